Background: an optimization exercise with open tools, aiming at small area. Do not read the settings as production practice. At most, simulation tests tie the RTL to the original design; equivalence was not proved. Runs are listed by start time; runs that overlapped did not see each other's results, and the first one shown may already differ from the original design. Some runs may be left out. An edit can pass the tests and still lose a function that they never use. The RTL of runs 2, 5 to 7 and 12 to 14 was laid out without a check of its function. No activity file was given, so power comes from the tool's default toggle rates.

==> flow/design.v <==
`default_nettype none
package cpu_pkg;
    typedef logic [31:0] word_t;
    typedef logic [31:0] instr_t;
    typedef logic [4:0]  reg_addr_t;
    typedef logic [16:0] imm_t;
    typedef logic [26:0] target_t;
    typedef logic [15:0] fill_count_t;    
    typedef logic [3:0]  fill_data_t;
    localparam logic [4:0] op_rtype = 5'b00000;
    localparam logic [4:0] op_j     = 5'b00001;
    localparam logic [4:0] op_bne   = 5'b00010;
    localparam logic [4:0] op_addi  = 5'b00101;
    localparam logic [4:0] op_sw    = 5'b00111;
    localparam logic [4:0] op_lw    = 5'b01000;
    localparam logic [4:0] op_fill  = 5'b01001;
    localparam logic [4:0] alu_add  = 5'b00000;
    localparam logic [4:0] alu_sub  = 5'b00001;
    localparam logic [4:0] alu_and  = 5'b00010;
    localparam logic [4:0] alu_or   = 5'b00011;
    localparam logic [4:0] alu_sll  = 5'b00100;
    localparam logic [4:0] alu_sra  = 5'b00101;
    localparam logic [1:0] fill_idle    = 2'd0;
    localparam logic [1:0] fill_write   = 2'd1;
    localparam logic [1:0] fill_release = 2'd2;
    localparam int opcode_lsb = 27;
    localparam int rd_lsb     = 22;
    localparam int rs_lsb     = 17;
    localparam int rt_lsb     = 12;
    localparam int shamt_lsb  = 7;
    localparam int alu_op_lsb = 2;
    localparam instr_t nop_instr = '0;    
    localparam fill_data_t lfsr_seed     = 4'b0001;
    localparam fill_data_t lfsr_tap_mask = 4'b1100;    
    function automatic logic [4:0] opcode_of(instr_t instr);
        opcode_of = instr[opcode_lsb +: 5];
    endfunction
    function automatic reg_addr_t rd_of(instr_t instr);
        rd_of = instr[rd_lsb +: 5];
    endfunction
    function automatic reg_addr_t rs_of(instr_t instr);
        rs_of = instr[rs_lsb +: 5];
    endfunction
    function automatic reg_addr_t rt_of(instr_t instr);
        rt_of = instr[rt_lsb +: 5];
    endfunction
    function automatic reg_addr_t src_a_of(instr_t instr);
        src_a_of = ((opcode_of(instr) == op_bne) || (opcode_of(instr) == op_sw)) ? rd_of(instr) : rs_of(instr);
    endfunction
    function automatic reg_addr_t src_b_of(instr_t instr);
        src_b_of = ((opcode_of(instr) == op_bne) || (opcode_of(instr) == op_sw)) ? rs_of(instr) : rt_of(instr);
    endfunction
    function automatic logic writes_reg(instr_t instr);
        writes_reg = ((opcode_of(instr) == op_rtype) || (opcode_of(instr) == op_addi)
                || (opcode_of(instr) == op_lw)) && (rd_of(instr) != '0);
    endfunction
    function automatic logic produces(instr_t instr, reg_addr_t src);
        produces = writes_reg(instr) && (rd_of(instr) == src);
    endfunction
endpackage
`default_nettype wire
`default_nettype none
module fill_fsm (
    input  logic        clock,
    input  logic        reset,
    input  logic        fill_start,
    output logic        fill_busy,
    output logic        fill_release,
    input  logic        last_word
);
    logic [1:0] state;
    always_ff @(posedge clock or posedge reset) begin
        if (reset) begin
            state <= cpu_pkg::fill_idle;
        end else begin
            case (state)
                cpu_pkg::fill_idle:    if (fill_start) state <= cpu_pkg::fill_write;
                cpu_pkg::fill_write:   if (last_word) state <= cpu_pkg::fill_release;
                cpu_pkg::fill_release: state <= cpu_pkg::fill_idle;    
                default:               state <= cpu_pkg::fill_idle;
            endcase
        end
    end
    assign fill_busy    = (state != cpu_pkg::fill_idle);
    assign fill_release = (state == cpu_pkg::fill_release);
endmodule
`default_nettype wire
`default_nettype none
module fill_counter (
    input  logic                  clock,
    input  logic                  reset,
    input  logic                  start,
    input  cpu_pkg::fill_count_t  length,
    input  logic                  writing,
    output logic                  last_word
);
    cpu_pkg::fill_count_t remaining;
    always_ff @(posedge clock or posedge reset) begin
        if (reset) begin
            remaining <= '0;
        end else if (start) begin
            remaining <= length;
        end else if (writing) begin
            remaining <= remaining - 1'b1;
        end
    end
    assign last_word = (remaining == cpu_pkg::fill_count_t'(1));
endmodule
`default_nettype wire
`default_nettype none
module fill_store_unit (
    input  logic     clock,
    input  logic     reset,
    input  logic           fill_start,
    input  cpu_pkg::word_t fill_base,
    output logic           fill_write_en,
    output cpu_pkg::word_t fill_address,
    output cpu_pkg::word_t fill_write_data,
    input  logic     writing
);
    cpu_pkg::word_t      base;
    cpu_pkg::word_t      offset;
    cpu_pkg::fill_data_t lfsr;
    logic                feedback;
    always_ff @(posedge clock) begin
        if (fill_start) begin
            base   <= fill_base;
            offset <= '0;
        end else if (writing) begin
            offset <= offset + 32'd1;
        end
    end
    assign feedback = ^(lfsr & cpu_pkg::lfsr_tap_mask);
    always_ff @(posedge clock or posedge reset) begin
        if (reset) begin
            lfsr <= cpu_pkg::lfsr_seed;
        end else begin
            lfsr <= {lfsr[2:0], feedback};
        end
    end
    assign fill_write_en   = writing;
    assign fill_address    = base + offset;
    assign fill_write_data = cpu_pkg::word_t'(lfsr);    
endmodule
`default_nettype wire
`default_nettype none
module front_end (
    input  logic                clock,
    input  logic                reset,
    output cpu_pkg::word_t      imem_address,
    input  cpu_pkg::instr_t     imem_data,
    input  logic                redirect,
    input  cpu_pkg::word_t      redirect_target,
    input  logic                freeze,
    input  cpu_pkg::instr_t     ex_instr,
    output cpu_pkg::reg_addr_t  reg_read_addr_a,
    output cpu_pkg::reg_addr_t  reg_read_addr_b,
    output cpu_pkg::word_t      fd_pc,
    output cpu_pkg::instr_t     fd_instr,
    output logic                stall
);
    cpu_pkg::word_t     pc;
    logic [4:0]         fd_op;
    assign imem_address = pc;
    always_ff @(posedge clock or posedge reset) begin
        if (reset) begin
            pc       <= '0;
            fd_pc    <= '0;
            fd_instr <= cpu_pkg::nop_instr;
        end else if (redirect) begin
            pc       <= redirect_target;
            fd_instr <= cpu_pkg::nop_instr;    
        end else if (!(stall || freeze)) begin
            pc       <= pc + 32'd1;
            fd_pc    <= pc;
            fd_instr <= imem_data;
        end
    end
    assign fd_op           = cpu_pkg::opcode_of(fd_instr);
    assign reg_read_addr_a = cpu_pkg::src_a_of(fd_instr);
    assign reg_read_addr_b = cpu_pkg::src_b_of(fd_instr);
    assign stall = 1'b0;
endmodule
`default_nettype wire
`default_nettype none
module execute_stage (
    input  logic             clock,
    input  logic             reset,
    input  cpu_pkg::word_t   fd_pc,
    input  cpu_pkg::instr_t  fd_instr,
    input  cpu_pkg::word_t   reg_read_data_a,
    input  cpu_pkg::word_t   reg_read_data_b,
    input  logic             stall,
    output logic             fill_start,
    output cpu_pkg::word_t   fill_base,
    output cpu_pkg::fill_count_t fill_length,
    input  logic             fill_busy,
    input  logic             fill_release,
    input  cpu_pkg::instr_t  fwd_mem_instr,
    input  cpu_pkg::word_t   fwd_mem_value,
    input  cpu_pkg::instr_t  fwd_wb_instr,
    input  cpu_pkg::word_t   fwd_wb_value,
    output cpu_pkg::instr_t  ex_instr,
    output cpu_pkg::word_t   ex_result,
    output cpu_pkg::word_t   ex_store_data,
    output logic             redirect,
    output cpu_pkg::word_t   redirect_target
);
    cpu_pkg::word_t     dx_pc;
    cpu_pkg::word_t     dx_a;
    cpu_pkg::word_t     dx_b;
    logic [4:0]         op;
    logic [4:0]         alu_op;
    logic [4:0]         shamt;
    cpu_pkg::imm_t      imm;
    cpu_pkg::target_t   target;
    cpu_pkg::word_t     imm_ext;
    cpu_pkg::reg_addr_t src_a;
    cpu_pkg::reg_addr_t src_b;
    cpu_pkg::word_t     op_a;
    cpu_pkg::word_t     op_b;
    cpu_pkg::word_t     alu_result;
    logic               hold;
    assign hold = fill_start || fill_busy;
    always_ff @(posedge clock or posedge reset) begin
        if (reset) begin
            ex_instr <= cpu_pkg::nop_instr;
        end else if (fill_release) begin
            ex_instr <= cpu_pkg::nop_instr;    
        end else if (!hold) begin
            ex_instr <= (redirect || stall) ? cpu_pkg::nop_instr : fd_instr;
        end
    end
    always_ff @(posedge clock) begin
        if (!hold) begin
            dx_pc <= fd_pc;
            dx_a  <= cpu_pkg::produces(fwd_wb_instr, cpu_pkg::src_a_of(fd_instr))
                   ? fwd_wb_value : reg_read_data_a;
            dx_b  <= cpu_pkg::produces(fwd_wb_instr, cpu_pkg::src_b_of(fd_instr))
                   ? fwd_wb_value : reg_read_data_b;
        end
    end
    assign op      = cpu_pkg::opcode_of(ex_instr);
    assign alu_op  = ex_instr[cpu_pkg::alu_op_lsb +: 5];
    assign shamt   = ex_instr[cpu_pkg::shamt_lsb +: 5];
    assign imm     = ex_instr[16:0];
    assign target  = ex_instr[26:0];
    assign imm_ext = {{15{imm[16]}}, imm};
    assign src_a = cpu_pkg::src_a_of(ex_instr);
    assign src_b = cpu_pkg::src_b_of(ex_instr);
    assign op_a = cpu_pkg::produces(fwd_mem_instr, src_a) ? fwd_mem_value
                : cpu_pkg::produces(fwd_wb_instr, src_a)  ? fwd_wb_value : dx_a;
    assign op_b = cpu_pkg::produces(fwd_mem_instr, src_b) ? fwd_mem_value
                : cpu_pkg::produces(fwd_wb_instr, src_b)  ? fwd_wb_value : dx_b;
    always_comb begin
        case (alu_op)
            cpu_pkg::alu_sub: alu_result = op_a - op_b;
            cpu_pkg::alu_and: alu_result = op_a & op_b;
            cpu_pkg::alu_or:  alu_result = op_a | op_b;
            cpu_pkg::alu_sll: alu_result = op_a << shamt;
            cpu_pkg::alu_sra: alu_result = $signed(op_a) >>> shamt;
            default:          alu_result = op_a + op_b;
        endcase
    end
    always_comb begin
        case (op)
            cpu_pkg::op_addi, cpu_pkg::op_lw: ex_result = op_a + imm_ext;
            cpu_pkg::op_sw:                   ex_result = op_b + imm_ext;
            default:                          ex_result = alu_result;
        endcase
    end
    assign ex_store_data = op_a;    
    assign redirect        = (op == cpu_pkg::op_j) || ((op == cpu_pkg::op_bne) && (op_a != op_b));
    assign redirect_target = (op == cpu_pkg::op_j) ? {dx_pc[31:27], target}
                           : dx_pc + 32'd1 + imm_ext;
    assign fill_start  = (op == cpu_pkg::op_fill) && (fill_length != '0) && !fill_busy;
    assign fill_base   = op_a;
    assign fill_length = imm[15:0];
endmodule
`default_nettype wire
`default_nettype none
module mem_wb_unit (
    input  logic                clock,
    input  logic                reset,
    input  cpu_pkg::instr_t     ex_instr,
    input  cpu_pkg::word_t      ex_result,
    input  cpu_pkg::word_t      ex_store_data,
    input  logic                fill_busy,
    input  logic                fill_write_en,
    input  cpu_pkg::word_t      fill_address,
    input  cpu_pkg::word_t      fill_write_data,
    output cpu_pkg::word_t      dmem_address,
    output cpu_pkg::word_t      dmem_write_data,
    output logic                dmem_write_enable,
    input  cpu_pkg::word_t      dmem_read_data,
    output cpu_pkg::instr_t     fwd_mem_instr,
    output cpu_pkg::instr_t     fwd_wb_instr,
    output cpu_pkg::word_t      fwd_mem_value,
    output cpu_pkg::word_t      fwd_wb_value,
    output logic                reg_write_enable,
    output cpu_pkg::reg_addr_t  reg_write_addr,
    output cpu_pkg::word_t      reg_write_data
);
    cpu_pkg::instr_t  em_instr;
    cpu_pkg::instr_t  mw_instr;
    cpu_pkg::word_t   em_result;
    cpu_pkg::word_t   em_store_data;
    cpu_pkg::word_t   mw_value;
    cpu_pkg::word_t   mem_value;
    logic [4:0]       em_op;
    always_ff @(posedge clock or posedge reset) begin
        if (reset) begin
            em_instr <= cpu_pkg::nop_instr;
            mw_instr <= cpu_pkg::nop_instr;
        end else begin
            em_instr <= fill_busy ? cpu_pkg::nop_instr : ex_instr;    
            mw_instr <= em_instr;
        end
    end
    always_ff @(posedge clock) begin
        em_result     <= ex_result;
        em_store_data <= ex_store_data;
        mw_value      <= mem_value;
    end
    assign em_op     = cpu_pkg::opcode_of(em_instr);
    assign mem_value = (em_op == cpu_pkg::op_lw) ? dmem_read_data : em_result;
    assign dmem_address      = fill_write_en ? fill_address : em_result;
    assign dmem_write_data   = fill_write_en ? fill_write_data : em_store_data;
    assign dmem_write_enable = fill_write_en || (em_op == cpu_pkg::op_sw);
    assign fwd_mem_instr = em_instr;
    assign fwd_mem_value = mem_value;
    assign fwd_wb_instr  = mw_instr;
    assign fwd_wb_value  = mw_value;
    assign reg_write_enable = cpu_pkg::writes_reg(mw_instr);
    assign reg_write_addr   = cpu_pkg::rd_of(mw_instr);
    assign reg_write_data   = mw_value;
endmodule
`default_nettype wire
`default_nettype none
module processor (
    input  logic                clock,
    input  logic                reset,
    output cpu_pkg::word_t      imem_address,
    input  cpu_pkg::word_t      imem_data,
    output cpu_pkg::word_t      dmem_address,
    output cpu_pkg::word_t      dmem_write_data,
    output logic                dmem_write_enable,
    input  cpu_pkg::word_t      dmem_read_data,
    output logic                reg_write_enable,
    output cpu_pkg::reg_addr_t  reg_write_addr,
    output cpu_pkg::word_t      reg_write_data,
    output cpu_pkg::reg_addr_t  reg_read_addr_a,
    output cpu_pkg::reg_addr_t  reg_read_addr_b,
    input  cpu_pkg::word_t      reg_read_data_a,
    input  cpu_pkg::word_t      reg_read_data_b
);
    cpu_pkg::word_t  fd_pc;
    cpu_pkg::instr_t fd_instr;
    logic            stall;
    logic            redirect;
    cpu_pkg::word_t  redirect_target;
    cpu_pkg::instr_t ex_instr;
    cpu_pkg::word_t  ex_result;
    cpu_pkg::word_t  ex_store_data;
    cpu_pkg::instr_t fwd_mem_instr;
    cpu_pkg::word_t  fwd_mem_value;
    cpu_pkg::instr_t fwd_wb_instr;
    cpu_pkg::word_t  fwd_wb_value;
    logic            front_freeze;
    logic            fill_writing;
    logic            last_word;
    logic            fill_start;
    cpu_pkg::word_t  fill_base;
    cpu_pkg::fill_count_t fill_length;
    logic            fill_busy;
    logic            fill_release;
    logic            fill_write_en;
    cpu_pkg::word_t  fill_address;
    cpu_pkg::word_t  fill_write_data;
    assign front_freeze = fill_start || fill_busy;
    assign fill_writing = fill_busy && !fill_release;
    front_end u_front_end (
        .clock           (clock),
        .reset           (reset),
        .imem_address    (imem_address),
        .imem_data       (imem_data),
        .redirect        (redirect),
        .redirect_target (redirect_target),
        .freeze          (front_freeze),
        .ex_instr        (ex_instr),
        .reg_read_addr_a (reg_read_addr_a),
        .reg_read_addr_b (reg_read_addr_b),
        .fd_pc           (fd_pc),
        .fd_instr        (fd_instr),
        .stall           (stall)
    );
    execute_stage u_execute_stage (
        .clock           (clock),
        .reset           (reset),
        .fd_pc           (fd_pc),
        .fd_instr        (fd_instr),
        .reg_read_data_a (reg_read_data_a),
        .reg_read_data_b (reg_read_data_b),
        .stall           (stall),
        .fill_start      (fill_start),
        .fill_base       (fill_base),
        .fill_length     (fill_length),
        .fill_busy       (fill_busy),
        .fill_release    (fill_release),
        .fwd_mem_instr   (fwd_mem_instr),
        .fwd_mem_value   (fwd_mem_value),
        .fwd_wb_instr    (fwd_wb_instr),
        .fwd_wb_value    (fwd_wb_value),
        .ex_instr        (ex_instr),
        .ex_result       (ex_result),
        .ex_store_data   (ex_store_data),
        .redirect        (redirect),
        .redirect_target (redirect_target)
    );
    mem_wb_unit u_mem_wb_unit (
        .clock             (clock),
        .reset             (reset),
        .ex_instr          (ex_instr),
        .ex_result         (ex_result),
        .ex_store_data     (ex_store_data),
        .fill_busy         (fill_busy),
        .fill_write_en     (fill_write_en),
        .fill_address      (fill_address),
        .fill_write_data   (fill_write_data),
        .dmem_address      (dmem_address),
        .dmem_write_data   (dmem_write_data),
        .dmem_write_enable (dmem_write_enable),
        .dmem_read_data    (dmem_read_data),
        .fwd_mem_instr     (fwd_mem_instr),
        .fwd_wb_instr      (fwd_wb_instr),
        .fwd_mem_value     (fwd_mem_value),
        .fwd_wb_value      (fwd_wb_value),
        .reg_write_enable  (reg_write_enable),
        .reg_write_addr    (reg_write_addr),
        .reg_write_data    (reg_write_data)
    );
    fill_fsm u_fill_fsm (
        .clock     (clock),
        .reset     (reset),
        .fill_start   (fill_start),
        .fill_busy    (fill_busy),
        .fill_release (fill_release),
        .last_word (last_word)
    );
    fill_counter u_fill_counter (
        .clock     (clock),
        .reset     (reset),
        .start     (fill_start),
        .length    (fill_length),
        .writing   (fill_writing),
        .last_word (last_word)
    );
    fill_store_unit u_fill_store_unit (
        .clock   (clock),
        .reset   (reset),
        .fill_start      (fill_start),
        .fill_base       (fill_base),
        .fill_write_en   (fill_write_en),
        .fill_address    (fill_address),
        .fill_write_data (fill_write_data),
        .writing (fill_writing)
    );
endmodule
`default_nettype wire
==> flow/run.sh <==
#!/bin/bash
# synth_recipe.tcl (not shown) runs the flow's synth.tcl, then flattens the netlist and writes it again
# the make line also repeats each setting of config.mk as NAME=value (left out here)
make -C /OpenROAD-flow-scripts/flow DESIGN_CONFIG=/design/flow/config.mk WORK_HOME=/design/flow/orfs CLKGATE_MAP_FILE= SYNTH_SCRIPT=/design/flow/synth_recipe.tcl finish
==> flow/config.mk <==
export PLATFORM = sky130hd
export DESIGN_NAME = processor
export DESIGN_NICKNAME = processor
export VERILOG_FILES = /design/flow/design.v
export SDC_FILE = /design/flow/constraint.sdc
export NUM_CORES = 4
export LEC_CHECK = 0
export CAP_MARGIN = 20
export CORE_MARGIN = 2
export CORE_UTILIZATION = 40
export SLEW_MARGIN = 20
==> flow/constraint.sdc <==
create_clock -name core_clock -period 10.0 [get_ports {clock}]
set_input_delay 2.0000 -clock core_clock [delete_from_list [all_inputs] [get_ports {clock}]]
set_output_delay 2.0000 -clock core_clock [all_outputs]
set_load 0.01 [all_outputs]
==> results.yml, run 1 <==
run_status:
  outcome: "complete, no violations"
sta:
  min_period_over_period_pct: 80.4
  drv_slew: 0
  hold_viol: 0
  min_period_ns: 8.04
  worst_slew_pin_slew_ns: 1.31
  rsz0062_at_grt: "false"
  fin_skew_ns: 0.0590
  timing.slew.headroom_pct: 10.1
  fin_tns_setup_ns: 0
  max_freq_ghz: 0.124
  finalSetupViolCount: 0
cts:
  htreeDepth: 2
  cts_hold_buf: 0
  clock_latency_ns: 0.67
  cts_max_path_buffers: 3
  cts_tree: "done"
  cts_inserted_buffers: 51
  cts_setup_buffers: 0
  cts.sink_count: 426
  ctsResizeCount: 0
  path_clk_slew_ns: 0.06
  clockRootBuffer: "clkbuf_16"
yosys:
  synth_top_area_share_pct: 12.9
  yosysSeqAreaShare_pct: 32.5
  ys_warn_count: 6
  synth_ff_type: "dfrtp_1"
  ys_ff_latch: 426
  ys_types: 104
  syn_area_um2: 32800
  synth_area_per_cell_um2: 8.85
  synth_edf_count: 128
  syn_inst: 3705
  netlist.top_cell.by_area: "dfrtp_1"
  ys_top_cells_by_area: "dfrtp_1, edfxtp_1, dfxtp_1"
  ys_async_sr_fraction_pct: 39.9
die:
  die_h_um: 290
  die-area_um2: 84300
  core_area_um2: 81600
  die_x_um: 290
  initial_utilization_pct: 40.2
  boundaryPins: 275
  core.rowCount: 105
global_routing:
  antenna_found_initial: 7
  grt_usage_pct: 34.0
  grt_pass1_vias: 30491
  gr-total-overflow: 0
  grt_first_pass_wirelength_um: 215000
  grt_max_degree: 89
detailed_routing:
  drc: 0
  drtPass1Iterations: 8
  totalWireLength_um: 148000
  drt_iter0_drc: 4257
  vias: 32109
  wire_per_inst_um: 29.4
  viasPerCell: 6.38
  postRouteAntennaNets: 0
final_layout:
  drive_above_1_share_pct: 12.0
  fin_nets: 4245
  most-common-layout-cells: "nand2_1, clkdlybuf4s50_1, nor2_1"
  syn2layout_area_growth_pct: 18.1
  layout.cells.most_common: "nand2_1"
placed_design:
  gp_congestion: 1.05
  port_buffers: 274
  dp_hpwl_um: 111000
worst_setup_path:
  critPathCaptureType: "flip-flop"
  cpPeakStageDelay_ns: 1.16
  worstPathRequired_ns: 10.53
  start_kind: "flip-flop"
  path_buf_inv: 4
  cp_cell_sequence: "or3b_1 -> nor2_4 -> mux2i_1 -> xnor2_1 -> nor4_1 -> nand3_2 -> o21ai_0 -> inv_1 -> ha_1 -> nor3_1 -> nand4_1 -> or3_1 -> nor2_1 -> nor4_2 -> buf_4 -> or2_2 -> buf_4 -> nor2_4 -> buf_12 -> mux2_2"
  critical_path.top_delay_family: "simple AND/OR/NAND/NOR gates"
  criticalPathCategory: "reg -> reg"
  cp_slowest_cell: "o21ai_0"
  critPathArrivalTime_ns: 8.57
  worstPathMaxFanout: 54
job:
  maxCapViolations: 0
worst_hold_path:
  hp-class: "reg -> reg"
-- flip-flops by register name, summed over array words and instances, names as in the netlist, 32 cells and up --
name                         count
u_execute_stage.dx_b            32
u_execute_stage.ex_instr        32
u_mem_wb_unit.em_result         32
u_fill_store_unit.offset        32
u_front_end.fd_pc               32
u_fill_store_unit.base          32
u_mem_wb_unit.mw_value          32
u_execute_stage.dx_a            32
u_front_end.fd_instr            32
u_front_end.pc                  32
u_mem_wb_unit.em_store_data     32
u_execute_stage.dx_pc           32
-- path summary, 6_finish.rpt --
check                                              from                        end  slack [ns]  cells past startpoint
min                           u_fill_store_unit.lfsr[1]  u_fill_store_unit.lfsr[2]        0.37                      0
min in group asynchronous                         reset   u_front_end.fd_instr[26]        1.85                      2
min reg2reg                   u_fill_store_unit.lfsr[1]  u_fill_store_unit.lfsr[2]        0.37                      0
max in group asynchronous                         reset        u_fill_fsm.state[0]        6.84                      3
max reg2reg                u_execute_stage.ex_instr[30]      u_front_end.fd_pc[19]        1.96                     20
max                        u_execute_stage.ex_instr[30]      u_front_end.fd_pc[19]        1.96                     20
-- kinds of logic (layout without fill, tap and decap cells) --
kind of cell / count (synthesis) / after routing / synth area share, %
xor gates and xnor gates: 173 / 173 / 4.69
other: 0 / 2 / 0
buffers and inverters: 388 / 644 / 4.81
and+or+nand+nor: 1071 / 1071 / 15.4
adders and majority gates: 197 / 197 / 7.63
muxes: 313 / 313 / 11.0
DFF: 426 / 426 / 32.5
AOI/OAI and AO/OA: 1137 / 1137 / 24.0
-- metrics by stage --
step                      area (um^2)  std cells  setup slack (ns)  util, %  hold WS [ns]
after detailed placement        36900       4935              2.16     45.2         0.363
after floorplan                 32800       3705              3.40        -         0.349
final                           38700       5033              1.96     47.5         0.368
after CTS                       38700       5031              2.13     47.5         0.374
after global routing            38700       5031              1.41     47.5         0.390
after global placement          36900       4935              2.19     45.2         0.350
-- worst reg2reg max path: stages, from the launching register on --
cell and delay [ns]:
dfrtp_1 0.46, or3b_1 0.55, nor2_4 0.26, mux2i_1 0.32, xnor2_1 0.11, nor4_1 0.37, nand3_2 0.66, o21ai_0 1.17
inv_1 0.13, ha_1 0.49, nor3_1 0.33, nand4_1 0.19, or3_1 0.38, nor2_1 0.45, nor4_2 0.09, buf_4 0.23
or2_2 0.33, buf_4 0.27, nor2_4 0.36, buf_12 0.31, mux2_2 0.44
-- metal layers --
metal  global-route usage, %  vias to the layer above  part of all wire [%]
met1                    48.1                    15777                    43
li1                        -                    14230                     -
met2                    50.1                     1772                    42
met5                   0.454                        -                 0.047
met3                    9.25                      320                    11
met4                    11.2                       10                   3.5
-- cell type report --
cell class,count,area [um^2]
Antenna cell,2,5.00
Clock buffer,67,1450
Clock inverter,29,372
Fill cell,7981,42900
Inverter,163,619
Multi-Input combinational cell,2891,20700
Sequential cell,426,10700
Tap cell,1070,1340
Timing Repair Buffer,385,3600
-- Yosys cell counts (all sizes together), types with 30 or more instances --
cell / n
a211oi: 42
mux2: 173
o31ai: 41
o211ai: 39
a221oi: 41
xnor2: 97
edfxtp: 128
nor2b: 55
dfxtp: 128
buf: 78
o21bai: 36
a21o: 66
o21ai: 217
ha: 192
inv: 160
a31oi: 52
nand3: 88
and2: 30
nor2: 276
nand2: 367
and3: 41
a22o: 49
clkbuf: 147
dfrtp: 169
nor3: 49
mux2i: 120
nand4: 49
xor2: 76
a22oi: 34
a21oi: 264
Power of run 1 is not shown: the default activity estimate is doubtful for this run.
==> run 2: changes to the inputs <==
==> flow/design.v (replaced) <==
`default_nettype none
module processor (
    input  logic        clock,
    input  logic        reset,
    output logic [31:0] imem_address,
    input  logic [31:0] imem_data,
    output logic [31:0] dmem_address,
    output logic [31:0] dmem_write_data,
    output logic        dmem_write_enable,
    input  logic [31:0] dmem_read_data,
    output logic        reg_write_enable,
    output logic [4:0]  reg_write_addr,
    output logic [31:0] reg_write_data,
    output logic [4:0]  reg_read_addr_a,
    output logic [4:0]  reg_read_addr_b,
    input  logic [31:0] reg_read_data_a,
    input  logic [31:0] reg_read_data_b
);
    logic [31:0] pc;
    logic        ex;         
    logic        nx;         
    logic        taken;      
    logic [15:0] cnt;        
    logic [3:0]  lfsr;
    logic [3:1]  creg;       
    logic [31:0] ins;
    logic [4:0]  op;
    logic [4:0]  rd, rs, rt, shamt;
    logic        is_r, is_j, is_bne, is_imm, is_sw, is_lw, is_fill;
    logic        f_sub, f_logic, f_or, f_shift, f_sra;
    assign ins     = imem_data;
    assign op      = ins[31:27];
    assign rd      = ins[26:22];
    assign rs      = ins[21:17];
    assign rt      = ins[16:12];
    assign shamt   = ins[11:7];
    assign is_r    = ~op[3] & ~op[2] & ~op[1] & ~op[0];
    assign is_j    = ~op[3] & ~op[2] & ~op[1] &  op[0];
    assign is_bne  = ~op[2] &  op[1];
    assign is_imm  =  op[2];                   
    assign is_sw   =  op[2] &  op[1];
    assign is_lw   =  op[3] & ~op[0];
    assign is_fill =  op[3] &  op[0];
    assign f_sub   = ~ins[4] & ~ins[3] &  ins[2];
    assign f_logic = ~ins[4] &  ins[3];
    assign f_or    =  ins[2];
    assign f_shift =  ins[4];
    assign f_sra   =  ins[2];
    assign reg_read_addr_a = ex ? rs : 5'd0;
    assign reg_read_addr_b = (ex & (is_r | is_bne | is_sw)) ? (is_r ? rt : rd) : 5'd0;
    logic [31:0] x, y, s;
    logic [32:0] c;
    logic [3:0]  cout;
    logic        use_imm, use_tgt, inv, cin, pc_lo;
    logic [31:0] b_val, imm_val;
    logic        settled;
    assign use_imm = (ex & (is_imm | is_lw)) | (nx & taken & ~is_j);
    assign use_tgt = nx & taken & is_j;
    assign inv     = ex & ((is_r & f_sub) | is_bne);
    assign cin     = inv | (nx & ~(taken & is_j));
    assign pc_lo   = nx & ~(taken & is_j);
    assign imm_val = {{5{use_imm & ins[16]}},
                      use_tgt ? ins[26:17] : {10{use_imm & ins[16]}},
                      (use_imm | use_tgt) ? ins[16:0] : 17'd0};
    assign b_val   = is_sw ? 32'd0 : reg_read_data_b;    
    assign x = reg_read_data_a | (pc & {{5{nx}}, {27{pc_lo}}});
    assign y = ((b_val ^ {32{inv}}) | imm_val) | {16'd0, cnt};
    genvar k;
    generate
        for (k = 0; k < 32; k++) begin : g_add
            logic cin_k;
            if (k == 0)           assign cin_k = cin;
            else if (k % 8 == 0)  assign cin_k = creg[k / 8];
            else                  assign cin_k = c[k];
            assign c[k+1] = (x[k] & y[k]) | (x[k] & cin_k) | (y[k] & cin_k);
            assign s[k]   = x[k] ^ y[k] ^ cin_k;
        end
    endgenerate
    assign cout    = {c[32], c[24], c[16], c[8]};
    assign settled = (creg == cout[2:0]);
    logic [31:0] sh_in, sh_r, sh_out;
    logic        sh_fill;
    function automatic logic [31:0] rev(input logic [31:0] v);
        for (int i = 0; i < 32; i++) rev[i] = v[31 - i];
    endfunction
    assign sh_fill = f_sra & reg_read_data_a[31];
    assign sh_in   = f_sra ? reg_read_data_a : rev(reg_read_data_a);
    assign sh_r    = 32'($signed({sh_fill, sh_in}) >>> shamt);
    assign sh_out  = f_sra ? sh_r : rev(sh_r);
    logic [31:0] lg;
    assign lg = (x & y) | (x & {32{f_or}}) | (y & {32{f_or}});    
    always_comb begin
        if (is_lw)                  reg_write_data = dmem_read_data;
        else if (is_r & f_shift)    reg_write_data = sh_out;
        else if (is_r & f_logic)    reg_write_data = lg;
        else                        reg_write_data = s;
    end
    logic fill_done, fill_go, step;
    assign fill_done = (cnt == ins[15:0]);
    assign step      = ex & settled;
    assign fill_go   = ex & is_fill & ~fill_done;
    assign reg_write_enable  = step & (is_r | (is_imm & ~is_sw) | is_lw);
    assign reg_write_addr    = rd;
    assign dmem_address      = s;
    assign dmem_write_data   = {reg_read_data_b[31:4], reg_read_data_b[3:0] | (is_fill ? lfsr : 4'd0)};
    assign dmem_write_enable = step & (is_sw | (is_fill & ~fill_done));
    assign imem_address      = pc;
    logic ex_next;
    assign ex_next = ex ? (fill_go | (~settled & ~is_fill)) : settled;
    always_ff @(posedge clock or posedge reset) begin
        if (reset) begin
            ex   <= 1'b0;
            nx   <= 1'b0;
            lfsr <= 4'b0001;
        end else begin
            ex   <= ex_next;
            nx   <= (ex | nx) & ~ex_next;
            if (step & fill_go) lfsr <= {lfsr[2:0], lfsr[3] ^ lfsr[2]};
        end
    end
    always_ff @(posedge clock) begin
        creg <= cout[2:0];
        if (~ex & settled) pc <= s;
        if (ex) taken <= is_j | (is_bne & (|s));
        cnt  <= fill_go ? (settled ? cnt + 16'd1 : cnt) : 16'd0;
    end
endmodule
`default_nettype wire
==> run 2 against run 1 <==
Effect of this change:
- synthesized cell count decreased by 69%
- cell area decreased by 65%
- via count decreased by 67%
- register-to-register slack improved by 1.1 ns
- worst setup slack got worse by 1.8 ns
- first-iteration DRC count decreased by 72%
- core utilization increased by 8.4 points
- still clean on timing, DRC and antenna
- critical path depth unchanged
- wire length decreased by 71%
==> results.yml, run 2 <==
run_status:
  outcome: "complete, no violations"
detailed_routing:
  drc: 0
  drtPass1Iterations: 8
  wire_per_inst_um: 24.5
  totalWireLength_um: 42800
  viasPerCell: 5.97
  postRouteAntennaNets: 0
  drt_iter0_drc: 1200
  vias: 10454
pwr:
  pwr-share-comb_pct: 75.5
  power.share.clock_pct: 10.4
  power_density_nw_per_um2: 254
  power_frac_seq_pct: 14.1
  p_int_w: 0.00190
  p_leak_nw: 5.40
  swShare_pct: 44.4
  ir_drop_mv: 0.131
  p_sw_w: 0.00152
worst_setup_path:
  worstPathRequired_ns: 8.00
  start_kind: "input pin"
  cpPeakStageDelay_ns: 0.55
  r2r_start: "ex"
  criticalPathCategory: "in -> out"
  worstPathMaxFanout: 6
  cp_slowest_cell: "fa_2"
  startpoint: "imem_data[28]"
  path_buf_inv: 6
  critPathCaptureType: "primary output"
  critical_path.top_delay_family: "adder cells"
  cp_common_cell: "fa_2"
  critPathArrivalTime_ns: 7.82
  cp_cell_sequence: "clkdlybuf4s50_1 -> buf_4 -> a32oi_4 -> buf_12 -> xor2_1 -> a21o_1 -> inv_1 -> fa_2 -> fa_2 -> fa_2 -> fa_2 -> fa_2 -> fa_2 -> fa_2 -> fa_2 -> inv_1 -> a21oi_1 -> o2bb2ai_1 -> nand3_1 -> clkdlybuf4s50_1"
placed_design:
  pre_cts_ws_ns: -0.794
  port_buffers: 273
  gp_congestion: 0.974
  dp_hpwl_um: 33600
yosys:
  synth_ff_type: "edfxtp_1"
  yosysSeqAreaShare_pct: 15.6
  ys_ff_latch: 58
  synth_edf_count: 33
  ys_types: 82
  synth_area_per_cell_um2: 8.38
  netlist.top_cell.by_area: "mux4_2"
  ys_warn_count: 1
  ys_async_sr_fraction_pct: 10.3
  synthTopCellsByCount: "nand2_1, inv_1, nor2_1"
  syn_area_um2: 9750
  yosys.cell_count.top_type: "nand2_1"
  ys_top_cells_by_area: "mux4_2, edfxtp_1, fa_1"
  synth_top_area_share_pct: 11.8
  syn_inst: 1163
sta:
  drv_slew: 0
  finalSetupViolCount: 0
  timing.hold.ws_ns: 0.515
  worst_slew_pin_slew_ns: 1.01
  max_freq_ghz: 0.102
  fin_skew_ns: 0.00795
  worst_slack_ns: 0.176
  hold_viol: 0
  min_period_ns: 9.82
  min_period_over_period_pct: 98.2
  timing.slew.headroom_pct: 32.2
global_routing:
  grt_usage_pct: 32.6
  gr-total-overflow: 0
  antenna_found_initial: 0
  grt_pass1_vias: 10360
  grt_max_degree: 54
  grt_first_pass_wirelength_um: 63300
cts:
  cts.sink_count: 58
  cts_inserted_buffers: 9
  cts_tree: "done"
  cts_max_path_buffers: 2
  htreeDepth: 3
  clockRootBuffer: "clkbuf_16"
  clock_latency_ns: 0.36
  path_clk_slew_ns: 0.06
  cts_hold_buf: 0
final_layout:
  top_regs: "pc x32, cnt x16, lfsr x4"
  ff_latch_area_um2: 1520
  fin_nets: 1616
  antenna_cells: 0
  most-common-layout-cells: "clkdlybuf4s50_1, nor2_1, inv_1"
  syn2layout_area_growth_pct: 38.1
  nFillCells: 2301
  fin_util_pct: 55.8
  largest_reg_flops: 32
  largest_register: "pc"
  layout.cells.most_common: "clkdlybuf4s50_1"
  drive_above_1_share_pct: 18.2
  multi_input_area_um2: 7350
worst_hold_path:
  min_from: "lfsr[0]"
  hp-class: "reg -> reg"
die:
  core.rowCount: 57
  boundaryPins: 275
  die_x_um: 160
  die-area_um2: 25600
  initial_utilization_pct: 40.4
  core_area_um2: 24100
  die_h_um: 160
job:
  maxCapViolations: 0
run 2: worst paths after layout:
kind | to | slack, ns | depth (start not counted)
setup / recovery | reg_write_data[23] | 0.18 | 20
min in group asynchronous | nx | 1.85 | 2
hold / removal | lfsr[0] | 0.52 | 2
setup reg to reg | cnt[15] | 3.04 | 24
max in group asynchronous | lfsr[0] | 7.89 | 2
hold reg to reg | lfsr[0] | 0.52 | 2
run 2: tightest hold or removal path, stage by stage, from the launching register on:
cell and delay (ns):
dfstp_2 0.38, nor2_1 0.09, a21oi_1 0.04
run 2: area by class of cell:
type / count / area share (%)
Multi-Input combinational cell: 883 / 54.6
Timing Repair Buffer: 368 / 25.8
Sequential cell: 58 / 11.3
Tap cell: 324 / 3.01
Inverter: 102 / 2.84
Clock buffer: 11 / 2.05
Clock inverter: 5 / 0.418
run 2: routing by layer:
layer  share of wire (%)  vias up  global-route usage (%)
met3                 9.1       89                    6.39
met1                  40     5096                    43.7
met2                  46      565                    51.9
li1                    -     4704                       -
met5                   0        -                       0
met4                 4.2        0                    12.9
run 2: cells by family after synthesis:
group	after synthesis	synth area share [%]
xor+xnor	67	6.02
buf+inv	222	10.8
fa+ha+maj	64	10.6
mux	125	19.8
compound gates	314	22.3
simple gates	313	14.9
flops	58	15.6
run 2: timing repair:
action,CTS,global route
pin swaps,9,9
hold endpoints to repair,0,0
setup buffers,4,2
gates resized for setup,41,21
endpoints found under the setup margin,13,8
run 2: power by group through the flow:
stage	clock (W)	combinational, W	sequential, W
after floorplan	0	0.00114	0.000480
after global placement	0	0.00247	0.000483
after detailed placement	0	0.00248	0.000483
after CTS	0.000355	0.00254	0.000480
after global routing	0.000363	0.00275	0.000488
final	0.000354	0.00258	0.000481
run 2: per-stage QoR:
step / area (um^2) / std cells / total power (W) / TNS [ns]
final: 13500 / 1751 / 0.00342 / 0
after global routing: 13500 / 1751 / 0.00360 / -0.00450
after CTS: 13400 / 1749 / 0.00337 / 0
after detailed placement: 12900 / 1729 / 0.00296 / -3.88
after global placement: 12900 / 1729 / 0.00295 / -3.38
after floorplan: 9750 / 1163 / 0.00162 / 0
==> run 3: changes to the inputs <==
--- a/flow/design.v
+++ b/flow/design.v
@@ -48,4 +48,12 @@
     assign f_sra   =  ins[2];
-    assign reg_read_addr_a = ex ? rs : 5'd0;
-    assign reg_read_addr_b = (ex & (is_r | is_bne | is_sw)) ? (is_r ? rt : rd) : 5'd0;
+    logic sll;
+    assign sll = is_r & f_shift & ~f_sra;
+    assign reg_read_addr_a = (ex & ~sll) ? rs : 5'd0;
+    always_comb begin
+        reg_read_addr_b = 5'd0;
+        if (ex) begin
+            if (is_r)                 reg_read_addr_b = f_shift ? (f_sra ? 5'd0 : rs) : rt;
+            else if (is_bne | is_sw)  reg_read_addr_b = rd;
+        end
+    end
     logic [31:0] x, y, s;
@@ -85,4 +93,4 @@
     endfunction
-    assign sh_fill = f_sra & reg_read_data_a[31];
-    assign sh_in   = f_sra ? reg_read_data_a : rev(reg_read_data_a);
+    assign sh_fill = reg_read_data_a[31];                        
+    assign sh_in   = reg_read_data_a | rev(reg_read_data_b);     
     assign sh_r    = 32'($signed({sh_fill, sh_in}) >>> shamt);
@@ -90,3 +98,3 @@
     logic [31:0] lg;
-    assign lg = (x & y) | (x & {32{f_or}}) | (y & {32{f_or}});    
+    assign lg = (reg_read_data_a & reg_read_data_b) | ((reg_read_data_a | reg_read_data_b) & {32{f_or}});    
     always_comb begin
==> run 3 against run 2 <==
Effect of this change:
- sequential power decreased by about 20%
- final cell count decreased by 9.1%
- clock-buffer cell count increased by 1
- critical endpoint is now dmem_write_enable
- still clean
==> results.yml, run 3 <==
final_layout:
  most-common-layout-cells: "clkdlybuf4s50_1, nor2_1, nand2_1"
  syn2layout_area_growth_pct: 42.2
  top_regs: "pc x32, cnt x16, lfsr x4"
  largest_reg_flops: 32
  final_cell_area_um2: 11800
  largest_register: "pc"
  fin_nets: 1478
  drive_above_1_share_pct: 14.2
  layout.cells.most_common: "clkdlybuf4s50_1"
  instances_no_fill: 1592
  fin_util_pct: 58.0
sta:
  min_period_ns: 9.84
  timing.slew.headroom_pct: 21.5
  fin_tns_setup_ns: 0
  fin_skew_ns: 0.0135
  finalSetupViolCount: 0
  hold_viol: 0
  drv_slew: 0
  max_freq_ghz: 0.102
  min_period_over_period_pct: 98.4
  worst_slew_pin_slew_ns: 1.17
worst_setup_path:
  critPathArrivalTime_ns: 7.84
  start_kind: "input pin"
  cpPeakStageDelay_ns: 0.47
  cp_slowest_cell: "fa_1"
  cp_cell_sequence: "dlygate4sd2_1 -> nor4_4 -> nand3_1 -> a21bo_4 -> xor2_1 -> a211oi_1 -> fa_2 -> fa_1 -> fa_2 -> fa_1 -> fa_2 -> fa_1 -> fa_1 -> fa_2 -> xnor2_2 -> nor3_2 -> nand2_1 -> buf_4 -> nor2_1 -> clkdlybuf4s15_1"
  worstPathMaxFanout: 7
  r2r_cells: 17
  worstPathRequired_ns: 8.00
  r2r_start: "ex"
  r2r_end: "pc[25]"
  criticalPathCategory: "in -> out"
  rrSetupSlack_ns: 3.28
  critPathCaptureType: "primary output"
run_status:
  outcome: "complete, no violations"
die:
  die-area_um2: 21900
  core_area_um2: 20300
  initial_utilization_pct: 40.8
  die_h_um: 148
  core.rowCount: 52
  die_x_um: 148
  boundaryPins: 275
placed_design:
  place_area_um2: 11300
  gp_congestion: 1.03
  dp_hpwl_um: 34100
  dp_cells: 1570
  port_buffers: 273
cts:
  cts_max_path_buffers: 2
  cts.sink_count: 58
  path_clk_slew_ns: 0.06
  cts_hold_buf: 0
  clock_latency_ns: 0.34
  cts_inserted_buffers: 9
  clockRootBuffer: "clkbuf_16"
  cts_tree: "done"
  htreeDepth: 3
yosys:
  yosys.area_share.simple_pct: 21.9
  yosysSeqAreaShare_pct: 18.4
  ys_top_cells_by_area: "edfxtp_1, fa_1, a21oi_1"
  netlist.top_cell.by_area: "edfxtp_1"
  synth_xor_area_share_pct: 7.19
  ys_types: 82
  synthTopCellsByCount: "nor2_1, nand2_1, a21oi_1"
  syn_area_um2: 8280
  synth_area_per_cell_um2: 7.78
  synth_fa_ha_area_share_pct: 9.82
  syn_inst: 1065
  synthMuxAreaShare_pct: 8.88
  ys_warn_count: 1
  synth_edf_count: 33
  synth_ff_type: "edfxtp_1"
  ys_ff_latch: 58
  synth_top_area_share_pct: 12.0
  yosys.cell_count.top_type: "nor2_1"
  ys_async_sr_fraction_pct: 10.3
  synth_compound_area_share_pct: 24.3
  synth_comb_area_leader: "compound AO/OA/AOI/OAI gates"
global_routing:
  grt_first_pass_wirelength_um: 62000
  grt_usage_pct: 38.2
  antenna_found_initial: 3
  gr-total-overflow: 0
  grt_pass1_vias: 9488
  grt_max_degree: 60
detailed_routing:
  drc: 0
  wire_per_inst_um: 26.9
  vias: 9901
  drtPass1Iterations: 6
  totalWireLength_um: 42800
  drt_iter0_drc: 1206
  postRouteAntennaNets: 0
  viasPerCell: 6.22
worst_hold_path:
  holdPathStages: 2
  min_to: "lfsr[0]"
  hp-class: "reg -> reg"
  min_from: "lfsr[0]"
pwr:
  power_density_nw_per_um2: 223
  ir_drop_mv: 0.180
  p_leak_nw: 4.41
job:
  maxCapViolations: 0
run 3: layout make-up:
type / instances / area (um^2)
sequential: 58 / 1520
clock inverter: 4 / 35.0
clock buffer: 12 / 300
inverter: 47 / 176
multi-input combinational: 849 / 6070
tap: 270 / 338
timing repair buffer: 351 / 3330
fill: 1949 / 8520
antenna: 1 / 2.50
run 3: logic make-up (layout without fill, tap and decap cells):
family	count (synthesis)	after routing
XOR/XNOR	68	68
other	0	1
AO/OA/AOI/OAI	310	310
buffers and inverters	158	414
AND/OR/NAND/NOR	378	378
adder cells (fa/ha/maj)	50	50
multiplexers	43	43
flip-flops	58	58
run 3: worst max-delay path: cells and delay by family:
family | cells | cell delay (ns)
xor+xnor | 2 | 0.35
compound gates | 2 | 0.39
fa+ha+maj | 8 | 3.57
simple gates | 5 | 0.84
buf+inv | 3 | 0.69
run 3: how the worst max path moves through the flow:
| stage | startpoint | cells after the start | end | slack [ns] |
|---|---|---|---|---|
| detailed placement | imem_data[27] | 20 | reg_write_enable | -0.70 |
| CTS | imem_data[27] | 23 | reg_write_data[23] | -0.03 |
| floorplan | imem_data[27] | 20 | reg_write_enable | 0.10 |
| global placement | imem_data[27] | 19 | reg_write_enable | -0.72 |
| finish | imem_data[29] | 20 | dmem_write_enable | 0.16 |
| global route | imem_data[29] | 24 | reg_write_data[23] | -0.03 |
run 3: through the flow:
stage          power [W]  setup slack, ns  hold WS, ns
3_5_place_dp     0.00220           -0.696        0.500
4_1_cts          0.00258          -0.0343        0.509
2_1_floorplan    0.00120            0.102        0.463
5_1_grt          0.00273          -0.0272        0.530
3_3_place_gp     0.00220           -0.723        0.492
6_report         0.00262            0.164        0.509
run 3: timing repair:
item | in CTS | in global routing
endpoints found under the setup margin | 12 | 10
pin swaps | 9 | 4
cloned | 0 | 1
gates resized for setup | 38 | 11
setup buffers | 3 | 1
run 3: power breakdown:
group | internal (W) | switching (W)
sequential | 0.000337 | 0.0000459
combinational | 0.000884 | 0.00101
clock | 0.000216 | 0.000131
run 3: layer usage:
metal,share of wire (%),vias to the layer above,GRT usage [%]
li1,-,4334,-
met1,40,4715,50.1
met2,44,715,60.6
met3,11,133,8.89
met4,5.1,4,16.2
met5,0.068,-,0
==> run 4: changes to the inputs <==
--- a/flow/design.v
+++ b/flow/design.v
@@ -88,3 +88,3 @@
     assign settled = (creg == cout[2:0]);
-    logic [31:0] sh_in, sh_r, sh_out;
+    logic [31:0] sh_in, sh_r;
     logic        sh_fill;
@@ -96,11 +96,12 @@
     assign sh_r    = 32'($signed({sh_fill, sh_in}) >>> shamt);
-    assign sh_out  = f_sra ? sh_r : rev(sh_r);
     logic [31:0] lg;
     assign lg = (reg_read_data_a & reg_read_data_b) | ((reg_read_data_a | reg_read_data_b) & {32{f_or}});    
-    always_comb begin
-        if (is_lw)                  reg_write_data = dmem_read_data;
-        else if (is_r & f_shift)    reg_write_data = sh_out;
-        else if (is_r & f_logic)    reg_write_data = lg;
-        else                        reg_write_data = s;
-    end
+    logic sel_lw, sel_sra, sel_sll, sel_lg, sel_s;
+    assign sel_lw  = is_lw;
+    assign sel_sra = is_r & f_shift & f_sra;
+    assign sel_sll = is_r & f_shift & ~f_sra;
+    assign sel_lg  = is_r & ~f_shift & f_logic;
+    assign sel_s   = ~sel_lw & ~(is_r & (f_shift | f_logic));
+    assign reg_write_data = (dmem_read_data & {32{sel_lw}}) | (sh_r & {32{sel_sra}})
+                          | (rev(sh_r) & {32{sel_sll}}) | (lg & {32{sel_lg}}) | (s & {32{sel_s}});
     logic fill_done, fill_go, step;
==> flow/flow/run.sh (new file) <==
#!/bin/bash
# Standard layout (standard synthesis included) with three changes after synthesis:
# port buffers use the smallest buffer cell, CTS adds no dummy loads, and the
# post-route power recovery step downsizes cells that have slack.
set -euo pipefail
export BUFFER_PORTS_ARGS="-buffer_cell sky130_fd_sc_hd__buf_1"
export CTS_ARGS="-sink_clustering_enable -repair_clock_nets -dont_use_dummy_load"
export RECOVER_POWER=100
bash standard.sh finish > make_finish.log 2>&1
==> flow/standard.sh (new file) <==
#!/bin/bash
# synth_recipe.tcl (not shown) runs the flow's synth.tcl, then flattens the netlist and writes it again
# the make line also repeats each setting of config.mk as NAME=value (left out here)
make -C /OpenROAD-flow-scripts/flow DESIGN_CONFIG=/design/flow/config.mk WORK_HOME=/design/flow/orfs CLKGATE_MAP_FILE= SYNTH_SCRIPT=/design/flow/synth_recipe.tcl "${@:-finish}"
removed: flow/run.sh
==> run 4 against run 3 <==
Effect of this change:
- still clean
- core utilization shrank 11 points
- critical path depth rose by 1
- global-route usage decreased by 2.9 points
- hold slack better by 0.023 ns
- combinational power down 28%
- fmax rose by 0.73%
==> results.yml, run 4 <==
detailed_routing:
  totalWireLength_um: 39500
  vias: 9366
  viasPerCell: 6.35
  postRouteAntennaNets: 0
  drtPass1Iterations: 5
  wire_per_inst_um: 26.8
  drc: 0
  drt_iter0_drc: 1077
die:
  die_x_um: 147
  die-area_um2: 21500
  die_h_um: 147
  core_area_um2: 20100
  initial_utilization_pct: 40.4
  core.rowCount: 52
  boundaryPins: 275
final_layout:
  top_regs: "pc x32, cnt x16, lfsr x4"
  largest_reg_flops: 32
  fin_nets: 1369
  largest_register: "pc"
  most-common-layout-cells: "buf_1, nor2_1, nand2_1"
  syn2layout_area_growth_pct: 17.4
  layout.cells.most_common: "buf_1"
  fin_util_pct: 47.5
  drive_above_1_share_pct: 11.1
  instances_no_fill: 1476
cts:
  cts_inserted_buffers: 9
  path_clk_slew_ns: 0.06
  clock_latency_ns: 0.34
  cts.sink_count: 58
  cts_max_path_buffers: 2
  htreeDepth: 3
  cts_tree: "done"
  clockRootBuffer: "clkbuf_16"
worst_setup_path:
  cp_slowest_cell: "a222oi_1"
  r2r_cells: 13
  worstPathRequired_ns: 8.00
  critPathCaptureType: "primary output"
  criticalPathCategory: "in -> out"
  cpPeakStageDelay_ns: 0.52
  path_buf_inv: 6
  crit_cells: 21
  rrSetupSlack_ns: 3.24
  startpoint: "imem_data[28]"
  cp_cell_sequence: "buf_1 -> nor4_2 -> a32o_1 -> nand2_2 -> buf_4 -> xor2_1 -> a21oi_1 -> fa_1 -> inv_1 -> fa_1 -> fa_1 -> fa_1 -> fa_1 -> fa_1 -> fa_1 -> inv_1 -> fa_1 -> inv_1 -> a222oi_1 -> o311ai_0 -> buf_1"
  start_kind: "input pin"
  r2r_end: "pc[18]"
  worstPathMaxFanout: 15
  critical_path.top_delay_family: "adder cells"
  cp_common_cell: "fa_1"
  critPathArrivalTime_ns: 7.76
  r2r_start: "nx"
  endpoint: "reg_write_data[23]"
placed_design:
  dp_hpwl_um: 32000
  dp_cells: 1465
  gp_congestion: 1.08
  port_buffers: 273
yosys:
  synth_edf_count: 33
  netlist.top_cell.by_area: "edfxtp_1"
  yosys.cell_count.top_type: "nor2_1"
  synthTopCellsByCount: "nor2_1, nand2_1, a21oi_1"
  ys_warn_count: 1
  ys_ff_latch: 58
  synth_ff_type: "edfxtp_1"
  ys_async_sr_fraction_pct: 10.3
  synth_top_area_share_pct: 12.2
  syn_inst: 982
  synth_area_per_cell_um2: 8.28
  ys_top_cells_by_area: "edfxtp_1, fa_1, mux4_2"
  yosysSeqAreaShare_pct: 18.7
  syn_area_um2: 8130
  ys_types: 74
run_status:
  outcome: "complete, no violations"
sta:
  finalSetupViolCount: 0
  min_period_ns: 9.76
  worst_slew_pin_slew_ns: 1.06
  hold_viol: 0
  timing.hold.ws_ns: 0.531
  fin_skew_ns: 0.0207
  max_freq_ghz: 0.102
  drv_slew: 0
  timing.slew.headroom_pct: 29.3
  min_period_over_period_pct: 97.6
global_routing:
  antenna_found_initial: 1
  grt_first_pass_wirelength_um: 56500
  grt_max_degree: 55
  grt_pass1_vias: 8832
  grt_usage_pct: 35.3
  gr-total-overflow: 0
pwr:
  p_sw_w: 0.00105
  power_frac_seq_pct: 20.3
  power_density_nw_per_um2: 214
  p_int_w: 0.000991
  swShare_pct: 51.5
  ir_drop_mv: 0.119
  pwr-share-comb_pct: 66.9
  power.share.clock_pct: 12.8
  p_leak_nw: 3.37
worst_hold_path:
  hp-class: "reg -> reg"
  holdPathStages: 1
job:
  maxCapViolations: 0
==> run 4: changes by cell type after synthesis, sizes merged, moves of 7 or more <==
cell	change
a21oi	-46
nor2	-39
nor2b	-10
o21ai	-14
a211oi	-11
a221oi	+8
a221o	+8
o32ai	-11
and3	+7
nand2	-29
mux2i	+8
maj3	+11
o211ai	+12
or2	+21
==> run 4: cell families after synthesis <==
family                   synth area share, %
flip-flops                              18.7
AND/OR/NAND/NOR                         18.5
buffers and inverters                   8.70
adder cells (fa/ha/maj)                 11.4
AO/OA/AOI/OAI                           23.7
XOR/XNOR                                7.33
multiplexers                            11.6
==> run 4: worst min-delay path by stage <==
| stage | slack (ns) | to | startpoint |
|---|---|---|---|
| floorplan | 0.45 | taken | ex |
| global placement | 0.50 | lfsr[0] | lfsr[0] |
| detailed placement | 0.52 | lfsr[1] | lfsr[1] |
| CTS | 0.53 | lfsr[1] | lfsr[1] |
| global route | 0.56 | lfsr[1] | lfsr[1] |
| finish | 0.53 | lfsr[1] | lfsr[1] |
==> run 4: power by group through the flow <==
stage	clock (W)	combinational, W	sequential [W]
5_1_grt	0.000271	0.00145	0.000421
6_report	0.000261	0.00137	0.000415
4_1_cts	0.000264	0.00134	0.000414
3_3_place_gp	0	0.00133	0.000418
3_5_place_dp	0	0.00133	0.000418
2_1_floorplan	0	0.000746	0.000430
==> run 4: layout make-up <==
class / count / area (um^2)
Sequential cell: 58 / 1520
Timing Repair Buffer: 316 / 1340
Antenna cell: 1 / 2.50
Multi-Input combinational cell: 779 / 5960
Inverter: 43 / 161
Clock buffer: 9 / 225
Tap cell: 270 / 338
Fill cell: 2099 / 10600
==> run 4: layer usage <==
| metal | wire length (um) | GRT usage (%) | vias up |
|---|---|---|---|
| met2 | 18300 | 57.3 | 643 |
| met5 | 0 | 0 | - |
| met4 | 1490 | 11.5 | 0 |
| met3 | 4360 | 7.09 | 87 |
| li1 | - | - | 4070 |
| met1 | 15300 | 47.3 | 4566 |
==> run 4: per-stage QoR <==
stage	TNS, ns	power, W	cell area (um^2)	worst slack (ns)
2_1_floorplan	0	0.00118	8150	0.0272
3_3_place_gp	0	0.00174	9310	0.154
3_5_place_dp	0	0.00175	9310	0.0445
4_1_cts	0	0.00201	9530	0.0337
5_1_grt	-0.00532	0.00214	9540	-0.00532
6_report	0	0.00204	9540	0.235
==> run 4: repair_timing <==
action / in CTS / in global routing
gates resized for setup: 0 / 7
setup buffers: 0 / 1
endpoints found under the setup margin: 0 / 5
hold buffers: 0 / 0
==> run 5: changes to the inputs <==
--- a/flow/design.v
+++ b/flow/design.v
@@ -66,3 +66,3 @@
     assign use_tgt = nx & taken & is_j;
-    assign inv     = ex & ((is_r & f_sub) | is_bne);
+    assign inv     = ex & ((is_r & ins[2]) | is_bne);    
     assign cin     = inv | (nx & ~(taken & is_j));
@@ -95,3 +95,13 @@
     assign sh_in   = reg_read_data_a | rev(reg_read_data_b);     
-    assign sh_r    = 32'($signed({sh_fill, sh_in}) >>> shamt);
+    logic [31:0] q1, q2;
+    logic [3:0] d0, d1;
+    logic [63:0] e0, e1, e2;
+    assign d0 = 4'b1 << shamt[1:0];
+    assign d1 = 4'b1 << shamt[3:2];
+    assign e0 = {{32{sh_fill}}, sh_in};
+    assign q1 = ({32{d0[0]}} & e0[31:0]) | ({32{d0[1]}} & e0[32:1]) | ({32{d0[2]}} & e0[33:2]) | ({32{d0[3]}} & e0[34:3]);
+    assign e1 = {{32{sh_fill}}, q1};
+    assign q2 = ({32{d1[0]}} & e1[31:0]) | ({32{d1[1]}} & e1[35:4]) | ({32{d1[2]}} & e1[39:8]) | ({32{d1[3]}} & e1[43:12]);
+    assign e2 = {{32{sh_fill}}, q2};
+    assign sh_r = shamt[4] ? e2[47:16] : e2[31:0];
     logic [31:0] lg;
@@ -99,7 +109,7 @@
     logic sel_lw, sel_sra, sel_sll, sel_lg, sel_s;
-    assign sel_lw  = is_lw;
-    assign sel_sra = is_r & f_shift & f_sra;
-    assign sel_sll = is_r & f_shift & ~f_sra;
-    assign sel_lg  = is_r & ~f_shift & f_logic;
-    assign sel_s   = ~sel_lw & ~(is_r & (f_shift | f_logic));
+    assign sel_lw  = op[3];
+    assign sel_sra = ~op[3] & ~op[2] & f_shift & f_sra;
+    assign sel_sll = ~op[3] & ~op[2] & f_shift & ~f_sra;
+    assign sel_lg  = ~op[3] & ~op[2] & ~f_shift & f_logic;
+    assign sel_s   = ~op[3] & (op[2] | ~(f_shift | f_logic));
     assign reg_write_data = (dmem_read_data & {32{sel_lw}}) | (sh_r & {32{sel_sra}})
@@ -113,3 +123,3 @@
     assign dmem_address      = s;
-    assign dmem_write_data   = {reg_read_data_b[31:4], reg_read_data_b[3:0] | (is_fill ? lfsr : 4'd0)};
+    assign dmem_write_data   = {reg_read_data_b[31:4], reg_read_data_b[3:0] | (op[3] ? lfsr : 4'd0)};
     assign dmem_write_enable = step & (is_sw | (is_fill & ~fill_done));
@@ -129,2 +139,10 @@
     end
+    logic [16:0] cnt_c;
+    assign cnt_c[0] = settled;
+    generate
+        for (k = 0; k < 16; k++) begin : g_cnt
+            assign cnt_c[k+1] = cnt_c[k] & cnt[k];
+            always_ff @(posedge clock) cnt[k] <= fill_go & (cnt[k] ^ cnt_c[k]);
+        end
+    endgenerate
     always_ff @(posedge clock) begin
@@ -133,3 +151,2 @@
         if (ex) taken <= is_j | (is_bne & (|s));
-        cnt  <= fill_go ? (settled ? cnt + 16'd1 : cnt) : 16'd0;
     end
==> flow/flow/run.sh (replaced) <==
#!/bin/bash
# Standard layout (standard synthesis included) with these changes after synthesis:
# port buffers use the smallest buffer cell, CTS uses small clock buffers and adds no
# dummy loads, and the post-route power recovery step downsizes cells that have slack.
set -euo pipefail
export BUFFER_PORTS_ARGS="-buffer_cell sky130_fd_sc_hd__buf_1"
export CTS_ARGS="-sink_clustering_enable -repair_clock_nets -dont_use_dummy_load -buf_list {sky130_fd_sc_hd__clkbuf_2 sky130_fd_sc_hd__clkbuf_4 sky130_fd_sc_hd__clkbuf_8} -root_buf sky130_fd_sc_hd__clkbuf_8"
export RECOVER_POWER=100
bash standard.sh finish > make_finish.log 2>&1
==> run 5 against run 4 <==
Effect of this change:
- the layout now fails its checks (max-capacitance violations, max-slew violations)
- sequential cell count unchanged
- largest cell class unchanged
- synthesized cell count decreased by 8.0%
- sequential power decreased by 5.8%
- clock power decreased by 33%
- first-iteration DRC count increased by 2.3%
- critical endpoint is now dmem_write_enable
==> results.yml, run 5 <==
sta:
  finalSetupViolCount: 0
  hold_viol: 0
  fin_skew_ns: 0.0147
  max_freq_ghz: 0.102
  timing.slew.headroom_pct: -46.9
  rsz0062_at_grt: "false"
  min_period_ns: 9.77
  fin_tns_setup_ns: 0
  timing.hold.ws_ns: 0.561
  min_period_over_period_pct: 97.7
  worst_slew_pin_slew_ns: 2.20
  drv_slew: 126
  worst_slack_ns: 0.234
yosys:
  synth_top_area_share_pct: 13.2
  synth_area_per_cell_um2: 8.32
  synth_fa_ha_area_share_pct: 10.8
  synth_compound_area_share_pct: 24.1
  synthTopCellsByCount: "nor2_1, nand2_1, a21oi_1"
  netlist.top_cell.by_area: "edfxtp_1"
  ys_async_sr_fraction_pct: 10.3
  synth_xor_area_share_pct: 6.30
  yosysSeqAreaShare_pct: 20.3
  synth_comb_area_leader: "compound AO/OA/AOI/OAI gates"
  syn_area_um2: 7510
  yosys.cell_count.top_type: "nor2_1"
  yosys.area_share.simple_pct: 19.1
  synth_edf_count: 33
  synth_ff_type: "edfxtp_1"
  synthMuxAreaShare_pct: 10.4
  ys_warn_count: 1
  syn_inst: 903
  ys_ff_latch: 58
  ys_top_cells_by_area: "edfxtp_1, mux4_2, fa_1"
  ys_types: 67
global_routing:
  grt_first_pass_wirelength_um: 50600
  antenna_found_initial: 0
  grt_max_degree: 61
  grt_usage_pct: 33.9
  gr-total-overflow: 0
  grt_pass1_vias: 8184
pwr:
  power_density_nw_per_um2: 212
  p_leak_nw: 3.39
  swShare_pct: 53.1
  power.share.clock_pct: 9.5
  ir_drop_mv: 0.0949
  p_sw_w: 0.000989
  p_int_w: 0.000874
  pwr-share-comb_pct: 69.5
  power_frac_seq_pct: 21.0
worst_setup_path:
  cp_common_cell: "fa_1"
  criticalPathCategory: "in -> out"
  worstPathRequired_ns: 8.00
  critPathArrivalTime_ns: 7.77
  cpPeakStageDelay_ns: 0.48
  critPathCaptureType: "primary output"
  cp_cell_sequence: "clkbuf_2 -> nor3b_4 -> o211ai_4 -> xor2_1 -> a211oi_1 -> fa_1 -> fa_1 -> fa_1 -> fa_1 -> fa_1 -> fa_1 -> fa_1 -> fa_2 -> xnor2_4 -> nor3_1 -> clkbuf_1 -> and3_1 -> a41o_1 -> buf_1"
  cp_slowest_cell: "fa_1"
  worstPathMaxFanout: 5
  start_kind: "input pin"
placed_design:
  port_buffers: 273
  place_area_um2: 8660
  dp_hpwl_um: 27300
  gp_congestion: 1.03
  pre_cts_ws_ns: -0.259
cts:
  cts_tree: "done"
  ctsResizeCount: 0
  cts_max_path_buffers: 2
  cts_hold_buf: 0
  cts_inserted_buffers: 9
  cts.sink_count: 58
  htreeDepth: 3
  clock_latency_ns: 0.36
  path_clk_slew_ns: 0.07
  cts_setup_buffers: 0
  clockRootBuffer: "clkbuf_8"
job:
  maxCapViolations: 4
worst_hold_path:
  hp-class: "reg -> reg"
final_layout:
  drive_above_1_share_pct: 8.78
  largest_reg_flops: 32
  most-common-layout-cells: "buf_1, nor2_1, nand2_1, a21oi_1, inv_1"
  largest_register: "pc"
  layout.cells.most_common: "buf_1"
  fin_nets: 1306
  final_cell_area_um2: 8790
  antenna_cells: 0
  top_regs: "pc x32, cnt x16, lfsr x4"
  syn2layout_area_growth_pct: 17.1
die:
  die-area_um2: 19900
  die_h_um: 141
  core.rowCount: 50
  boundaryPins: 275
  core_area_um2: 18600
  die_x_um: 141
  initial_utilization_pct: 40.4
detailed_routing:
  drtPass1Iterations: 6
  drt_iter0_drc: 1102
  drc: 0
  wire_per_inst_um: 25.4
  totalWireLength_um: 34600
  postRouteAntennaNets: 0
  viasPerCell: 6.44
  vias: 8768
run_status:
  so_faults: "max-capacitance violations, max-slew violations"
  outcome: "finished with violations"
[run 5: cell families after synthesis]
kind of cell	Yosys count
XOR/XNOR	54
AND/OR/NAND/NOR	306
flip-flops	58
adder cells (fa/ha/maj)	46
AO/OA/AOI/OAI	258
multiplexers	39
buffers and inverters	142
[run 5: worst max-delay path: cells and delay by family]
family	cells	cell delay, ns
XOR/XNOR	2	0.37
buffers and inverters	3	0.50
AND/OR/NAND/NOR	3	0.83
adder cells (fa/ha/maj)	8	3.72
AO/OA/AOI/OAI	3	0.32
[run 5: metrics by stage]
| stage | total power [W] | util [%] | instances |
|---|---|---|---|
| 6_report | 0.00186 | 47.3 | 1362 |
| 5_1_grt | 0.00196 | 47.3 | 1362 |
| 4_1_cts | 0.00182 | 47.3 | 1362 |
| 3_5_place_dp | 0.00165 | 46.6 | 1353 |
| 3_3_place_gp | 0.00164 | 46.6 | 1353 |
| 2_1_floorplan | 0.00113 | - | 903 |
[run 5: per-layer routing]
| layer | vias to the layer above | routed length, um | GRT usage, % | part of all wire [%] |
|---|---|---|---|---|
| li1 | 3775 | - | - | - |
| met2 | 668 | 15500 | 53.0 | 45 |
| met5 | - | 0 | 0 | 0 |
| met4 | 0 | 1580 | 13.5 | 4.6 |
| met3 | 117 | 4030 | 7.40 | 12 |
| met1 | 4208 | 13500 | 45.7 | 39 |
[run 5: area by class of cell]
cell class / instances / area (um^2)
Tap cell: 234 / 293
Inverter: 41 / 154
Multi-Input combinational cell: 703 / 5390
Sequential cell: 58 / 1520
Fill cell: 1924 / 9790
Clock buffer: 9 / 124
Timing Repair Buffer: 317 / 1310
[run 5: final timing paths]
kind                       cells after the start  slack [ns]     startpoint                 to
max                                           19        0.23  imem_data[30]  dmem_write_enable
max reg2reg                                   29        1.65             nx            cnt[15]
min reg2reg                                    1        0.56        lfsr[1]            lfsr[1]
min in group asynchronous                      2        1.52          reset            lfsr[2]
max in group asynchronous                      2        8.22          reset            lfsr[0]
min                                            1        0.56        lfsr[1]            lfsr[1]
[run 5: power groups by stage]
stage,Combinational (W),Clock (W),Sequential [W]
CTS,0.00126,0.000176,0.000384
detailed placement,0.00126,0,0.000389
global placement,0.00126,0,0.000389
floorplan,0.000751,0,0.000381
finish,0.00130,0.000176,0.000391
global route,0.00138,0.000186,0.000394
==> run 6: changes to the inputs <==
--- a/flow/config.mk
+++ b/flow/config.mk
@@ -10,2 +10,3 @@
 export CORE_UTILIZATION = 40
+export GPL_TIMING_DRIVEN = 0
 export SLEW_MARGIN = 20
==> run 6 against run 5 <==
Effect of this change:
- now clean on timing, DRC and antenna
- via count up 5.0%
- sequential cell count unchanged
- cell area up 4.5%
- global-route usage up 4.7 points
- register-to-register slack worse by 0.28 ns
- largest cell class unchanged
- clock skew up 0.0052 ns
- critical endpoint is now reg_write_data[7]
- power up 5.0%
- largest power group unchanged
- fmax up 0.38%
- sequential share of layout area down 0.74 points
- combinational power up 8%
- final cell count up 4.6%
==> results.yml, run 6 <==
worst_setup_path:
  critPathArrivalTime_ns: 7.73
  r2r_cells: 31
  start_kind: "input pin"
  critPathCaptureType: "primary output"
  worstPathMaxFanout: 7
  criticalPathCategory: "in -> out"
  worstPathRequired_ns: 8.00
run_status:
  outcome: "complete, no violations"
yosys:
  syn_area_um2: 7510
  synthTopCellsByCount: "nor2_1, nand2_1, a21oi_1"
  netlist.top_cell.by_area: "edfxtp_1"
  yosysSeqAreaShare_pct: 20.3
  synth_top_area_share_pct: 13.2
  ys_types: 67
  ys_warn_count: 1
  ys_async_sr_fraction_pct: 10.3
  ys_top_cells_by_area: "edfxtp_1, mux4_2, fa_1"
  yosys.cell_count.top_type: "nor2_1"
  synth_ff_type: "edfxtp_1"
  ys_ff_latch: 58
  syn_inst: 903
  synth_area_per_cell_um2: 8.32
  synth_edf_count: 33
die:
  core_area_um2: 18600
  initial_utilization_pct: 40.4
  boundaryPins: 275
  core.rowCount: 50
  die-area_um2: 19900
  die_h_um: 141
  die_x_um: 141
detailed_routing:
  wire_per_inst_um: 27.7
  vias: 9204
  drtPass1Iterations: 5
  viasPerCell: 6.46
  postRouteAntennaNets: 0
  drt_iter0_drc: 1266
  totalWireLength_um: 39500
  drc: 0
sta:
  max_freq_ghz: 0.103
  fin_skew_ns: 0.0198
  hold_viol: 0
  min_period_ns: 9.73
  rsz0062_at_grt: "false"
  drv_slew: 0
  fin_tns_setup_ns: 0
  timing.slew.headroom_pct: 17.2
  worst_slew_pin_slew_ns: 1.23
  min_period_over_period_pct: 97.3
  finalSetupViolCount: 0
final_layout:
  fin_nets: 1368
  largest_reg_flops: 32
  nFillCells: 1962
  largest_register: "pc"
  antenna_cells: 0
  syn2layout_area_growth_pct: 22.3
  top_regs: "pc x32, cnt x16, lfsr x4"
  drive_above_1_share_pct: 11.7
  layout.cells.most_common: "buf_1"
  most-common-layout-cells: "buf_1, nor2_1, nand2_1, a21oi_1, clkbuf_1"
placed_design:
  dp_hpwl_um: 31800
  gp_congestion: 1.03
  port_buffers: 266
cts:
  htreeDepth: 3
  path_clk_slew_ns: 0.07
  cts_hold_buf: 0
  clockRootBuffer: "clkbuf_8"
  cts_tree: "done"
  cts_inserted_buffers: 9
  cts.sink_count: 58
  cts_max_path_buffers: 2
  clock_latency_ns: 0.37
global_routing:
  grt_usage_pct: 38.6
  grt_max_degree: 12
  gr-total-overflow: 0
  antenna_found_initial: 1
  grt_pass1_vias: 8537
  grt_first_pass_wirelength_um: 56000
worst_hold_path:
  holdPathStages: 0
  hp-class: "reg -> reg"
pwr:
  p_leak_nw: 3.58
  total_power_w: 0.00196
  ir_drop_mv: 0.110
  power_density_nw_per_um2: 213
job:
  maxCapViolations: 0
[run 6: cell counts after synthesis]
Identical to the previous run, type by type.
[run 6: critical path, cell delays in order]
cell and delay, ns:
clkbuf_2 0.15, nor3b_4 0.18, o211ai_4 0.39, xor2_1 0.20, a211oi_1 0.09, fa_1 0.43, fa_1 0.47, fa_2 0.41
fa_2 0.41, fa_1 0.45, fa_1 0.47, fa_1 0.47, fa_2 0.56, inv_1 0.09, a221oi_1 0.54, o221ai_1 0.24
buf_1 0.18
[run 6: routing by layer]
layer	global-route usage [%]	routed length (um)
met1	49.7	14400
met2	61.4	18000
met3	8.59	4820
met4	19.0	2310
met5	0	0
[run 6: kinds of logic after synthesis]
family / count (synthesis) / synth area share (%)
flip-flops: 58 / 20.3
buffers and inverters: 142 / 9.18
AO/OA/AOI/OAI: 258 / 24.1
multiplexers: 39 / 10.4
AND/OR/NAND/NOR: 306 / 19.1
XOR/XNOR: 54 / 6.30
adder cells (fa/ha/maj): 46 / 10.8
[run 6: where the power goes]
| part | leakage [nW] | switching [W] | internal [W] | total, W |
|---|---|---|---|---|
| Clock | 0.0647 | 0.0000975 | 0.0000801 | 0.000178 |
| Sequential | 0.531 | 0.0000315 | 0.000345 | 0.000376 |
| Combinational | 2.98 | 0.000918 | 0.000484 | 0.00140 |
| Total | 3.58 | 0.00105 | 0.000908 | 0.00196 |
[run 6: what timing repair did]
action / in CTS / in global routing
resized for setup: 22 / 24
setup endpoints to repair: 14 / 6
setup buffers: 6 / 3
pin swaps: 5 / 7
[run 6: final timing paths]
path	slack [ns]	startpoint	endpoint
worst min register to register	0.49	ex	taken
min in group asynchronous	1.51	reset	lfsr[2]
worst max-delay path	0.27	imem_data[2]	reg_write_data[7]
worst min-delay path	0.49	ex	taken
max in group asynchronous	8.23	reset	lfsr[0]
worst max register to register	1.37	nx	cnt[15]
[run 6: per-stage QoR]
step / hold slack (ns) / instance area (um^2) / utilization (%) / instances / worst slack, ns
floorplan: 0.449 / 7540 / - / 903 / 0.0124
global placement: 0.472 / 8830 / 47.5 / 1403 / -1.20
detailed placement: 0.468 / 8860 / 47.7 / 1406 / -1.39
CTS: 0.484 / 9110 / 49.1 / 1421 / 0.0111
global route: 0.500 / 9190 / 49.4 / 1424 / 0.0129
finish: 0.491 / 9190 / 49.4 / 1424 / 0.271
[run 6: final cells by class]
| type | instances | area [um^2] | share of cell area [%] |
|---|---|---|---|
| buffer | 101 | 584 | 6.36 |
| sequential | 58 | 1520 | 16.6 |
| tap | 234 | 293 | 3.19 |
| clock buffer | 9 | 124 | 1.35 |
| timing repair buffer | 278 | 1080 | 11.8 |
| inverter | 41 | 154 | 1.68 |
| multi-input combinational | 703 | 5430 | 59.1 |
==> run 7: changes to the inputs <==
--- a/flow/flow/run.sh
+++ b/flow/flow/run.sh
@@ -7,3 +7,2 @@
 export CTS_ARGS="-sink_clustering_enable -repair_clock_nets -dont_use_dummy_load -buf_list {sky130_fd_sc_hd__clkbuf_2 sky130_fd_sc_hd__clkbuf_4 sky130_fd_sc_hd__clkbuf_8} -root_buf sky130_fd_sc_hd__clkbuf_8"
-export RECOVER_POWER=100
 bash standard.sh finish > make_finish.log 2>&1
--- a/flow/config.mk
+++ b/flow/config.mk
@@ -10,3 +10,2 @@
 export CORE_UTILIZATION = 40
-export GPL_TIMING_DRIVEN = 0
 export SLEW_MARGIN = 20
==> run 7 against run 6 <==
Effect of this change:
- sequential cell count did not move
- fmax is essentially flat
- core utilization is 1.8 points lower
- global-route usage down 4.7 points
- clock skew down 0.0041 ns
- critical path type unchanged
- worst setup slack got worse by 0.0062 ns
- sequential power up 3%
- via count fell by 4.7%
- sequential share of layout area up 0.62 points
- largest power group unchanged
- still clean
- cell area shrank 3.6%
==> results.yml, run 7 <==
sta:
  drv_slew: 0
  rsz0062_at_grt: "false"
  min_period_over_period_pct: 97.4
  min_period_ns: 9.74
  worst_slew_pin_slew_ns: 0.920
  finalSetupViolCount: 0
  max_freq_ghz: 0.103
  hold_viol: 0
  timing.slew.headroom_pct: 38.5
  fin_skew_ns: 0.0157
detailed_routing:
  drtPass1Iterations: 6
  postRouteAntennaNets: 0
  drc: 0
  viasPerCell: 6.44
  totalWireLength_um: 34600
  drt_iter0_drc: 1222
  vias: 8774
  wire_per_inst_um: 25.4
global_routing:
  grt_pass1_vias: 8184
  grt_first_pass_wirelength_um: 50600
  antenna_found_initial: 0
  grt_max_degree: 61
  grt_usage_pct: 33.9
  gr-total-overflow: 0
worst_setup_path:
  critPathCaptureType: "primary output"
  startpoint: "imem_data[30]"
  r2r_start: "nx"
  critPathArrivalTime_ns: 7.74
  criticalPathCategory: "in -> out"
  start_kind: "input pin"
  worstPathRequired_ns: 8.00
  worstPathMaxFanout: 5
yosys:
  synth_edf_count: 33
  synthTopCellsByCount: "nor2_1, nand2_1, a21oi_1"
  ys_async_sr_fraction_pct: 10.3
  yosysSeqAreaShare_pct: 20.3
  ys_top_cells_by_area: "edfxtp_1, mux4_2, fa_1"
  synth_ff_type: "edfxtp_1"
  yosys.cell_count.top_type: "nor2_1"
  ys_types: 67
  synth_top_area_share_pct: 13.2
  syn_inst: 903
  netlist.top_cell.by_area: "edfxtp_1"
  ys_warn_count: 1
  ys_ff_latch: 58
  syn_area_um2: 7510
  synth_area_per_cell_um2: 8.32
placed_design:
  place_area_um2: 8660
  gp_congestion: 1.03
  port_buffers: 273
  dp_hpwl_um: 27300
  dp_cells: 1353
pwr:
  pwr-share-comb_pct: 69.9
  power_density_nw_per_um2: 212
  p_int_w: 0.000888
  total_power_w: 0.00188
  ir_drop_mv: 0.0952
  power.share.clock_pct: 9.4
  p_sw_w: 0.000989
  power_frac_seq_pct: 20.7
  p_leak_nw: 3.45
  swShare_pct: 52.7
die:
  core_area_um2: 18600
  die_x_um: 141
  die-area_um2: 19900
  core.rowCount: 50
  initial_utilization_pct: 40.4
  die_h_um: 141
  boundaryPins: 275
cts:
  clockRootBuffer: "clkbuf_8"
  htreeDepth: 3
  cts_setup_buffers: 0
  cts_max_path_buffers: 2
  cts.sink_count: 58
  clock_latency_ns: 0.36
  cts_inserted_buffers: 9
  path_clk_slew_ns: 0.07
  cts_tree: "done"
final_layout:
  final_cell_area_um2: 8860
  most-common-layout-cells: "buf_1, nor2_1, nand2_1, a21oi_1, buf_4"
  largest_register: "pc"
  drive_above_1_share_pct: 10.4
  nFillCells: 1907
  fin_nets: 1306
  antenna_cells: 0
  layout.cells.most_common: "buf_1"
  multi_input_area_um2: 5400
  fin_util_pct: 47.7
  syn2layout_area_growth_pct: 17.9
  largest_reg_flops: 32
  top_regs: "pc x32, cnt x16, lfsr x4"
  ff_latch_area_um2: 1520
  instances_no_fill: 1362
worst_hold_path:
  min_from: "lfsr[1]"
  hp-class: "reg -> reg"
run_status:
  outcome: "complete, no violations"
job:
  maxCapViolations: 0
## run 7: cell counts after synthesis
No cell type changed its count.
## run 7: power by group through the flow
stage,logic (W),registers (W),clock network (W)
after detailed placement,0.00126,0.000389,0
after floorplan,0.000751,0.000381,0
after global routing,0.00140,0.000392,0.000186
after CTS,0.00126,0.000384,0.000176
final,0.00131,0.000389,0.000176
after global placement,0.00126,0.000389,0
## run 7: final cells by class
class                           count  share of cell area, %
Clock buffer                        9                   1.40
Sequential cell                    58                   17.2
Inverter                           41                   1.74
Tap cell                          234                   3.31
Timing Repair Buffer              317                   15.4
Multi-Input combinational cell    703                   60.9
## run 7: final timing paths
check,cells past startpoint,slack [ns],end
max,19,0.26,dmem_write_enable
min,1,0.56,lfsr[1]
max reg2reg,29,1.66,cnt[15]
min reg2reg,1,0.56,lfsr[1]
max in group asynchronous,2,8.22,lfsr[0]
min in group asynchronous,2,1.52,lfsr[2]
## run 7: critical path, cell delays in order
cell and delay [ns]:
clkbuf_2 0.13, nor3b_4 0.21, o211ai_4 0.13, xor2_1 0.19
a211oi_1 0.09, fa_1 0.45, fa_1 0.48, fa_1 0.46
fa_1 0.48, fa_1 0.46, fa_1 0.46, fa_1 0.47
fa_2 0.46, xnor2_4 0.18, nor3_1 0.40, buf_4 0.21
and3_1 0.20, a41o_1 0.10, buf_1 0.14
## run 7: cell families (layout without fill, tap and decap cells)
kind of cell    Yosys count  after routing  share of synthesized area [%]
buf+inv                 142            367                           9.18
compound gates          258            258                           24.1
simple gates            306            306                           19.1
mux                      39             39                           10.4
xor+xnor                 54             54                           6.30
flops                    58             58                           20.3
fa+ha+maj                46             46                           10.8
## run 7: per-stage QoR
stage / setup slack [ns] / setup TNS, ns / hold slack [ns]
CTS: 0.0942 / 0 / 0.566
global route: 0.000833 / 0 / 0.588
floorplan: 0.0124 / 0 / 0.449
detailed placement: -0.259 / -0.444 / 0.550
global placement: -0.184 / -0.292 / 0.533
finish: 0.265 / 0 / 0.561
## run 7: repair_timing
action / CTS / global route
hold buffers: 0 / 0
setup endpoints to repair: 0 / 3
resized for setup: 0 / 15
## run 7: metal layers
layer  up-vias  GRT usage (%)  part of all wire (%)
met4         0           13.5                   4.5
met1      4236           45.7                    39
met3       117           7.40                    12
met2       644           53.0                    45
met5         -              0                     0
li1       3777              -                     -
==> run 8: changes to the inputs <==
--- a/flow/design.v
+++ b/flow/design.v
@@ -64,5 +64,5 @@
     logic        settled;
-    assign use_imm = (ex & (is_imm | is_lw)) | (nx & taken & ~is_j);
+    assign use_imm = (ex & (op[2] | is_lw)) | (nx & taken & ~is_j);
     assign use_tgt = nx & taken & is_j;
-    assign inv     = ex & ((is_r & ins[2]) | is_bne);    
+    assign inv     = ex & ~op[3] & ~op[2] & (op[1] | ins[2]);    
     assign cin     = inv | (nx & ~(taken & is_j));
@@ -72,3 +72,3 @@
                       (use_imm | use_tgt) ? ins[16:0] : 17'd0};
-    assign b_val   = is_sw ? 32'd0 : reg_read_data_b;    
+    assign b_val   = op[2] ? 32'd0 : reg_read_data_b;    
     assign x = reg_read_data_a | (pc & {{5{nx}}, {27{pc_lo}}});
@@ -148,3 +148,3 @@
     always_ff @(posedge clock) begin
-        creg <= cout[2:0];
+        creg <= (~ex & settled) ? 3'd0 : cout[2:0];
         if (~ex & settled) pc <= s;
==> flow/flow/run.sh (replaced) <==
#!/bin/bash
# Standard layout (standard synthesis included) with two changes after synthesis:
# port buffers use the smallest buffer cell, and CTS uses small clock buffers and adds
# no dummy loads. make's output goes to make_finish.log, each step's to orfs/logs/.
set -euo pipefail
export BUFFER_PORTS_ARGS="-buffer_cell sky130_fd_sc_hd__buf_1"
export CTS_ARGS="-sink_clustering_enable -repair_clock_nets -dont_use_dummy_load -buf_list {sky130_fd_sc_hd__clkbuf_2 sky130_fd_sc_hd__clkbuf_4 sky130_fd_sc_hd__clkbuf_8} -root_buf sky130_fd_sc_hd__clkbuf_8"
bash standard.sh finish > make_finish.log 2>&1
==> run 8 against run 7 <==
Effect of this change:
- largest power group unchanged
- combinational power fell by 3%
- register-to-register slack got worse by 0.29 ns
- critical path depth rose by 13
- still clean
- clock power fell by 2%
==> results.yml, run 8 <==
detailed_routing:
  viasPerCell: 6.40
  drtPass1Iterations: 6
  totalWireLength_um: 35400
  postRouteAntennaNets: 0
  drc: 0
  vias: 9100
  wire_per_inst_um: 24.9
  drt_iter0_drc: 1177
worst_setup_path:
  start_kind: "input pin"
  cp_common_cell: "ha_1"
  cp_slowest_cell: "fa_1"
  worstPathRequired_ns: 10.23
  path_buf_inv: 2
  cpPeakStageDelay_ns: 0.48
  worstPathMaxFanout: 7
  criticalPathCategory: "in -> reg"
  critPathCaptureType: "flip-flop"
  critPathArrivalTime_ns: 9.86
  critical_path.top_delay_family: "adder cells"
placed_design:
  place_area_um2: 8950
  dp_hpwl_um: 28700
  port_buffers: 273
  gp_congestion: 0.983
  dp_cells: 1407
sta:
  worst_slew_pin_slew_ns: 0.934
  hold_viol: 0
  timing.slew.headroom_pct: 37.3
  timing.hold.ws_ns: 0.524
  finalSetupViolCount: 0
  drv_slew: 0
  max_freq_ghz: 0.104
  min_period_over_period_pct: 96.3
  min_period_ns: 9.63
  fin_skew_ns: 0.0111
cts:
  cts_inserted_buffers: 9
  cts.sink_count: 58
  clockRootBuffer: "clkbuf_8"
  htreeDepth: 3
  clock_latency_ns: 0.36
  path_clk_slew_ns: 0.06
  cts_max_path_buffers: 2
  cts_tree: "done"
final_layout:
  top_regs: "pc x32, cnt x16, lfsr x4"
  fin_nets: 1339
  syn2layout_area_growth_pct: 18.4
  drive_above_1_share_pct: 11.8
  fin_util_pct: 48.7
  most-common-layout-cells: "buf_1, nor2_1, a21oi_1"
  largest_reg_flops: 32
  final_cell_area_um2: 9200
  instances_no_fill: 1422
  layout.cells.most_common: "buf_1"
  largest_register: "pc"
  nFillCells: 1981
yosys:
  synth_top_area_share_pct: 12.8
  ys_top_cells_by_area: "edfxtp_1, fa_1, mux4_2"
  ys_async_sr_fraction_pct: 10.3
  ys_ff_latch: 58
  synth_edf_count: 33
  yosys.cell_count.top_type: "nor2_1"
  ys_warn_count: 1
  synth_area_per_cell_um2: 8.34
  netlist.top_cell.by_area: "edfxtp_1"
  ys_types: 76
  syn_inst: 931
  yosysSeqAreaShare_pct: 19.6
  synth_ff_type: "edfxtp_1"
  syn_area_um2: 7770
  synthTopCellsByCount: "nor2_1, a21oi_1, clkbuf_1"
run_status:
  outcome: "complete, no violations"
die:
  die_x_um: 143
  core.rowCount: 50
  die_h_um: 143
  boundaryPins: 275
  core_area_um2: 18900
  die-area_um2: 20600
  initial_utilization_pct: 41.1
pwr:
  total_power_w: 0.00188
  p_leak_nw: 3.36
  ir_drop_mv: 0.179
  power_density_nw_per_um2: 204
global_routing:
  grt_first_pass_wirelength_um: 50800
  gr-total-overflow: 0
  grt_usage_pct: 33.6
  grt_pass1_vias: 8249
  grt_max_degree: 66
  antenna_found_initial: 0
job:
  maxCapViolations: 0
worst_hold_path:
  hp-class: "reg -> reg"
-- run 8: changes by cell type after synthesis, sizes merged, moves of 13 or more --
cell / previous run / this run
a211oi: 21 / 6
a21oi: 86 / 100
a221oi: 21 / 42
and2: 9 / 22
and3: 26 / 7
nand2: 87 / 36
nor2: 91 / 107
o21ai: 17 / 37
o21bai: 0 / 17
o221ai: 29 / 12
o32ai: 1 / 17
xnor2: 35 / 19
xor2: 19 / 3
-- run 8: tightest hold or removal path: cells and delay by family, from the launching register on --
kind	cells	cell delay, ns
AND/OR/NAND/NOR	1	0.10
AO/OA/AOI/OAI	1	0.05
flip-flops	1	0.37
-- run 8: stage by stage --
step / setup slack [ns] / TNS (ns)
3_5_place_dp: -0.209 / -0.388
4_1_cts: 0.160 / 0
5_1_grt: -0.00474 / -0.00474
2_1_floorplan: 0.0890 / 0
3_3_place_gp: -0.173 / -0.332
6_report: 0.368 / 0
-- run 8: path summary, 6_finish.rpt --
check | startpoint | slack (ns) | end | depth (start not counted)
setup / recovery | imem_data[29] | 0.37 | cnt[15] | 32
hold / removal | lfsr[0] | 0.52 | lfsr[0] | 2
setup reg to reg | ex | 1.37 | cnt[15] | 32
hold reg to reg | lfsr[0] | 0.52 | lfsr[0] | 2
max in group asynchronous | reset | 8.19 | lfsr[0] | 2
min in group asynchronous | reset | 1.54 | lfsr[1] | 2
-- run 8: power by group --
group / internal (W) / total (W) / switching (W)
sequential: 0.000377 / 0.000439 / 0.0000622
combinational: 0.000450 / 0.00127 / 0.000817
clock: 0.0000800 / 0.000172 / 0.0000924
-- run 8: logic make-up (layout without fill, tap and decap cells) --
| kind of cell | count (synthesis) | count (layout) | synth area share (%) |
|---|---|---|---|
| compound gates | 331 | 331 | 29.5 |
| xor+xnor | 22 | 22 | 2.48 |
| fa+ha+maj | 46 | 46 | 10.4 |
| buf+inv | 146 | 376 | 9.02 |
| flops | 58 | 58 | 19.6 |
| mux | 46 | 46 | 11.0 |
| other cells | 0 | 1 | 0 |
| simple gates | 282 | 282 | 18.0 |
-- run 8: timing repair --
action | in CTS | in global routing
hold buffers | 0 | 0
gates resized for setup | 0 | 17
setup buffers | 0 | 4
endpoints found under the setup margin | 0 | 7
-- run 8: area by class of cell --
cell class	count	area, um^2	area share, %
inverter	42	158	1.71
multi-input combinational	727	5640	61.3
tap	260	325	3.54
antenna	1	2.50	0.0272
sequential	58	1520	16.6
clock buffer	9	124	1.35
timing repair buffer	325	1430	15.5
-- run 8: per-layer routing --
layer	share of wire, %	global-route usage [%]
met4	3.5	11.4
met2	46	52.4
met1	40	46.8
met5	0	0
met3	11	6.53
==> run 9: changes to the inputs <==
--- a/flow/config.mk
+++ b/flow/config.mk
@@ -9,3 +9,3 @@
 export CORE_MARGIN = 2
-export CORE_UTILIZATION = 40
+export CORE_UTILIZATION = 50
 export SLEW_MARGIN = 20
==> run 9 against run 8 <==
Effect of this change:
- still clean
- die area down 19%
- synthesized cell count did not move
- worst setup slack improved by 0.050 ns
- synthesized area unchanged
- critical endpoint unchanged
==> results.yml, run 9 <==
detailed_routing:
  viasPerCell: 6.87
  vias: 9212
  wire_per_inst_um: 25.8
  totalWireLength_um: 34600
  drc: 0
  postRouteAntennaNets: 0
  drt_iter0_drc: 1193
  drtPass1Iterations: 6
pwr:
  power_frac_seq_pct: 23.6
  power_density_nw_per_um2: 208
  swShare_pct: 52.0
  p_int_w: 0.000898
  pwr-share-comb_pct: 67.3
  ir_drop_mv: 0.214
  total_power_w: 0.00187
  p_sw_w: 0.000974
  p_leak_nw: 3.29
  power.share.clock_pct: 9.2
die:
  die_x_um: 129
  initial_utilization_pct: 51.1
  core.rowCount: 45
  die_h_um: 129
  die-area_um2: 16600
  boundaryPins: 275
  core_area_um2: 15200
sta:
  min_period_over_period_pct: 95.8
  rsz0062_at_grt: "false"
  max_freq_ghz: 0.104
  timing.hold.ws_ns: 0.528
  finalSetupViolCount: 0
  drv_slew: 0
  hold_viol: 0
  timing.slew.headroom_pct: 32.1
  worst_slew_pin_slew_ns: 1.02
  min_period_ns: 9.58
  fin_skew_ns: 0.0159
  worst_slack_ns: 0.419
run_status:
  outcome: "complete, no violations"
worst_hold_path:
  hp-class: "reg -> reg"
  min_to: "lfsr[0]"
  min_from: "lfsr[0]"
  holdPathStages: 2
final_layout:
  layout.cells.most_common: "buf_1"
  syn2layout_area_growth_pct: 15.6
  drive_above_1_share_pct: 10.9
  fin_util_pct: 59.1
  top_regs: "pc x32, cnt x16, lfsr x4"
  largest_reg_flops: 32
  most-common-layout-cells: "buf_1, nor2_1, a21oi_1"
  fin_nets: 1329
  largest_register: "pc"
global_routing:
  grt_first_pass_wirelength_um: 49800
  grt_usage_pct: 40.6
  grt_pass1_vias: 8097
  gr-total-overflow: 0
  grt_max_degree: 66
  antenna_found_initial: 0
worst_setup_path:
  start_kind: "input pin"
  r2r_end: "cnt[15]"
  cp_slowest_cell: "fa_1"
  critPathArrivalTime_ns: 9.80
  r2r_cells: 32
  worstPathMaxFanout: 6
  crit_cells: 36
  path_buf_inv: 5
  critical_path.top_delay_family: "adder cells"
  criticalPathCategory: "in -> reg"
  critPathCaptureType: "flip-flop"
  r2r_start: "ex"
  cpPeakStageDelay_ns: 0.46
  worstPathRequired_ns: 10.22
  cp_common_cell: "ha_1"
  rrSetupSlack_ns: 1.38
yosys:
  yosys.cell_count.top_type: "nor2_1"
  ys_types: 76
  synth_comb_area_leader: "compound AO/OA/AOI/OAI gates"
  synth_edf_count: 33
  synth_fa_ha_area_share_pct: 10.4
  synth_area_per_cell_um2: 8.34
  ys_async_sr_fraction_pct: 10.3
  synthTopCellsByCount: "nor2_1, a21oi_1, clkbuf_1"
  synth_ff_type: "edfxtp_1"
  synthMuxAreaShare_pct: 11.0
  ys_top_cells_by_area: "edfxtp_1, fa_1, mux4_2"
  syn_area_um2: 7770
  synth_xor_area_share_pct: 2.48
  synth_compound_area_share_pct: 29.5
  netlist.top_cell.by_area: "edfxtp_1"
  yosysSeqAreaShare_pct: 19.6
  ys_ff_latch: 58
  yosys.area_share.simple_pct: 18.0
  synth_top_area_share_pct: 12.8
  syn_inst: 931
  ys_warn_count: 1
cts:
  cts_inserted_buffers: 9
  path_clk_slew_ns: 0.07
  cts.sink_count: 58
  clockRootBuffer: "clkbuf_8"
  cts_max_path_buffers: 2
  clock_latency_ns: 0.36
  htreeDepth: 3
  cts_tree: "done"
placed_design:
  port_buffers: 273
  gp_congestion: 1.08
  dp_hpwl_um: 27700
  pre_cts_ws_ns: -0.148
job:
  maxCapViolations: 0
run 9: logic make-up (layout without fill, tap and decap cells):
group	Yosys count	count (layout)
other	0	1
buffers and inverters	146	366
AND/OR/NAND/NOR	282	282
XOR/XNOR	22	22
multiplexers	46	46
flip-flops	58	58
AO/OA/AOI/OAI	331	331
adder cells (fa/ha/maj)	46	46
run 9: routing by layer:
| metal | vias up | wire, um | GRT usage, % |
|---|---|---|---|
| met5 | - | 0 | 0 |
| met1 | 4366 | 13500 | 57.1 |
| met3 | 106 | 4180 | 7.28 |
| met4 | 0 | 1400 | 15.5 |
| met2 | 755 | 15500 | 62.8 |
| li1 | 3985 | - | - |
run 9: final cells by class:
type / count / area (um^2)
Tap cell: 188 / 235
Sequential cell: 58 / 1520
Fill cell: 1452 / 6220
Multi-Input combinational cell: 727 / 5590
Clock buffer: 9 / 124
Inverter: 42 / 158
Timing Repair Buffer: 315 / 1350
Antenna cell: 1 / 2.50
run 9: worst max-delay path by stage:
stage	to	from
3_5_place_dp	cnt[15]	imem_data[28]
2_1_floorplan	cnt[14]	imem_data[27]
5_1_grt	cnt[15]	imem_data[28]
4_1_cts	cnt[15]	imem_data[28]
3_3_place_gp	cnt[15]	imem_data[28]
6_report	cnt[15]	imem_data[30]
run 9: timing repair:
item	CTS	global route
hold endpoints to repair	0	0
setup buffers	0	1
hold buffers	0	0
setup endpoints to repair	0	2
gates resized for setup	0	9
run 9: tightest hold or removal path: stages (launching register included):
cell,delay (ns)
dfstp_2,0.38
nor2_1,0.10
a21oi_1,0.05
run 9: power groups by stage:
stage | sequential, W | clock, W | combinational (W)
2_1_floorplan | 0.000439 | 0 | 0.000713
3_3_place_gp | 0.000441 | 0 | 0.00121
3_5_place_dp | 0.000441 | 0 | 0.00121
4_1_cts | 0.000437 | 0.000174 | 0.00122
5_1_grt | 0.000447 | 0.000180 | 0.00134
6_report | 0.000441 | 0.000172 | 0.00126
run 9: per-stage QoR:
| stage | instances | cell area (um^2) | TNS (ns) |
|---|---|---|---|
| global placement | 1329 | 8820 | -0.102 |
| CTS | 1338 | 8940 | 0 |
| detailed placement | 1329 | 8820 | -0.271 |
| floorplan | 931 | 7770 | 0 |
| global route | 1339 | 8980 | 0 |
| finish | 1340 | 8980 | 0 |
==> run 10: changes to the inputs <==
--- a/flow/flow/run.sh
+++ b/flow/flow/run.sh
@@ -6,3 +6,3 @@
 export BUFFER_PORTS_ARGS="-buffer_cell sky130_fd_sc_hd__buf_1"
-export CTS_ARGS="-sink_clustering_enable -repair_clock_nets -dont_use_dummy_load -buf_list {sky130_fd_sc_hd__clkbuf_2 sky130_fd_sc_hd__clkbuf_4 sky130_fd_sc_hd__clkbuf_8} -root_buf sky130_fd_sc_hd__clkbuf_8"
+export CTS_ARGS="-sink_clustering_enable -repair_clock_nets -dont_use_dummy_load -buf_list {sky130_fd_sc_hd__clkbuf_2 sky130_fd_sc_hd__clkbuf_4} -root_buf sky130_fd_sc_hd__clkbuf_4"
 bash standard.sh finish > make_finish.log 2>&1
--- a/flow/config.mk
+++ b/flow/config.mk
@@ -7,5 +7,5 @@
 export LEC_CHECK = 0
-export CAP_MARGIN = 20
+export CAP_MARGIN = 0
 export CORE_MARGIN = 2
 export CORE_UTILIZATION = 50
-export SLEW_MARGIN = 20
+export SLEW_MARGIN = 0
==> run 10 against run 9 <==
Effect of this change:
- still clean
- non-clock buffer count shrank 1
- fmax is 0.45% lower
- synthesized area stayed put
- power decreased by 3.0%
- clock skew is 0.010 ns higher
- hold slack improved by 0.0029 ns
- critical path depth shrank 3
- cell area down 0.84%
- global-route usage about the same
- sequential cell count did not move
- final cell count is the same
- wire length fell by 0.25%
- critical path type unchanged
- largest cell class unchanged
==> results.yml, run 10 <==
run_status:
  outcome: "complete, no violations"
cts:
  path_clk_slew_ns: 0.11
  clockRootBuffer: "clkbuf_4"
  htreeDepth: 3
  cts_max_path_buffers: 2
  cts_hold_buf: 0
  clock_latency_ns: 0.45
  cts_setup_buffers: 0
  cts_inserted_buffers: 9
  cts.sink_count: 58
  cts_tree: "done"
yosys:
  ys_warn_count: 1
  synth_area_per_cell_um2: 8.34
  yosysSeqAreaShare_pct: 19.6
  syn_area_um2: 7770
  ys_async_sr_fraction_pct: 10.3
  netlist.top_cell.by_area: "edfxtp_1"
  syn_inst: 931
  synth_top_area_share_pct: 12.8
  synth_ff_type: "edfxtp_1"
  ys_top_cells_by_area: "edfxtp_1, fa_1, mux4_2"
  yosys.cell_count.top_type: "nor2_1"
  ys_ff_latch: 58
  synth_edf_count: 33
  ys_types: 76
  synthTopCellsByCount: "nor2_1, a21oi_1, clkbuf_1"
final_layout:
  syn2layout_area_growth_pct: 14.6
  largest_register: "pc"
  top_regs: "pc x32, cnt x16, lfsr x4"
  most-common-layout-cells: "buf_1, nor2_1, a21oi_1"
  layout.cells.most_common: "buf_1"
  drive_above_1_share_pct: 10.5
  instances_no_fill: 1340
  fin_nets: 1328
  largest_reg_flops: 32
sta:
  worst_slack_ns: 0.375
  hold_viol: 0
  timing.hold.ws_ns: 0.531
  fin_skew_ns: 0.0262
  finalSetupViolCount: 0
  timing.slew.headroom_pct: 32.2
  min_period_over_period_pct: 96.2
  drv_slew: 0
  max_freq_ghz: 0.104
  min_period_ns: 9.62
  fin_tns_setup_ns: 0
  worst_slew_pin_slew_ns: 1.00
  rsz0062_at_grt: "false"
detailed_routing:
  wl_met3_um: 4260
  totalWireLength_um: 34500
  drt_iter0_drc: 1350
  viasPerCell: 6.86
  drc: 0
  drtPass1Iterations: 6
  wl_met2_um: 15400
  vias: 9186
  wl_met1_um: 13400
  top_layer: "met4"
  wire_per_inst_um: 25.7
  postRouteAntennaNets: 0
worst_setup_path:
  cp_common_cell: "ha_1"
  r2r_start: "ex"
  criticalPathCategory: "in -> reg"
  cpPeakStageDelay_ns: 0.48
  worstPathRequired_ns: 10.30
  startpoint: "imem_data[28]"
  worstPathMaxFanout: 13
  critPathArrivalTime_ns: 9.93
  cp_slowest_cell: "fa_1"
  start_kind: "input pin"
  critPathCaptureType: "flip-flop"
global_routing:
  grt_pass1_vias: 8067
  gr-total-overflow: 0
  grt_usage_pct: 40.7
  grt_max_degree: 66
  antenna_found_initial: 1
  grt_first_pass_wirelength_um: 49800
placed_design:
  dp_cells: 1329
  port_buffers: 273
  dp_hpwl_um: 27700
  gp_congestion: 1.08
  pre_cts_ws_ns: -0.148
die:
  boundaryPins: 275
  core_area_um2: 15200
  die-area_um2: 16600
  initial_utilization_pct: 51.1
  core.rowCount: 45
  die_x_um: 129
  die_h_um: 129
job:
  maxCapViolations: 0
pwr:
  ir_drop_mv: 0.214
  total_power_w: 0.00182
  power_density_nw_per_um2: 204
  p_leak_nw: 3.26
worst_hold_path:
  hp-class: "reg -> reg"
  min_from: "lfsr[0]"
-- run 10: cell counts after synthesis --
Identical to the previous run, type by type.
-- run 10: routing by layer --
metal / GRT usage [%] / vias up
met4: 14.5 / 0
met2: 62.8 / 722
met3: 8.36 / 99
met5: 0 / -
met1: 56.9 / 4384
li1: - / 3981
-- run 10: kinds of logic after synthesis --
| kind of cell | Yosys count | share of synthesized area (%) |
|---|---|---|
| flops | 58 | 19.6 |
| xor+xnor | 22 | 2.48 |
| simple gates | 282 | 18.0 |
| fa+ha+maj | 46 | 10.4 |
| compound gates | 331 | 29.5 |
| buf+inv | 146 | 9.02 |
| mux | 46 | 11.0 |
-- run 10: cell type report --
type | instances | area, um^2
fill | 1463 | 6300
multi-input combinational | 727 | 5580
sequential | 58 | 1520
timing repair buffer | 314 | 1340
tap | 188 | 235
inverter | 42 | 158
clock buffer | 9 | 67.6
antenna | 2 | 5.00
-- run 10: worst paths after layout --
check                           endpoint  slack [ns]  depth (start not counted)
worst max-delay path             cnt[15]        0.38                         33
worst min-delay path             lfsr[0]        0.53                          2
worst max register to register   cnt[15]        1.24                         32
worst min register to register   lfsr[0]        0.53                          2
max in group asynchronous        lfsr[0]        8.33                          2
min in group asynchronous        lfsr[1]        1.42                          2
-- run 10: worst max-delay path: cells and delay by family --
kind	cells	cell delay (ns)
AO/OA/AOI/OAI	1	0.33
XOR/XNOR	2	0.33
adder cells (fa/ha/maj)	23	6.52
buffers and inverters	3	0.37
AND/OR/NAND/NOR	4	0.36
-- run 10: report_power, final --
group	switching [W]	internal [W]	leakage, nW
Sequential	0.0000643	0.000376	0.533
Clock	0.0000849	0.0000416	0.0414
Combinational	0.000813	0.000435	2.68
-- run 10: repair_timing --
action / 4_1_cts / 5_1_grt
endpoints found under the hold margin: 0 / 0
setup endpoints to repair: 0 / 2
resized for setup: 0 / 4
-- run 10: stage by stage --
step	area, um^2	utilization, %
6_report	8900	58.6
5_1_grt	8900	58.6
4_1_cts	8880	58.4
3_5_place_dp	8820	58.0
3_3_place_gp	8820	58.0
2_1_floorplan	7770	-
==> run 11: changes to the inputs <==
--- a/flow/flow/run.sh
+++ b/flow/flow/run.sh
@@ -6,3 +6,4 @@
 export BUFFER_PORTS_ARGS="-buffer_cell sky130_fd_sc_hd__buf_1"
-export CTS_ARGS="-sink_clustering_enable -repair_clock_nets -dont_use_dummy_load -buf_list {sky130_fd_sc_hd__clkbuf_2 sky130_fd_sc_hd__clkbuf_4} -root_buf sky130_fd_sc_hd__clkbuf_4"
+export REMOVE_ABC_BUFFERS=1
+export CTS_ARGS="-sink_clustering_enable -repair_clock_nets -dont_use_dummy_load -buf_list {sky130_fd_sc_hd__clkbuf_2 sky130_fd_sc_hd__clkbuf_4 sky130_fd_sc_hd__clkbuf_8} -root_buf sky130_fd_sc_hd__clkbuf_8"
 bash standard.sh finish > make_finish.log 2>&1
--- a/flow/config.mk
+++ b/flow/config.mk
@@ -7,5 +7,6 @@
 export LEC_CHECK = 0
-export CAP_MARGIN = 0
+export CAP_MARGIN = 20
 export CORE_MARGIN = 2
 export CORE_UTILIZATION = 50
-export SLEW_MARGIN = 0
+export GPL_TIMING_DRIVEN = 0
+export SLEW_MARGIN = 20
==> run 11 against run 10 <==
Effect of this change:
- power rose by 5.9%
- first-iteration DRC count rose by 19%
- die area did not move
- synthesized cell count did not move
- still clean
- largest cell class unchanged
- via count rose by 0.74%
- register-to-register slack got worse by 0.17 ns
- final cell count fell by 0.45%
- core utilization rose by 2.1 points
- critical path depth did not move
- worst setup slack got worse by 0.13 ns
- fmax fell by 1.3%
- non-clock buffer count fell by 6
==> results.yml, run 11 <==
sta:
  min_period_ns: 9.76
  fin_skew_ns: 0.0102
  drv_slew: 0
  min_period_over_period_pct: 97.6
  rsz0062_at_grt: "true"
  fin_tns_setup_ns: 0
  hold_viol: 0
  finalSetupViolCount: 0
  timing.slew.headroom_pct: 38.5
  timing.hold.ws_ns: 0.516
  max_freq_ghz: 0.103
  worst_slew_pin_slew_ns: 0.921
cts:
  htreeDepth: 3
  cts_tree: "done"
  clock_latency_ns: 0.38
  clockRootBuffer: "clkbuf_8"
  cts.sink_count: 58
  cts_inserted_buffers: 9
  path_clk_slew_ns: 0.06
  cts_max_path_buffers: 2
yosys:
  ys_ff_latch: 58
  synth_area_per_cell_um2: 8.34
  yosys.cell_count.top_type: "nor2_1"
  ys_types: 76
  synth_ff_type: "edfxtp_1"
  ys_top_cells_by_area: "edfxtp_1, fa_1, mux4_2"
  syn_area_um2: 7770
  ys_warn_count: 1
  synth_edf_count: 33
  yosysSeqAreaShare_pct: 19.6
  syn_inst: 931
  synthTopCellsByCount: "nor2_1, a21oi_1, clkbuf_1"
  synth_top_area_share_pct: 12.8
  netlist.top_cell.by_area: "edfxtp_1"
  ys_async_sr_fraction_pct: 10.3
global_routing:
  gr-total-overflow: 0
  use_met3_pct: 10.5
  grt_max_degree: 38
  grt_use_met2_pct: 61.2
  grt_first_pass_wirelength_um: 50700
  grt_pass1_vias: 8280
  grtUsageMet1_pct: 56.9
  antenna_found_initial: 0
  grt_usage_pct: 41.5
  grt.busiest_layer: "met2"
final_layout:
  largest_register: "pc"
  top_regs: "pc x32, cnt x16, lfsr x4"
  nFillCells: 1436
  fin_nets: 1324
  ff_latch_area_um2: 1520
  fin_util_pct: 60.7
  layout.cells.most_common: "buf_1"
  syn2layout_area_growth_pct: 18.8
  antenna_cells: 0
  largest_reg_flops: 32
  drive_above_1_share_pct: 12.6
  most-common-layout-cells: "buf_1, nor2_1, a21oi_1"
  multi_input_area_um2: 5690
worst_setup_path:
  cpPeakStageDelay_ns: 0.47
  criticalPathCategory: "in -> reg"
  rrSetupSlack_ns: 1.07
  critPathArrivalTime_ns: 9.99
  start_kind: "input pin"
  critPathCaptureType: "flip-flop"
  worstPathMaxFanout: 33
  worstPathRequired_ns: 10.24
  cp_common_cell: "ha_1"
  cp_slowest_cell: "fa_1"
die:
  boundaryPins: 275
  die_x_um: 129
  initial_utilization_pct: 51.1
  die-area_um2: 16600
  die_h_um: 129
  core.rowCount: 45
  core_area_um2: 15200
detailed_routing:
  vias: 9254
  drc: 0
  drtPass1Iterations: 7
  wire_per_inst_um: 26.2
  viasPerCell: 6.94
  postRouteAntennaNets: 0
  totalWireLength_um: 35000
  drt_iter0_drc: 1610
worst_hold_path:
  hp-class: "reg -> reg"
placed_design:
  port_buffers: 273
  gp_congestion: 0.988
  dp_hpwl_um: 26500
pwr:
  p_leak_nw: 3.37
  power_density_nw_per_um2: 208
  ir_drop_mv: 0.180
run_status:
  outcome: "complete, no violations"
job:
  maxCapViolations: 0
## run 11: path summary, 6_finish.rpt
path / endpoint / startpoint / depth (start not counted)
worst max-delay path: cnt[15] / imem_data[2] / 33
worst min-delay path: lfsr[0] / lfsr[0] / 2
worst max register to register: cnt[15] / ex / 32
worst min register to register: lfsr[0] / lfsr[0] / 2
max in group asynchronous: lfsr[0] / reset / 2
min in group asynchronous: ex / reset / 2
## run 11: report_power, final
part	internal [W]	total [W]	switching [W]
sequential	0.000376	0.000441	0.0000651
combinational	0.000478	0.00130	0.000823
clock	0.0000801	0.000179	0.0000986
## run 11: final cells by class
type	instances	share of cell area, %
well taps	188	2.55
clock buffers	9	1.34
flip-flops and latches	58	16.5
multi-input cells	729	61.7
repair buffers	308	16.2
inverters	42	1.71
## run 11: repair_timing
item	CTS	global route
cloned	4	0
endpoints found under the setup margin	23	7
gates resized for setup	25	17
setup buffers	17	8
pin swaps	7	7
hold buffers	0	0
## run 11: cells by family after synthesis
kind of cell | share of synthesized area, %
AOI/OAI and AO/OA | 29.5
and+or+nand+nor | 18.0
buffers and inverters | 9.02
DFF | 19.6
muxes | 11.0
adders and majority gates | 10.4
xor gates and xnor gates | 2.48
## run 11: layer usage
layer,wire [um],vias to the layer above
met2,15100,731
li1,-,3970
met1,13400,4419
met5,0,-
met4,1950,0
met3,4460,134
## run 11: per-stage QoR
stage | setup slack (ns) | instance area (um^2) | power (W) | std cells
6_report | 0.244 | 9230 | 0.00192 | 1334
5_1_grt | -0.0564 | 9230 | 0.00202 | 1334
3_3_place_gp | -3.77 | 8490 | 0.00159 | 1288
4_1_cts | 0.00769 | 9090 | 0.00185 | 1326
3_5_place_dp | -1.82 | 8710 | 0.00162 | 1297
2_1_floorplan | -0.486 | 7230 | 0.00111 | 827
## run 11: worst max-delay path, delay by kind of cell
family / cells / cell delay [ns]
fa+ha+maj: 23 / 6.38
simple gates: 3 / 0.62
buf+inv: 2 / 0.24
xor+xnor: 2 / 0.35
compound gates: 3 / 0.38
==> run 12: changes to the inputs <==
--- a/flow/design.v
+++ b/flow/design.v
@@ -61,4 +61,4 @@
     logic [3:0]  cout;
-    logic        use_imm, use_tgt, inv, cin, pc_lo;
-    logic [31:0] b_val, imm_val;
+    logic        use_imm, use_tgt, t11, t10, t01, t00, cin, pc_lo;
+    logic [31:0] a_val, b_val, ab_val, imm_val;
     logic        settled;
@@ -66,4 +66,9 @@
     assign use_tgt = nx & taken & is_j;
-    assign inv     = ex & ~op[3] & ~op[2] & (op[1] | ins[2]);    
-    assign cin     = inv | (nx & ~(taken & is_j));
+    logic r_ex;
+    assign r_ex    = ex & ~op[3] & ~op[2] & ~op[1] & ~op[0];
+    assign t11     = r_ex & ~ins[2];                                
+    assign t01     = r_ex & (ins[3] | ~ins[2]);                     
+    assign t10     = (ex & is_bne) | (r_ex & ~ins[3] & ins[2]);     
+    assign t00     = (ex & is_bne) | (r_ex & (ins[3] ^ ins[2]));    
+    assign cin     = t00 | (nx & ~(taken & is_j));
     assign pc_lo   = nx & ~(taken & is_j);
@@ -72,5 +77,8 @@
                       (use_imm | use_tgt) ? ins[16:0] : 17'd0};
-    assign b_val   = op[2] ? 32'd0 : reg_read_data_b;    
+    assign a_val   = reg_read_data_a;
+    assign b_val   = reg_read_data_b;
+    assign ab_val  = (a_val & b_val & {32{t11}}) | (a_val & ~b_val & {32{t10}})
+                   | (~a_val & b_val & {32{t01}}) | (~a_val & ~b_val & {32{t00}});
     assign x = reg_read_data_a | (pc & {{5{nx}}, {27{pc_lo}}});
-    assign y = ((b_val ^ {32{inv}}) | imm_val) | {16'd0, cnt};
+    assign y = ab_val | imm_val | {16'd0, cnt};
     genvar k;
@@ -106,5 +114,3 @@
     assign sh_r = shamt[4] ? e2[47:16] : e2[31:0];
-    logic [31:0] lg;
-    assign lg = (reg_read_data_a & reg_read_data_b) | ((reg_read_data_a | reg_read_data_b) & {32{f_or}});    
-    logic sel_lw, sel_sra, sel_sll, sel_lg, sel_s;
+    logic sel_lw, sel_sra, sel_sll, sel_s;
     assign sel_lw  = op[3];
@@ -112,6 +118,5 @@
     assign sel_sll = ~op[3] & ~op[2] & f_shift & ~f_sra;
-    assign sel_lg  = ~op[3] & ~op[2] & ~f_shift & f_logic;
-    assign sel_s   = ~op[3] & (op[2] | ~(f_shift | f_logic));
+    assign sel_s   = ~op[3] & (op[2] | ~f_shift);
     assign reg_write_data = (dmem_read_data & {32{sel_lw}}) | (sh_r & {32{sel_sra}})
-                          | (rev(sh_r) & {32{sel_sll}}) | (lg & {32{sel_lg}}) | (s & {32{sel_s}});
+                          | (rev(sh_r) & {32{sel_sll}}) | (s & {32{sel_s}});
     logic fill_done, fill_go, step;
@@ -148,3 +153,3 @@
     always_ff @(posedge clock) begin
-        creg <= (~ex & settled) ? 3'd0 : cout[2:0];
+        creg <= cout[2:0] & {3{~(nx & settled)}};
         if (~ex & settled) pc <= s;
==> flow/flow/run.sh (replaced) <==
#!/bin/bash
# Standard layout (standard synthesis included) with two changes after synthesis:
# port buffers use the smallest buffer cell, and CTS uses small clock buffers and adds
# no dummy loads. make's output goes to make_finish.log, each step's to orfs/logs/.
set -euo pipefail
export BUFFER_PORTS_ARGS="-buffer_cell sky130_fd_sc_hd__buf_1"
export CTS_ARGS="-sink_clustering_enable -repair_clock_nets -dont_use_dummy_load -buf_list {sky130_fd_sc_hd__clkbuf_2 sky130_fd_sc_hd__clkbuf_4} -root_buf sky130_fd_sc_hd__clkbuf_4"
bash standard.sh finish > make_finish.log 2>&1
--- a/flow/config.mk
+++ b/flow/config.mk
@@ -7,6 +7,5 @@
 export LEC_CHECK = 0
-export CAP_MARGIN = 20
+export CAP_MARGIN = 0
 export CORE_MARGIN = 2
 export CORE_UTILIZATION = 50
-export GPL_TIMING_DRIVEN = 0
-export SLEW_MARGIN = 20
+export SLEW_MARGIN = 0
==> run 12 against run 11 <==
Effect of this change:
- synthesized cell count shrank 11%
- sequential power grew 5.7%
- core utilization shrank 0.17 points
- worst setup slack gained 0.064 ns
- combinational power grew 22%
- cell area shrank 1.0%
- fmax grew 0.66%
- global-route usage shrank 1.0 points
- highest routed layer is now met5
==> results.yml, run 12 <==
cts:
  clock_latency_ns: 0.44
  cts_inserted_buffers: 9
  htreeDepth: 3
  cts.sink_count: 58
  cts_max_path_buffers: 2
  cts_tree: "done"
  path_clk_slew_ns: 0.11
  clockRootBuffer: "clkbuf_4"
pwr:
  swShare_pct: 53.1
  p_sw_w: 0.00116
  p_int_w: 0.00102
  ir_drop_mv: 0.210
  power_frac_seq_pct: 21.4
  power.share.clock_pct: 5.9
  p_leak_nw: 3.40
  total_power_w: 0.00218
  pwr-share-comb_pct: 72.7
  power_density_nw_per_um2: 239
die:
  boundaryPins: 275
  die_h_um: 128
  die_x_um: 128
  core.rowCount: 45
  core_area_um2: 15100
  initial_utilization_pct: 50.9
  die-area_um2: 16400
run_status:
  outcome: "complete, no violations"
yosys:
  ys_async_sr_fraction_pct: 10.3
  syn_area_um2: 7690
  ys_warn_count: 1
  ys_top_cells_by_area: "mux4_2, edfxtp_1, fa_1"
  ys_types: 73
  synth_area_per_cell_um2: 9.28
  synthTopCellsByCount: "nor2_1, nand2_1, a21oi_1"
  ys_ff_latch: 58
  netlist.top_cell.by_area: "mux4_2"
  synth_edf_count: 33
  synth_top_area_share_pct: 14.9
  yosysSeqAreaShare_pct: 19.8
  syn_inst: 828
  yosys.cell_count.top_type: "nor2_1"
  synth_ff_type: "edfxtp_1"
worst_hold_path:
  min_from: "lfsr[1]"
  hp-class: "reg -> reg"
  min_to: "lfsr[2]"
  holdPathStages: 1
final_layout:
  fin_util_pct: 60.5
  fin_nets: 1255
  drive_above_1_share_pct: 18.6
  layout.cells.most_common: "buf_1"
  largest_reg_flops: 32
  top_regs: "pc x32, cnt x16, lfsr x4"
  syn2layout_area_growth_pct: 18.8
  largest_register: "pc"
  most-common-layout-cells: "buf_1, nor2_1, buf_4"
sta:
  timing.slew.headroom_pct: 43.2
  drv_slew: 0
  hold_viol: 0
  rsz0062_at_grt: "false"
  worst_slew_pin_slew_ns: 0.852
  min_period_over_period_pct: 96.9
  max_freq_ghz: 0.103
  fin_skew_ns: 0.0273
  min_period_ns: 9.69
  fin_tns_setup_ns: 0
  finalSetupViolCount: 0
global_routing:
  antenna_found_initial: 2
  gr-total-overflow: 0
  grt.busiest_layer: "met2"
  grt_max_degree: 41
  grtUsageMet1_pct: 53.2
  use_met3_pct: 11.2
  grt_pass1_vias: 7783
  grt_use_met2_pct: 62.6
  grt_usage_pct: 40.5
  grt_first_pass_wirelength_um: 48400
detailed_routing:
  viasPerCell: 6.66
  wire_per_inst_um: 26.6
  vias: 8428
  drt_iter0_drc: 879
  drc: 0
  postRouteAntennaNets: 0
  totalWireLength_um: 33600
  drtPass1Iterations: 8
job:
  maxCapViolations: 0
placed_design:
  dp_hpwl_um: 27500
  port_buffers: 273
  gp_congestion: 0.992
worst_setup_path:
  cpPeakStageDelay_ns: 0.48
  rrSetupSlack_ns: 1.48
  critPathArrivalTime_ns: 9.99
  cp_common_cell: "ha_1"
  cp_slowest_cell: "fa_1"
  r2r_start: "ex"
  worstPathMaxFanout: 4
  startpoint: "imem_data[3]"
  critPathCaptureType: "flip-flop"
  start_kind: "input pin"
  r2r_end: "cnt[15]"
  criticalPathCategory: "in -> reg"
  worstPathRequired_ns: 10.30
  r2r_cells: 32
## run 12: cell types whose count changed in the layout (fill, tap and decap cells not counted), sizes merged, moves of 9 or more
cell	before	now
a21oi	100	56
a221oi	42	3
nor2	108	70
mux4	28	59
buf	304	333
nand2	36	62
nor3	28	5
a211oi	6	28
o21bai	17	0
o32ai	17	0
o21ai	37	48
a21o	17	8
## run 12: metrics by stage
| step | hold slack, ns | cells | area, um^2 | setup slack, ns |
|---|---|---|---|---|
| 6_report | 0.546 | 1265 | 9130 | 0.308 |
| 2_1_floorplan | 0.498 | 828 | 7760 | 0.00489 |
| 3_5_place_dp | 0.525 | 1250 | 8910 | -0.603 |
| 5_1_grt | 0.575 | 1265 | 9130 | 0.0175 |
| 4_1_cts | 0.552 | 1261 | 9020 | 0.00560 |
| 3_3_place_gp | 0.521 | 1250 | 8910 | -0.523 |
## run 12: timing repair
action | CTS | global route
endpoints found under the setup margin | 4 | 8
gates resized for setup | 9 | 23
setup buffers | 2 | 3
hold buffers | 0 | 0
pin swaps | 4 | 11
## run 12: area by class of cell
class | count | area, um^2
Fill cell | 1438 | 5960
Multi-Input combinational cell | 629 | 5630
Sequential cell | 58 | 1520
Timing Repair Buffer | 337 | 1510
Tap cell | 188 | 235
Inverter | 43 | 166
Clock buffer | 9 | 67.6
Antenna cell | 1 | 2.50
## run 12: cells by family (layout without fill, tap and decap cells)
logic type	after synthesis	in the layout	synth area share, %
multiplexers	83	83	21.0
AO/OA/AOI/OAI	234	234	20.9
XOR/XNOR	23	23	2.62
AND/OR/NAND/NOR	242	242	15.6
adder cells (fa/ha/maj)	47	47	10.7
buffers and inverters	141	389	9.36
other	0	1	0
flip-flops	58	58	19.8
## run 12: routing by layer
metal  up-vias  share of wire, %
met3        91                11
met2       609                45
met5         -             0.039
li1       3622                 -
met4         2               4.9
met1      4104                39
## run 12: worst max path at each step
stage                     slack, ns  cells after the start  endpoint
after detailed placement      -0.60                     35   cnt[15]
after global placement        -0.52                     35   cnt[15]
after CTS                     0.006                     36   cnt[15]
after floorplan               0.005                     34   cnt[14]
after global routing           0.02                     35   cnt[15]
final                          0.31                     35   cnt[15]
## run 12: worst max-delay path, delay by kind of cell
family	cells	cell delay, ns
buffers and inverters	3	0.44
AOI/OAI and AO/OA	1	0.06
and+or+nand+nor	5	0.70
muxes	1	0.22
adders and majority gates	23	6.20
xor gates and xnor gates	2	0.37
## run 12: power groups by stage
| stage | clock network [W] | registers, W | logic, W |
|---|---|---|---|
| after floorplan | 0 | 0.000482 | 0.000810 |
| after global placement | 0 | 0.000464 | 0.00149 |
| after detailed placement | 0 | 0.000466 | 0.00150 |
| after CTS | 0.000131 | 0.000460 | 0.00152 |
| after global routing | 0.000139 | 0.000474 | 0.00168 |
| final | 0.000129 | 0.000466 | 0.00159 |
==> run 13: changes to the inputs <==
--- a/flow/design.v
+++ b/flow/design.v
@@ -19,2 +19,3 @@
     logic [31:0] pc;
+    logic [1:0]  st;
     logic        ex;         
@@ -22,2 +23,5 @@
     logic        taken;      
+    assign ex    = ~st[1] & st[0];
+    assign nx    = st[1];
+    assign taken = st[0];
     logic [15:0] cnt;        
@@ -135,8 +139,7 @@
         if (reset) begin
-            ex   <= 1'b0;
-            nx   <= 1'b0;
+            st   <= 2'b00;
             lfsr <= 4'b0001;
         end else begin
-            ex   <= ex_next;
-            nx   <= (ex | nx) & ~ex_next;
+            if (ex)       st <= ex_next ? 2'b01 : {1'b1, is_j | (is_bne & (|s))};
+            else if (settled) st <= 2'b01;
             if (step & fill_go) lfsr <= {lfsr[2:0], lfsr[3] ^ lfsr[2]};
@@ -155,3 +158,2 @@
         if (~ex & settled) pc <= s;
-        if (ex) taken <= is_j | (is_bne & (|s));
     end
==> run 13 against run 12 <==
Effect of this change:
- still clean on timing, DRC and antenna
- fmax shrank 1.4%
- cell area shrank 2.0%
- via count grew 1.6%
- final cell count shrank 1.1%
- die area shrank 2.3%
- clock-buffer cell count is the same
- sequential power shrank 17%
- largest cell class unchanged
- largest power group unchanged
==> results.yml, run 13 <==
cts:
  clock_latency_ns: 0.45
  cts_inserted_buffers: 9
  path_clk_slew_ns: 0.08
  cts_max_path_buffers: 2
  cts.sink_count: 57
  clockRootBuffer: "clkbuf_4"
  cts_tree: "done"
  htreeDepth: 3
yosys:
  syn_area_um2: 7500
  yosysSeqAreaShare_pct: 19.9
  synth_area_per_cell_um2: 9.19
  ys_async_sr_fraction_pct: 10.5
  synth_ff_type: "edfxtp_1"
  synthMuxAreaShare_pct: 21.5
  ys_top_cells_by_area: "mux4_2, edfxtp_1, fa_1"
  ys_ff_latch: 57
  synth_compound_area_share_pct: 21.0
  ys_warn_count: 1
  synth_edf_count: 32
  ys_types: 63
  yosys.area_share.simple_pct: 14.8
  synth_top_area_share_pct: 16.5
  synth_xor_area_share_pct: 2.69
  yosys.cell_count.top_type: "nor2_1"
  syn_inst: 816
  synth_comb_area_leader: "multiplexers"
  synth_fa_ha_area_share_pct: 10.9
  synthTopCellsByCount: "nor2_1, a21oi_1, mux4_2, nand2_1"
  netlist.top_cell.by_area: "mux4_2"
die:
  die_x_um: 126
  boundaryPins: 275
  initial_utilization_pct: 51.4
  core_area_um2: 14600
  core.rowCount: 44
  die-area_um2: 16000
  die_h_um: 126
worst_setup_path:
  cp_cell_sequence: "buf_1 -> or4_4 -> nor2_2 -> nor2_1 -> nor2_2 -> buf_6 -> buf_6 -> mux4_2 -> a211oi_1 -> fa_1 -> fa_1 -> fa_2 -> fa_1 -> fa_1 -> fa_1 -> fa_2 -> xnor2_1 -> xor2_1 -> buf_4 -> buf_4 -> a221o_1 -> buf_1"
  path_buf_inv: 6
  cp_common_cell: "fa_1"
  startpoint: "imem_data[29]"
  worstPathMaxFanout: 16
  cp_slowest_cell: "or4_4"
  criticalPathCategory: "in -> out"
  start_kind: "input pin"
  critical_path.top_delay_family: "adder cells"
  rrSetupSlack_ns: 1.04
  endpoint: "reg_write_data[31]"
  critPathArrivalTime_ns: 7.83
  r2r_start: "st[1]"
  cpPeakStageDelay_ns: 0.55
  worstPathRequired_ns: 8.00
  r2r_cells: 35
  critPathCaptureType: "primary output"
  crit_cells: 22
  r2r_end: "cnt[15]"
final_layout:
  ff_latch_area_um2: 1490
  final_cell_area_um2: 8950
  largest_register: "pc"
  most-common-layout-cells: "buf_1, nor2_1, a21oi_1, buf_4, mux4_2"
  drive_above_1_share_pct: 18.5
  fin_nets: 1243
  largest_reg_flops: 32
  top_regs: "pc x32, cnt x16, lfsr x4"
  multi_input_area_um2: 5470
  fin_util_pct: 61.4
  syn2layout_area_growth_pct: 19.4
  instances_no_fill: 1251
  nFillCells: 1323
  layout.cells.most_common: "buf_1"
global_routing:
  grt_first_pass_wirelength_um: 48700
  gr-total-overflow: 0
  grt_max_degree: 41
  grt_usage_pct: 40.6
  antenna_found_initial: 1
  grt_pass1_vias: 8051
placed_design:
  dp_hpwl_um: 27100
  port_buffers: 273
  dp_cells: 1232
  gp_congestion: 1.01
  place_area_um2: 8770
pwr:
  ir_drop_mv: 0.182
  total_power_w: 0.00200
  p_leak_nw: 3.33
  power_density_nw_per_um2: 224
run_status:
  outcome: "complete, no violations"
detailed_routing:
  drc: 0
  wl_met1_um: 12300
  postRouteAntennaNets: 0
  totalWireLength_um: 33700
  drt_iter0_drc: 1278
  vias: 8562
  wl_met2_um: 15200
  drtPass1Iterations: 7
  top_layer: "met4"
  wire_per_inst_um: 26.9
  viasPerCell: 6.84
  wl_met3_um: 4440
sta:
  min_period_over_period_pct: 98.3
  finalSetupViolCount: 0
  min_period_ns: 9.83
  timing.slew.headroom_pct: 35.2
  max_freq_ghz: 0.102
  fin_skew_ns: 0.0410
  drv_slew: 0
  timing.hold.ws_ns: 0.549
  worst_slew_pin_slew_ns: 0.971
  hold_viol: 0
job:
  maxCapViolations: 0
worst_hold_path:
  holdPathStages: 1
  hp-class: "reg -> reg"
  min_from: "lfsr[1]"
run 13: power by group:
group	internal, W	total (W)	switching, W
clock	0.0000416	0.000128	0.0000862
combinational	0.000556	0.00149	0.000932
sequential	0.000350	0.000389	0.0000381
total	0.000948	0.00200	0.00106
run 13: how the worst min path moves through the flow:
stage / endpoint / slack, ns
after global placement: lfsr[1] / 0.51
after floorplan: lfsr[1] / 0.50
after CTS: lfsr[1] / 0.55
after global routing: lfsr[2] / 0.59
after detailed placement: lfsr[1] / 0.53
final: lfsr[2] / 0.55
run 13: logic make-up after synthesis:
family                   count (synthesis)
adder cells (fa/ha/maj)                 47
multiplexers                            83
AO/OA/AOI/OAI                          231
buffers and inverters                  141
XOR/XNOR                                23
AND/OR/NAND/NOR                        234
flip-flops                              57
run 13: final cells by class:
| cell class | instances | share of cell area, % |
|---|---|---|
| sequential | 57 | 16.7 |
| inverter | 43 | 1.80 |
| tap | 184 | 2.57 |
| antenna | 3 | 0.0838 |
| clock buffer | 9 | 0.755 |
| timing repair buffer | 337 | 17.0 |
| multi-input combinational | 618 | 61.1 |
run 13: worst register-to-register path: cells and delay by family, from the launching register on:
kind	cells	cell delay, ns
AND/OR/NAND/NOR	5	1.41
flip-flops	1	0.38
XOR/XNOR	2	0.37
buffers and inverters	3	0.48
adder cells (fa/ha/maj)	23	5.92
multiplexers	1	0.24
AO/OA/AOI/OAI	1	0.08
run 13: stage by stage:
stage / setup slack (ns) / TNS [ns]
2_1_floorplan: 0.0277 / 0
3_3_place_gp: -0.218 / -0.420
3_5_place_dp: -0.423 / -1.05
4_1_cts: 0.0312 / 0
5_1_grt: -0.0430 / -0.0430
6_report: 0.174 / 0
run 13: per-layer routing:
layer	GRT usage [%]	up-vias
li1	-	3576
met1	53.7	4128
met2	63.4	751
met3	10.1	107
met4	18.5	0
met5	0	-
run 13: timing repair:
action                                  in CTS  in global routing
endpoints found under the setup margin       1                  6
pin swaps                                    0                 25
setup buffers                                2                  5
gates resized for setup                      3                 11
gates cloned                                 0                  0
endpoints found under the hold margin        0                  0
hold buffers                                 0                  0
==> run 14: changes to the inputs <==
--- a/flow/design.v
+++ b/flow/design.v
@@ -19,3 +19,2 @@
     logic [31:0] pc;
-    logic [1:0]  st;
     logic        ex;         
@@ -23,5 +22,2 @@
     logic        taken;      
-    assign ex    = ~st[1] & st[0];
-    assign nx    = st[1];
-    assign taken = st[0];
     logic [15:0] cnt;        
@@ -65,4 +61,4 @@
     logic [3:0]  cout;
-    logic        use_imm, use_tgt, t11, t10, t01, t00, cin, pc_lo;
-    logic [31:0] a_val, b_val, ab_val, imm_val;
+    logic        use_imm, use_tgt, inv, cin, pc_lo;
+    logic [31:0] b_val, imm_val;
     logic        settled;
@@ -70,9 +66,4 @@
     assign use_tgt = nx & taken & is_j;
-    logic r_ex;
-    assign r_ex    = ex & ~op[3] & ~op[2] & ~op[1] & ~op[0];
-    assign t11     = r_ex & ~ins[2];                                
-    assign t01     = r_ex & (ins[3] | ~ins[2]);                     
-    assign t10     = (ex & is_bne) | (r_ex & ~ins[3] & ins[2]);     
-    assign t00     = (ex & is_bne) | (r_ex & (ins[3] ^ ins[2]));    
-    assign cin     = t00 | (nx & ~(taken & is_j));
+    assign inv     = ex & ~op[3] & ~op[2] & (op[1] | ins[2]);    
+    assign cin     = inv | (nx & ~(taken & is_j));
     assign pc_lo   = nx & ~(taken & is_j);
@@ -81,8 +72,5 @@
                       (use_imm | use_tgt) ? ins[16:0] : 17'd0};
-    assign a_val   = reg_read_data_a;
-    assign b_val   = reg_read_data_b;
-    assign ab_val  = (a_val & b_val & {32{t11}}) | (a_val & ~b_val & {32{t10}})
-                   | (~a_val & b_val & {32{t01}}) | (~a_val & ~b_val & {32{t00}});
+    assign b_val   = op[2] ? 32'd0 : reg_read_data_b;    
     assign x = reg_read_data_a | (pc & {{5{nx}}, {27{pc_lo}}});
-    assign y = ab_val | imm_val | {16'd0, cnt};
+    assign y = ((b_val ^ {32{inv}}) | imm_val) | {16'd0, cnt};
     genvar k;
@@ -118,3 +106,5 @@
     assign sh_r = shamt[4] ? e2[47:16] : e2[31:0];
-    logic sel_lw, sel_sra, sel_sll, sel_s;
+    logic [31:0] lg;
+    assign lg = (reg_read_data_a & reg_read_data_b) | ((reg_read_data_a | reg_read_data_b) & {32{f_or}});    
+    logic sel_lw, sel_sra, sel_sll, sel_lg, sel_s;
     assign sel_lw  = op[3];
@@ -122,5 +112,6 @@
     assign sel_sll = ~op[3] & ~op[2] & f_shift & ~f_sra;
-    assign sel_s   = ~op[3] & (op[2] | ~f_shift);
+    assign sel_lg  = ~op[3] & ~op[2] & ~f_shift & f_logic;
+    assign sel_s   = ~op[3] & (op[2] | ~(f_shift | f_logic));
     assign reg_write_data = (dmem_read_data & {32{sel_lw}}) | (sh_r & {32{sel_sra}})
-                          | (rev(sh_r) & {32{sel_sll}}) | (s & {32{sel_s}});
+                          | (rev(sh_r) & {32{sel_sll}}) | (lg & {32{sel_lg}}) | (s & {32{sel_s}});
     logic fill_done, fill_go, step;
@@ -139,7 +130,8 @@
         if (reset) begin
-            st   <= 2'b00;
+            ex   <= 1'b0;
+            nx   <= 1'b0;
             lfsr <= 4'b0001;
         end else begin
-            if (ex)       st <= ex_next ? 2'b01 : {1'b1, is_j | (is_bne & (|s))};
-            else if (settled) st <= 2'b01;
+            ex   <= ex_next;
+            nx   <= (ex | nx) & ~ex_next;
             if (step & fill_go) lfsr <= {lfsr[2:0], lfsr[3] ^ lfsr[2]};
@@ -158,2 +150,3 @@
         if (~ex & settled) pc <= s;
+        if (ex) taken <= is_j | (is_bne & (|s));
     end
==> run 14 against run 13 <==
Effect of this change:
- cell area is 0.39% lower
- core utilization is 2.3 points lower
- wire length is 10% higher
- worst setup slack better by 0.10 ns
- via count is 10% higher
- hold slack worse by 0.0086 ns
- sequential power is 9.0% higher
- clock-buffer cell count stayed put
- sequential cell count is 1 higher
==> results.yml, run 14 <==
run_status:
  outcome: "complete, no violations"
final_layout:
  multi_input_area_um2: 5460
  top_regs: "pc x32, cnt x16, lfsr x4"
  ff_latch_area_um2: 1520
  fin_nets: 1334
  most-common-layout-cells: "buf_1, nor2_1, a21oi_1"
  instances_no_fill: 1345
  drive_above_1_share_pct: 10.4
  nFillCells: 1449
  largest_reg_flops: 32
  syn2layout_area_growth_pct: 16.0
  largest_register: "pc"
  layout.cells.most_common: "buf_1"
worst_setup_path:
  r2r_cells: 31
  rrSetupSlack_ns: 1.19
  r2r_end: "cnt[15]"
  r2r_start: "ex"
  start_kind: "input pin"
  worstPathMaxFanout: 4
  criticalPathCategory: "in -> out"
  worstPathRequired_ns: 8.00
  critPathArrivalTime_ns: 7.72
  critPathCaptureType: "primary output"
global_routing:
  grt_use_met2_pct: 67.9
  gr-total-overflow: 0
  grt_max_degree: 64
  grt_first_pass_wirelength_um: 53500
  use_met3_pct: 12.1
  grt.busiest_layer: "met2"
  antenna_found_initial: 1
  grt_pass1_vias: 8544
  grtUsageMet1_pct: 58.6
  grt_usage_pct: 44.3
yosys:
  yosysSeqAreaShare_pct: 19.8
  ys_warn_count: 1
  syn_inst: 923
  synthTopCellsByCount: "nor2_1, a21oi_1, o21ai_0"
  synth_edf_count: 33
  ys_types: 75
  ys_async_sr_fraction_pct: 10.3
  ys_top_cells_by_area: "edfxtp_1, fa_1, dfxtp_1"
  synth_area_per_cell_um2: 8.33
  ys_ff_latch: 58
  netlist.top_cell.by_area: "edfxtp_1"
  synth_top_area_share_pct: 12.9
  yosys.cell_count.top_type: "nor2_1"
  syn_area_um2: 7690
  synth_ff_type: "edfxtp_1"
detailed_routing:
  vias: 9419
  viasPerCell: 7.00
  totalWireLength_um: 37100
  wire_per_inst_um: 27.6
  postRouteAntennaNets: 0
  drtPass1Iterations: 6
  drt_iter0_drc: 1461
  drc: 0
sta:
  worst_slew_pin_slew_ns: 1.01
  min_period_ns: 9.72
  timing.slew.headroom_pct: 32.7
  min_period_over_period_pct: 97.2
  fin_tns_setup_ns: 0
  finalSetupViolCount: 0
  fin_skew_ns: 0.0317
  timing.hold.ws_ns: 0.540
  rsz0062_at_grt: "false"
  worst_slack_ns: 0.276
  drv_slew: 0
  hold_viol: 0
  max_freq_ghz: 0.103
die:
  initial_utilization_pct: 50.9
  boundaryPins: 275
  die_h_um: 128
  core_area_um2: 15100
  die-area_um2: 16400
  core.rowCount: 45
  die_x_um: 128
placed_design:
  gp_congestion: 1.04
  port_buffers: 273
  pre_cts_ws_ns: -0.109
  dp_hpwl_um: 29400
  dp_cells: 1335
pwr:
  p_leak_nw: 3.17
  total_power_w: 0.00187
  power_density_nw_per_um2: 209
  ir_drop_mv: 0.136
job:
  maxCapViolations: 0
worst_hold_path:
  min_from: "lfsr[1]"
  hp-class: "reg -> reg"
  holdPathStages: 1
  min_to: "lfsr[2]"
cts:
  cts.sink_count: 58
  clockRootBuffer: "clkbuf_4"
  clock_latency_ns: 0.43
  cts_tree: "done"
  cts_inserted_buffers: 9
  cts_setup_buffers: 0
  path_clk_slew_ns: 0.07
  cts_hold_buf: 0
  cts_max_path_buffers: 2
  ctsResizeCount: 0
  htreeDepth: 3
-- run 14: cell type report --
cell class / count / share of cell area [%]
well taps: 188 / 2.64
repair buffers: 329 / 16.5
clock buffers: 9 / 0.758
flip-flops and latches: 58 / 17.1
inverters: 41 / 1.73
diodes: 1 / 0.0281
multi-input cells: 719 / 61.2
-- run 14: worst max path at each step --
| stage | to | startpoint |
|---|---|---|
| floorplan | cnt[14] | imem_data[30] |
| global placement | cnt[15] | imem_data[29] |
| detailed placement | cnt[15] | imem_data[29] |
| CTS | reg_write_data[7] | imem_data[29] |
| global route | cnt[15] | imem_data[29] |
| finish | reg_write_data[7] | imem_data[29] |
-- run 14: report_power, final --
group	total, W	switching [W]	internal [W]
Clock	0.000126	0.0000839	0.0000417
Sequential	0.000424	0.0000565	0.000368
Combinational	0.00132	0.000857	0.000460
Total	0.00187	0.000997	0.000870
-- run 14: cells by family after synthesis --
group	after synthesis	share of synthesized area [%]
XOR/XNOR	23	2.62
AND/OR/NAND/NOR	275	20.1
multiplexers	26	5.60
flip-flops	58	19.8
buffers and inverters	146	9.78
adder cells (fa/ha/maj)	66	13.1
AO/OA/AOI/OAI	329	29.0
-- run 14: through the flow --
step	area, um^2	utilization (%)
after global placement	8850	58.6
after CTS	8920	59.1
after global routing	8920	59.1
after detailed placement	8850	58.6
after floorplan	7730	-
final	8920	59.1
-- run 14: routing by layer --
metal  up-vias  share of wire [%]
met2       812                 45
met4         0                5.1
met5         -                  0
met1      4425                 36
li1       4029                  -
met3       153                 14
-- run 14: worst max-delay path: stages --
cell,delay (ns)
buf_1,0.08
or2_1,0.23
or2_2,0.36
o21ai_0,0.17
a211oi_1,0.09
fa_1,0.44
fa_1,0.46
fa_1,0.48
fa_1,0.47
fa_1,0.46
fa_1,0.48
fa_1,0.46
fa_1,0.60
inv_1,0.10
a222oi_1,0.36
o221ai_1,0.29
buf_1,0.19
==> run 15: changes to the inputs <==
--- a/flow/design.v
+++ b/flow/design.v
@@ -19,2 +19,3 @@
     logic [31:0] pc;
+    logic [1:0]  st;
     logic        ex;         
@@ -22,2 +23,5 @@
     logic        taken;      
+    assign ex    = ~st[1] & st[0];
+    assign nx    = st[1];
+    assign taken = st[0];
     logic [15:0] cnt;        
@@ -130,8 +134,7 @@
         if (reset) begin
-            ex   <= 1'b0;
-            nx   <= 1'b0;
+            st   <= 2'b00;
             lfsr <= 4'b0001;
         end else begin
-            ex   <= ex_next;
-            nx   <= (ex | nx) & ~ex_next;
+            if (ex)       st <= ex_next ? 2'b01 : {1'b1, is_j | (is_bne & (|s))};
+            else if (settled) st <= 2'b01;
             if (step & fill_go) lfsr <= {lfsr[2:0], lfsr[3] ^ lfsr[2]};
@@ -150,3 +153,2 @@
         if (~ex & settled) pc <= s;
-        if (ex) taken <= is_j | (is_bne & (|s));
     end
--- a/flow/flow/run.sh
+++ b/flow/flow/run.sh
@@ -6,3 +6,3 @@
 export BUFFER_PORTS_ARGS="-buffer_cell sky130_fd_sc_hd__buf_1"
-export CTS_ARGS="-sink_clustering_enable -repair_clock_nets -dont_use_dummy_load -buf_list {sky130_fd_sc_hd__clkbuf_2 sky130_fd_sc_hd__clkbuf_4} -root_buf sky130_fd_sc_hd__clkbuf_4"
+export CTS_ARGS="-sink_clustering_enable -repair_clock_nets -dont_use_dummy_load -buf_list {sky130_fd_sc_hd__clkbuf_2 sky130_fd_sc_hd__clkbuf_4 sky130_fd_sc_hd__clkbuf_8} -root_buf sky130_fd_sc_hd__clkbuf_8"
 bash standard.sh finish > make_finish.log 2>&1
==> run 15 against run 14 <==
Effect of this change:
- sequential power down 8.0%
- sequential share of layout area down 0.079 points
- combinational power up 6%
- clock-buffer cell count unchanged
- non-clock buffer count down 7
- first-iteration DRC count down 23%
- hold slack better by 0.034 ns
- synthesized area down 3.5%
- cell area down 1.5%
- critical path type is now in -> reg
- critical endpoint is now cnt[15]
- largest cell class unchanged
- largest power group unchanged
==> results.yml, run 15 <==
placed_design:
  port_buffers: 273
  gp_congestion: 1.02
  dp_hpwl_um: 26200
worst_setup_path:
  criticalPathCategory: "in -> reg"
  critical_path.top_delay_family: "adder cells"
  worstPathMaxFanout: 6
  r2r_cells: 32
  crit_cells: 32
  worstPathRequired_ns: 10.26
  rrSetupSlack_ns: 1.08
  cp_slowest_cell: "or4_4"
  critPathCaptureType: "flip-flop"
  critPathArrivalTime_ns: 10.06
  r2r_start: "st[0]"
  path_buf_inv: 2
  start_kind: "input pin"
  cp_common_cell: "ha_1"
  r2r_end: "cnt[15]"
  cpPeakStageDelay_ns: 0.58
final_layout:
  fin_util_pct: 60.4
  most-common-layout-cells: "buf_1, nor2_1, nand2_1"
  top_regs: "pc x32, cnt x16, lfsr x4"
  syn2layout_area_growth_pct: 18.3
  largest_reg_flops: 32
  nFillCells: 1413
  largest_register: "pc"
  drive_above_1_share_pct: 13.4
  fin_nets: 1252
  antenna_cells: 0
  layout.cells.most_common: "buf_1"
cts:
  cts_hold_buf: 0
  cts_inserted_buffers: 9
  clockRootBuffer: "clkbuf_8"
  clock_latency_ns: 0.37
  htreeDepth: 3
  cts_max_path_buffers: 2
  path_clk_slew_ns: 0.09
  cts.sink_count: 57
  cts_tree: "done"
die:
  die-area_um2: 15800
  initial_utilization_pct: 51.1
  core.rowCount: 44
  die_h_um: 126
  die_x_um: 126
  boundaryPins: 275
  core_area_um2: 14500
sta:
  worst_slew_pin_slew_ns: 1.13
  finalSetupViolCount: 0
  drv_slew: 0
  min_period_ns: 9.80
  fin_skew_ns: 0.0339
  timing.slew.headroom_pct: 24.2
  timing.hold.ws_ns: 0.575
  min_period_over_period_pct: 98.0
  max_freq_ghz: 0.102
  rsz0062_at_grt: "false"
  hold_viol: 0
yosys:
  syn_area_um2: 7420
  synth_top_area_share_pct: 12.9
  yosys.cell_count.top_type: "nor2_1"
  ys_warn_count: 1
  ys_ff_latch: 57
  synthTopCellsByCount: "nor2_1, nand2_1, a21oi_1"
  synth_area_per_cell_um2: 8.84
  yosysSeqAreaShare_pct: 20.1
  syn_inst: 840
  netlist.top_cell.by_area: "edfxtp_1"
  ys_types: 67
  ys_top_cells_by_area: "edfxtp_1, mux4_2, fa_1"
  ys_async_sr_fraction_pct: 10.5
  synth_ff_type: "edfxtp_1"
  synth_edf_count: 32
detailed_routing:
  wire_per_inst_um: 26.1
  drtPass1Iterations: 7
  drc: 0
  vias: 8564
  postRouteAntennaNets: 0
  drt_iter0_drc: 1122
  viasPerCell: 6.81
  totalWireLength_um: 32900
pwr:
  p_leak_nw: 3.23
  power_density_nw_per_um2: 223
  ir_drop_mv: 0.167
worst_hold_path:
  hp-class: "reg -> reg"
  min_to: "lfsr[1]"
  min_from: "lfsr[1]"
  holdPathStages: 1
global_routing:
  grt_usage_pct: 40.3
  antenna_found_initial: 0
  grt_pass1_vias: 7824
  gr-total-overflow: 0
  grt_first_pass_wirelength_um: 48200
  grt_max_degree: 46
run_status:
  outcome: "complete, no violations"
job:
  maxCapViolations: 0
==> run 15: power breakdown <==
part           total [W]  switching, W  internal [W]
Sequential      0.000390     0.0000366      0.000354
Clock           0.000170     0.0000898     0.0000798
Combinational    0.00140      0.000913      0.000489
Total            0.00196       0.00104      0.000923
==> run 15: layer usage <==
layer | track usage [%] | routed length [um]
met2 | 64.0 | 15200
met1 | 52.7 | 12300
met4 | 15.8 | 1320
met5 | 0 | 0
met3 | 11.0 | 4010
==> run 15: how the worst max path moves through the flow <==
stage | start | endpoint | slack (ns)
finish | imem_data[29] | cnt[15] | 0.20
detailed placement | imem_data[29] | cnt[15] | -0.53
CTS | imem_data[29] | cnt[15] | 0.003
global route | imem_data[30] | cnt[15] | 0.002
global placement | imem_data[29] | cnt[15] | -0.38
floorplan | imem_data[29] | cnt[15] | 0.002
==> run 15: logic make-up after synthesis <==
kind of cell | after synthesis | synth area share (%)
fa+ha+maj | 72 | 14.4
compound gates | 260 | 25.0
xor+xnor | 23 | 2.71
mux | 47 | 11.8
flops | 57 | 20.1
simple gates | 244 | 16.4
buf+inv | 137 | 9.52
==> run 15: timing repair <==
item / in CTS / in global routing
resized for setup: 5 / 21
pin swaps: 0 / 6
hold endpoints to repair: 0 / 0
setup buffers: 0 / 2
cloned: 0 / 0
setup endpoints to repair: 1 / 3
==> run 15: worst register-to-register path: cells and delay by family, from the launching register on <==
family                     cells  cell delay, ns
AOI/OAI and AO/OA              2            0.28
and+or+nand+nor                4            1.25
xor gates and xnor gates       2            0.33
buffers and inverters          1            0.16
adders and majority gates     23            6.35
DFF                            1            0.46
==> run 15: final cells by class <==
class	instances	area [um^2]	area share, %
clock buffer	9	124	1.41
inverter	40	153	1.74
multi-input combinational	646	5370	61.1
sequential	57	1490	17.0
tap	184	230	2.62
timing repair buffer	322	1410	16.1
==> run 15: through the flow <==
| stage | worst slack [ns] | TNS (ns) | std cells | total power [W] | instance area, um^2 |
|---|---|---|---|---|---|
| 3_5_place_dp | -0.531 | -1.10 | 1247 | 0.00172 | 8540 |
| 5_1_grt | 0.00224 | 0 | 1258 | 0.00206 | 8780 |
| 6_report | 0.196 | 0 | 1258 | 0.00196 | 8780 |
| 4_1_cts | 0.00290 | 0 | 1256 | 0.00189 | 8680 |
| 3_3_place_gp | -0.379 | -0.867 | 1247 | 0.00171 | 8540 |
| 2_1_floorplan | 0.00202 | 0 | 840 | 0.00116 | 7460 |
==> run 16: changes to the inputs <==
--- a/flow/flow/run.sh
+++ b/flow/flow/run.sh
@@ -6,3 +6,3 @@
 export BUFFER_PORTS_ARGS="-buffer_cell sky130_fd_sc_hd__buf_1"
-export CTS_ARGS="-sink_clustering_enable -repair_clock_nets -dont_use_dummy_load -buf_list {sky130_fd_sc_hd__clkbuf_2 sky130_fd_sc_hd__clkbuf_4 sky130_fd_sc_hd__clkbuf_8} -root_buf sky130_fd_sc_hd__clkbuf_8"
+export CTS_ARGS="-sink_clustering_enable -repair_clock_nets -dont_use_dummy_load -buf_list {sky130_fd_sc_hd__clkbuf_4} -root_buf sky130_fd_sc_hd__clkbuf_8"
 bash standard.sh finish > make_finish.log 2>&1
--- a/flow/config.mk
+++ b/flow/config.mk
@@ -9,3 +9,3 @@
 export CORE_MARGIN = 2
-export CORE_UTILIZATION = 50
+export CORE_UTILIZATION = 55
 export SLEW_MARGIN = 0
==> run 16 against run 15 <==
Effect of this change:
- clock power about the same
- die area decreased by 8.8%
- sequential share of layout area increased by 0.19 points
- clock-buffer cell count unchanged
- synthesized area unchanged
- still clean
==> results.yml, run 16 <==
final_layout:
  fin_nets: 1249
  syn2layout_area_growth_pct: 17.0
  instances_no_fill: 1247
  most-common-layout-cells: "buf_1, nor2_1, nand2_1"
  layout.cells.most_common: "buf_1"
  largest_register: "pc"
  largest_reg_flops: 32
  antenna_cells: 0
  drive_above_1_share_pct: 12.1
  top_regs: "pc x32, cnt x16, lfsr x4"
  fin_util_pct: 65.9
  final_cell_area_um2: 8690
global_routing:
  grt_usage_pct: 43.6
  antenna_found_initial: 0
  gr-total-overflow: 0
  grt_pass1_vias: 7790
  grt_max_degree: 41
  grt_first_pass_wirelength_um: 46900
pwr:
  p_int_w: 0.000903
  p_leak_nw: 3.20
  ir_drop_mv: 0.190
  swShare_pct: 53.5
  power_density_nw_per_um2: 223
  pwr-share-comb_pct: 71.1
  p_sw_w: 0.00104
  power.share.clock_pct: 8.8
  power_frac_seq_pct: 20.1
worst_setup_path:
  rrSetupSlack_ns: 1.18
  cp_common_cell: "ha_1"
  critPathCaptureType: "flip-flop"
  criticalPathCategory: "in -> reg"
  cp_slowest_cell: "fa_1"
  worstPathRequired_ns: 10.28
  critPathArrivalTime_ns: 9.99
  start_kind: "input pin"
  r2r_cells: 31
  worstPathMaxFanout: 5
  cpPeakStageDelay_ns: 0.50
  r2r_start: "st[0]"
  r2r_end: "cnt[15]"
cts:
  cts_hold_buf: 0
  clockRootBuffer: "clkbuf_8"
  htreeDepth: 3
  cts_max_path_buffers: 2
  path_clk_slew_ns: 0.08
  clock_latency_ns: 0.36
  cts_inserted_buffers: 9
  cts.sink_count: 57
  cts_tree: "done"
run_status:
  outcome: "complete, no violations"
yosys:
  synth_ff_type: "edfxtp_1"
  syn_area_um2: 7420
  synth_top_area_share_pct: 12.9
  synth_edf_count: 32
  syn_inst: 840
  yosys.cell_count.top_type: "nor2_1"
  synth_area_per_cell_um2: 8.84
  yosysSeqAreaShare_pct: 20.1
  ys_warn_count: 1
  ys_top_cells_by_area: "edfxtp_1, mux4_2, fa_1"
  ys_async_sr_fraction_pct: 10.5
  netlist.top_cell.by_area: "edfxtp_1"
  ys_types: 67
  synthTopCellsByCount: "nor2_1, nand2_1, a21oi_1"
  ys_ff_latch: 57
detailed_routing:
  drt_iter0_drc: 1402
  viasPerCell: 6.99
  totalWireLength_um: 32200
  postRouteAntennaNets: 0
  wire_per_inst_um: 25.8
  vias: 8721
  drtPass1Iterations: 8
  drc: 0
sta:
  fin_skew_ns: 0.0294
  min_period_ns: 9.71
  timing.slew.headroom_pct: 19.3
  hold_viol: 0
  drv_slew: 0
  worst_slack_ns: 0.285
  worst_slew_pin_slew_ns: 1.21
  finalSetupViolCount: 0
  min_period_over_period_pct: 97.1
  max_freq_ghz: 0.103
die:
  initial_utilization_pct: 56.3
  core_area_um2: 13200
  die_x_um: 120
  die_h_um: 120
  die-area_um2: 14400
  boundaryPins: 275
  core.rowCount: 42
placed_design:
  gp_congestion: 1.03
  place_area_um2: 8510
  pre_cts_ws_ns: -0.369
  port_buffers: 273
  dp_cells: 1237
  dp_hpwl_um: 25700
worst_hold_path:
  holdPathStages: 1
  min_from: "lfsr[1]"
  hp-class: "reg -> reg"
  min_to: "lfsr[2]"
job:
  maxCapViolations: 0
-- run 16: cell counts after synthesis --
Identical to the previous run, type by type.
-- run 16: what timing repair did --
action                     4_1_cts  5_1_grt
resized for setup                0       12
setup endpoints to repair        0        4
setup buffers                    0        1
-- run 16: area by class of cell --
class / count / area (um^2)
repair buffers: 319 / 1370
clock buffers: 9 / 124
fillers: 1218 / 4500
inverters: 40 / 153
flip-flops and latches: 57 / 1490
multi-input cells: 646 / 5320
well taps: 176 / 220
-- run 16: metrics by stage --
step           setup TNS, ns  hold WS [ns]  power (W)
3_5_place_dp          -0.804         0.532    0.00171
2_1_floorplan              0         0.498    0.00116
6_report                   0         0.536    0.00194
5_1_grt              -0.0684         0.557    0.00203
4_1_cts                    0         0.534    0.00188
3_3_place_gp          -0.366         0.529    0.00170
-- run 16: logic make-up after synthesis --
kind of cell	count (synthesis)	share of synthesized area (%)
simple gates	244	16.4
buf+inv	137	9.52
compound gates	260	25.0
flops	57	20.1
mux	47	11.8
fa+ha+maj	72	14.4
xor+xnor	23	2.71
-- run 16: power groups by stage --
| stage | logic, W | registers, W | clock network [W] |
|---|---|---|---|
| detailed placement | 0.00132 | 0.000393 | 0 |
| global placement | 0.00130 | 0.000393 | 0 |
| finish | 0.00138 | 0.000391 | 0.000170 |
| global route | 0.00146 | 0.000394 | 0.000178 |
| CTS | 0.00132 | 0.000388 | 0.000170 |
| floorplan | 0.000750 | 0.000405 | 0 |
-- run 16: layer usage --
metal,track usage (%),part of all wire (%)
met1,56.9,36
met2,68.6,46
met3,11.0,13
met4,19.4,5.4
met5,0,0
-- run 16: worst max-delay path by stage --
stage	slack [ns]	from	end
final	0.29	imem_data[29]	cnt[15]
after CTS	0.002	imem_data[29]	cnt[15]
after global routing	-0.07	imem_data[29]	cnt[15]
after global placement	-0.21	imem_data[29]	cnt[15]
after detailed placement	-0.37	imem_data[29]	cnt[15]
after floorplan	0.002	imem_data[29]	cnt[15]
-- run 16: worst max-delay path, delay by kind of cell --
family	cells	cell delay (ns)
compound gates	1	0.28
fa+ha+maj	23	6.12
simple gates	4	0.72
xor+xnor	2	0.30
buf+inv	5	0.57
==> run 17: changes to the inputs <==
--- a/flow/flow/run.sh
+++ b/flow/flow/run.sh
@@ -6,3 +6,3 @@
 export BUFFER_PORTS_ARGS="-buffer_cell sky130_fd_sc_hd__buf_1"
-export CTS_ARGS="-sink_clustering_enable -repair_clock_nets -dont_use_dummy_load -buf_list {sky130_fd_sc_hd__clkbuf_4} -root_buf sky130_fd_sc_hd__clkbuf_8"
+export CTS_ARGS="-sink_clustering_enable -repair_clock_nets -dont_use_dummy_load -buf_list {sky130_fd_sc_hd__clkbuf_2 sky130_fd_sc_hd__clkbuf_4 sky130_fd_sc_hd__clkbuf_8} -root_buf sky130_fd_sc_hd__clkbuf_8"
 bash standard.sh finish > make_finish.log 2>&1
==> run 17 against run 16 <==
Effect of this change:
- still clean on timing, DRC and antenna
- clock-buffer cell count is the same
- die area is the same
- clock power about the same
- worst setup slack is the same
- register-to-register slack hardly changed
- clock skew unchanged
- core utilization is the same
- sequential power is essentially flat
- synthesized area is the same
- global-route usage unchanged
- wire length unchanged
==> results.yml, run 17 <==
final_layout:
  top_regs: "pc x32, cnt x16, lfsr x4"
  most-common-layout-cells: "buf_1, nor2_1, nand2_1"
  multi_input_area_um2: 5320
  largest_reg_flops: 32
  drive_above_1_share_pct: 12.1
  fin_nets: 1249
  final_cell_area_um2: 8690
  antenna_cells: 0
  largest_register: "pc"
  syn2layout_area_growth_pct: 17.0
  ff_latch_area_um2: 1490
  layout.cells.most_common: "buf_1"
  instances_no_fill: 1247
  nFillCells: 1218
worst_setup_path:
  endpoint: "cnt[15]"
  r2r_cells: 31
  criticalPathCategory: "in -> reg"
  worstPathRequired_ns: 10.28
  critPathCaptureType: "flip-flop"
  cp_common_cell: "ha_1"
  critPathArrivalTime_ns: 9.99
  path_buf_inv: 5
  cpPeakStageDelay_ns: 0.50
  rrSetupSlack_ns: 1.18
  worstPathMaxFanout: 5
  startpoint: "imem_data[29]"
  crit_cells: 35
  cp_slowest_cell: "fa_1"
  r2r_end: "cnt[15]"
  r2r_start: "st[0]"
  start_kind: "input pin"
  critical_path.top_delay_family: "adder cells"
sta:
  fin_tns_setup_ns: 0
  timing.hold.ws_ns: 0.536
  fin_skew_ns: 0.0294
  min_period_over_period_pct: 97.1
  worst_slack_ns: 0.285
  timing.slew.headroom_pct: 19.3
  max_freq_ghz: 0.103
  worst_slew_pin_slew_ns: 1.21
  drv_slew: 0
  min_period_ns: 9.71
  finalSetupViolCount: 0
  hold_viol: 0
cts:
  path_clk_slew_ns: 0.08
  cts_tree: "done"
  clock_latency_ns: 0.36
  clockRootBuffer: "clkbuf_8"
  cts_max_path_buffers: 2
  cts.sink_count: 57
  htreeDepth: 3
  cts_inserted_buffers: 9
die:
  die-area_um2: 14400
  die_h_um: 120
  initial_utilization_pct: 56.3
  boundaryPins: 275
  core_area_um2: 13200
  core.rowCount: 42
  die_x_um: 120
placed_design:
  pre_cts_ws_ns: -0.369
  gp_congestion: 1.03
  place_area_um2: 8510
  dp_hpwl_um: 25700
  dp_cells: 1237
  port_buffers: 273
yosys:
  ys_warn_count: 1
  synth_top_area_share_pct: 12.9
  ys_ff_latch: 57
  ys_async_sr_fraction_pct: 10.5
  ys_top_cells_by_area: "edfxtp_1, mux4_2, fa_1"
  ys_types: 67
  synth_edf_count: 32
  synthTopCellsByCount: "nor2_1, nand2_1, a21oi_1"
  synth_ff_type: "edfxtp_1"
  yosysSeqAreaShare_pct: 20.1
  yosys.cell_count.top_type: "nor2_1"
  netlist.top_cell.by_area: "edfxtp_1"
  synth_area_per_cell_um2: 8.84
  syn_area_um2: 7420
  syn_inst: 840
detailed_routing:
  viasPerCell: 6.99
  postRouteAntennaNets: 0
  totalWireLength_um: 32200
  drtPass1Iterations: 8
  wire_per_inst_um: 25.8
  drc: 0
  vias: 8721
  drt_iter0_drc: 1402
pwr:
  power_density_nw_per_um2: 223
  ir_drop_mv: 0.190
  p_leak_nw: 3.20
run_status:
  outcome: "complete, no violations"
global_routing:
  grt_usage_pct: 43.6
  gr-total-overflow: 0
  grt_first_pass_wirelength_um: 46900
  antenna_found_initial: 0
  grt_max_degree: 41
  grt_pass1_vias: 7790
worst_hold_path:
  hp-class: "reg -> reg"
job:
  maxCapViolations: 0
## run 17: cell counts after synthesis
No cell type changed its count.
## run 17: worst min path at each step
stage | slack, ns | cells after the start | start | endpoint
after floorplan | 0.50 | 1 | lfsr[1] | lfsr[1]
after global placement | 0.53 | 1 | lfsr[1] | lfsr[1]
after detailed placement | 0.53 | 1 | lfsr[1] | lfsr[1]
after CTS | 0.53 | 1 | lfsr[1] | lfsr[2]
after global routing | 0.56 | 1 | lfsr[1] | lfsr[2]
final | 0.54 | 1 | lfsr[1] | lfsr[2]
## run 17: power breakdown
group / leakage, nW / internal [W] / switching [W]
clock network: 0.0647 / 0.0000799 / 0.0000901
logic: 2.61 / 0.000469 / 0.000911
registers: 0.520 / 0.000354 / 0.0000372
total: 3.20 / 0.000903 / 0.00104
## run 17: layout make-up
class	instances	share of cell area, %
tap	176	2.53
multi-input combinational	646	61.3
inverter	40	1.76
sequential	57	17.2
timing repair buffer	319	15.8
clock buffer	9	1.43
## run 17: routing by layer
metal	global-route usage (%)	wire length, um	vias up
met5	0	0	-
met1	56.9	11500	4132
met2	68.6	14600	773
li1	-	-	3661
met4	19.4	1730	0
met3	11.0	4260	155
## run 17: kinds of logic (layout without fill, tap and decap cells)
group                      Yosys count  count (layout)  share of synthesized area (%)
AOI/OAI and AO/OA                  260             260                           25.0
and+or+nand+nor                    244             244                           16.4
adders and majority gates           72              72                           14.4
muxes                               47              47                           11.8
xor gates and xnor gates            23              23                           2.71
buffers and inverters              137             368                           9.52
DFF                                 57              57                           20.1
## run 17: through the flow
stage                     util (%)  total power, W
after floorplan                  -         0.00116
after global placement        64.5         0.00170
after detailed placement      64.5         0.00171
after CTS                     65.4         0.00188
after global routing          65.9         0.00203
final                         65.9         0.00194
## run 17: timing repair
item / 4_1_cts / 5_1_grt
setup endpoints to repair: 0 / 4
resized for setup: 0 / 12
hold buffers: 0 / 0
setup buffers: 0 / 1
hold endpoints to repair: 0 / 0
==> run 18: changes to the inputs <==
--- a/flow/flow/run.sh
+++ b/flow/flow/run.sh
@@ -6,3 +6,3 @@
 export BUFFER_PORTS_ARGS="-buffer_cell sky130_fd_sc_hd__buf_1"
-export CTS_ARGS="-sink_clustering_enable -repair_clock_nets -dont_use_dummy_load -buf_list {sky130_fd_sc_hd__clkbuf_2 sky130_fd_sc_hd__clkbuf_4 sky130_fd_sc_hd__clkbuf_8} -root_buf sky130_fd_sc_hd__clkbuf_8"
+export CTS_ARGS="-sink_clustering_enable -repair_clock_nets -dont_use_dummy_load -sink_clustering_size 20 -sink_clustering_max_diameter 120 -buf_list {sky130_fd_sc_hd__clkbuf_8} -root_buf sky130_fd_sc_hd__clkbuf_8"
 bash standard.sh finish > make_finish.log 2>&1
==> run 18 against run 17 <==
Effect of this change:
- synthesized cell count did not move
- fmax did not move
- sequential cell count did not move
- final cell count did not move
- combinational power barely moved
- clock power barely moved
- critical endpoint unchanged
- largest power group unchanged
==> results.yml, run 18 <==
run_status:
  outcome: "complete, no violations"
cts:
  cts_tree: "done"
  cts.sink_count: 57
  clock_latency_ns: 0.36
  cts_max_path_buffers: 2
  clockRootBuffer: "clkbuf_8"
  cts_inserted_buffers: 9
  path_clk_slew_ns: 0.08
  htreeDepth: 3
placed_design:
  gp_congestion: 1.03
  pre_cts_ws_ns: -0.369
  port_buffers: 273
  dp_hpwl_um: 25700
final_layout:
  ff_latch_area_um2: 1490
  layout.cells.most_common: "buf_1"
  most-common-layout-cells: "buf_1, nor2_1, nand2_1"
  largest_reg_flops: 32
  antenna_cells: 0
  top_regs: "pc x32, cnt x16, lfsr x4"
  fin_nets: 1249
  fin_util_pct: 65.9
  largest_register: "pc"
  nFillCells: 1218
  syn2layout_area_growth_pct: 17.0
  drive_above_1_share_pct: 12.1
  multi_input_area_um2: 5320
global_routing:
  grt_usage_pct: 43.6
  gr-total-overflow: 0
  grt_first_pass_wirelength_um: 46900
  grt_max_degree: 41
  antenna_found_initial: 0
  grt_pass1_vias: 7790
yosys:
  synth_area_per_cell_um2: 8.84
  ys_types: 67
  synthTopCellsByCount: "nor2_1, nand2_1, a21oi_1"
  ys_async_sr_fraction_pct: 10.5
  synth_edf_count: 32
  synth_ff_type: "edfxtp_1"
  ys_ff_latch: 57
  ys_top_cells_by_area: "edfxtp_1, mux4_2, fa_1"
  netlist.top_cell.by_area: "edfxtp_1"
  yosys.cell_count.top_type: "nor2_1"
  syn_inst: 840
  synth_top_area_share_pct: 12.9
  syn_area_um2: 7420
  ys_warn_count: 1
  yosysSeqAreaShare_pct: 20.1
worst_setup_path:
  r2r_start: "st[0]"
  critPathCaptureType: "flip-flop"
  cp_slowest_cell: "fa_1"
  endpoint: "cnt[15]"
  crit_cells: 35
  path_buf_inv: 5
  r2r_end: "cnt[15]"
  startpoint: "imem_data[29]"
  start_kind: "input pin"
  worstPathRequired_ns: 10.28
  r2r_cells: 31
  critPathArrivalTime_ns: 9.99
  cpPeakStageDelay_ns: 0.50
  critical_path.top_delay_family: "adder cells"
  cp_common_cell: "ha_1"
  rrSetupSlack_ns: 1.18
  worstPathMaxFanout: 5
  criticalPathCategory: "in -> reg"
detailed_routing:
  drt_iter0_drc: 1402
  drc: 0
  postRouteAntennaNets: 0
  vias: 8721
  totalWireLength_um: 32200
  viasPerCell: 6.99
  drtPass1Iterations: 8
  wire_per_inst_um: 25.8
pwr:
  power.share.clock_pct: 8.8
  ir_drop_mv: 0.190
  p_leak_nw: 3.20
  power_density_nw_per_um2: 223
  power_frac_seq_pct: 20.1
  pwr-share-comb_pct: 71.1
  p_sw_w: 0.00104
  p_int_w: 0.000903
  swShare_pct: 53.5
sta:
  worst_slew_pin_slew_ns: 1.21
  min_period_over_period_pct: 97.1
  hold_viol: 0
  worst_slack_ns: 0.285
  min_period_ns: 9.71
  timing.slew.headroom_pct: 19.3
  fin_skew_ns: 0.0294
  max_freq_ghz: 0.103
  drv_slew: 0
  finalSetupViolCount: 0
worst_hold_path:
  hp-class: "reg -> reg"
die:
  core.rowCount: 42
  die_x_um: 120
  die_h_um: 120
  core_area_um2: 13200
  boundaryPins: 275
  die-area_um2: 14400
  initial_utilization_pct: 56.3
job:
  maxCapViolations: 0
-- run 18: cell counts in the layout (fill, tap and decap cells not counted) --
Identical to the previous run, type by type.
-- run 18: kinds of logic (layout without fill, tap and decap cells) --
kind of cell / count (synthesis) / in the layout / synth area share (%)
AND/OR/NAND/NOR: 244 / 244 / 16.4
AO/OA/AOI/OAI: 260 / 260 / 25.0
flip-flops: 57 / 57 / 20.1
XOR/XNOR: 23 / 23 / 2.71
multiplexers: 47 / 47 / 11.8
adder cells (fa/ha/maj): 72 / 72 / 14.4
buffers and inverters: 137 / 368 / 9.52
-- run 18: how the worst min path moves through the flow --
stage / startpoint / end / slack [ns] / cells after the start
CTS: lfsr[1] / lfsr[2] / 0.53 / 1
finish: lfsr[1] / lfsr[2] / 0.54 / 1
global placement: lfsr[1] / lfsr[1] / 0.53 / 1
detailed placement: lfsr[1] / lfsr[1] / 0.53 / 1
global route: lfsr[1] / lfsr[2] / 0.56 / 1
floorplan: lfsr[1] / lfsr[1] / 0.50 / 1
-- run 18: layout make-up --
class | count | share of cell area, %
flip-flops and latches | 57 | 17.2
clock buffers | 9 | 1.43
multi-input cells | 646 | 61.3
repair buffers | 319 | 15.8
well taps | 176 | 2.53
inverters | 40 | 1.76
-- run 18: routing by layer --
| metal | vias to the layer above | part of all wire [%] | GRT usage (%) | routed length, um |
|---|---|---|---|---|
| met4 | 0 | 5.4 | 19.4 | 1730 |
| met3 | 155 | 13 | 11.0 | 4260 |
| met2 | 773 | 46 | 68.6 | 14600 |
| met5 | - | 0 | 0 | 0 |
| li1 | 3661 | - | - | - |
| met1 | 4132 | 36 | 56.9 | 11500 |
-- run 18: power by group through the flow --
stage,clock [W],sequential (W),combinational [W]
final,0.000170,0.000391,0.00138
after floorplan,0,0.000405,0.000750
after global routing,0.000178,0.000394,0.00146
after detailed placement,0,0.000393,0.00132
after global placement,0,0.000393,0.00130
after CTS,0.000170,0.000388,0.00132
-- run 18: per-stage QoR --
stage / instance area (um^2) / cells / power, W / hold slack [ns] / TNS (ns)
final: 8690 / 1247 / 0.00194 / 0.536 / 0
after CTS: 8630 / 1246 / 0.00188 / 0.534 / 0
after global placement: 8510 / 1237 / 0.00170 / 0.529 / -0.366
after detailed placement: 8510 / 1237 / 0.00171 / 0.532 / -0.804
after global routing: 8690 / 1247 / 0.00203 / 0.557 / -0.0684
after floorplan: 7460 / 840 / 0.00116 / 0.498 / 0
-- run 18: timing repair --
action,CTS,global route
setup endpoints to repair,0,4
resized for setup,0,12
setup buffers,0,1
hold buffers,0,0
==> run 19: changes to the inputs <==
--- a/flow/flow/run.sh
+++ b/flow/flow/run.sh
@@ -6,3 +6,3 @@
 export BUFFER_PORTS_ARGS="-buffer_cell sky130_fd_sc_hd__buf_1"
-export CTS_ARGS="-sink_clustering_enable -repair_clock_nets -dont_use_dummy_load -sink_clustering_size 20 -sink_clustering_max_diameter 120 -buf_list {sky130_fd_sc_hd__clkbuf_8} -root_buf sky130_fd_sc_hd__clkbuf_8"
+export CTS_ARGS="-sink_clustering_enable -repair_clock_nets -dont_use_dummy_load -buf_list {sky130_fd_sc_hd__clkbuf_2 sky130_fd_sc_hd__clkbuf_4 sky130_fd_sc_hd__clkbuf_8} -root_buf sky130_fd_sc_hd__clkbuf_8"
 bash standard.sh finish > make_finish.log 2>&1
--- a/flow/config.mk
+++ b/flow/config.mk
@@ -9,3 +9,3 @@
 export CORE_MARGIN = 2
-export CORE_UTILIZATION = 55
+export CORE_UTILIZATION = 60
 export SLEW_MARGIN = 0
==> run 19 against run 18 <==
Effect of this change:
- still clean on timing, DRC and antenna
- core utilization grew 6.0 points
- sequential power about the same
- final cell count fell by 0.72%
- global-route usage rose by 3.7 points
- via count is 1.5% higher
- critical path depth decreased by 1
- worst setup slack got worse by 0.0075 ns
- first-iteration DRC count rose by 28%
- clock skew shrank 0.0041 ns
- sequential cell count unchanged
- power rose by 0.17%
- synthesized area stayed put
- critical path type unchanged
- largest cell class unchanged
==> results.yml, run 19 <==
run_status:
  outcome: "complete, no violations"
yosys:
  netlist.top_cell.by_area: "edfxtp_1"
  ys_async_sr_fraction_pct: 10.5
  yosysSeqAreaShare_pct: 20.1
  synth_area_per_cell_um2: 8.84
  syn_area_um2: 7420
  ys_warn_count: 1
  yosys.cell_count.top_type: "nor2_1"
  ys_ff_latch: 57
  synth_ff_type: "edfxtp_1"
  synthTopCellsByCount: "nor2_1, nand2_1, a21oi_1"
  synth_top_area_share_pct: 12.9
  ys_top_cells_by_area: "edfxtp_1, mux4_2, fa_1"
  syn_inst: 840
  synth_edf_count: 32
  ys_types: 67
cts:
  cts_inserted_buffers: 9
  cts_max_path_buffers: 2
  clockRootBuffer: "clkbuf_8"
  htreeDepth: 3
  cts.sink_count: 57
  clock_latency_ns: 0.36
  cts_tree: "done"
  path_clk_slew_ns: 0.08
detailed_routing:
  drt_iter0_drc: 1795
  viasPerCell: 7.15
  postRouteAntennaNets: 0
  vias: 8851
  drtPass1Iterations: 9
  drc: 0
  totalWireLength_um: 31800
  wire_per_inst_um: 25.7
placed_design:
  place_area_um2: 8470
  port_buffers: 273
  dp_hpwl_um: 25000
  gp_congestion: 1.06
global_routing:
  grt_usage_pct: 47.3
  gr-total-overflow: 0
  grt_first_pass_wirelength_um: 46900
  antenna_found_initial: 0
  grt_pass1_vias: 8061
  grt_max_degree: 46
worst_setup_path:
  start_kind: "input pin"
  r2r_end: "cnt[15]"
  r2r_start: "st[1]"
  cp_common_cell: "ha_1"
  startpoint: "imem_data[29]"
  r2r_cells: 35
  rrSetupSlack_ns: 1.11
  endpoint: "cnt[15]"
  cpPeakStageDelay_ns: 0.52
  critPathArrivalTime_ns: 10.00
  worstPathRequired_ns: 10.27
  worstPathMaxFanout: 4
  critPathCaptureType: "flip-flop"
  criticalPathCategory: "in -> reg"
  cp_slowest_cell: "nor4_2"
final_layout:
  final_cell_area_um2: 8670
  largest_reg_flops: 32
  layout.cells.most_common: "buf_1"
  antenna_cells: 0
  nFillCells: 950
  fin_nets: 1248
  syn2layout_area_growth_pct: 16.8
  largest_register: "pc"
  ff_latch_area_um2: 1490
  drive_above_1_share_pct: 11.9
  multi_input_area_um2: 5320
  top_regs: "pc x32, cnt x16, lfsr x4"
  fin_util_pct: 71.9
  most-common-layout-cells: "buf_1, nor2_1, nand2_1"
sta:
  fin_skew_ns: 0.0253
  timing.slew.headroom_pct: 17.5
  drv_slew: 0
  timing.hold.ws_ns: 0.550
  min_period_over_period_pct: 97.2
  min_period_ns: 9.72
  fin_tns_setup_ns: 0
  hold_viol: 0
  worst_slew_pin_slew_ns: 1.24
  max_freq_ghz: 0.103
  finalSetupViolCount: 0
die:
  boundaryPins: 275
  core.rowCount: 40
  die-area_um2: 13300
  initial_utilization_pct: 61.5
  die_x_um: 115
  core_area_um2: 12100
  die_h_um: 115
worst_hold_path:
  hp-class: "reg -> reg"
pwr:
  ir_drop_mv: 0.203
  power_density_nw_per_um2: 224
  total_power_w: 0.00194
  p_leak_nw: 3.20
job:
  maxCapViolations: 0
run 19: metrics by stage:
stage | setup WS, ns | std cells
2_1_floorplan | 0.00202 | 840
3_3_place_gp | -0.217 | 1226
5_1_grt | -0.0312 | 1238
3_5_place_dp | -0.316 | 1226
4_1_cts | 0.0378 | 1235
6_report | 0.278 | 1238
run 19: kinds of logic (layout without fill, tap and decap cells):
family / count (synthesis) / count (layout) / synth area share, %
buffers and inverters: 137 / 367 / 9.52
adders and majority gates: 72 / 72 / 14.4
muxes: 47 / 47 / 11.8
DFF: 57 / 57 / 20.1
xor gates and xnor gates: 23 / 23 / 2.71
AOI/OAI and AO/OA: 260 / 260 / 25.0
and+or+nand+nor: 244 / 244 / 16.4
run 19: repair_timing:
action | 4_1_cts | 5_1_grt
setup buffers | 0 | 3
hold buffers | 0 | 0
endpoints found under the setup margin | 0 | 5
resized for setup | 0 | 12
run 19: how the worst min path moves through the flow:
stage | slack [ns] | start | cells past startpoint | to
2_1_floorplan | 0.50 | lfsr[1] | 1 | lfsr[1]
3_3_place_gp | 0.52 | lfsr[1] | 1 | lfsr[2]
5_1_grt | 0.57 | lfsr[1] | 1 | lfsr[2]
4_1_cts | 0.55 | lfsr[1] | 1 | lfsr[2]
6_report | 0.55 | lfsr[1] | 1 | lfsr[2]
3_5_place_dp | 0.55 | lfsr[1] | 1 | lfsr[2]
run 19: layout make-up:
class | instances | area share (%)
clock buffers | 9 | 1.43
well taps | 168 | 2.42
inverters | 40 | 1.76
multi-input cells | 646 | 61.4
repair buffers | 318 | 15.8
flip-flops and latches | 57 | 17.2
run 19: power by group:
part           leakage, nW  internal (W)  switching (W)
sequential           0.520      0.000354      0.0000379
combinational         2.62      0.000467       0.000911
clock               0.0647     0.0000800      0.0000941
total                 3.20      0.000901        0.00104
run 19: worst max-delay path: cells and delay by family:
kind | cells | cell delay (ns)
buf+inv | 4 | 0.47
compound gates | 1 | 0.29
xor+xnor | 2 | 0.29
fa+ha+maj | 23 | 6.06
simple gates | 4 | 0.91
run 19: layer usage:
metal	part of all wire [%]	GRT usage, %
met5	0	0
met4	6.3	18.7
met2	44	73.5
met1	34	60.9
met3	17	16.7

-- re-timing with driven ports --
The results above use ideal ports. As a check the final layouts listed here were re-extracted and re-timed, cells and wires unchanged. Step 1 assumes that a clkbuf_16 drives the clock port and a buf_2 every other input. Step 2 adds t to the input delays and takes it off the output delays; t is the mean of the earliest and latest rising clock arrival at the registers after step 1. Input paths then give back, and output paths get back, about the clock's delay inside the block. a / b / c = ideal ports / drivers / drivers and shift; a / b = the first two.
run	shift t [ns]	setup slack, ns	cell pins on the clock port's net
run 1	0.712	1.963 / 1.963 / 1.963	1
run 2	0.400	0.176 / 0.156 / 0.156	1
run 3	0.385	0.164 / 0.147 / 0.147	1
run 4	0.364	0.235 / 0.214 / 0.214	1
run 5	0.391	0.234 / 0.213 / -0.056	1
run 6	0.406	0.271 / 0.250 / -0.110	1
run 7	0.390	0.265 / 0.243 / -0.070	1
run 8	0.393	0.368 / 0.376 / -0.013	1
run 9	0.398	0.419 / 0.432 / 0.034	1
run 10	0.477	0.375 / 0.360 / -0.085	1
run 11	0.411	0.244 / 0.088 / -0.289	1
run 12	0.467	0.308 / 0.292 / -0.141	1
run 13	0.475	0.174 / 0.153 / -0.274	1
run 14	0.455	0.276 / 0.256 / -0.076	1
run 15	0.393	0.196 / 0.211 / -0.182	1
run 16	0.387	0.285 / 0.297 / -0.088	1
run 17	0.387	0.285 / 0.297 / -0.088	1
run 18	0.387	0.285 / 0.297 / -0.088	1
run 19	0.390	0.278 / 0.285 / -0.094	1
For run 11, which loses most, drivers alone change the setup slack by -0.156 ns; drivers and shift together by -0.533 ns.
